Background: an optimization exercise with open tools, aiming at small area, a short achievable clock period and few clock cycles per item. Do not read the settings as production practice. RTL that was checked went through simulation tests only; none was proved equivalent to the original. The runs stand in the order in which they began. Some may have run side by side, so a run need not build on the results above it, and the first need not be the original design. Some runs may be left out. An edit can pass the tests and still lose a function that they never use. For runs 2 to 7, 12, 13, 19 and 23, only the layout was checked, not whether the RTL still works.

### flow/design.v
`default_nettype none
package life_pkg;
  typedef struct packed {
    logic       valid;
    logic [7:0] data;
  } byte_beat_t;
  typedef enum logic [1:0] {
    OP_NONE,
    OP_RANDOMIZE,
    OP_STEP
  } engine_op_t;
  typedef struct packed {
    logic       valid;
    engine_op_t op;
  } engine_req_t;
  typedef struct packed {
    logic [4-1:0] y;
    logic [5-1:0]  x;
  } cell_addr_t;
  typedef enum logic [2:0] {
    ENG_IDLE,
    ENG_RANDOMIZE,
    ENG_COUNT,
    ENG_COPY,
    ENG_PRINT
  } engine_state_t;
  typedef enum logic [2:0] {PR_IDLE, PR_HOME, PR_CELLS, PR_CR, PR_LF} print_state_t;
endpackage
`default_nettype wire
`timescale 1ns/1ps
`default_nettype none
module conway_top (
  input  logic       clk,
  input  logic       boot_reset,
  input  logic       rx_valid,
  input  logic [7:0] rx_data,
  output logic       rx_ready,
  output logic       tx_valid,
  output logic [7:0] tx_data,
  input  logic       tx_ready
);
  localparam int          L         = 549;  
  localparam int          K         = 35;   
  localparam logic [15:0] LFSR_SEED = 16'hace1;
  localparam logic [15:0] LFSR_TAPS = 16'hb400;
  logic       ph_hdr;
  logic [3:0] ph_y;
  logic [5:0] ph_c;
  logic       nx_hdr;
  logic [3:0] nx_y;
  logic [5:0] nx_c;
  always_comb begin
    nx_hdr = ph_hdr;
    nx_y   = ph_y;
    nx_c   = ph_c + 1'b1;
    if (ph_hdr) begin
      if (ph_c == 6'd4) begin
        nx_hdr = 1'b0;
        nx_y   = 4'd0;
        nx_c   = 6'd0;
      end
    end else if (ph_c == 6'd33) begin
      nx_c = 6'd0;
      if (ph_y == 4'd15) nx_hdr = 1'b1;
      else               nx_y   = ph_y + 1'b1;
    end
  end
  logic is_cell, x0, x31, y0, y15, dead;
  assign is_cell = !ph_hdr && !ph_c[5];
  assign x0   = (ph_c == 6'd0);
  assign x31  = (ph_c == 6'd31);
  assign y0   = (ph_y == 4'd0);
  assign y15  = (ph_y == 4'd15);
  assign dead = ph_hdr && (ph_c == 6'd0);
  logic [L-1:0]  ring;
  logic [K:1]    old;     
  logic [31:0]   lp;      
  logic          cap_u;   
  logic [15:0]   lfsr;
  logic          zero;    
  logic          pass_rand;
  logic          pass_step;
  logic nb_ul, nb_u, nb_ur, nb_l, nb_r, nb_dl, nb_d, nb_dr;
  always_comb begin
    nb_u  = y0 ? ring[39] : old[34];
    nb_ul = y0 ? (x0 ? ring[8] : ring[40]) : (x0 ? old[3] : old[35]);
    nb_ur = x31 ? cap_u : (y0 ? ring[38] : old[33]);
    nb_l  = x0 ? ring[L-31] : old[1];
    nb_r  = x31 ? old[31] : ring[L-1];
    nb_dl = y15 ? lp[30] : (x0 ? ring[L-65] : ring[L-33]);
    nb_d  = y15 ? lp[29] : ring[L-34];
    nb_dr = y15 ? lp[28] : (x31 ? ring[L-3] : ring[L-35]);
  end
  logic [3:0] ncount;
  logic       next_alive;
  logic       cell_val;
  assign ncount = 4'(nb_ul) + 4'(nb_u) + 4'(nb_ur) + 4'(nb_l)
                + 4'(nb_r) + 4'(nb_dl) + 4'(nb_d) + 4'(nb_dr);
  assign next_alive = (ncount == 4'd3) || (ring[0] && ncount == 4'd2);
  assign cell_val   = pass_rand ? lfsr[0] :
                      zero      ? 1'b0    :
                      pass_step ? next_alive : ring[0];
  always_ff @(posedge clk) begin
    ring  <= {ring[L-2:1], cell_val, ring[L-1]};
    old   <= {old[K-1:1], ring[0]};
    lp    <= {lp[30:0], (is_cell && y0) ? ring[0] : lp[31]};
    if (is_cell && x0) cap_u <= nb_u;
  end
  logic       fa;         
  logic       is_auto;    
  logic       running;
  logic [2:0] arm_cnt;    
  logic       nb_hdr;     
  logic [3:0] nb_y;
  logic [5:0] nb_c;
  logic fire, free, accept, is_rand, is_step, is_run, cmd_frame, auto_go, start;
  logic nb_match, load, last_fire, hold;
  logic [7:0] slot_byte;
  assign fire      = tx_valid && tx_ready;
  assign free      = !tx_valid || tx_ready;
  assign accept    = rx_valid && rx_ready;
  assign is_rand   = (rx_data == 8'h30);
  assign is_step   = (rx_data == 8'h31);
  assign is_run    = (rx_data == 8'h20);
  assign cmd_frame = accept && (is_rand || (is_step && !running));
  assign auto_go   = rx_ready && !rx_valid && running && (arm_cnt == 3'd5);
  assign start     = cmd_frame || auto_go;
  assign nb_match  = (nb_hdr == ph_hdr) && (nb_y == ph_y) && (nb_c == ph_c);
  assign load      = fa && free && nb_match && !dead;
  assign last_fire = fire && nb_hdr && (nb_c == 6'd0);
  assign hold      = rx_ready && zero && !running && !start;
  always_comb begin
    if (ph_hdr) begin
      case (ph_c[2:0])
        3'd1:    slot_byte = 8'h1b;
        3'd2:    slot_byte = 8'h5b;
        3'd3:    slot_byte = 8'h3b;
        default: slot_byte = 8'h48;
      endcase
    end else if (!ph_c[5]) begin
      slot_byte = cell_val ? 8'h4f : 8'h20;
    end else if (!ph_c[0]) begin
      slot_byte = 8'h0d;
    end else begin
      slot_byte = 8'h0a;
    end
  end
  always_ff @(posedge clk) begin
    if (pass_rand && is_cell) begin
      lfsr <= {1'b0, lfsr[15:1]} ^ (lfsr[0] ? LFSR_TAPS : 16'h0000);
    end
    if (start || load) begin
      tx_data <= slot_byte;
    end
    if (start || load) begin
      nb_hdr <= nx_hdr;
      nb_y   <= nx_y;
      nb_c   <= nx_c;
    end
    if (boot_reset) begin
      ph_hdr    <= 1'b1;
      ph_y      <= 4'd15;
      ph_c      <= 6'd1;
      fa        <= 1'b0;
      is_auto   <= 1'b0;
      tx_valid  <= 1'b0;
      rx_ready  <= 1'b1;
      running   <= 1'b0;
      arm_cnt   <= 3'd0;
      pass_rand <= 1'b0;
      pass_step <= 1'b0;
      zero      <= 1'b1;
      lfsr      <= LFSR_SEED;
    end else begin
      if (!hold) begin
        ph_hdr <= nx_hdr;
        ph_y   <= nx_y;
        ph_c   <= nx_c;
      end
      if (start) begin
        tx_valid  <= 1'b1;
        fa        <= 1'b1;
        is_auto   <= auto_go;
        pass_rand <= cmd_frame && is_rand;
        pass_step <= !(cmd_frame && is_rand);
        if (cmd_frame && is_rand) zero <= 1'b0;
      end else if (load) begin
        tx_valid <= 1'b1;
      end else if (fire) begin
        tx_valid <= 1'b0;
      end
      if (last_fire) fa <= 1'b0;
      if (dead) begin
        pass_rand <= 1'b0;
        pass_step <= 1'b0;
      end
      if (accept && is_run) begin
        running <= !running;
      end else if (accept && is_step && running) begin
        running <= 1'b0;
      end
      if ((accept && is_run) || (last_fire && is_auto)) begin
        arm_cnt <= 3'd0;
      end else if (dead && arm_cnt != 3'd5) begin
        arm_cnt <= arm_cnt + 1'b1;
      end
      rx_ready <= hold || (dead && !(fa && !last_fire));
    end
  end
endmodule
`default_nettype wire
### flow/run.sh
#!/bin/bash
# synth_recipe.tcl (not shown) runs the flow's synth.tcl, then flattens the netlist and writes it again
# the make line also repeats each setting of config.mk as NAME=value (left out here)
make -C /OpenROAD-flow-scripts/flow DESIGN_CONFIG=/design/flow/config.mk WORK_HOME=/design/flow/orfs CLKGATE_MAP_FILE= SYNTH_SCRIPT=/design/flow/synth_recipe.tcl finish
### flow/config.mk
export PLATFORM = sky130hd
export DESIGN_NAME = conway_top
export DESIGN_NICKNAME = conway_top
export VERILOG_FILES = /design/flow/design.v
export SDC_FILE = /design/flow/constraint.sdc
export NUM_CORES = 4
export LEC_CHECK = 0
export CAP_MARGIN = 20
export CORE_MARGIN = 2
export CORE_UTILIZATION = 40
export PLACE_DENSITY = 0.6
export SLEW_MARGIN = 20
### flow/constraint.sdc
create_clock -name core_clock -period 10.0 [get_ports {clk}]
set_input_delay 2.0000 -clock core_clock [delete_from_list [all_inputs] [get_ports {clk}]]
set_output_delay 2.0000 -clock core_clock [all_outputs]
set_load 0.01 [all_outputs]
==> results of run 1 <==
registers in the layout, indices dropped and copies added, names as in the netlist, 3 cells and up:
register	cells
arm_cnt	3
lfsr	16
lp	32
nb_c	6
nb_y	4
old	35
ph_c	6
ph_y	4
ring	549
tx_data	7
Yosys cell counts (7+ instances only):
library cell	instances	share of area [%]
xor2_1	12	0.68
nand2_1	52	1.3
xnor2_1	7	0.40
nand3_1	13	0.42
clkbuf_1	10	0.24
o21ai_0	8	0.26
nor2_1	19	0.46
ha_1	12	0.97
a21oi_1	15	0.48
inv_1	13	0.31
buf_2	8	0.26
edfxtp_1	19	3.7
dfxtp_1	654	84
worst min path at each step:
stage | startpoint | endpoint | slack (ps)
final | ring[492] | ring[493] | 320
after global routing | ring[318] | ring[319] | 320
after CTS | ring[318] | ring[319] | 320
after detailed placement | ring[139] | ring[140] | 310
after global placement | lp[25] | lp[26] | 310
after floorplan | lp[9] | lp[10] | 310
through the flow:
| stage | hold slack (ps) | std cells | setup WS [ps] | cell area, sq um | util (%) |
|---|---|---|---|---|---|
| 6_report | 319 | 1576 | 4760 | 18100 | 47.1 |
| 3_3_place_gp | 310 | 1475 | 4940 | 16300 | 42.3 |
| 5_1_grt | 318 | 1576 | 4320 | 18100 | 47.1 |
| 4_1_cts | 317 | 1576 | 4780 | 18100 | 47.1 |
| 3_5_place_dp | 312 | 1475 | 4780 | 16300 | 42.3 |
| 2_1_floorplan | 310 | 956 | 5300 | 15500 | - |
logic make-up (layout without fill, tap and decap cells):
group | after synthesis | count (layout) | share of synthesized area [%]
flip-flops | 673 | 673 | 88.1
multiplexers | 11 | 11 | 0.750
AND/OR/NAND/NOR | 136 | 136 | 4.64
adder cells (fa/ha/maj) | 16 | 16 | 1.48
other | 1 | 1 | 0.0242
AO/OA/AOI/OAI | 66 | 66 | 3.01
XOR/XNOR | 19 | 19 | 1.07
buffers and inverters | 34 | 136 | 0.960
layout make-up:
| class | count | area (sq um) | area share (%) |
|---|---|---|---|
| Clock buffer | 89 | 1710 | 9.42 |
| Clock inverter | 12 | 141 | 0.780 |
| Inverter | 13 | 48.8 | 0.269 |
| Multi-Input combinational cell | 249 | 1700 | 9.40 |
| Sequential cell | 673 | 13700 | 75.4 |
| Tap cell | 518 | 648 | 3.58 |
| Timing Repair Buffer | 22 | 215 | 1.19 |
placed cells by master (no fill, tap or decap), types with 14 or more instances in the layout:
master,count
clkbuf_1,17
edfxtp_1,19
a21oi_1,15
dfxtp_1,654
clkbuf_16,58
nand2_1,52
clkbuf_8,14
nor2_1,19
clkdlybuf4s50_1,20
per-layer routing:
layer	vias to the layer above	global-route usage, %	share of wire (%)
met3	48	2.76	5.3
met2	111	12.8	38
met4	0	4.55	3.4
li1	3235	-	-
met5	-	0	0
met1	2998	14.2	53
==> flow_summary.toml, run 1 <==
[run]
cap_violations = 0

[critical_path]
crit_arrival_ps = 5560
slowest_delay_ps = 540
critical_path.most_common_cell = "fa_1"
r2r_start = "ph_c[0]"
crit_path_end = "tx_data[1]"
rrSetupSlack_ps = 4760
crit_fanout = 9
critPathLaunchType = "flop"
r2r_cells = 17
crit_cells = 17
rr_endpoint = "tx_data[1]"
crit_slowest_cell = "fa_1"
path_class = "reg -> reg"
crit_path_end_kind = "flop"
crit_chain = "inv_1 -> ha_1 -> nor3b_1 -> nand2_1 -> a211oi_1 -> a21oi_1 -> fa_1 -> inv_1 -> fa_1 -> fa_1 -> inv_1 -> ha_1 -> fa_1 -> nand4b_1 -> o221ai_1 -> a221oi_1 -> o21ai_0"
critPathTopFamily = "adder cells"
cp.buffers_inverters = 3
worstPathRequired_ps = 10320
startpoint = "ph_c[0]"

[synth]
syn-cell-area_sq_mm = 0.0155
async_flop_share_pct = 0
ys_seq_area_share_pct = 88.1
yosysUniqueCellTypes = 64
syn_inst = 956
synth_edf_count = 19
yosys_most_used_dff = "dfxtp_1"
synth_area_per_cell_sq_um = 16.2
synth_warnings = 1
syn_nets = 984
ys_ff_latch = 673

[finish]
synthToLayoutAreaGrowth_pct = 16.8
fillers = 3337
drive_gt1_share_pct = 9.64
n_antenna_cell = 0
final_nets = 1045

[floorplan]
fp-row-count = 72
core_sq_mm = 0.0385
fp.dieArea_sq_mm = 0.0404
die_h_um = 201
die_w_um = 201
pin_count = 22
initial_utilization_pct = 40.3

[cts]
post_cts_buffers = 0
postCtsHoldBufs = 0
cts_tree = "done"
path_clk_slew_ps = 60
clk_latency_ps = 580
cts-root-buf = "clkbuf_16"
ctsResizeCount = 0
htree_levels = 2
cts_sinks = 673
cts_buffers = 58
clockBufferDepth = 3

[sta]
rsz0062_at_grt = "no"
hold_viol_final = 0
slew_headroom_pct = 41.2
finalSetupViolations = 0
post-route-period-util_pct = 52.4
fin_crit_ps = 5240
drv_slew = 0
finClkSkew_ps = 10.3
tightest_slew_ps = 881
fin_tns_setup_ps = 0
max_freq_mhz = 191

[detailed_routing]
final_antenna_net_count = 0
finalWirelength_mm = 18.8
vias = 6392
drcViolationCount = 0
drtIter0Drc = 264
dr.pass1.iters = 4
wire_per_inst_um = 12.0
viasPerCell = 4.06

[hold_path]
hold_path_class = "reg -> reg"
hold_depth = 0

[global_routing]
grt-ovfl-total = 0
grt_max_degree = 26
grt_first_pass_wirelength_mm = 31.9
grt_pass1_vias = 6372
track_usage_pct = 9.61
antenna_found_initial = 0

[place]
port_buffers = 20
gp_congestion = 0.809
dp_hpwl_mm = 9.85

[status]
status = "no timing/DRC/antenna violations"
Testbench counts, summed over its fixed seeds: cycles 52,704, frames 96.
Power of run 1 is not shown: the default activity estimate is doubtful for this run.
==> run 2, diff against run 1 <==
--- a/flow/design.v
+++ b/flow/design.v
@@ -40,7 +40,7 @@
   input  logic       tx_ready
 );
   localparam int          L         = 549;  
-  localparam int          K         = 35;   
+  localparam int          K         = 34;   
   localparam logic [15:0] LFSR_SEED = 16'hace1;
   localparam logic [15:0] LFSR_TAPS = 16'hb400;
   logic       ph_hdr;
@@ -80,31 +80,52 @@
   logic          zero;    
   logic          pass_rand;
   logic          pass_step;
+  logic n_x0, n_x31, n_y0, n_y15;
+  assign n_x0  = ph_hdr ? (ph_c == 6'd4) : (ph_c == 6'd33);
+  assign n_x31 = !ph_hdr && (ph_c == 6'd30);
+  assign n_y0  = ph_hdr || (y0 && ph_c != 6'd33);
+  assign n_y15 = !ph_hdr && (ph_c == 6'd33 ? (ph_y == 4'd14) : y15);
   logic nb_ul, nb_u, nb_ur, nb_l, nb_r, nb_dl, nb_d, nb_dr;
   always_comb begin
-    nb_u  = y0 ? ring[39] : old[34];
-    nb_ul = y0 ? (x0 ? ring[8] : ring[40]) : (x0 ? old[3] : old[35]);
-    nb_ur = x31 ? cap_u : (y0 ? ring[38] : old[33]);
-    nb_l  = x0 ? ring[L-31] : old[1];
-    nb_r  = x31 ? old[31] : ring[L-1];
-    nb_dl = y15 ? lp[30] : (x0 ? ring[L-65] : ring[L-33]);
-    nb_d  = y15 ? lp[29] : ring[L-34];
-    nb_dr = y15 ? lp[28] : (x31 ? ring[L-3] : ring[L-35]);
-  end
-  logic [3:0] ncount;
-  logic       next_alive;
+    nb_u  = n_y0 ? ring[38] : old[33];
+    nb_ul = n_y0 ? (n_x0 ? ring[7] : ring[39]) : (n_x0 ? old[2] : old[34]);
+    nb_ur = n_x31 ? cap_u : (n_y0 ? ring[37] : old[32]);
+    nb_l  = n_x0 ? ring[L-32] : ring[0];
+    nb_r  = n_x31 ? old[30] : ring[L-2];
+    nb_dl = n_y15 ? lp[29] : (n_x0 ? ring[L-66] : ring[L-34]);
+    nb_d  = n_y15 ? lp[28] : ring[L-35];
+    nb_dr = n_y15 ? lp[27] : (n_x31 ? ring[L-4] : ring[L-36]);
+  end
+  function automatic logic [4:0] count4(input logic a, b, c, d);
+    logic pa, qa, pb, qb;
+    pa = a ^ b;
+    qa = a & b;
+    pb = c ^ d;
+    qb = c & d;
+    count4[0] = !(a | b | c | d);
+    count4[1] = (pa ^ pb) && !qa && !qb;
+    count4[2] = (qa && !pb && !qb) || (qb && !pa && !qa) || (pa && pb);
+    count4[3] = (qa && pb) || (qb && pa);
+    count4[4] = qa && qb;
+  endfunction
+  logic [4:0] cnt_a, cnt_b;
+  logic       eq2, eq3, next_alive, nxt_alive;
   logic       cell_val;
-  assign ncount = 4'(nb_ul) + 4'(nb_u) + 4'(nb_ur) + 4'(nb_l)
-                + 4'(nb_r) + 4'(nb_dl) + 4'(nb_d) + 4'(nb_dr);
-  assign next_alive = (ncount == 4'd3) || (ring[0] && ncount == 4'd2);
+  assign cnt_a = count4(nb_ul, nb_u, nb_ur, nb_l);
+  assign cnt_b = count4(nb_r, nb_dl, nb_d, nb_dr);
+  assign eq2 = (cnt_a[0] && cnt_b[2]) || (cnt_a[1] && cnt_b[1]) || (cnt_a[2] && cnt_b[0]);
+  assign eq3 = (cnt_a[0] && cnt_b[3]) || (cnt_a[1] && cnt_b[2]) ||
+               (cnt_a[2] && cnt_b[1]) || (cnt_a[3] && cnt_b[0]);
+  assign next_alive = eq3 || (ring[L-1] && eq2);
   assign cell_val   = pass_rand ? lfsr[0] :
                       zero      ? 1'b0    :
-                      pass_step ? next_alive : ring[0];
+                      pass_step ? nxt_alive : ring[0];
   always_ff @(posedge clk) begin
     ring  <= {ring[L-2:1], cell_val, ring[L-1]};
     old   <= {old[K-1:1], ring[0]};
     lp    <= {lp[30:0], (is_cell && y0) ? ring[0] : lp[31]};
-    if (is_cell && x0) cap_u <= nb_u;
+    if (n_x0) cap_u <= nb_u;
+    nxt_alive <= next_alive;
   end
   logic       fa;         
   logic       is_auto;    
==> flow_summary.toml, run 2 <==
[floorplan]
pin_count = 22
initial_utilization_pct = 40.5
die_h_um = 202
fp-row-count = 72
core_sq_mm = 0.0386
fp.dieArea_sq_mm = 0.0408
die_w_um = 202

[place]
place_area_sq_mm = 0.0164
dp_hpwl_mm = 9.67
gp_congestion = 0.747
port_buffers = 20

[critical_path]
crit_arrival_ps = 3920
critPathLaunchType = "input pin"
r2r_cells = 13
path_class = "in -> reg"
crit_fanout = 18
crit_path_end_kind = "flop"
worstPathRequired_ps = 10190

[finish]
seq_area_sq_mm = 0.0137
n_antenna_cell = 0
final_common_cell = "dfxtp_1"
largest_register_ffs = 549
top_register = "ring"
fillers = 3270
stdcell_area_sq_mm = 0.0184
multiInputGateArea_sq_mm = 0.00185
reg.largest.list = "ring: 549 flops, old: 34 flops, lp: 32 flops"
drive_gt1_share_pct = 9.64
synthToLayoutAreaGrowth_pct = 17.2
final_nets = 1082
final_cell_mix = "dfxtp_1 (654), clkbuf_16 (60), nand2_1 (55)"
utilization_pct = 47.5

[sta]
slew_headroom_pct = 44.1
hold_viol_final = 0
rsz0062_at_grt = "no"
max_freq_mhz = 268
fin_crit_ps = 3730
drv_slew = 0
finClkSkew_ps = 24.2
fin_tns_setup_ps = 0
tightest_slew_ps = 837
post-route-period-util_pct = 37.3
fin_hold_ws_ps = 307
finalSetupViolations = 0

[synth]
synth_top_area_share_pct = 83.6
synthTopCellsByArea = "dfxtp_1 (84%), edfxtp_1 (3.6%), ha_1 (1.4%)"
yosys_most_used_dff = "dfxtp_1"
yosysMostFrequentCell = "dfxtp_1"
yosys.area.top_type = "dfxtp_1"
synthTopCellsByCount = "dfxtp_1 (654), nand2_1 (55), nand3_1 (25)"
syn_inst = 989
synth_area_per_cell_sq_um = 15.8
syn_nets = 1019
syn-cell-area_sq_mm = 0.0157
synth_warnings = 1
yosysUniqueCellTypes = 62
async_flop_share_pct = 0
ys_seq_area_share_pct = 87.2
ys_ff_latch = 673
synth_edf_count = 19

[cts]
cts_buffers = 59
clk_latency_ps = 580
cts_tree = "done"
postCtsHoldBufs = 0
htree_levels = 2
cts-root-buf = "clkbuf_16"
ctsResizeCount = 0
cts_sinks = 673
path_clk_slew_ps = 60
post_cts_buffers = 0
clockBufferDepth = 3

[global_routing]
grt_first_pass_wirelength_mm = 32.7
antenna_found_initial = 0
grt_pass1_vias = 6566
grt-ovfl-total = 0
track_usage_pct = 9.61
grt_max_degree = 23

[hold_path]
hold_path_class = "reg -> reg"
hold_depth = 0

[detailed_routing]
drtIter0Drc = 275
dr.pass1.iters = 4
final_antenna_net_count = 0
viasPerCell = 4.05
wire_per_inst_um = 11.5
drcViolationCount = 0
vias = 6546
finalWirelength_mm = 18.7

[status]
status = "no timing/DRC/antenna violations"

[run]
cap_violations = 0
==> run 2: cell types whose count changed in the layout (fill, tap and decap cells not counted), moves of 4 or more <==
cell / previous run / this run
fa_1: 4 / 0
nand3_1: 13 / 25
ha_1: 12 / 18
clkinv_2: 4 / 11
mux2_2: 5 / 1
a21oi_1: 15 / 20
mux2i_1: 6 / 10
a31oi_1: 6 / 1
o211ai_1: 3 / 7
o21ai_1: 1 / 7
==> run 2: per-layer routing <==
metal  wire [um]  vias up  GRT usage, %
met5           0        -             0
met4         761        0          4.54
met3         913       60          2.71
met2        6870      108          12.4
met1       10100     3013          14.6
li1            -     3365             -
==> run 2: cell type report <==
cell class,count,share of cell area [%]
well taps,518,3.53
repair buffers,21,1.13
flip-flops and latches,673,74.4
clock buffers,90,9.55
multi-input cells,280,10.1
clock inverters,19,0.981
inverters,17,0.354
==> run 2: kinds of logic (layout without fill, tap and decap cells) <==
logic type	count (synthesis)	in the layout	synth area share (%)
flops	673	673	87.2
simple gates	153	153	5.08
compound gates	74	74	3.14
buf+inv	36	147	0.990
xor+xnor	19	19	1.06
fa+ha+maj	18	18	1.44
mux	15	15	1.07
other cells	1	1	0.0239
==> run 2: worst max-delay path, stage by stage <==
cell and delay (ps):
clkdlybuf4s50_1 470, and4bb_1 210, nand4_1 280, a21o_1 300, nand3_1 640
==> run 2: worst paths after layout <==
kind                                 from    endpoint  slack, ps
worst max-delay path             rx_valid  tx_data[4]       6270
worst min-delay path            ring[396]   ring[397]        310
worst max register to register    ph_c[0]   nxt_alive       6510
worst min register to register  ring[396]   ring[397]        310
==> run 2: per-stage QoR <==
step	worst slack [ps]	cells
after floorplan	6420	989
after global placement	5710	1509
after detailed placement	5670	1509
after CTS	6280	1618
after global routing	6100	1618
final	6270	1618
Power of run 2 is not shown: the default activity estimate is doubtful for this run.
==> run 3, diff against run 2 <==
--- a/flow/design.v
+++ b/flow/design.v
@@ -65,10 +65,9 @@
       else               nx_y   = ph_y + 1'b1;
     end
   end
-  logic is_cell, x0, x31, y0, y15, dead;
+  logic is_cell, y0, y15, dead;
+  logic hold;   
   assign is_cell = !ph_hdr && !ph_c[5];
-  assign x0   = (ph_c == 6'd0);
-  assign x31  = (ph_c == 6'd31);
   assign y0   = (ph_y == 4'd0);
   assign y15  = (ph_y == 4'd15);
   assign dead = ph_hdr && (ph_c == 6'd0);
@@ -81,10 +80,6 @@
   logic          pass_rand;
   logic          pass_step;
   logic n_x0, n_x31, n_y0, n_y15;
-  assign n_x0  = ph_hdr ? (ph_c == 6'd4) : (ph_c == 6'd33);
-  assign n_x31 = !ph_hdr && (ph_c == 6'd30);
-  assign n_y0  = ph_hdr || (y0 && ph_c != 6'd33);
-  assign n_y15 = !ph_hdr && (ph_c == 6'd33 ? (ph_y == 4'd14) : y15);
   logic nb_ul, nb_u, nb_ur, nb_l, nb_r, nb_dl, nb_d, nb_dr;
   always_comb begin
     nb_u  = n_y0 ? ring[38] : old[33];
@@ -125,6 +120,17 @@
     old   <= {old[K-1:1], ring[0]};
     lp    <= {lp[30:0], (is_cell && y0) ? ring[0] : lp[31]};
     if (n_x0) cap_u <= nb_u;
+    if (boot_reset) begin
+      n_x0  <= 1'b0;
+      n_x31 <= 1'b0;
+      n_y0  <= 1'b1;
+      n_y15 <= 1'b0;
+    end else if (!hold) begin
+      n_x0  <= ph_hdr ? (ph_c == 6'd3) : (ph_c == 6'd32);
+      n_x31 <= !ph_hdr && (ph_c == 6'd29);
+      n_y0  <= ph_hdr || (y0 && !ph_c[5]);
+      n_y15 <= !ph_hdr && (ph_c[5] ? (ph_y == 4'd14) : y15);
+    end
     nxt_alive <= next_alive;
   end
   logic       fa;         
@@ -135,7 +141,7 @@
   logic [3:0] nb_y;
   logic [5:0] nb_c;
   logic fire, free, accept, is_rand, is_step, is_run, cmd_frame, auto_go, start;
-  logic nb_match, load, last_fire, hold;
+  logic nb_match, load, last_fire;
   logic [7:0] slot_byte;
   assign fire      = tx_valid && tx_ready;
   assign free      = !tx_valid || tx_ready;
@@ -170,10 +176,10 @@
     if (pass_rand && is_cell) begin
       lfsr <= {1'b0, lfsr[15:1]} ^ (lfsr[0] ? LFSR_TAPS : 16'h0000);
     end
-    if (start || load) begin
+    if (rx_ready || load) begin
       tx_data <= slot_byte;
     end
-    if (start || load) begin
+    if (rx_ready || load) begin
       nb_hdr <= nx_hdr;
       nb_y   <= nx_y;
       nb_c   <= nx_c;
==> flow_summary.toml, run 3 <==
[sta]
tightest_slew_ps = 826
slew_headroom_pct = 44.9
fin_crit_ps = 3590
finClkSkew_ps = 21.0
rsz0062_at_grt = "no"
fin_tns_setup_ps = 0
worst_slack_ps = 6410
drv_slew = 0
post-route-period-util_pct = 35.9
finalSetupViolations = 0
max_freq_mhz = 279
hold_viol_final = 0

[cts]
postCtsHoldBufs = 0
clk_latency_ps = 580
htree_levels = 2
clockBufferDepth = 3
ctsResizeCount = 0
path_clk_slew_ps = 60
cts_tree = "done"
cts_sinks = 677
post_cts_buffers = 0
cts-root-buf = "clkbuf_16"
cts_buffers = 58

[synth]
yosys.area.top_type = "dfxtp_1"
synth_area_per_cell_sq_um = 15.8
yosysUniqueCellTypes = 61
syn_nets = 1030
syn-cell-area_sq_mm = 0.0158
yosysMostFrequentCell = "dfxtp_1"
yosys_most_used_dff = "dfxtp_1"
ys_seq_area_share_pct = 87.2
async_flop_share_pct = 0
synthTopCellsByCount = "dfxtp_1 (658), nand2_1 (55), nor2_1 (25)"
syn_inst = 999
synth_top_area_share_pct = 83.5
synth_warnings = 1
synth_edf_count = 19
synthTopCellsByArea = "dfxtp_1 (84%), edfxtp_1 (3.6%), ha_1 (1.5%)"
ys_ff_latch = 677

[place]
pre_cts_slack_ps = 5690
gp_congestion = 0.779
port_buffers = 20
dp_hpwl_mm = 10.0

[status]
status = "no timing/DRC/antenna violations"

[finish]
largest_register_ffs = 549
drive_gt1_share_pct = 10.6
fillers = 3320
top_register = "ring"
final_cell_mix = "dfxtp_1 (658), clkbuf_16 (60), nand2_1 (55)"
final_common_cell = "dfxtp_1"
reg.largest.list = "ring: 549 flops, old: 34 flops, lp: 32 flops"
n_antenna_cell = 0
synthToLayoutAreaGrowth_pct = 17.9
final_nets = 1090

[floorplan]
die_w_um = 203
pin_count = 22
core_sq_mm = 0.0387
die_h_um = 203
fp.dieArea_sq_mm = 0.0410
fp-row-count = 72
initial_utilization_pct = 40.7

[detailed_routing]
viasPerCell = 4.12
dr.pass1.iters = 4
vias = 6690
wire_per_inst_um = 11.9
drtIter0Drc = 261
finalWirelength_mm = 19.3
drcViolationCount = 0
final_antenna_net_count = 0

[critical_path]
worstPathRequired_ps = 10490
crit_arrival_ps = 4080
crit_path_end_kind = "flop"
crit_fanout = 17
crit_chain = "clkdlybuf4s50_1 -> nor4b_2 -> a311oi_4 -> or4_1 -> a21oi_1"
path_class = "in -> reg"
slowest_delay_ps = 600
critPathLaunchType = "input pin"
crit_slowest_cell = "nor4b_2"

[global_routing]
antenna_found_initial = 1
track_usage_pct = 9.89
grt_max_degree = 29
grt_first_pass_wirelength_mm = 33.4
grt-ovfl-total = 0
grt_pass1_vias = 6787

[run]
cap_violations = 0

[hold_path]
hold_path_class = "reg -> reg"
[run 3: cell types whose count changed after synthesis, moves of 4 or more]
cell / delta
nand4_1: +4
o21ai_1: -7
nand3_1: -5
clkbuf_1: +4
dfxtp_1: +4
a31oi_1: +5
o21ai_0: +7
or2_2: +5
[run 3: area by class of cell]
class | instances | area (sq um) | share of cell area (%)
well taps | 518 | 648 | 3.49
flip-flops and latches | 677 | 13700 | 73.9
inverters | 19 | 71.3 | 0.384
clock inverters | 25 | 320 | 1.72
clock buffers | 82 | 1720 | 9.27
multi-input cells | 281 | 1870 | 10.1
repair buffers | 22 | 215 | 1.16
[run 3: stage by stage]
| step | util, % | cell area, sq um | hold WS (ps) | std cells |
|---|---|---|---|---|
| after floorplan | - | 15800 | 310 | 999 |
| after global placement | 42.7 | 16500 | 312 | 1517 |
| after detailed placement | 42.7 | 16500 | 312 | 1517 |
| after CTS | 48.0 | 18600 | 303 | 1624 |
| after global routing | 48.0 | 18600 | 321 | 1624 |
| final | 48.0 | 18600 | 314 | 1624 |
[run 3: cell families after synthesis]
kind of cell	count (synthesis)	synth area share [%]
and+or+nand+nor	152	4.98
DFF	677	87.2
muxes	14	1.00
AOI/OAI and AO/OA	77	3.25
buffers and inverters	41	1.09
xor gates and xnor gates	18	1.00
other	1	0.0238
adders and majority gates	19	1.51
[run 3: path summary, 6_finish.rpt]
| check | endpoint | start | slack [ps] | depth (start not counted) |
|---|---|---|---|---|
| setup / recovery | n_y15 | rx_data[2] | 6410 | 5 |
| hold / removal | lp[16] | lp[15] | 310 | 0 |
| setup reg to reg | nb_y[2] | ph_c[0] | 7390 | 6 |
| hold reg to reg | lp[16] | lp[15] | 310 | 0 |
[run 3: worst max-delay path: cells and delay by family]
family                 cells  cell delay (ps)
and+or+nand+nor            2             1150
AOI/OAI and AO/OA          2              500
buffers and inverters      1              420
[run 3: per-layer routing]
metal / up-vias / global-route usage (%) / routed length [um]
met5: - / 0 / 0
met4: 0 / 4.67 / 568
met3: 48 / 2.91 / 1000
met2: 119 / 13.2 / 7400
met1: 3123 / 14.6 / 10400
li1: 3400 / - / -
Power of run 3 is not shown: the default activity estimate is doubtful for this run.
==> run 4, diff against run 3 <==
--- a/flow/config.mk
+++ b/flow/config.mk
@@ -7,6 +7,8 @@
 export LEC_CHECK = 0
 export CAP_MARGIN = 20
 export CORE_MARGIN = 2
-export CORE_UTILIZATION = 40
-export PLACE_DENSITY = 0.6
+export CORE_UTILIZATION = 60
+export CTS_CLUSTER_DIAMETER = 50
+export CTS_CLUSTER_SIZE = 24
+export PLACE_DENSITY = 0.75
 export SLEW_MARGIN = 20
==> flow_summary.toml, run 4 <==
[critical_path]
r2r_cells = 6
crit_slowest_cell = "nor4b_2"
path_class = "in -> reg"
critPathLaunchType = "input pin"
crit_path_end_kind = "flop"
crit_chain = "clkdlybuf4s50_1 -> nor4b_2 -> a311oi_4 -> or4_1 -> a21oi_1"
crit_arrival_ps = 4070
crit_fanout = 17
worstPathRequired_ps = 10450
slowest_delay_ps = 610

[place]
pre_cts_slack_ps = 5800
gp_congestion = 0.832
dp.cells = 1333
port_buffers = 20
dp_hpwl_mm = 10.3

[synth]
yosys_most_used_dff = "dfxtp_1"
yosys.area.top_type = "dfxtp_1"
syn_nets = 1030
synthTopCellsByArea = "dfxtp_1 (84%), edfxtp_1 (3.6%), ha_1 (1.5%)"
async_flop_share_pct = 0
yosysMostFrequentCell = "dfxtp_1"
synth_top_area_share_pct = 83.5
syn-cell-area_sq_mm = 0.0158
synth_warnings = 1
synth_area_per_cell_sq_um = 15.8
synthTopCellsByCount = "dfxtp_1 (658), nand2_1 (55), nor2_1 (25)"
yosysUniqueCellTypes = 61
ys_seq_area_share_pct = 87.2
syn_inst = 999
ys_ff_latch = 677
synth_edf_count = 19

[detailed_routing]
drtIter0Drc = 360
wire_per_inst_um = 13.9
viasPerCell = 4.68
wl_met3_um = 874
top_layer_used = "met4"
finalWirelength_mm = 19.4
final_antenna_net_count = 0
drcViolationCount = 0
vias = 6504
dr.pass1.iters = 4
wl_met1_mm = 10.1
met2WireLength_mm = 8.02

[cts]
cts_sinks = 677
cts-root-buf = "clkbuf_16"
htree_levels = 2
cts_buffers = 40
cts_tree = "done"
ctsResizeCount = 0
clockBufferDepth = 3
postCtsHoldBufs = 0
clk_latency_ps = 530
post_cts_buffers = 0
path_clk_slew_ps = 90

[sta]
finalSetupViolations = 0
worst_slack_ps = 6380
tightest_slew_ps = 880
slew_headroom_pct = 41.3
rsz0062_at_grt = "no"
post-route-period-util_pct = 36.2
fin_tns_setup_ps = 0
drv_slew = 0
max_freq_mhz = 276
hold_viol_final = 0
finClkSkew_ps = 20.5
fin_crit_ps = 3620

[global_routing]
antenna_found_initial = 0
track_usage_pct = 14.3
grt_pass1_vias = 6361
grt-ovfl-total = 0
grt_first_pass_wirelength_mm = 32.3
grt_max_degree = 29

[floorplan]
fp-row-count = 59
pin_count = 22
initial_utilization_pct = 60.9
fp.dieArea_sq_mm = 0.0276
die_w_um = 166
die_h_um = 166
core_sq_mm = 0.0259

[hold_path]
hold_depth = 0
hold_path_class = "reg -> reg"

[status]
status = "no timing/DRC/antenna violations"

[finish]
synthToLayoutAreaGrowth_pct = 11.0
top_register = "ring"
final_nets = 1071
drive_gt1_share_pct = 7.01
n_antenna_cell = 0
reg.largest.list = "ring: 549 flops, old: 34 flops, lp: 32 flops"
final_cell_mix = "dfxtp_1 (658), nand2_1 (55), clkbuf_16 (41)"
final_cells = 1391
final_common_cell = "dfxtp_1"
largest_register_ffs = 549

[run]
cap_violations = 0
## run 4: cell count changes in the layout (fill, tap and decap cells not counted), moves of 3 or more
cell / before / now
clkbuf_16: 60 / 41
clkinv_2: 14 / 1
clkbuf_8: 14 / 3
clkbuf_1: 8 / 1
bufinv_16: 6 / 0
inv_8: 0 / 5
inv_6: 0 / 3
## run 4: path summary, 6_finish.rpt
kind	start	end	slack, ps
setup / recovery	rx_data[2]	n_y15	6380
hold / removal	ring[300]	ring[301]	320
setup reg to reg	ph_c[0]	tx_data[2]	7330
hold reg to reg	ring[300]	ring[301]	320
## run 4: critical path, delay by kind of cell
kind                   cells  cell delay (ps)
buffers and inverters      1              410
AND/OR/NAND/NOR            2             1160
AO/OA/AOI/OAI              2              500
## run 4: stage by stage
| stage | hold slack (ps) | util (%) | cell area, sq um |
|---|---|---|---|
| 3_3_place_gp | 310 | 62.9 | 16300 |
| 4_1_cts | 324 | 67.5 | 17500 |
| 5_1_grt | 328 | 67.5 | 17500 |
| 3_5_place_dp | 312 | 62.9 | 16300 |
| 2_1_floorplan | 310 | - | 15800 |
| 6_report | 323 | 67.5 | 17500 |
## run 4: kinds of logic after synthesis
kind of cell | share of synthesized area, %
flip-flops | 87.2
AND/OR/NAND/NOR | 4.98
AO/OA/AOI/OAI | 3.25
buffers and inverters | 1.09
adder cells (fa/ha/maj) | 1.51
XOR/XNOR | 1.00
multiplexers | 1.00
other | 0.0238
## run 4: area by class of cell
class                   count  area (sq um)
repair buffers             21           208
inverters                  19          71.3
fillers                  1720          8410
clock buffers              45          1070
flip-flops and latches    677         13700
well taps                 335           419
clock inverters            13           119
multi-input cells         281          1870
## run 4: per-layer routing
layer / up-vias / GRT usage [%]
met5: - / 0
met4: 0 / 4.91
met3: 33 / 2.93
met2: 99 / 20.9
met1: 3040 / 21.5
li1: 3332 / -
Power of run 4 is not shown: the default activity estimate is doubtful for this run.
==> run 5, diff against run 4 <==
--- a/flow/design.v
+++ b/flow/design.v
@@ -155,7 +155,7 @@
   assign nb_match  = (nb_hdr == ph_hdr) && (nb_y == ph_y) && (nb_c == ph_c);
   assign load      = fa && free && nb_match && !dead;
   assign last_fire = fire && nb_hdr && (nb_c == 6'd0);
-  assign hold      = rx_ready && zero && !running && !start;
+  assign hold      = rx_ready && zero && !running && !rx_valid;
   always_comb begin
     if (ph_hdr) begin
       case (ph_c[2:0])
==> flow_summary.toml, run 5 <==
[detailed_routing]
dr.pass1.iters = 6
finalWirelength_mm = 20.1
drcViolationCount = 0
wire_per_inst_um = 14.4
drtIter0Drc = 457
final_antenna_net_count = 0
vias = 6577
viasPerCell = 4.72

[cts]
cts_buffers = 38
cts_sinks = 677
cts_tree = "done"
clk_latency_ps = 550
cts-root-buf = "clkbuf_16"
postCtsHoldBufs = 0
htree_levels = 2
post_cts_buffers = 0
ctsResizeCount = 0
clockBufferDepth = 3
path_clk_slew_ps = 90

[finish]
final_cell_mix = "dfxtp_1 (658), nand2_1 (51), clkbuf_16 (39)"
synthToLayoutAreaGrowth_pct = 11.4
fillers = 1712
top_register = "ring"
n_antenna_cell = 0
drive_gt1_share_pct = 6.42
reg.largest.list = "ring: 549 flops, old: 34 flops, lp: 32 flops"
largest_register_ffs = 549
final_nets = 1073
final_common_cell = "dfxtp_1"

[synth]
yosys_most_used_dff = "dfxtp_1"
syn_inst = 1002
syn_nets = 1033
yosysMostFrequentCell = "dfxtp_1"
synthTopCellsByCount = "dfxtp_1 (658), nand2_1 (51), nor2_1 (28)"
synth_edf_count = 19
ys_seq_area_share_pct = 87.2
synthTopCellsByArea = "dfxtp_1 (84%), edfxtp_1 (3.6%), ha_1 (1.5%)"
ys_ff_latch = 677
synth_area_per_cell_sq_um = 15.7
synth_warnings = 1
synth_top_area_share_pct = 83.6
syn-cell-area_sq_mm = 0.0158
async_flop_share_pct = 0
yosysUniqueCellTypes = 55
yosys.area.top_type = "dfxtp_1"

[critical_path]
crit_path_end_kind = "flop"
crit_arrival_ps = 4110
rrSetupSlack_ps = 7230
r2r_cells = 6
r2r_start = "ph_c[0]"
worstPathRequired_ps = 10450
critPathLaunchType = "input pin"
path_class = "in -> reg"
rr_endpoint = "tx_data[4]"
crit_fanout = 26

[global_routing]
antenna_found_initial = 0
grt_max_degree = 27
grt_first_pass_wirelength_mm = 33.8
grt-ovfl-total = 0
track_usage_pct = 15.0
grt_pass1_vias = 6670

[run]
cap_violations = 0

[sta]
tightest_slew_ps = 982
fin_crit_ps = 3660
slew_headroom_pct = 34.3
fin_hold_ws_ps = 320
hold_viol_final = 0
rsz0062_at_grt = "no"
post-route-period-util_pct = 36.6
finClkSkew_ps = 16.3
finalSetupViolations = 0
max_freq_mhz = 273
drv_slew = 0
fin_tns_setup_ps = 0

[floorplan]
fp.dieArea_sq_mm = 0.0276
fp-row-count = 59
die_w_um = 166
pin_count = 22
die_h_um = 166
core_sq_mm = 0.0259
initial_utilization_pct = 60.8

[place]
gp_congestion = 0.836
dp_hpwl_mm = 10.7
port_buffers = 20

[hold_path]
min-delay-start = "ring[224]"
hold_depth = 0
hold_path_class = "reg -> reg"
min_to = "ring[225]"

[status]
status = "no timing/DRC/antenna violations"
run 5: stage by stage:
step                utilization [%]  instance area (sq um)  cells  setup WS (ps)
finish                         67.7                  17500   1394           6340
CTS                            67.7                  17500   1394           6340
detailed placement             62.9                  16300   1337           5790
global placement               62.9                  16300   1337           5780
floorplan                         -                  15800   1002           6750
global route                   67.7                  17500   1394           6150
run 5: worst max path at each step:
| stage | start | end | slack, ps | cells after the start |
|---|---|---|---|---|
| finish | boot_reset | arm_cnt[1] | 6340 | 4 |
| global route | boot_reset | arm_cnt[1] | 6150 | 4 |
| CTS | boot_reset | arm_cnt[1] | 6340 | 4 |
| detailed placement | boot_reset | arm_cnt[1] | 5790 | 4 |
| global placement | boot_reset | arm_cnt[1] | 5780 | 4 |
| floorplan | rx_data[2] | arm_cnt[0] | 6750 | 4 |
run 5: metal layers:
metal,track usage (%),up-vias,routed length [um]
li1,-,3348,-
met1,22.2,3098,10100
met2,22.7,101,8790
met3,3.50,30,866
met4,4.05,0,343
met5,0,-,0
run 5: cell type report:
| type | count | area [sq um] | area share [%] |
|---|---|---|---|
| sequential | 677 | 13700 | 78.3 |
| clock buffer | 42 | 997 | 5.68 |
| multi-input combinational | 285 | 1860 | 10.6 |
| tap | 335 | 419 | 2.39 |
| clock inverter | 15 | 245 | 1.40 |
| timing repair buffer | 22 | 215 | 1.23 |
| inverter | 18 | 67.6 | 0.385 |
run 5: worst max-delay path, stage by stage:
cell             delay, ps
clkdlybuf4s50_1        910
inv_1                  610
o311ai_0               340
a211oi_1               240
run 5: cells by family (layout without fill, tap and decap cells):
family / count (synthesis) / after routing / share of synthesized area (%)
DFF: 677 / 677 / 87.2
other: 1 / 1 / 0.0238
buffers and inverters: 40 / 97 / 1.02
xor gates and xnor gates: 19 / 19 / 1.06
and+or+nand+nor: 157 / 157 / 5.03
muxes: 14 / 14 / 1.01
adders and majority gates: 19 / 19 / 1.51
AOI/OAI and AO/OA: 75 / 75 / 3.14
Power of run 5 is not shown: the default activity estimate is doubtful for this run.
==> run 6, diff against run 5 <==
--- a/flow/config.mk
+++ b/flow/config.mk
@@ -7,8 +7,8 @@
 export LEC_CHECK = 0
 export CAP_MARGIN = 20
 export CORE_MARGIN = 2
-export CORE_UTILIZATION = 60
-export CTS_CLUSTER_DIAMETER = 50
-export CTS_CLUSTER_SIZE = 24
-export PLACE_DENSITY = 0.75
+export CORE_UTILIZATION = 70
+export CTS_CLUSTER_DIAMETER = 60
+export CTS_CLUSTER_SIZE = 32
+export PLACE_DENSITY = 0.85
 export SLEW_MARGIN = 20
==> flow_summary.toml, run 6 <==
[detailed_routing]
finalWirelength_mm = 23.7
final_antenna_net_count = 0
top_layer_used = "met4"
vias = 6704
wire_per_inst_um = 17.9
met2WireLength_mm = 11.1
drtIter0Drc = 368
dr.pass1.iters = 4
drcViolationCount = 0
wl_met1_mm = 11.0
wl_met3_um = 951
viasPerCell = 5.06

[cts]
path_clk_slew_ps = 110
ctsResizeCount = 0
htree_levels = 1
cts-root-buf = "clkbuf_16"
post_cts_buffers = 0
cts_buffers = 28
clk_latency_ps = 580
cts_tree = "done"
postCtsHoldBufs = 0
clockBufferDepth = 3
cts_sinks = 677

[run]
cap_violations = 0

[sta]
tightest_slew_ps = 1160
rsz0062_at_grt = "no"
fin_crit_ps = 3970
finClkSkew_ps = 31.5
post-route-period-util_pct = 39.7
drv_slew = 0
slew_headroom_pct = 22.1
finalSetupViolations = 0
max_freq_mhz = 252
hold_viol_final = 0
fin_tns_setup_ps = 0

[floorplan]
core_sq_mm = 0.0220
die_h_um = 154
die_w_um = 154
initial_utilization_pct = 71.8
pin_count = 22
fp-row-count = 54
fp.dieArea_sq_mm = 0.0237

[synth]
synth_top_area_share_pct = 83.6
async_flop_share_pct = 0
syn_nets = 1033
yosysUniqueCellTypes = 55
syn-cell-area_sq_mm = 0.0158
synthTopCellsByCount = "dfxtp_1 (658), nand2_1 (51), nor2_1 (28)"
ys_seq_area_share_pct = 87.2
yosys_most_used_dff = "dfxtp_1"
syn_inst = 1002
yosys.area.top_type = "dfxtp_1"
synth_edf_count = 19
synth_warnings = 1
yosysMostFrequentCell = "dfxtp_1"
synth_area_per_cell_sq_um = 15.7
synthTopCellsByArea = "dfxtp_1 (84%), edfxtp_1 (3.6%), ha_1 (1.5%)"
ys_ff_latch = 677

[critical_path]
critPathLaunchType = "input pin"
path_class = "in -> reg"
crit_arrival_ps = 4450
crit_path_end_kind = "flop"
crit_fanout = 26
worstPathRequired_ps = 10480
r2r_cells = 6

[place]
gp_congestion = 0.830
dp_hpwl_mm = 12.4
port_buffers = 20

[global_routing]
grt_pass1_vias = 6919
track_usage_pct = 20.5
grt_first_pass_wirelength_mm = 37.8
grt_max_degree = 33
grt-ovfl-total = 0
antenna_found_initial = 0

[status]
status = "no timing/DRC/antenna violations"

[finish]
n_antenna_cell = 0
final_nets = 1063
fillers = 1079
top_register = "ring"
largest_register_ffs = 549
final_common_cell = "dfxtp_1"
synthToLayoutAreaGrowth_pct = 8.69
drive_gt1_share_pct = 5.36
final_cell_mix = "dfxtp_1 (658), nand2_1 (51), nor2_1 (28), clkbuf_16 (28), a21oi_1 (24)"
reg.largest.list = "ring: 549 flops, old: 34 flops, lp: 32 flops"

[hold_path]
hold_path_class = "reg -> reg"
hold_depth = 0
## run 6: path summary, 6_finish.rpt
kind	from	end	slack [ps]
max	boot_reset	arm_cnt[1]	6030
min	ring[392]	ring[393]	330
max reg2reg	ph_c[0]	tx_data[5]	7270
min reg2reg	ring[392]	ring[393]	330
## run 6: per-stage QoR
| stage | worst slack (ps) | utilization [%] | hold WS, ps | instance area, sq um | std cells |
|---|---|---|---|---|---|
| 3_3_place_gp | 5840 | 73.9 | 311 | 16200 | 1282 |
| 2_1_floorplan | 6750 | - | 310 | 15800 | 1002 |
| 6_report | 6030 | 78.0 | 325 | 17100 | 1324 |
| 3_5_place_dp | 5550 | 73.9 | 312 | 16200 | 1282 |
| 5_1_grt | 5940 | 78.0 | 330 | 17100 | 1324 |
| 4_1_cts | 6090 | 78.0 | 317 | 17100 | 1324 |
## run 6: kinds of logic (layout without fill, tap and decap cells)
kind of cell	after synthesis	in the layout	synth area share [%]
compound gates	75	75	3.14
flops	677	677	87.2
fa+ha+maj	19	19	1.51
buf+inv	40	82	1.02
mux	14	14	1.01
simple gates	157	157	5.03
other cells	1	1	0.0238
xor+xnor	19	19	1.06
## run 6: cell type report
| cell class | count | area [sq um] | area share (%) |
|---|---|---|---|
| clock inverters | 12 | 159 | 0.928 |
| well taps | 280 | 350 | 2.05 |
| clock buffers | 30 | 728 | 4.25 |
| flip-flops and latches | 677 | 13700 | 80.2 |
| repair buffers | 22 | 215 | 1.26 |
| inverters | 18 | 67.6 | 0.394 |
| multi-input cells | 285 | 1860 | 10.9 |
## run 6: worst max-delay path, stage by stage
cell,delay (ps)
clkdlybuf4s50_1,1010
inv_1,690
o311ai_0,420
a211oi_1,330
## run 6: per-layer routing
layer  GRT usage, %  up-vias
li1               -     3323
met1           28.9     3171
met2           33.5      152
met3           3.13       58
met4           6.01        0
met5              0        -
Power of run 6 is not shown: the default activity estimate is doubtful for this run.
==> run 7, diff against run 6 <==
==> flow/flow/run.sh (new file) <==
#!/bin/bash
# The standard ORFS layout (standard.sh, unchanged synthesis and steps),
# with one change: the port buffers that global placement inserts on every input
# and output are buf_4 cells instead of the flow's default choice.
# The full make/tool output goes to standard.log in the work folder.
set -euo pipefail
bash standard.sh finish "BUFFER_PORTS_ARGS=-buffer_cell sky130_fd_sc_hd__buf_4" > standard.log 2>&1
==> flow/standard.sh (new file) <==
#!/bin/bash
# synth_recipe.tcl (not shown) runs the flow's synth.tcl, then flattens the netlist and writes it again
# the make line also repeats each setting of config.mk as NAME=value (left out here)
make -C /OpenROAD-flow-scripts/flow DESIGN_CONFIG=/design/flow/config.mk WORK_HOME=/design/flow/orfs CLKGATE_MAP_FILE= SYNTH_SCRIPT=/design/flow/synth_recipe.tcl "${@:-finish}"
--- a/flow/config.mk
+++ b/flow/config.mk
@@ -7,8 +7,8 @@
 export LEC_CHECK = 0
 export CAP_MARGIN = 20
 export CORE_MARGIN = 2
-export CORE_UTILIZATION = 70
-export CTS_CLUSTER_DIAMETER = 60
-export CTS_CLUSTER_SIZE = 32
-export PLACE_DENSITY = 0.85
+export CORE_UTILIZATION = 60
+export CTS_CLUSTER_DIAMETER = 50
+export CTS_CLUSTER_SIZE = 24
+export PLACE_DENSITY = 0.75
 export SLEW_MARGIN = 20
removed: flow/run.sh
==> flow_summary.toml, run 7 <==
[critical_path]
crit_chain = "buf_4"
crit_slowest_cell = "dfxtp_1"
slowest_delay_ps = 410
path_class = "reg -> out"
critPathTopFamily = "flip-flops"
cp.buffers_inverters = 1
crit_path_end_kind = "output port"
crit_fanout = 6
crit_arrival_ps = 1080
critPathLaunchType = "flop"
worstPathRequired_ps = 8000

[global_routing]
grt_pass1_vias = 6588
grt_max_degree = 27
track_usage_pct = 14.7
antenna_found_initial = 0
grt_first_pass_wirelength_mm = 33.3
grt-ovfl-total = 0

[cts]
clockBufferDepth = 3
cts_buffers = 38
cts-root-buf = "clkbuf_16"
clk_latency_ps = 530
post_cts_buffers = 0
cts_sinks = 677
ctsResizeCount = 0
htree_levels = 2
cts_tree = "done"
path_clk_slew_ps = 90
postCtsHoldBufs = 0

[finish]
stdcell_area_sq_mm = 0.0174
reg.largest.list = "ring: 549 flops, old: 34 flops, lp: 32 flops"
largest_register_ffs = 549
final_cell_mix = "dfxtp_1 (658), nand2_1 (51), clkbuf_16 (39)"
top_register = "ring"
final_common_cell = "dfxtp_1"
final_nets = 1072
utilization_pct = 67.0
synthToLayoutAreaGrowth_pct = 10.2
n_antenna_cell = 0
drive_gt1_share_pct = 7.95

[synth]
synth_comb_area_leader = "simple AND/OR/NAND/NOR gates"
synthTopCellsByCount = "dfxtp_1 (658), nand2_1 (51), nor2_1 (28)"
yosys.area_share.simple_pct = 5.03
ys_seq_area_share_pct = 87.2
synth_edf_count = 19
syn-cell-area_sq_mm = 0.0158
post_synth_fa_ha_maj_area_fraction_pct = 1.51
synthXorXnorAreaFrac_pct = 1.06
ys_ff_latch = 677
syn_nets = 1033
synth_warnings = 1
synth_area_per_cell_sq_um = 15.7
synthTopCellsByArea = "dfxtp_1 (84%), edfxtp_1 (3.6%), ha_1 (1.5%)"
yosys_most_used_dff = "dfxtp_1"
synth_compound_area_share_pct = 3.14
yosys.area.top_type = "dfxtp_1"
synth_mux_area_share_pct = 1.01
yosysMostFrequentCell = "dfxtp_1"
async_flop_share_pct = 0
synth_top_area_share_pct = 83.6
syn_inst = 1002
yosysUniqueCellTypes = 55

[place]
port_buffers = 20
gp_congestion = 0.851
place_area_sq_mm = 0.0162
dp_hpwl_mm = 10.4

[detailed_routing]
final_antenna_net_count = 0
finalWirelength_mm = 19.8
dr.pass1.iters = 5
drcViolationCount = 0
wire_per_inst_um = 14.2
drtIter0Drc = 417
viasPerCell = 4.71
vias = 6545

[sta]
hold_viol_final = 0
fin_hold_ws_ps = 315
slew_headroom_pct = 29.8
finalSetupViolations = 0
max_freq_mhz = 325
rsz0062_at_grt = "no"
fin_tns_setup_ps = 0
finClkSkew_ps = 16.6
tightest_slew_ps = 1040
post-route-period-util_pct = 30.8
drv_slew = 0
fin_crit_ps = 3080

[floorplan]
initial_utilization_pct = 60.8
fp-row-count = 59
die_w_um = 166
die_h_um = 166
pin_count = 22
fp.dieArea_sq_mm = 0.0276
core_sq_mm = 0.0259

[hold_path]
hold_path_class = "reg -> reg"

[run]
cap_violations = 0

[status]
status = "no timing/DRC/antenna violations"
-- run 7: cell counts after synthesis --
No cell type changed its count.
-- run 7: worst paths after layout --
kind / from / end / slack [ps] / cells past startpoint
max reg2reg: ph_c[0] / tx_data[6] / 7310 / 6
max: rx_ready / rx_ready / 6920 / 1
min reg2reg: ring[511] / ring[512] / 320 / 0
min: ring[511] / ring[512] / 320 / 0
-- run 7: kinds of logic (layout without fill, tap and decap cells) --
group	Yosys count	after routing
fa+ha+maj	19	19
other cells	1	1
simple gates	157	157
flops	677	677
xor+xnor	19	19
mux	14	14
buf+inv	40	94
compound gates	75	75
-- run 7: through the flow --
stage | setup slack, ps | cells
finish | 6920 | 1391
detailed placement | 6370 | 1336
CTS | 6900 | 1391
global placement | 6440 | 1336
floorplan | 6750 | 1002
global route | 6740 | 1391
-- run 7: worst reg2reg max path: stages, from the launching register on --
cell and delay [ps]:
dfxtp_1 600, inv_1 170, ha_1 240, and3b_1 250, a211oi_1 270, nand4_1 150, nand2b_1 630
-- run 7: cell type report --
type / instances / area, sq um
tap: 335 / 419
sequential: 677 / 13700
clock buffer: 42 / 997
timing repair buffer: 21 / 158
inverter: 18 / 67.6
multi-input combinational: 285 / 1860
clock inverter: 13 / 121
fill: 1760 / 8550
-- run 7: per-layer routing --
layer / vias up / GRT usage (%) / part of all wire [%]
li1: 3333 / - / -
met1: 3044 / 22.0 / 51
met2: 126 / 21.8 / 42
met3: 42 / 2.76 / 4.6
met4: 0 / 5.07 / 2.4
met5: - / 0 / 0
Power of run 7 is not shown: the default activity estimate is doubtful for this run.
==> run 8, diff against run 7 <==
--- a/flow/design.v
+++ b/flow/design.v
@@ -120,17 +120,10 @@
     old   <= {old[K-1:1], ring[0]};
     lp    <= {lp[30:0], (is_cell && y0) ? ring[0] : lp[31]};
     if (n_x0) cap_u <= nb_u;
-    if (boot_reset) begin
-      n_x0  <= 1'b0;
-      n_x31 <= 1'b0;
-      n_y0  <= 1'b1;
-      n_y15 <= 1'b0;
-    end else if (!hold) begin
-      n_x0  <= ph_hdr ? (ph_c == 6'd3) : (ph_c == 6'd32);
-      n_x31 <= !ph_hdr && (ph_c == 6'd29);
-      n_y0  <= ph_hdr || (y0 && !ph_c[5]);
-      n_y15 <= !ph_hdr && (ph_c[5] ? (ph_y == 4'd14) : y15);
-    end
+    n_x0  <= !hold && (ph_hdr ? (ph_c == 6'd3) : (ph_c == 6'd32));
+    n_x31 <= !hold && !ph_hdr && (ph_c == 6'd29);
+    n_y0  <= hold || ph_hdr || (y0 && !ph_c[5]);
+    n_y15 <= !hold && !ph_hdr && (ph_c[5] ? (ph_y == 4'd14) : y15);
     nxt_alive <= next_alive;
   end
   logic       fa;         
@@ -184,18 +177,26 @@
       nb_y   <= nx_y;
       nb_c   <= nx_c;
     end
+    if (start) begin
+      is_auto   <= auto_go;
+      pass_step <= !(cmd_frame && is_rand);
+    end else if (dead) begin
+      pass_step <= 1'b0;
+    end
+    if (!running || (last_fire && is_auto)) begin
+      arm_cnt <= 3'd0;
+    end else if (dead && arm_cnt != 3'd5) begin
+      arm_cnt <= arm_cnt + 1'b1;
+    end
     if (boot_reset) begin
       ph_hdr    <= 1'b1;
       ph_y      <= 4'd15;
       ph_c      <= 6'd1;
       fa        <= 1'b0;
-      is_auto   <= 1'b0;
       tx_valid  <= 1'b0;
       rx_ready  <= 1'b1;
       running   <= 1'b0;
-      arm_cnt   <= 3'd0;
       pass_rand <= 1'b0;
-      pass_step <= 1'b0;
       zero      <= 1'b1;
       lfsr      <= LFSR_SEED;
     end else begin
@@ -207,9 +208,7 @@
       if (start) begin
         tx_valid  <= 1'b1;
         fa        <= 1'b1;
-        is_auto   <= auto_go;
         pass_rand <= cmd_frame && is_rand;
-        pass_step <= !(cmd_frame && is_rand);
         if (cmd_frame && is_rand) zero <= 1'b0;
       end else if (load) begin
         tx_valid <= 1'b1;
@@ -217,20 +216,12 @@
         tx_valid <= 1'b0;
       end
       if (last_fire) fa <= 1'b0;
-      if (dead) begin
-        pass_rand <= 1'b0;
-        pass_step <= 1'b0;
-      end
+      if (dead) pass_rand <= 1'b0;
       if (accept && is_run) begin
         running <= !running;
       end else if (accept && is_step && running) begin
         running <= 1'b0;
       end
-      if ((accept && is_run) || (last_fire && is_auto)) begin
-        arm_cnt <= 3'd0;
-      end else if (dead && arm_cnt != 3'd5) begin
-        arm_cnt <= arm_cnt + 1'b1;
-      end
       rx_ready <= hold || (dead && !(fa && !last_fire));
     end
   end
==> flow/flow/run.sh (replaced) <==
#!/bin/bash
# The standard ORFS layout (standard.sh: unchanged synthesis and steps),
# with two changes in how the layout is made:
#  - the port buffers that global placement puts on every input and output are
#    buf_4 cells instead of the flow's default choice;
#  - timing repair works with a larger setup margin, so it also speeds up the
#    paths that already meet the 10 ns clock (constraints are unchanged).
# The full make/tool output goes to standard.log in the work folder.
set -euo pipefail
bash standard.sh finish \
  "BUFFER_PORTS_ARGS=-buffer_cell sky130_fd_sc_hd__buf_4" \
  "SETUP_SLACK_MARGIN=7.2" > standard.log 2>&1
==> flow_summary.toml, run 8 <==
[place]
dp_hpwl_mm = 10.6
port_buffers = 20
gp_congestion = 0.794

[cts]
cts_sinks = 677
clockBufferDepth = 3
clk_latency_ps = 540
cts_tree = "done"
postCtsHoldBufs = 0
cts-root-buf = "clkbuf_16"
path_clk_slew_ps = 90
cts_buffers = 40
htree_levels = 2

[synth]
synth_warnings = 1
yosysUniqueCellTypes = 65
synth_mux_area_share_pct = 0.998
synth_area_per_cell_sq_um = 15.8
yosys.area.top_type = "dfxtp_1"
syn_inst = 998
yosysMostFrequentCell = "dfxtp_1"
synth_compound_area_share_pct = 3.11
post_synth_fa_ha_maj_area_fraction_pct = 1.50
yosys_most_used_dff = "dfxtp_1"
async_flop_share_pct = 0
syn_nets = 1029
ys_ff_latch = 677
synth_edf_count = 21
yosys.area_share.simple_pct = 4.89
synthXorXnorAreaFrac_pct = 0.998
synth_top_area_share_pct = 83.1
synth_comb_area_leader = "simple AND/OR/NAND/NOR gates"
synthTopCellsByCount = "dfxtp_1 (656), nand2_1 (51), nor2_1 (28)"
synthTopCellsByArea = "dfxtp_1 (83%), edfxtp_1 (4.0%), ha_1 (1.5%)"
ys_seq_area_share_pct = 87.1
syn-cell-area_sq_mm = 0.0158

[floorplan]
fp-row-count = 59
initial_utilization_pct = 60.8
die_h_um = 166
core_sq_mm = 0.0260
pin_count = 22
fp.dieArea_sq_mm = 0.0277
die_w_um = 166

[global_routing]
grt_max_degree = 26
track_usage_pct = 14.4
grt_pass1_vias = 6555
grt-ovfl-total = 0
antenna_found_initial = 0
grt_first_pass_wirelength_mm = 32.8

[hold_path]
min-delay-start = "lp[15]"
hold_path_class = "reg -> reg"

[finish]
final_common_cell = "dfxtp_1"
final_cell_mix = "dfxtp_1 (654), nand2_1 (51), clkbuf_16 (42)"
drive_gt1_share_pct = 10.1
final_nets = 1074
top_register = "ring"
n_antenna_cell = 0
fillers = 1732
largest_register_ffs = 549
reg.largest.list = "ring: 549 flops, old: 34 flops, lp: 32 flops"
synthToLayoutAreaGrowth_pct = 12.3

[sta]
rsz0062_at_grt = "yes"
post-route-period-util_pct = 30.7
max_freq_mhz = 326
tightest_slew_ps = 916
fin_tns_setup_ps = 0
finalSetupViolations = 0
hold_viol_final = 0
drv_slew = 0
slew_headroom_pct = 38.4
finClkSkew_ps = 24.9
fin_crit_ps = 3070

[critical_path]
startpoint = "tx_data[3]"
path_class = "reg -> out"
worstPathRequired_ps = 8000
crit_path_end_kind = "output port"
crit_fanout = 1
r2r_start = "n_x31"
crit_chain = "buf_6"
crit_arrival_ps = 1070
crit_slowest_cell = "edfxtp_1"
critPathTopFamily = "flip-flops"
cp.buffers_inverters = 1
slowest_delay_ps = 410
critPathLaunchType = "flop"

[detailed_routing]
drcViolationCount = 0
vias = 6575
drtIter0Drc = 424
final_antenna_net_count = 0
wire_per_inst_um = 14.1
dr.pass1.iters = 5
viasPerCell = 4.70
finalWirelength_mm = 19.7

[status]
status = "no timing/DRC/antenna violations"

[run]
cap_violations = 0
run 8: cell count changes after synthesis, sizes merged, moves of 3 or more:
| cell | change |
|---|---|
| clkbuf | -13 |
| buf | +12 |
| inv | +10 |
| a21oi | -7 |
| nand4 | -7 |
| nand3 | -4 |
| o22ai | +4 |
| nor2b | -3 |
| o211ai | -3 |
run 8: routing by layer:
layer  vias up  global-route usage, %  share of wire, %
met4         0                   5.32               2.7
li1       3331                      -                 -
met1      3071                   21.6                51
met5         -                      0                 0
met3        42                   3.03               4.4
met2       131                   20.9                42
run 8: worst paths after layout:
kind	end	slack, ps	cells past startpoint
worst max-delay path	tx_data[3]	6930	1
worst min-delay path	lp[16]	300	0
worst max register to register	nxt_alive	7430	7
worst min register to register	lp[16]	300	0
run 8: stage by stage:
step | setup WS (ps) | hold WS [ps] | cell area (sq um) | utilization [%] | instances
3_3_place_gp | 6780 | 311 | 16300 | 62.7 | 1333
5_1_grt | 6890 | 303 | 17700 | 68.3 | 1400
6_report | 6930 | 304 | 17700 | 68.3 | 1400
2_1_floorplan | 6950 | 310 | 15800 | - | 998
3_5_place_dp | 6770 | 312 | 16300 | 62.7 | 1333
4_1_cts | 6890 | 299 | 17700 | 68.1 | 1398
run 8: cell families (layout without fill, tap and decap cells):
| logic type | after synthesis | in the layout |
|---|---|---|
| DFF | 677 | 677 |
| and+or+nand+nor | 148 | 148 |
| xor gates and xnor gates | 18 | 18 |
| other | 1 | 1 |
| buffers and inverters | 48 | 115 |
| adders and majority gates | 19 | 19 |
| muxes | 14 | 14 |
| AOI/OAI and AO/OA | 73 | 73 |
run 8: what timing repair did:
item                                    4_1_cts  5_1_grt
resized for setup                             4        5
endpoints found under the setup margin        9       10
setup buffers                                 1        2
gates cloned                                  0        0
pin swaps                                     0        1
run 8: area by class of cell:
type                       instances  area, sq um  share of cell area, %
timing repair buffer              24          199                   1.12
inverter                          27          101                  0.571
clock buffer                      45         1070                   6.04
sequential                       677        13800                   77.6
multi-input combinational        273         1870                   10.5
clock inverter                    19          315                   1.78
tap                              335          419                   2.36
Testbench counts for the RTL of run 8, summed over its fixed seeds: cycles 52,704, frames 96.
Power of run 8 is not shown: the default activity estimate is doubtful for this run.
==> run 9, diff against run 8 <==
==> flow/run.sh (new file) <==
#!/bin/bash
# synth_recipe.tcl (not shown) runs the flow's synth.tcl, then flattens the netlist and writes it again
# the make line also repeats each setting of config.mk as NAME=value (left out here)
make -C /OpenROAD-flow-scripts/flow DESIGN_CONFIG=/design/flow/config.mk WORK_HOME=/design/flow/orfs CLKGATE_MAP_FILE= SYNTH_SCRIPT=/design/flow/synth_recipe.tcl finish
--- a/flow/config.mk
+++ b/flow/config.mk
@@ -8,7 +8,8 @@
 export CAP_MARGIN = 20
 export CORE_MARGIN = 2
 export CORE_UTILIZATION = 60
+export CTS_BUF_LIST = sky130_fd_sc_hd__clkbuf_8
 export CTS_CLUSTER_DIAMETER = 50
-export CTS_CLUSTER_SIZE = 24
+export CTS_CLUSTER_SIZE = 20
 export PLACE_DENSITY = 0.75
 export SLEW_MARGIN = 20
removed: flow/flow/run.sh
removed: flow/standard.sh
==> flow_summary.toml, run 9 <==
[synth]
yosysUniqueCellTypes = 65
synthTopCellsByArea = "dfxtp_1 (83%), edfxtp_1 (4.0%), ha_1 (1.5%)"
synthTopCellsByCount = "dfxtp_1 (656), nand2_1 (51), nor2_1 (28)"
syn-cell-area_sq_mm = 0.0158
synth_edf_count = 21
synth_area_per_cell_sq_um = 15.8
syn_inst = 998
syn_nets = 1029
yosys_most_used_dff = "dfxtp_1"
ys_ff_latch = 677
yosysMostFrequentCell = "dfxtp_1"
yosys.area.top_type = "dfxtp_1"
synth_warnings = 1
synth_top_area_share_pct = 83.1
async_flop_share_pct = 0
ys_seq_area_share_pct = 87.1

[floorplan]
pin_count = 22
fp.dieArea_sq_mm = 0.0277
fp-row-count = 59
die_w_um = 166
initial_utilization_pct = 60.8
core_sq_mm = 0.0260
die_h_um = 166

[sta]
finalSetupViolations = 0
finClkSkew_ps = 17.6
fin_crit_ps = 3540
tightest_slew_ps = 836
rsz0062_at_grt = "no"
slew_headroom_pct = 44.1
hold_viol_final = 0
max_freq_mhz = 282
post-route-period-util_pct = 35.4
drv_slew = 0
fin_tns_setup_ps = 0
fin_hold_ws_ps = 316

[critical_path]
crit_cells = 1
crit_slowest_cell = "clkdlybuf4s50_1"
crit_fanout = 6
r2r_start = "ph_c[0]"
crit_chain = "clkdlybuf4s50_1"
slowest_delay_ps = 560
r2r_cells = 6
critPathTopFamily = "buffers and inverters"
critPathLaunchType = "flop"
crit_arrival_ps = 1540
crit_path_end_kind = "output port"
rrSetupSlack_ps = 7310
worstPathRequired_ps = 8000
path_class = "reg -> out"
rr_endpoint = "nb_hdr"
cp.buffers_inverters = 1

[finish]
final_common_cell = "dfxtp_1"
synthToLayoutAreaGrowth_pct = 7.88
fillers = 1789
drive_gt1_share_pct = 6.46
n_antenna_cell = 0
top_register = "ring"
stdcell_area_sq_mm = 0.0170
seq_area_sq_mm = 0.0138
multiInputGateArea_sq_mm = 0.00183
reg.largest.list = "ring: 549 flops, old: 34 flops, lp: 32 flops"
largest_register_ffs = 549
final_cell_mix = "dfxtp_1 (656), nand2_1 (51), clkbuf_8 (45)"
final_nets = 1073

[detailed_routing]
drtIter0Drc = 384
wire_per_inst_um = 13.3
finalWirelength_mm = 18.4
viasPerCell = 4.68
drcViolationCount = 0
vias = 6489
final_antenna_net_count = 0
dr.pass1.iters = 5

[cts]
cts_buffers = 42
clk_latency_ps = 570
post_cts_buffers = 0
ctsResizeCount = 0
path_clk_slew_ps = 110
clockBufferDepth = 3
cts_tree = "done"
htree_levels = 2
postCtsHoldBufs = 0
cts-root-buf = "clkbuf_8"
cts_sinks = 677

[global_routing]
grt_first_pass_wirelength_mm = 31.8
grt-ovfl-total = 0
track_usage_pct = 13.9
antenna_found_initial = 0
grt_max_degree = 23
grt_pass1_vias = 6471

[place]
dp_hpwl_mm = 10.3
place_area_sq_mm = 0.0163
port_buffers = 20
gp_congestion = 0.785

[run]
cap_violations = 0

[hold_path]
hold_depth = 0
min-delay-start = "lp[1]"
hold_path_class = "reg -> reg"
min_to = "lp[2]"

[status]
status = "no timing/DRC/antenna violations"
-- run 9: cell counts after synthesis --
No cell type changed its count.
-- run 9: layout make-up --
class,instances,area share [%]
Sequential cell,677,80.7
Multi-Input combinational cell,273,10.7
Clock buffer,45,3.63
Tap cell,335,2.46
Timing Repair Buffer,21,1.22
Clock inverter,9,0.639
Inverter,27,0.594
-- run 9: worst max path at each step --
stage / end / startpoint
after global placement: nb_y[2] / tx_ready
after CTS: rx_ready / rx_ready
after detailed placement: nb_c[1] / tx_ready
final: rx_ready / rx_ready
after floorplan: pass_rand / rx_data[2]
after global routing: rx_ready / rx_ready
-- run 9: metrics by stage --
stage	setup slack (ps)	utilization, %	cells
finish	6460	65.6	1387
global route	6360	65.6	1387
CTS	6420	65.6	1387
detailed placement	6120	62.8	1333
global placement	6160	62.8	1333
floorplan	6820	-	998
-- run 9: layer usage --
metal | routed length (um) | vias up | global-route usage, %
li1 | - | 3305 | -
met1 | 9790 | 3024 | 21.2
met2 | 7190 | 113 | 18.9
met3 | 844 | 47 | 3.27
met4 | 587 | 0 | 6.03
met5 | 0 | - | 0
-- run 9: worst reg2reg max path: stages, from the launching register on --
cell and delay (ps):
dfxtp_1 570, inv_1 170, ha_1 280, and3b_1 250, a211oi_1 270, nand4_1 150
nand2b_1 640
-- run 9: kinds of logic (layout without fill, tap and decap cells) --
logic type	count (synthesis)	after routing	share of synthesized area, %
muxes	14	14	0.998
adders and majority gates	19	19	1.50
buffers and inverters	48	102	1.38
xor gates and xnor gates	18	18	0.998
DFF	677	677	87.1
and+or+nand+nor	148	148	4.89
other	1	1	0.0237
AOI/OAI and AO/OA	73	73	3.11
Power of run 9 is not shown: the default activity estimate is doubtful for this run.
==> run 10, diff against run 9 <==
==> flow/flow/run.sh (new file) <==
#!/bin/bash
# The standard ORFS layout (standard.sh, unchanged synthesis and steps),
# with one change: the port buffers that global placement inserts on every input
# and output are buf_4 cells instead of the flow's default choice.
# The full make/tool output goes to standard.log in the work folder.
set -euo pipefail
bash standard.sh finish "BUFFER_PORTS_ARGS=-buffer_cell sky130_fd_sc_hd__buf_4" > standard.log 2>&1
==> flow/standard.sh (new file) <==
#!/bin/bash
# synth_recipe.tcl (not shown) runs the flow's synth.tcl, then flattens the netlist and writes it again
# the make line also repeats each setting of config.mk as NAME=value (left out here)
make -C /OpenROAD-flow-scripts/flow DESIGN_CONFIG=/design/flow/config.mk WORK_HOME=/design/flow/orfs CLKGATE_MAP_FILE= SYNTH_SCRIPT=/design/flow/synth_recipe.tcl "${@:-finish}"
--- a/flow/config.mk
+++ b/flow/config.mk
@@ -8,8 +8,7 @@
 export CAP_MARGIN = 20
 export CORE_MARGIN = 2
 export CORE_UTILIZATION = 60
-export CTS_BUF_LIST = sky130_fd_sc_hd__clkbuf_8
-export CTS_CLUSTER_DIAMETER = 50
-export CTS_CLUSTER_SIZE = 20
+export CTS_CLUSTER_DIAMETER = 60
+export CTS_CLUSTER_SIZE = 30
 export PLACE_DENSITY = 0.75
 export SLEW_MARGIN = 20
removed: flow/run.sh
==> flow_summary.toml, run 10 <==
[global_routing]
grt-ovfl-total = 0
track_usage_pct = 13.9
antenna_found_initial = 0
grt_max_degree = 32
grt_pass1_vias = 6439
grt_first_pass_wirelength_mm = 32.0

[synth]
post_synth_fa_ha_maj_area_fraction_pct = 1.50
yosysUniqueCellTypes = 65
syn_nets = 1029
synth_top_area_share_pct = 83.1
synthTopCellsByCount = "dfxtp_1 (656), nand2_1 (51), nor2_1 (28)"
synth_compound_area_share_pct = 3.11
synth_area_per_cell_sq_um = 15.8
synth_mux_area_share_pct = 0.998
synth_edf_count = 21
syn_inst = 998
synthXorXnorAreaFrac_pct = 0.998
yosys.area.top_type = "dfxtp_1"
ys_ff_latch = 677
synth_warnings = 1
ys_seq_area_share_pct = 87.1
async_flop_share_pct = 0
syn-cell-area_sq_mm = 0.0158
synthTopCellsByArea = "dfxtp_1 (83%), edfxtp_1 (4.0%), ha_1 (1.5%)"
yosysMostFrequentCell = "dfxtp_1"
yosys_most_used_dff = "dfxtp_1"
synth_comb_area_leader = "simple AND/OR/NAND/NOR gates"
yosys.area_share.simple_pct = 4.89

[cts]
ctsResizeCount = 0
clk_latency_ps = 570
path_clk_slew_ps = 110
cts-root-buf = "clkbuf_16"
cts_buffers = 29
htree_levels = 1
post_cts_buffers = 0
clockBufferDepth = 3
cts_tree = "done"
postCtsHoldBufs = 0
cts_sinks = 677

[finish]
n_antenna_cell = 0
reg.largest.list = "ring: 549 flops, old: 34 flops, lp: 32 flops"
final_common_cell = "dfxtp_1"
stdcell_area_sq_mm = 0.0172
final_cell_mix = "dfxtp_1 (656), nand2_1 (51), clkbuf_16 (29)"
top_register = "ring"
final_nets = 1060
largest_register_ffs = 549
drive_gt1_share_pct = 7.23
synthToLayoutAreaGrowth_pct = 8.69

[sta]
rsz0062_at_grt = "no"
fin_crit_ps = 3120
hold_viol_final = 0
post-route-period-util_pct = 31.2
finalSetupViolations = 0
fin_tns_setup_ps = 0
finClkSkew_ps = 10.6
max_freq_mhz = 321
drv_slew = 0
tightest_slew_ps = 882
slew_headroom_pct = 40.7

[detailed_routing]
vias = 6381
final_antenna_net_count = 0
drtIter0Drc = 383
wire_per_inst_um = 13.8
viasPerCell = 4.65
dr.pass1.iters = 5
drcViolationCount = 0
finalWirelength_mm = 18.9

[critical_path]
path_class = "reg -> out"
critPathLaunchType = "flop"
critPathTopFamily = "flip-flops"
r2r_cells = 6
r2r_start = "ph_c[0]"
crit_path_end_kind = "output port"
crit_fanout = 6
rr_endpoint = "tx_data[3]"
crit_slowest_cell = "dfxtp_1"
cp.buffers_inverters = 1
crit_chain = "buf_4"
slowest_delay_ps = 410
worstPathRequired_ps = 8000
rrSetupSlack_ps = 7340
crit_arrival_ps = 1120

[place]
port_buffers = 20
gp_congestion = 0.846
place_area_sq_mm = 0.0163
dp_hpwl_mm = 10.2

[floorplan]
die_h_um = 166
fp-row-count = 59
fp.dieArea_sq_mm = 0.0277
die_w_um = 166
pin_count = 22
initial_utilization_pct = 60.8
core_sq_mm = 0.0260

[run]
cap_violations = 0

[hold_path]
hold_depth = 0
min_to = "ring[447]"
min-delay-start = "ring[446]"
hold_path_class = "reg -> reg"

[status]
status = "no timing/DRC/antenna violations"
run 10: cell counts after synthesis:
No cell type changed its count.
run 10: worst max-delay path by stage:
stage | from | endpoint | slack (ps) | cells after the start
global route | rx_ready | rx_ready | 6820 | 1
detailed placement | tx_ready | nb_y[3] | 6500 | 5
floorplan | rx_data[2] | pass_rand | 6820 | 4
CTS | tx_data[3] | tx_data[3] | 6840 | 1
global placement | tx_ready | nb_y[3] | 6550 | 5
finish | rx_ready | rx_ready | 6880 | 1
run 10: stage by stage:
| step | worst slack (ps) | instances | hold WS [ps] | util [%] |
|---|---|---|---|---|
| after floorplan | 6820 | 998 | 310 | - |
| after global placement | 6550 | 1333 | 311 | 62.6 |
| after detailed placement | 6500 | 1333 | 312 | 62.6 |
| after CTS | 6840 | 1373 | 326 | 66.1 |
| after global routing | 6820 | 1373 | 329 | 66.1 |
| final | 6880 | 1373 | 327 | 66.1 |
run 10: layout make-up:
class,count,area (sq um)
Timing Repair Buffer,21,158
Inverter,27,101
Fill cell,1755,8810
Multi-Input combinational cell,273,1830
Clock inverter,10,176
Sequential cell,677,13800
Tap cell,335,419
Clock buffer,30,729
run 10: metal layers:
layer  wire, um  share of wire, %  global-route usage (%)
met1       9860                52                    21.1
met2       7740                41                    20.4
met3        765               4.0                    2.60
met4        567               3.0                    4.69
met5          0                 0                       0
run 10: kinds of logic after synthesis:
family                     count (synthesis)
muxes                                     14
and+or+nand+nor                          148
AOI/OAI and AO/OA                         73
DFF                                      677
other                                      1
adders and majority gates                 19
buffers and inverters                     48
xor gates and xnor gates                  18
Power of run 10 is not shown: the default activity estimate is doubtful for this run.
==> run 11, diff against run 10 <==
--- a/flow/config.mk
+++ b/flow/config.mk
@@ -8,7 +8,8 @@
 export CAP_MARGIN = 20
 export CORE_MARGIN = 2
 export CORE_UTILIZATION = 60
-export CTS_CLUSTER_DIAMETER = 60
-export CTS_CLUSTER_SIZE = 30
+export CTS_BUF_LIST = sky130_fd_sc_hd__clkbuf_8
+export CTS_CLUSTER_DIAMETER = 50
+export CTS_CLUSTER_SIZE = 20
 export PLACE_DENSITY = 0.75
 export SLEW_MARGIN = 20
==> flow_summary.toml, run 11 <==
[floorplan]
pin_count = 22
initial_utilization_pct = 60.8
core_sq_mm = 0.0260
fp-row-count = 59
die_w_um = 166
fp.dieArea_sq_mm = 0.0277
die_h_um = 166

[finish]
n_antenna_cell = 0
top_register = "ring"
final_cell_mix = "dfxtp_1 (656), nand2_1 (51), clkbuf_8 (47)"
final_nets = 1074
fillers = 1774
final_common_cell = "dfxtp_1"
drive_gt1_share_pct = 8.80
multiInputGateArea_sq_mm = 0.00183
synthToLayoutAreaGrowth_pct = 7.91
reg.largest.list = "ring: 549 flops, old: 34 flops, lp: 32 flops"
largest_register_ffs = 549
seq_area_sq_mm = 0.0138

[global_routing]
gr-usage-met2_pct = 19.1
grt_max_degree = 23
grt-ovfl-total = 0
track_usage_pct = 13.7
grt_busiest_layer = "met1"
antenna_found_initial = 0
grt_pass1_vias = 6413
grtUsageMet1_pct = 20.9
met3_usage_pct = 2.98
grt_first_pass_wirelength_mm = 31.2

[synth]
synth_area_per_cell_sq_um = 15.8
synth_edf_count = 21
yosys_most_used_dff = "dfxtp_1"
ys_seq_area_share_pct = 87.1
synth_top_area_share_pct = 83.1
syn_inst = 998
synthTopCellsByCount = "dfxtp_1 (656), nand2_1 (51), nor2_1 (28)"
synth_warnings = 1
ys_ff_latch = 677
yosysMostFrequentCell = "dfxtp_1"
syn-cell-area_sq_mm = 0.0158
async_flop_share_pct = 0
yosysUniqueCellTypes = 65
yosys.area.top_type = "dfxtp_1"
syn_nets = 1029
synthTopCellsByArea = "dfxtp_1 (83%), edfxtp_1 (4.0%), ha_1 (1.5%)"

[cts]
clockBufferDepth = 3
post_cts_buffers = 0
cts-root-buf = "clkbuf_8"
path_clk_slew_ps = 100
postCtsHoldBufs = 0
cts_tree = "done"
htree_levels = 2
clk_latency_ps = 570
ctsResizeCount = 0
cts_sinks = 677
cts_buffers = 43

[detailed_routing]
viasPerCell = 4.61
drtIter0Drc = 368
dr.pass1.iters = 4
wire_per_inst_um = 13.2
final_antenna_net_count = 0
vias = 6421
drcViolationCount = 0
finalWirelength_mm = 18.4

[sta]
post-route-period-util_pct = 31.3
finClkSkew_ps = 17.7
tightest_slew_ps = 926
slew_headroom_pct = 37.7
fin_tns_setup_ps = 0
max_freq_mhz = 320
rsz0062_at_grt = "no"
drv_slew = 0
hold_viol_final = 0
fin_crit_ps = 3130
finalSetupViolations = 0

[critical_path]
crit_arrival_ps = 1130
critPathTopFamily = "flip-flops"
slowest_delay_ps = 420
crit_chain = "buf_4"
path_class = "reg -> out"
rr_endpoint = "nb_c[4]"
crit_slowest_cell = "dfxtp_1"
startpoint = "rx_ready"
cp.buffers_inverters = 1
r2r_start = "ph_c[0]"
crit_cells = 1
worstPathRequired_ps = 8000
rrSetupSlack_ps = 7310
crit_path_end_kind = "output port"
crit_fanout = 6
r2r_cells = 6
critPathLaunchType = "flop"

[status]
status = "no timing/DRC/antenna violations"

[hold_path]
hold_path_class = "reg -> reg"
hold_depth = 0
min_to = "ring[63]"
min-delay-start = "ring[62]"

[place]
port_buffers = 20
gp_congestion = 0.846
dp_hpwl_mm = 10.2

[run]
cap_violations = 0
run 11: changes by cell type in the layout (fill, tap and decap cells not counted), moves of 2 or more:
cell / before / now
inv_1: 27 / 29
clkinv_8: 0 / 2
clkbuf_16: 29 / 0
clkbuf_8: 0 / 47
inv_12: 3 / 1
inv_6: 0 / 2
run 11: how the worst max path moves through the flow:
stage | slack [ps] | endpoint
2_1_floorplan | 6820 | pass_rand
3_3_place_gp | 6550 | nb_y[3]
3_5_place_dp | 6500 | nb_y[3]
4_1_cts | 6830 | tx_data[3]
5_1_grt | 6820 | rx_ready
6_report | 6870 | rx_ready
run 11: layout make-up:
type	count	area share [%]
multi-input combinational	273	10.7
timing repair buffer	21	0.924
clock inverter	12	0.800
inverter	27	0.594
tap	335	2.46
clock buffer	47	3.79
sequential	677	80.7
run 11: metrics by stage:
step	instance area, sq um	setup WS, ps	std cells	utilization, %	hold slack, ps
after floorplan	15800	6820	998	-	310
after global placement	16300	6550	1333	62.6	311
after detailed placement	16300	6500	1333	62.6	312
after CTS	17100	6830	1392	65.6	329
after global routing	17100	6820	1392	65.6	336
final	17100	6870	1392	65.6	328
run 11: cell families after synthesis:
kind of cell / synth area share (%)
adders and majority gates: 1.50
DFF: 87.1
and+or+nand+nor: 4.89
muxes: 0.998
other: 0.0237
AOI/OAI and AO/OA: 3.11
xor gates and xnor gates: 0.998
buffers and inverters: 1.38
run 11: per-layer routing:
layer / wire length, um / up-vias
li1: - / 3307
met1: 9850 / 2977
met2: 7410 / 93
met3: 711 / 44
met4: 480 / 0
met5: 0 / -
Power of run 11 is not shown: the default activity estimate is doubtful for this run.
==> run 12, diff against run 11 <==
--- a/flow/design.v
+++ b/flow/design.v
@@ -66,7 +66,6 @@
     end
   end
   logic is_cell, y0, y15, dead;
-  logic hold;   
   assign is_cell = !ph_hdr && !ph_c[5];
   assign y0   = (ph_y == 4'd0);
   assign y15  = (ph_y == 4'd15);
@@ -120,10 +119,10 @@
     old   <= {old[K-1:1], ring[0]};
     lp    <= {lp[30:0], (is_cell && y0) ? ring[0] : lp[31]};
     if (n_x0) cap_u <= nb_u;
-    n_x0  <= !hold && (ph_hdr ? (ph_c == 6'd3) : (ph_c == 6'd32));
-    n_x31 <= !hold && !ph_hdr && (ph_c == 6'd29);
-    n_y0  <= hold || ph_hdr || (y0 && !ph_c[5]);
-    n_y15 <= !hold && !ph_hdr && (ph_c[5] ? (ph_y == 4'd14) : y15);
+    n_x0  <= ph_hdr ? (ph_c == 6'd3) : (ph_c == 6'd32);
+    n_x31 <= !ph_hdr && (ph_c == 6'd29);
+    n_y0  <= ph_hdr || (y0 && !ph_c[5]);
+    n_y15 <= !ph_hdr && (ph_c[5] ? (ph_y == 4'd14) : y15);
     nxt_alive <= next_alive;
   end
   logic       fa;         
@@ -148,7 +147,6 @@
   assign nb_match  = (nb_hdr == ph_hdr) && (nb_y == ph_y) && (nb_c == ph_c);
   assign load      = fa && free && nb_match && !dead;
   assign last_fire = fire && nb_hdr && (nb_c == 6'd0);
-  assign hold      = rx_ready && zero && !running && !rx_valid;
   always_comb begin
     if (ph_hdr) begin
       case (ph_c[2:0])
@@ -191,20 +189,18 @@
     if (boot_reset) begin
       ph_hdr    <= 1'b1;
       ph_y      <= 4'd15;
-      ph_c      <= 6'd1;
+      ph_c      <= 6'd0;
       fa        <= 1'b0;
       tx_valid  <= 1'b0;
-      rx_ready  <= 1'b1;
+      rx_ready  <= 1'b0;
       running   <= 1'b0;
       pass_rand <= 1'b0;
       zero      <= 1'b1;
       lfsr      <= LFSR_SEED;
     end else begin
-      if (!hold) begin
-        ph_hdr <= nx_hdr;
-        ph_y   <= nx_y;
-        ph_c   <= nx_c;
-      end
+      ph_hdr <= nx_hdr;
+      ph_y   <= nx_y;
+      ph_c   <= nx_c;
       if (start) begin
         tx_valid  <= 1'b1;
         fa        <= 1'b1;
@@ -222,7 +218,7 @@
       end else if (accept && is_step && running) begin
         running <= 1'b0;
       end
-      rx_ready <= hold || (dead && !(fa && !last_fire));
+      rx_ready <= dead && !(fa && !last_fire);
     end
   end
 endmodule
==> flow_summary.toml, run 12 <==
[synth]
ys_ff_latch = 677
yosys.area.top_type = "dfxtp_1"
synth_warnings = 1
async_flop_share_pct = 0
yosys_most_used_dff = "dfxtp_1"
synth_area_per_cell_sq_um = 16.2
syn-cell-area_sq_mm = 0.0155
syn_nets = 987
syn_inst = 956
yosysUniqueCellTypes = 53
ys_seq_area_share_pct = 88.9
synthTopCellsByArea = "dfxtp_1 (85%), edfxtp_1 (4.1%), ha_1 (1.5%)"
synth_edf_count = 21
synthTopCellsByCount = "dfxtp_1 (656), nand2_1 (50), nor2_1 (27)"
synth_top_area_share_pct = 84.9
yosysMostFrequentCell = "dfxtp_1"

[place]
gp_congestion = 0.736
port_buffers = 20
dp_hpwl_mm = 9.41

[sta]
post-route-period-util_pct = 33.2
hold_viol_final = 0
drv_slew = 0
fin_tns_setup_ps = 0
slew_headroom_pct = 41.6
fin_crit_ps = 3320
rsz0062_at_grt = "no"
finalSetupViolations = 0
max_freq_mhz = 301
tightest_slew_ps = 877
finClkSkew_ps = 18.1

[floorplan]
initial_utilization_pct = 61.3
fp.dieArea_sq_mm = 0.0271
core_sq_mm = 0.0253
pin_count = 22
die_w_um = 165
fp-row-count = 58
die_h_um = 165

[detailed_routing]
wire_per_inst_um = 12.7
finalWirelength_mm = 17.2
final_antenna_net_count = 0
dr.pass1.iters = 4
drcViolationCount = 0
viasPerCell = 4.48
drtIter0Drc = 283
vias = 6048

[status]
status = "no timing/DRC/antenna violations"

[cts]
clockBufferDepth = 3
postCtsHoldBufs = 0
clk_latency_ps = 580
htree_levels = 2
path_clk_slew_ps = 110
cts_sinks = 677
cts-root-buf = "clkbuf_8"
cts_buffers = 42
post_cts_buffers = 0
ctsResizeCount = 0
cts_tree = "done"

[global_routing]
grt_first_pass_wirelength_mm = 28.6
track_usage_pct = 13.2
grt-ovfl-total = 0
grt_max_degree = 22
antenna_found_initial = 0
grt_pass1_vias = 5913

[critical_path]
crit_fanout = 18
crit_arrival_ps = 3520
worstPathRequired_ps = 10200
path_class = "in -> reg"
crit_path_end_kind = "flop"
critPathLaunchType = "input pin"

[finish]
synthToLayoutAreaGrowth_pct = 7.95
top_register = "ring"
largest_register_ffs = 549
n_antenna_cell = 0
final_nets = 1036
final_common_cell = "dfxtp_1"
drive_gt1_share_pct = 8.33
final_cell_mix = "dfxtp_1 (656), nand2_1 (50), clkbuf_8 (43)"
seq_area_sq_mm = 0.0138
multiInputGateArea_sq_mm = 0.00155
reg.largest.list = "ring: 549 flops, old: 34 flops, lp: 32 flops"
fillers = 1743

[run]
cap_violations = 0

[hold_path]
hold_path_class = "reg -> reg"
[run 12: cells by family after synthesis]
group	after synthesis	synth area share, %
adder cells (fa/ha/maj)	19	1.54
multiplexers	12	0.905
other	1	0.0242
flip-flops	677	88.9
AND/OR/NAND/NOR	135	4.29
buffers and inverters	40	1.06
AO/OA/AOI/OAI	54	2.24
XOR/XNOR	18	1.02
[run 12: worst paths after layout]
| kind | startpoint | endpoint | slack, ps | cells past startpoint |
|---|---|---|---|---|
| hold / removal | old[31] | old[32] | 320 | 0 |
| setup / recovery | tx_ready | nb_c[1] | 6680 | 5 |
| hold reg to reg | old[31] | old[32] | 320 | 0 |
| setup reg to reg | ph_c[0] | nb_c[1] | 7130 | 5 |
[run 12: through the flow]
step           util [%]  instances  hold slack [ps]  area (sq um)  setup slack, ps
6_report           66.2       1350              316         16700             6680
5_1_grt            66.2       1350              310         16700             6580
4_1_cts            66.2       1350              315         16700             6700
3_5_place_dp       63.2       1291              312         16000             6070
3_3_place_gp       63.2       1291              311         16000             6170
2_1_floorplan         -        956              310         15500             6460
[run 12: final cells by class]
type	count	area share, %
Clock inverter	16	0.869
Multi-Input combinational cell	239	9.28
Inverter	25	0.562
Timing Repair Buffer	20	0.899
Sequential cell	677	82.4
Tap cell	330	2.47
Clock buffer	43	3.54
[run 12: worst max-delay path: stages]
cell and delay (ps):
buf_4 80, nand2b_1 110, nand4_1 110, or4_1 560, nand2b_1 650
[run 12: metal layers]
layer	vias to the layer above	global-route usage, %	wire length (um)	share of wire, %
li1	3143	-	-	-
met3	33	2.91	673	3.9
met4	0	5.57	412	2.4
met2	81	18.9	6810	40
met1	2791	19.6	9260	54
met5	-	0	0	0
Power of run 12 is not shown: the default activity estimate is doubtful for this run.
==> run 13, diff against run 12 <==
--- a/flow/config.mk
+++ b/flow/config.mk
@@ -7,9 +7,9 @@
 export LEC_CHECK = 0
 export CAP_MARGIN = 20
 export CORE_MARGIN = 2
-export CORE_UTILIZATION = 60
+export CORE_UTILIZATION = 75
 export CTS_BUF_LIST = sky130_fd_sc_hd__clkbuf_8
 export CTS_CLUSTER_DIAMETER = 50
 export CTS_CLUSTER_SIZE = 20
-export PLACE_DENSITY = 0.75
+export PLACE_DENSITY = 0.88
 export SLEW_MARGIN = 20
==> flow_summary.toml, run 13 <==
[detailed_routing]
drcViolationCount = 0
final_antenna_net_count = 0
finalWirelength_mm = 23.5
dr.pass1.iters = 5
wire_per_inst_um = 18.3
viasPerCell = 5.07
vias = 6501
drtIter0Drc = 332

[critical_path]
path_class = "in -> reg"
worstPathRequired_ps = 10210
r2r_start = "ph_c[0]"
crit_arrival_ps = 3500
startpoint = "tx_ready"
crit_path_end_kind = "flop"
crit_fanout = 18
critPathLaunchType = "input pin"

[sta]
tightest_slew_ps = 893
post-route-period-util_pct = 32.9
rsz0062_at_grt = "no"
fin_crit_ps = 3290
slew_headroom_pct = 40.4
finClkSkew_ps = 27.5
max_freq_mhz = 303
hold_viol_final = 0
drv_slew = 0
finalSetupViolations = 0
fin_hold_ws_ps = 326
fin_tns_setup_ps = 0

[floorplan]
core_sq_mm = 0.0202
die_h_um = 148
die_w_um = 148
pin_count = 22
initial_utilization_pct = 76.5
fp.dieArea_sq_mm = 0.0218
fp-row-count = 52

[synth]
yosysUniqueCellTypes = 53
syn-cell-area_sq_mm = 0.0155
ys_ff_latch = 677
yosys.area.top_type = "dfxtp_1"
synth_warnings = 1
yosysMostFrequentCell = "dfxtp_1"
synth_edf_count = 21
synthTopCellsByArea = "dfxtp_1 (85%), edfxtp_1 (4.1%), ha_1 (1.5%)"
synthTopCellsByCount = "dfxtp_1 (656), nand2_1 (50), nor2_1 (27)"
syn_nets = 987
ys_seq_area_share_pct = 88.9
yosys_most_used_dff = "dfxtp_1"
syn_inst = 956
synth_top_area_share_pct = 84.9
async_flop_share_pct = 0
synth_area_per_cell_sq_um = 16.2

[finish]
drive_gt1_share_pct = 8.19
n_antenna_cell = 0
synthToLayoutAreaGrowth_pct = 7.14
final_cell_mix = "dfxtp_1 (656), nand2_1 (50), clkbuf_8 (43)"
largest_register_ffs = 549
reg.largest.list = "ring: 549 flops, old: 34 flops, lp: 32 flops"
final_common_cell = "dfxtp_1"
top_register = "ring"
final_nets = 1035

[global_routing]
grt_max_degree = 22
antenna_found_initial = 0
track_usage_pct = 22.8
grt-ovfl-total = 0
grt_first_pass_wirelength_mm = 37.5
grt_pass1_vias = 6961

[cts]
post_cts_buffers = 0
clockBufferDepth = 3
ctsResizeCount = 0
clk_latency_ps = 600
cts_sinks = 677
cts-root-buf = "clkbuf_8"
path_clk_slew_ps = 120
postCtsHoldBufs = 0
cts_tree = "done"
htree_levels = 2
cts_buffers = 41

[hold_path]
hold_path_class = "reg -> reg"
min-delay-start = "ring[280]"

[place]
port_buffers = 20
dp_hpwl_mm = 13.0
gp_congestion = 0.854

[status]
status = "no timing/DRC/antenna violations"

[run]
cap_violations = 0
-- run 13: final cells by class --
cell class,count,area [sq um]
clock buffer,43,592
fill,919,3650
timing repair buffer,20,150
multi-input combinational,239,1550
inverter,25,93.8
tap,270,338
sequential,677,13800
clock inverter,9,95.1
-- run 13: per-layer routing --
layer | track usage (%) | up-vias | wire (um)
li1 | - | 3136 | -
met1 | 28.7 | 3104 | 9840
met2 | 38.8 | 178 | 11800
met3 | 4.48 | 83 | 1030
met4 | 9.76 | 0 | 848
met5 | 0 | - | 0
-- run 13: logic make-up after synthesis --
| logic type | share of synthesized area (%) |
|---|---|
| muxes | 0.905 |
| adders and majority gates | 1.54 |
| xor gates and xnor gates | 1.02 |
| DFF | 88.9 |
| AOI/OAI and AO/OA | 2.24 |
| and+or+nand+nor | 4.29 |
| buffers and inverters | 1.06 |
| other | 0.0242 |
-- run 13: stage by stage --
| stage | worst slack (ps) | util [%] | std cells | area (sq um) |
|---|---|---|---|---|
| 2_1_floorplan | 6460 | - | 956 | 15500 |
| 3_3_place_gp | 6180 | 78.6 | 1231 | 15900 |
| 3_5_place_dp | 6120 | 78.6 | 1231 | 15900 |
| 4_1_cts | 6730 | 82.0 | 1283 | 16600 |
| 5_1_grt | 6590 | 82.0 | 1283 | 16600 |
| 6_report | 6710 | 82.0 | 1283 | 16600 |
-- run 13: path summary, 6_finish.rpt --
path	slack, ps	end	depth (start not counted)
worst max-delay path	6710	nb_c[1]	5
worst min-delay path	330	ring[281]	0
worst max register to register	7120	nb_c[1]	5
worst min register to register	330	ring[281]	0
-- run 13: worst max-delay path, cell delays in order --
cell and delay (ps):
buf_4 80, nand2b_1 110, nand4_1 100, or4_1 540, nand2b_1 660
Power of run 13 is not shown: the default activity estimate is doubtful for this run.
==> run 14, diff against run 13 <==
--- a/flow/design.v
+++ b/flow/design.v
@@ -129,11 +129,14 @@
   logic       is_auto;    
   logic       running;
   logic [2:0] arm_cnt;    
+  logic       fin;        
+  logic       sync;       
   logic       nb_hdr;     
   logic [3:0] nb_y;
   logic [5:0] nb_c;
+  logic       nb_eq;      
   logic fire, free, accept, is_rand, is_step, is_run, cmd_frame, auto_go, start;
-  logic nb_match, load, last_fire;
+  logic want, load, miss, last_fire, last_slot;
   logic [7:0] slot_byte;
   assign fire      = tx_valid && tx_ready;
   assign free      = !tx_valid || tx_ready;
@@ -144,9 +147,11 @@
   assign cmd_frame = accept && (is_rand || (is_step && !running));
   assign auto_go   = rx_ready && !rx_valid && running && (arm_cnt == 3'd5);
   assign start     = cmd_frame || auto_go;
-  assign nb_match  = (nb_hdr == ph_hdr) && (nb_y == ph_y) && (nb_c == ph_c);
-  assign load      = fa && free && nb_match && !dead;
-  assign last_fire = fire && nb_hdr && (nb_c == 6'd0);
+  assign want      = fa && !fin && (sync || nb_eq);
+  assign load      = want && free;
+  assign miss      = fa && !fin && sync && !free;
+  assign last_fire = fire && fin;
+  assign last_slot = !ph_hdr && (ph_y == 4'd15) && (ph_c == 6'd33);
   always_comb begin
     if (ph_hdr) begin
       case (ph_c[2:0])
@@ -170,11 +175,16 @@
     if (rx_ready || load) begin
       tx_data <= slot_byte;
     end
-    if (rx_ready || load) begin
-      nb_hdr <= nx_hdr;
-      nb_y   <= nx_y;
-      nb_c   <= nx_c;
-    end
+    if (sync) begin
+      nb_hdr <= ph_hdr;
+      nb_y   <= ph_y;
+      nb_c   <= ph_c;
+    end
+    nb_eq <= !sync && (nb_hdr == nx_hdr) && (nb_y == nx_y) && (nb_c == nx_c);
+    if (start || load) sync <= 1'b1;
+    else if (miss)     sync <= 1'b0;
+    if (start)     fin <= 1'b0;
+    else if (load) fin <= last_slot;
     if (start) begin
       is_auto   <= auto_go;
       pass_step <= !(cmd_frame && is_rand);
--- a/flow/config.mk
+++ b/flow/config.mk
@@ -7,9 +7,9 @@
 export LEC_CHECK = 0
 export CAP_MARGIN = 20
 export CORE_MARGIN = 2
-export CORE_UTILIZATION = 75
+export CORE_UTILIZATION = 70
 export CTS_BUF_LIST = sky130_fd_sc_hd__clkbuf_8
 export CTS_CLUSTER_DIAMETER = 50
 export CTS_CLUSTER_SIZE = 20
-export PLACE_DENSITY = 0.88
+export PLACE_DENSITY = 0.82
 export SLEW_MARGIN = 20
==> flow_summary.toml, run 14 <==
[cts]
path_clk_slew_ps = 120
post_cts_buffers = 0
cts-root-buf = "clkbuf_8"
cts_sinks = 680
ctsResizeCount = 0
cts_buffers = 41
clk_latency_ps = 570
clockBufferDepth = 3
htree_levels = 2
postCtsHoldBufs = 0
cts_tree = "done"

[critical_path]
startpoint = "tx_data[3]"
critPathLaunchType = "flop"
rrSetupSlack_ps = 7520
slowest_delay_ps = 430
critPathTopFamily = "flip-flops"
worstPathRequired_ps = 8000
crit_path_end = "tx_data[3]"
crit_slowest_cell = "edfxtp_1"
crit_cells = 1
cp.buffers_inverters = 1
rr_endpoint = "nxt_alive"
crit_chain = "buf_4"
crit_path_end_kind = "output port"
path_class = "reg -> out"
r2r_cells = 8
crit_arrival_ps = 1150
r2r_start = "n_x0"
crit_fanout = 1

[sta]
post-route-period-util_pct = 31.5
hold_viol_final = 0
fin_crit_ps = 3150
finalSetupViolations = 0
tightest_slew_ps = 622
finClkSkew_ps = 20.0
slew_headroom_pct = 58.5
max_freq_mhz = 317
rsz0062_at_grt = "no"
worst_slack_ps = 6850
drv_slew = 0
fin_tns_setup_ps = 0

[synth]
post_synth_fa_ha_maj_area_fraction_pct = 1.52
yosys_most_used_dff = "dfxtp_1"
yosysUniqueCellTypes = 62
synthXorXnorAreaFrac_pct = 0.894
syn-cell-area_sq_mm = 0.0157
ys_ff_latch = 680
syn_inst = 967
syn_nets = 998
yosys.area.top_type = "dfxtp_1"
yosysMostFrequentCell = "dfxtp_1"
yosys.area_share.simple_pct = 4.63
synth_comb_area_leader = "simple AND/OR/NAND/NOR gates"
async_flop_share_pct = 0
synthTopCellsByArea = "dfxtp_1 (84%), edfxtp_1 (4.0%), ha_1 (1.5%)"
ys_seq_area_share_pct = 88.2
synthTopCellsByCount = "dfxtp_1 (659), nand2_1 (52), inv_1 (22)"
synth_warnings = 1
synth_top_area_share_pct = 84.1
synth_edf_count = 21
synth_compound_area_share_pct = 2.66
synth_mux_area_share_pct = 1.09
synth_area_per_cell_sq_um = 16.2

[global_routing]
grt_pass1_vias = 6526
grt_max_degree = 22
grt-ovfl-total = 0
grt_first_pass_wirelength_mm = 33.2
track_usage_pct = 17.6
antenna_found_initial = 0

[place]
dp_hpwl_mm = 11.3
pre_cts_slack_ps = 6320
port_buffers = 20
place_area_sq_mm = 0.0161
dp.cells = 1253
gp_congestion = 0.862

[run]
cap_violations = 0

[detailed_routing]
drtIter0Drc = 307
wire_per_inst_um = 15.4
viasPerCell = 4.84
vias = 6321
dr.pass1.iters = 4
final_antenna_net_count = 0
finalWirelength_mm = 20.2
drcViolationCount = 0

[hold_path]
hold_path_class = "reg -> reg"

[finish]
fillers = 1217
stdcell_area_sq_mm = 0.0168
final_nets = 1047
drive_gt1_share_pct = 8.86
final_cell_mix = "dfxtp_1 (659), nand2_1 (52), clkbuf_8 (43)"
n_antenna_cell = 0
final_common_cell = "dfxtp_1"
largest_register_ffs = 549
final_cells = 1307
top_register = "ring"
synthToLayoutAreaGrowth_pct = 6.93
reg.largest.list = "ring: 549 flops, old: 34 flops, lp: 32 flops"

[floorplan]
fp.dieArea_sq_mm = 0.0236
initial_utilization_pct = 71.6
pin_count = 22
die_h_um = 154
fp-row-count = 54
die_w_um = 154
core_sq_mm = 0.0219

[status]
status = "no timing/DRC/antenna violations"
-- run 14: final cells by class --
type                       count  area, sq um  area share (%)
inverter                      22         82.6           0.493
sequential                   680        13800            82.4
timing repair buffer          20          150           0.896
multi-input combinational    251         1700            10.1
clock inverter                11         72.6           0.433
tap                          280          350            2.09
clock buffer                  43          592            3.53
-- run 14: per-layer routing --
metal	share of wire, %	global-route usage, %	up-vias
met1	49	25.2	2975
met2	46	27.8	110
met4	1.4	4.59	0
met3	3.7	3.69	30
met5	0	0	-
li1	-	-	3206
-- run 14: worst min-delay path by stage --
| stage | from | end | slack [ps] | cells past startpoint |
|---|---|---|---|---|
| global placement | ring[60] | ring[61] | 310 | 0 |
| finish | ring[27] | ring[28] | 330 | 0 |
| global route | ring[380] | ring[381] | 330 | 0 |
| detailed placement | ring[200] | ring[201] | 310 | 0 |
| CTS | ring[59] | ring[60] | 330 | 0 |
| floorplan | lp[9] | lp[10] | 310 | 0 |
-- run 14: stage by stage --
step           hold slack, ps  util [%]
2_1_floorplan             310         -
3_3_place_gp              310      73.6
3_5_place_dp              312      73.6
4_1_cts                   329      76.6
5_1_grt                   333      76.6
6_report                  325      76.6
-- run 14: cells by family (layout without fill, tap and decap cells) --
logic type,count (synthesis),after routing
buf+inv,36,96
compound gates,64,64
xor+xnor,16,16
other cells,1,1
mux,15,15
fa+ha+maj,19,19
flops,680,680
simple gates,136,136
Testbench counts for the RTL of run 14, summed over its fixed seeds: cycles 52,704, frames 96.
Power of run 14 is not shown: the default activity estimate is doubtful for this run.
==> run 15, diff against run 14 <==
==> flow/config.mk (replaced) <==
export PLATFORM = sky130hd
export DESIGN_NAME = conway_top
export DESIGN_NICKNAME = conway_top
export VERILOG_FILES = /design/flow/design.v
export SDC_FILE = /design/flow/constraint.sdc
export NUM_CORES = 4
export LEC_CHECK = 0
export CAP_MARGIN = 20
export CORE_MARGIN = 2
export CORE_UTILIZATION = 60
export CTS_BUF_LIST = sky130_fd_sc_hd__clkbuf_4
export CTS_CLUSTER_DIAMETER = 35
export CTS_CLUSTER_SIZE = 12
export PLACE_DENSITY = 0.75
export SLEW_MARGIN = 20
==> flow_summary.toml, run 15 <==
[critical_path]
critPathLaunchType = "flop"
crit_path_end_kind = "output port"
slowest_delay_ps = 420
crit_slowest_cell = "dfxtp_1"
crit_chain = "buf_4"
worstPathRequired_ps = 8000
crit_fanout = 4
critPathTopFamily = "flip-flops"
path_class = "reg -> out"
crit_arrival_ps = 1270
cp.buffers_inverters = 1

[place]
gp_congestion = 0.805
port_buffers = 20
dp_hpwl_mm = 9.75
dp.cells = 1308

[sta]
finClkSkew_ps = 55.7
max_freq_mhz = 305
finalSetupViolations = 0
post-route-period-util_pct = 32.7
rsz0062_at_grt = "no"
fin_crit_ps = 3270
hold_viol_final = 0
tightest_slew_ps = 623
fin_tns_setup_ps = 0
slew_headroom_pct = 58.4
drv_slew = 0

[global_routing]
grt_max_degree = 21
antenna_found_initial = 1
grt_first_pass_wirelength_mm = 31.1
track_usage_pct = 13.8
grt_pass1_vias = 6512
grt-ovfl-total = 0

[cts]
cts_tree = "done"
path_clk_slew_ps = 110
post_cts_buffers = 0
clockBufferDepth = 3
clk_latency_ps = 690
cts-root-buf = "clkbuf_4"
postCtsHoldBufs = 0
htree_levels = 3
cts_buffers = 74
cts_sinks = 680
ctsResizeCount = 0

[finish]
synthToLayoutAreaGrowth_pct = 8.67
final_cell_mix = "dfxtp_1 (659), clkbuf_4 (81), nand2_1 (52)"
fillers = 1867
largest_register_ffs = 549
final_nets = 1080
reg.largest.list = "ring: 549 flops, old: 34 flops, lp: 32 flops"
final_common_cell = "dfxtp_1"
drive_gt1_share_pct = 13.1
utilization_pct = 65.9
final_cells = 1415
seq_area_sq_mm = 0.0138
multiInputGateArea_sq_mm = 0.00170
top_register = "ring"

[detailed_routing]
vias = 6460
finalWirelength_mm = 17.9
drtIter0Drc = 307
viasPerCell = 4.57
final_antenna_net_count = 0
dr.pass1.iters = 4
wire_per_inst_um = 12.7
drcViolationCount = 0

[synth]
synth_top_area_share_pct = 84.1
synth_warnings = 1
yosysUniqueCellTypes = 62
ys_seq_area_share_pct = 88.2
syn-cell-area_sq_mm = 0.0157
yosys.area.top_type = "dfxtp_1"
async_flop_share_pct = 0
syn_inst = 967
ys_ff_latch = 680
syn_nets = 998
yosys_most_used_dff = "dfxtp_1"
yosysMostFrequentCell = "dfxtp_1"
synthTopCellsByCount = "dfxtp_1 (659), nand2_1 (52), inv_1 (22)"
synth_edf_count = 21
synth_area_per_cell_sq_um = 16.2
synthTopCellsByArea = "dfxtp_1 (84%), edfxtp_1 (4.0%), ha_1 (1.5%)"

[floorplan]
fp-row-count = 59
initial_utilization_pct = 60.7
die_w_um = 166
fp.dieArea_sq_mm = 0.0274
pin_count = 22
die_h_um = 166
core_sq_mm = 0.0258

[hold_path]
hold_path_class = "reg -> reg"

[status]
status = "no timing/DRC/antenna violations"

[run]
cap_violations = 0
-- run 15: changes by cell type in the layout (fill, tap and decap cells not counted), moves of 4 or more --
cell,before,now
clkbuf_8,43,0
clkinv_1,0,4
clkbuf_4,0,81
bufinv_16,0,4
-- run 15: per-stage QoR --
stage	setup slack, ps	instance area, sq um	hold WS [ps]
2_1_floorplan	6600	15700	310
3_3_place_gp	6390	16200	311
3_5_place_dp	6330	16200	312
4_1_cts	6630	17000	286
5_1_grt	6630	17000	291
6_report	6730	17000	289
-- run 15: final timing paths --
kind	startpoint	end	slack (ps)	depth (start not counted)
worst min register to register	ring[8]	ring[9]	290	0
worst min-delay path	ring[8]	ring[9]	290	0
worst max-delay path	rx_ready	rx_ready	6730	1
worst max register to register	n_x0	nxt_alive	7520	8
-- run 15: layout make-up --
type | instances | share of cell area (%)
Clock buffer | 81 | 3.57
Antenna cell | 2 | 0.0294
Tap cell | 335 | 2.46
Sequential cell | 680 | 81.1
Inverter | 22 | 0.485
Timing Repair Buffer | 20 | 0.881
Clock inverter | 24 | 1.49
Multi-Input combinational cell | 251 | 9.95
-- run 15: logic make-up (layout without fill, tap and decap cells) --
family / count (synthesis) / in the layout / share of synthesized area, %
flip-flops: 680 / 680 / 88.2
AND/OR/NAND/NOR: 136 / 136 / 4.63
AO/OA/AOI/OAI: 64 / 64 / 2.66
buffers and inverters: 36 / 147 / 1.02
adder cells (fa/ha/maj): 19 / 19 / 1.52
XOR/XNOR: 16 / 16 / 0.894
multiplexers: 15 / 15 / 1.09
other: 1 / 3 / 0.0239
-- run 15: per-layer routing --
| metal | GRT usage [%] | vias up | wire (um) |
|---|---|---|---|
| met5 | 0 | - | 0 |
| met4 | 7.33 | 0 | 560 |
| met3 | 3.82 | 55 | 864 |
| met2 | 18.4 | 130 | 7030 |
| met1 | 20.4 | 2961 | 9460 |
| li1 | - | 3314 | - |
Power of run 15 is not shown: the default activity estimate is doubtful for this run.
==> run 16, diff against run 15 <==
--- a/flow/config.mk
+++ b/flow/config.mk
@@ -8,8 +8,8 @@
 export CAP_MARGIN = 20
 export CORE_MARGIN = 2
 export CORE_UTILIZATION = 60
-export CTS_BUF_LIST = sky130_fd_sc_hd__clkbuf_4
-export CTS_CLUSTER_DIAMETER = 35
-export CTS_CLUSTER_SIZE = 12
+export CTS_BUF_LIST = sky130_fd_sc_hd__clkbuf_4 sky130_fd_sc_hd__clkbuf_8
+export CTS_CLUSTER_DIAMETER = 40
+export CTS_CLUSTER_SIZE = 16
 export PLACE_DENSITY = 0.75
 export SLEW_MARGIN = 20
==> flow_summary.toml, run 16 <==
[synth]
async_flop_share_pct = 0
synth_edf_count = 21
yosysUniqueCellTypes = 62
syn_nets = 998
synthTopCellsByArea = "dfxtp_1 (84%), edfxtp_1 (4.0%), ha_1 (1.5%)"
synth_top_area_share_pct = 84.1
ys_seq_area_share_pct = 88.2
synth_warnings = 1
syn-cell-area_sq_mm = 0.0157
yosys.area.top_type = "dfxtp_1"
yosys_most_used_dff = "dfxtp_1"
yosysMostFrequentCell = "dfxtp_1"
synthTopCellsByCount = "dfxtp_1 (659), nand2_1 (52), inv_1 (22)"
synth_area_per_cell_sq_um = 16.2
ys_ff_latch = 680
syn_inst = 967

[hold_path]
min-delay-start = "old[11]"
hold_path_class = "reg -> reg"

[cts]
cts_buffers = 54
clk_latency_ps = 590
cts_sinks = 680
postCtsHoldBufs = 0
clockBufferDepth = 3
cts-root-buf = "clkbuf_8"
path_clk_slew_ps = 90
htree_levels = 2
ctsResizeCount = 0
post_cts_buffers = 0
cts_tree = "done"

[finish]
final_cell_mix = "dfxtp_1 (659), clkbuf_8 (61), nand2_1 (52)"
final_common_cell = "dfxtp_1"
n_antenna_cell = 0
drive_gt1_share_pct = 11.5
final_nets = 1060
synthToLayoutAreaGrowth_pct = 10.0
fillers = 1812
reg.largest.list = "ring: 549 flops, old: 34 flops, lp: 32 flops"
utilization_pct = 66.8
top_register = "ring"
largest_register_ffs = 549

[floorplan]
fp-row-count = 59
die_w_um = 166
die_h_um = 166
core_sq_mm = 0.0258
pin_count = 22
initial_utilization_pct = 60.7
fp.dieArea_sq_mm = 0.0274

[critical_path]
crit_path_end_kind = "output port"
startpoint = "tx_data[3]"
worstPathRequired_ps = 8000
crit_chain = "buf_4"
path_class = "reg -> out"
cp.buffers_inverters = 1
r2r_start = "n_x0"
slowest_delay_ps = 410
critPathLaunchType = "flop"
crit_slowest_cell = "edfxtp_1"
critPathTopFamily = "flip-flops"
crit_arrival_ps = 1150
crit_fanout = 1

[detailed_routing]
wire_per_inst_um = 12.9
vias = 6343
dr.pass1.iters = 4
drtIter0Drc = 302
finalWirelength_mm = 18.0
final_antenna_net_count = 0
viasPerCell = 4.57
drcViolationCount = 0

[global_routing]
grt_first_pass_wirelength_mm = 31.0
grt-ovfl-total = 0
grt_pass1_vias = 6373
antenna_found_initial = 0
track_usage_pct = 13.7
grt_max_degree = 21

[sta]
post-route-period-util_pct = 31.5
tightest_slew_ps = 601
hold_viol_final = 0
finalSetupViolations = 0
drv_slew = 0
slew_headroom_pct = 59.9
rsz0062_at_grt = "no"
fin_crit_ps = 3150
max_freq_mhz = 317
finClkSkew_ps = 15.2
fin_tns_setup_ps = 0

[place]
port_buffers = 20
gp_congestion = 0.805
dp_hpwl_mm = 9.75

[run]
cap_violations = 0

[status]
status = "no timing/DRC/antenna violations"
run 16: per-stage QoR:
stage | worst slack (ps) | instance area (sq um) | hold WS [ps] | instances
CTS | 6780 | 17300 | 329 | 1389
global route | 6770 | 17300 | 329 | 1389
global placement | 6390 | 16200 | 311 | 1308
floorplan | 6600 | 15700 | 310 | 967
finish | 6850 | 17300 | 324 | 1389
detailed placement | 6330 | 16200 | 312 | 1308
run 16: kinds of logic (layout without fill, tap and decap cells):
kind of cell	after synthesis	count (layout)	synth area share [%]
xor gates and xnor gates	16	16	0.894
and+or+nand+nor	136	136	4.63
DFF	680	680	88.2
muxes	15	15	1.09
buffers and inverters	36	123	1.02
AOI/OAI and AO/OA	64	64	2.66
other	1	1	0.0239
adders and majority gates	19	19	1.52
run 16: worst paths after layout:
check	cells past startpoint	end	slack, ps
max reg2reg	8	nxt_alive	7570
min	0	old[12]	320
min reg2reg	0	old[12]	320
max	1	tx_data[3]	6850
run 16: area by class of cell:
class / count / area, sq um / area share, %
multi-input cells: 251 / 1700 / 9.83
flip-flops and latches: 680 / 13800 / 80.1
clock buffers: 65 / 870 / 5.04
well taps: 335 / 419 / 2.43
inverters: 22 / 82.6 / 0.479
repair buffers: 20 / 150 / 0.870
clock inverters: 16 / 211 / 1.23
run 16: metal layers:
metal	share of wire (%)	global-route usage [%]	up-vias	wire length, um
li1	-	-	3243	-
met1	53	20.7	2928	9550
met2	40	18.8	124	7110
met3	4.4	3.44	48	793
met4	3.0	5.94	0	533
met5	0	0	-	0
Power of run 16 is not shown: the default activity estimate is doubtful for this run.
==> run 17, diff against run 16 <==
==> flow/flow/run.sh (replaced) <==
#!/bin/bash
# The standard ORFS layout (standard.sh: unchanged synthesis and steps),
# with two changes in how the layout is made:
#  - the port buffers that global placement puts on every input and output are
#    buf_4 cells instead of the flow's default choice;
#  - timing repair works with a larger setup margin, so it also speeds up the
#    paths that already meet the 10 ns clock (constraints are unchanged).
# The full make/tool output goes to standard.log in the work folder.
set -euo pipefail
bash standard.sh finish \
  "BUFFER_PORTS_ARGS=-buffer_cell sky130_fd_sc_hd__buf_4" \
  "SETUP_SLACK_MARGIN=6.95" > standard.log 2>&1
==> flow/config.mk (replaced) <==
export PLATFORM = sky130hd
export DESIGN_NAME = conway_top
export DESIGN_NICKNAME = conway_top
export VERILOG_FILES = /design/flow/design.v
export SDC_FILE = /design/flow/constraint.sdc
export NUM_CORES = 4
export LEC_CHECK = 0
export CAP_MARGIN = 20
export CORE_MARGIN = 2
export CORE_UTILIZATION = 70
export CTS_BUF_LIST = sky130_fd_sc_hd__clkbuf_8
export CTS_CLUSTER_DIAMETER = 50
export CTS_CLUSTER_SIZE = 20
export PLACE_DENSITY = 0.82
export SLEW_MARGIN = 20
==> flow_summary.toml, run 17 <==
[place]
gp_congestion = 0.879
port_buffers = 20
dp_hpwl_mm = 10.9

[critical_path]
startpoint = "tx_data[3]"
crit_arrival_ps = 1170
crit_fanout = 1
crit_chain = "buf_6"
critPathLaunchType = "flop"
crit_path_end_kind = "output port"
critPathTopFamily = "flip-flops"
crit_path_end = "tx_data[3]"
path_class = "reg -> out"
worstPathRequired_ps = 8000
r2r_start = "n_x0"
rr_endpoint = "nxt_alive"
cp.buffers_inverters = 1
crit_cells = 1
slowest_delay_ps = 440
rrSetupSlack_ps = 7560
crit_slowest_cell = "edfxtp_1"
r2r_cells = 8

[detailed_routing]
dr.pass1.iters = 4
final_antenna_net_count = 0
drcViolationCount = 0
viasPerCell = 4.86
wire_per_inst_um = 15.0
drtIter0Drc = 275
vias = 6357
finalWirelength_mm = 19.6

[cts]
cts_sinks = 680
cts-root-buf = "clkbuf_8"
clk_latency_ps = 580
cts_buffers = 41
path_clk_slew_ps = 120
clockBufferDepth = 3
cts_tree = "done"
htree_levels = 2
postCtsHoldBufs = 0

[synth]
synth_area_per_cell_sq_um = 16.2
synth_mux_area_share_pct = 1.09
syn_inst = 967
post_synth_fa_ha_maj_area_fraction_pct = 1.52
syn_nets = 998
synth_warnings = 1
synth_comb_area_leader = "simple AND/OR/NAND/NOR gates"
synth_edf_count = 21
ys_seq_area_share_pct = 88.2
yosysMostFrequentCell = "dfxtp_1"
async_flop_share_pct = 0
synthTopCellsByArea = "dfxtp_1 (84%), edfxtp_1 (4.0%), ha_1 (1.5%)"
yosys.area_share.simple_pct = 4.63
yosys.area.top_type = "dfxtp_1"
synthXorXnorAreaFrac_pct = 0.894
ys_ff_latch = 680
yosys_most_used_dff = "dfxtp_1"
synthTopCellsByCount = "dfxtp_1 (659), nand2_1 (52), inv_1 (22)"
yosysUniqueCellTypes = 62
synth_compound_area_share_pct = 2.66
syn-cell-area_sq_mm = 0.0157
synth_top_area_share_pct = 84.1

[floorplan]
die_h_um = 154
initial_utilization_pct = 71.6
die_w_um = 154
fp.dieArea_sq_mm = 0.0236
fp-row-count = 54
pin_count = 22
core_sq_mm = 0.0219

[sta]
slew_headroom_pct = 61.3
fin_tns_setup_ps = 0
fin_crit_ps = 3170
rsz0062_at_grt = "yes"
tightest_slew_ps = 580
finClkSkew_ps = 27.4
finalSetupViolations = 0
hold_viol_final = 0
post-route-period-util_pct = 31.7
max_freq_mhz = 315
drv_slew = 0

[finish]
reg.largest.list = "ring: 549 flops, old: 34 flops, lp: 32 flops"
n_antenna_cell = 0
synthToLayoutAreaGrowth_pct = 7.88
final_nets = 1050
top_register = "ring"
final_cell_mix = "dfxtp_1 (657), nand2_1 (52), clkbuf_8 (43)"
final_common_cell = "dfxtp_1"
drive_gt1_share_pct = 9.53
fillers = 1210
largest_register_ffs = 549

[run]
cap_violations = 0

[status]
status = "no timing/DRC/antenna violations"

[global_routing]
track_usage_pct = 16.9
grt_max_degree = 22
grt_pass1_vias = 6411
grt_first_pass_wirelength_mm = 32.3
antenna_found_initial = 0
grt-ovfl-total = 0

[hold_path]
min-delay-start = "ring[4]"
hold_path_class = "reg -> reg"
run 17: cell counts after synthesis:
No cell type changed its count.
run 17: layout make-up:
type                            instances  area [sq um]  share of cell area, %
Multi-Input combinational cell        251          1720                   10.2
Tap cell                              280           350                   2.07
Inverter                               22          82.6                  0.488
Clock inverter                          9           141                  0.836
Sequential cell                       680         13800                   81.8
Timing Repair Buffer                   23           199                   1.18
Clock buffer                           43           592                   3.50
run 17: metrics by stage:
stage	instance area [sq um]	hold slack (ps)	cells	setup WS, ps	util, %
2_1_floorplan	15700	310	967	6690	-
3_3_place_gp	16100	310	1253	6510	73.7
3_5_place_dp	16100	312	1253	6470	73.7
4_1_cts	16900	326	1306	6810	77.1
5_1_grt	16900	322	1308	6790	77.3
6_report	16900	319	1308	6830	77.3
run 17: timing repair:
item	4_1_cts	5_1_grt
gates cloned	0	0
endpoints found under the setup margin	9	9
setup buffers	1	2
gates resized for setup	6	4
run 17: per-layer routing:
layer,GRT usage [%],wire [um],vias up,part of all wire [%]
li1,-,-,3207,-
met1,24.7,9730,3000,50
met4,5.46,373,0,1.9
met2,26.0,8780,116,45
met3,3.38,714,34,3.6
met5,0,0,-,0
run 17: worst min-delay path by stage:
stage | endpoint | slack (ps) | depth (start not counted)
2_1_floorplan | lp[10] | 310 | 0
6_report | ring[5] | 320 | 0
3_3_place_gp | ring[61] | 310 | 0
3_5_place_dp | old[11] | 310 | 0
4_1_cts | ring[5] | 330 | 0
5_1_grt | ring[5] | 320 | 0
run 17: cell families (layout without fill, tap and decap cells):
logic type      Yosys count  after routing
compound gates           64             64
xor+xnor                 16             16
fa+ha+maj                19             19
buf+inv                  36             97
flops                   680            680
mux                      15             15
other cells               1              1
simple gates            136            136
Power of run 17 is not shown: the default activity estimate is doubtful for this run.
==> run 18, diff against run 17 <==
==> flow/flow/run.sh (replaced) <==
#!/bin/bash
# The standard ORFS layout (standard.sh, unchanged synthesis and steps),
# with one change: the port buffers that global placement inserts on every input
# and output are buf_4 cells instead of the flow's default choice.
# The full make/tool output goes to standard.log in the work folder.
set -euo pipefail
bash standard.sh finish "BUFFER_PORTS_ARGS=-buffer_cell sky130_fd_sc_hd__buf_4" > standard.log 2>&1
--- a/flow/config.mk
+++ b/flow/config.mk
@@ -5,6 +5,7 @@
 export SDC_FILE = /design/flow/constraint.sdc
 export NUM_CORES = 4
 export LEC_CHECK = 0
+export ABC_AREA = 1
 export CAP_MARGIN = 20
 export CORE_MARGIN = 2
 export CORE_UTILIZATION = 70
==> flow_summary.toml, run 18 <==
[sta]
max_freq_mhz = 320
drv_slew = 0
fin_hold_ws_ps = 330
fin_tns_setup_ps = 0
post-route-period-util_pct = 31.3
finalSetupViolations = 0
finClkSkew_ps = 13.6
fin_crit_ps = 3130
hold_viol_final = 0
worst_slack_ps = 6870
rsz0062_at_grt = "no"
tightest_slew_ps = 671
slew_headroom_pct = 55.2

[global_routing]
antenna_found_initial = 0
grt_first_pass_wirelength_mm = 32.8
grt_pass1_vias = 6820
grt-ovfl-total = 0
track_usage_pct = 17.0
grt_max_degree = 24

[critical_path]
cp.buffers_inverters = 1
crit_slowest_cell = "edfxtp_1"
crit_path_end_kind = "output port"
crit_chain = "buf_4"
critPathTopFamily = "flip-flops"
r2r_start = "ph_hdr"
r2r_cells = 6
crit_arrival_ps = 1130
rr_endpoint = "lfsr[12]"
path_class = "reg -> out"
critPathLaunchType = "flop"
slowest_delay_ps = 410
worstPathRequired_ps = 8000
rrSetupSlack_ps = 7550
crit_fanout = 1

[floorplan]
initial_utilization_pct = 70.7
fp-row-count = 55
die_w_um = 155
pin_count = 22
die_h_um = 155
core_sq_mm = 0.0224
fp.dieArea_sq_mm = 0.0239

[detailed_routing]
drtIter0Drc = 299
drcViolationCount = 0
finalWirelength_mm = 19.4
final_antenna_net_count = 0
viasPerCell = 4.72
wire_per_inst_um = 13.5
vias = 6799
dr.pass1.iters = 5

[finish]
top_register = "ring"
drive_gt1_share_pct = 7.97
final_common_cell = "dfxtp_1"
largest_register_ffs = 549
final_nets = 1177
reg.largest.list = "ring: 549 flops, old: 34 flops, lp: 32 flops"
multiInputGateArea_sq_mm = 0.00172
fillers = 1344
n_antenna_cell = 0
final_cell_mix = "dfxtp_1 (659), nand2_1 (116), inv_1 (70)"
seq_area_sq_mm = 0.0138
synthToLayoutAreaGrowth_pct = 7.12

[synth]
synthTopCellsByCount = "dfxtp_1 (659), nand2_1 (116), inv_1 (68)"
synth_edf_count = 21
yosys_most_used_dff = "dfxtp_1"
syn_inst = 1093
synth_area_per_cell_sq_um = 14.5
ys_ff_latch = 680
ys_seq_area_share_pct = 87.2
yosys.area.top_type = "dfxtp_1"
syn_nets = 1124
syn-cell-area_sq_mm = 0.0159
synth_warnings = 1
async_flop_share_pct = 0
yosysUniqueCellTypes = 36
yosysMostFrequentCell = "dfxtp_1"
synthTopCellsByArea = "dfxtp_1 (83%), edfxtp_1 (4.0%), nand2_1 (2.7%)"
synth_top_area_share_pct = 83.2

[place]
pre_cts_slack_ps = 6750
dp_hpwl_mm = 11.3
port_buffers = 20
gp_congestion = 0.887

[hold_path]
hold_path_class = "reg -> reg"
min-delay-start = "ring[520]"
min_to = "ring[521]"
hold_depth = 0

[status]
status = "no timing/DRC/antenna violations"

[cts]
ctsResizeCount = 0
cts-root-buf = "clkbuf_8"
path_clk_slew_ps = 110
clockBufferDepth = 3
postCtsHoldBufs = 0
cts_sinks = 680
cts_tree = "done"
clk_latency_ps = 560
cts_buffers = 41
htree_levels = 2
post_cts_buffers = 0

[run]
cap_violations = 0
==> run 18: cell types whose count changed after synthesis, sizes merged, moves of 5 or more <==
cell / delta
mux2i: -10
nand2: +67
and3: -5
xor2: -5
nor2: +40
xnor2: -8
inv: +49
nand4: +9
o21ai: +17
nand3: +25
==> run 18: worst max path at each step <==
stage	from	endpoint	slack, ps	cells past startpoint
after global placement	rx_data[3]	is_auto	6800	8
after detailed placement	rx_data[3]	is_auto	6750	8
after CTS	tx_data[1]	tx_data[1]	6830	1
after floorplan	rx_data[3]	is_auto	7000	7
after global routing	tx_data[1]	tx_data[1]	6800	1
final	tx_data[1]	tx_data[1]	6870	1
==> run 18: per-layer routing <==
layer | up-vias | GRT usage, % | share of wire (%)
li1 | 3512 | - | -
met1 | 3127 | 24.9 | 52
met2 | 115 | 25.3 | 42
met3 | 45 | 3.45 | 3.5
met4 | 0 | 6.92 | 2.8
met5 | - | 0 | 0
==> run 18: final cells by class <==
type | instances | area share [%]
Clock inverter | 10 | 0.538
Multi-Input combinational cell | 332 | 10.1
Sequential cell | 680 | 81.4
Tap cell | 285 | 2.10
Inverter | 71 | 1.57
Clock buffer | 42 | 3.40
Timing Repair Buffer | 20 | 0.884
==> run 18: per-stage QoR <==
step                      cell area (sq um)  utilization [%]  std cells
after floorplan                       15900                -       1093
after global placement                16300             72.7       1388
after detailed placement              16300             72.7       1388
after CTS                             17000             75.7       1440
after global routing                  17000             75.7       1440
final                                 17000             75.7       1440
==> run 18: kinds of logic after synthesis <==
| family | synth area share [%] |
|---|---|
| AND/OR/NAND/NOR | 6.92 |
| flip-flops | 87.2 |
| buffers and inverters | 1.98 |
| other | 0.0237 |
| XOR/XNOR | 0.166 |
| AO/OA/AOI/OAI | 2.23 |
| adder cells (fa/ha/maj) | 1.50 |
Power of run 18 is not shown: the default activity estimate is doubtful for this run.
==> run 19, diff against run 18 <==
--- a/flow/design.v
+++ b/flow/design.v
@@ -79,6 +79,10 @@
   logic          pass_rand;
   logic          pass_step;
   logic n_x0, n_x31, n_y0, n_y15;
+  assign n_x0  = ph_hdr ? (ph_c == 6'd4) : (ph_c == 6'd33);
+  assign n_x31 = !ph_hdr && (ph_c == 6'd30);
+  assign n_y0  = ph_hdr || (y0 && ph_c != 6'd33);
+  assign n_y15 = !ph_hdr && (ph_c == 6'd33 ? (ph_y == 4'd14) : y15);
   logic nb_ul, nb_u, nb_ur, nb_l, nb_r, nb_dl, nb_d, nb_dr;
   always_comb begin
     nb_u  = n_y0 ? ring[38] : old[33];
@@ -119,10 +123,6 @@
     old   <= {old[K-1:1], ring[0]};
     lp    <= {lp[30:0], (is_cell && y0) ? ring[0] : lp[31]};
     if (n_x0) cap_u <= nb_u;
-    n_x0  <= ph_hdr ? (ph_c == 6'd3) : (ph_c == 6'd32);
-    n_x31 <= !ph_hdr && (ph_c == 6'd29);
-    n_y0  <= ph_hdr || (y0 && !ph_c[5]);
-    n_y15 <= !ph_hdr && (ph_c[5] ? (ph_y == 4'd14) : y15);
     nxt_alive <= next_alive;
   end
   logic       fa;         
--- a/flow/config.mk
+++ b/flow/config.mk
@@ -5,7 +5,6 @@
 export SDC_FILE = /design/flow/constraint.sdc
 export NUM_CORES = 4
 export LEC_CHECK = 0
-export ABC_AREA = 1
 export CAP_MARGIN = 20
 export CORE_MARGIN = 2
 export CORE_UTILIZATION = 70
==> flow_summary.toml, run 19 <==
[detailed_routing]
top_layer_used = "met4"
wire_per_inst_um = 15.2
wl_met1_mm = 9.98
wl_met3_um = 875
drtIter0Drc = 314
drcViolationCount = 0
final_antenna_net_count = 0
finalWirelength_mm = 20.0
met2WireLength_mm = 8.70
dr.pass1.iters = 4
vias = 6402
viasPerCell = 4.84

[synth]
syn_nets = 1012
synth_top_area_share_pct = 83.8
yosys.area.top_type = "dfxtp_1"
synth_warnings = 1
synth_area_per_cell_sq_um = 15.9
synthTopCellsByCount = "dfxtp_1 (655), nand2_1 (56), a21oi_1 (26)"
yosysUniqueCellTypes = 59
syn_inst = 982
ys_seq_area_share_pct = 87.9
syn-cell-area_sq_mm = 0.0156
async_flop_share_pct = 0
yosys_most_used_dff = "dfxtp_1"
yosysMostFrequentCell = "dfxtp_1"
synth_edf_count = 21
synthTopCellsByArea = "dfxtp_1 (84%), edfxtp_1 (4.0%), ha_1 (1.4%)"
ys_ff_latch = 676

[cts]
postCtsHoldBufs = 0
clockBufferDepth = 3
post_cts_buffers = 0
clk_latency_ps = 590
htree_levels = 2
cts_buffers = 42
ctsResizeCount = 0
cts-root-buf = "clkbuf_8"
cts_sinks = 676
path_clk_slew_ps = 110
cts_tree = "done"

[sta]
tightest_slew_ps = 757
worst_slack_ps = 6490
fin_crit_ps = 3510
finClkSkew_ps = 26.1
fin_tns_setup_ps = 0
hold_viol_final = 0
fin_hold_ws_ps = 319
slew_headroom_pct = 49.1
finalSetupViolations = 0
drv_slew = 0
rsz0062_at_grt = "no"
post-route-period-util_pct = 35.1
max_freq_mhz = 285

[global_routing]
track_usage_pct = 17.6
grt_first_pass_wirelength_mm = 33.4
grt_max_degree = 22
grt_pass1_vias = 6598
grt-ovfl-total = 0
antenna_found_initial = 0

[floorplan]
fp-row-count = 54
die_h_um = 153
initial_utilization_pct = 71.5
pin_count = 22
die_w_um = 153
fp.dieArea_sq_mm = 0.0236
core_sq_mm = 0.0219

[critical_path]
path_class = "reg -> reg"
crit_path_end_kind = "flop"
worstPathRequired_ps = 10440
critPathLaunchType = "flop"
crit_arrival_ps = 3960
crit_fanout = 13

[finish]
n_antenna_cell = 0
fillers = 1258
final_cell_mix = "dfxtp_1 (655), nand2_1 (56), clkbuf_8 (44)"
final_cells = 1323
final_nets = 1061
largest_register_ffs = 549
drive_gt1_share_pct = 8.53
synthToLayoutAreaGrowth_pct = 7.40
reg.largest.list = "ring: 549 flops, old: 34 flops, lp: 32 flops"
top_register = "ring"
final_common_cell = "dfxtp_1"

[place]
pre_cts_slack_ps = 6070
dp_hpwl_mm = 12.0
gp_congestion = 0.911
dp.cells = 1267
port_buffers = 20

[status]
status = "no timing/DRC/antenna violations"

[hold_path]
hold_path_class = "reg -> reg"

[run]
cap_violations = 0
-- run 19: cell count changes in the layout (fill, tap and decap cells not counted), moves of 7 or more --
cell / previous run / this run
a21oi_1: 18 / 26
nand4_1: 10 / 3
mux2i_1: 0 / 8
nor2_1: 54 / 24
inv_1: 70 / 24
nor2b_1: 0 / 8
o21ai_0: 31 / 14
nand2_1: 116 / 56
nand3_1: 39 / 14
-- run 19: layer usage --
layer / up-vias / track usage [%]
li1: 3259 / -
met1: 2991 / 26.0
met2: 112 / 26.1
met3: 40 / 3.86
met4: 0 / 6.25
met5: - / 0
-- run 19: path summary, 6_finish.rpt --
kind / start / endpoint / slack (ps) / depth (start not counted)
worst min-delay path: ring[542] / ring[543] / 320 / 0
worst max-delay path: ph_c[0] / nxt_alive / 6490 / 14
worst max register to register: ph_c[0] / nxt_alive / 6490 / 14
worst min register to register: ring[542] / ring[543] / 320 / 0
-- run 19: kinds of logic after synthesis --
| kind of cell | share of synthesized area [%] |
|---|---|
| AOI/OAI and AO/OA | 3.20 |
| xor gates and xnor gates | 0.672 |
| adders and majority gates | 1.44 |
| buffers and inverters | 1.04 |
| DFF | 87.9 |
| muxes | 1.16 |
| other | 0.0240 |
| and+or+nand+nor | 4.61 |
-- run 19: stage by stage --
| stage | cell area [sq um] | util (%) |
|---|---|---|
| finish | 16800 | 76.7 |
| global route | 16800 | 76.7 |
| CTS | 16800 | 76.7 |
| detailed placement | 16100 | 73.4 |
| global placement | 16100 | 73.4 |
| floorplan | 15600 | - |
-- run 19: layout make-up --
type                            instances  area [sq um]  area share (%)
Sequential cell                       676         13700            81.8
Multi-Input combinational cell        268          1740            10.3
Clock buffer                           44           606            3.60
Tap cell                              280           350            2.09
Timing Repair Buffer                   20           150           0.894
Clock inverter                         12           128           0.760
Inverter                               23          86.3           0.514
-- run 19: critical path, stage by stage (launching register included) --
cell and delay [ps]:
dfxtp_1 590, inv_1 120, ha_1 230, nand4bb_1 180
nor3_2 100, nor2_1 360, inv_2 170, mux2_1 330
mux2_2 280, inv_1 60, ha_1 250, ha_1 210
a221o_1 260, a21oi_1 140, o311ai_1 110
Power of run 19 is not shown: the default activity estimate is doubtful for this run.
==> run 20, diff against run 19 <==
--- a/flow/design.v
+++ b/flow/design.v
@@ -79,10 +79,6 @@
   logic          pass_rand;
   logic          pass_step;
   logic n_x0, n_x31, n_y0, n_y15;
-  assign n_x0  = ph_hdr ? (ph_c == 6'd4) : (ph_c == 6'd33);
-  assign n_x31 = !ph_hdr && (ph_c == 6'd30);
-  assign n_y0  = ph_hdr || (y0 && ph_c != 6'd33);
-  assign n_y15 = !ph_hdr && (ph_c == 6'd33 ? (ph_y == 4'd14) : y15);
   logic nb_ul, nb_u, nb_ur, nb_l, nb_r, nb_dl, nb_d, nb_dr;
   always_comb begin
     nb_u  = n_y0 ? ring[38] : old[33];
@@ -123,6 +119,10 @@
     old   <= {old[K-1:1], ring[0]};
     lp    <= {lp[30:0], (is_cell && y0) ? ring[0] : lp[31]};
     if (n_x0) cap_u <= nb_u;
+    n_x0  <= ph_hdr ? (ph_c == 6'd3) : (ph_c == 6'd32);
+    n_x31 <= !ph_hdr && (ph_c == 6'd29);
+    n_y0  <= ph_hdr || (y0 && !ph_c[5]);
+    n_y15 <= !ph_hdr && (ph_c[5] ? (ph_y == 4'd14) : y15);
     nxt_alive <= next_alive;
   end
   logic       fa;         
==> flow/flow/run.sh (replaced) <==
#!/bin/bash
# The standard ORFS layout (standard.sh: unchanged synthesis and steps),
# with two changes in how the layout is made:
#  - the port buffers that global placement puts on every input and output are
#    buf_4 cells instead of the flow's default choice;
#  - clock tree synthesis gets its options directly: clkbuf_8 sink clusters
#    under a clkbuf_16 root buffer.
# The full make/tool output goes to standard.log in the work folder.
set -euo pipefail
bash standard.sh finish \
  "BUFFER_PORTS_ARGS=-buffer_cell sky130_fd_sc_hd__buf_4" \
  "CTS_ARGS=-sink_clustering_enable -repair_clock_nets -sink_clustering_size 20 -sink_clustering_max_diameter 50 -buf_list sky130_fd_sc_hd__clkbuf_8 -root_buf sky130_fd_sc_hd__clkbuf_16 " > standard.log 2>&1
==> flow_summary.toml, run 20 <==
[global_routing]
grt-ovfl-total = 0
track_usage_pct = 18.3
grt_first_pass_wirelength_mm = 34.2
antenna_found_initial = 0
grt_pass1_vias = 6641
grt_max_degree = 22

[cts]
clockBufferDepth = 3
cts_sinks = 680
cts_buffers = 41
post_cts_buffers = 0
path_clk_slew_ps = 120
cts-root-buf = "clkbuf_16"
postCtsHoldBufs = 0
clk_latency_ps = 520
cts_tree = "done"
htree_levels = 2
ctsResizeCount = 0

[floorplan]
die_h_um = 154
initial_utilization_pct = 71.6
pin_count = 22
die_w_um = 154
core_sq_mm = 0.0219
fp.dieArea_sq_mm = 0.0236
fp-row-count = 54

[finish]
largest_register_ffs = 549
synthToLayoutAreaGrowth_pct = 7.29
top_register = "ring"
reg.largest.list = "ring: 549 flops, old: 34 flops, lp: 32 flops"
final_common_cell = "dfxtp_1"
final_nets = 1047
n_antenna_cell = 0
final_cell_mix = "dfxtp_1 (659), nand2_1 (52), clkbuf_8 (38)"
drive_gt1_share_pct = 8.86

[place]
pre_cts_slack_ps = 6320
dp_hpwl_mm = 11.3
port_buffers = 20
gp_congestion = 0.862

[synth]
yosysUniqueCellTypes = 62
ys_seq_area_share_pct = 88.2
syn_nets = 998
yosys_most_used_dff = "dfxtp_1"
async_flop_share_pct = 0
synthTopCellsByArea = "dfxtp_1 (84%), edfxtp_1 (4.0%), ha_1 (1.5%)"
yosysMostFrequentCell = "dfxtp_1"
synth_area_per_cell_sq_um = 16.2
syn_inst = 967
yosys.area.top_type = "dfxtp_1"
ys_ff_latch = 680
syn-cell-area_sq_mm = 0.0157
synthTopCellsByCount = "dfxtp_1 (659), nand2_1 (52), inv_1 (22)"
synth_warnings = 1
synth_edf_count = 21
synth_top_area_share_pct = 84.1

[critical_path]
crit_arrival_ps = 3410
r2r_cells = 8
crit_path_end_kind = "flop"
crit_path_end = "is_auto"
rr_endpoint = "nxt_alive"
startpoint = "rx_data[1]"
cp.buffers_inverters = 2
path_class = "in -> reg"
rrSetupSlack_ps = 7420
r2r_start = "n_x0"
worstPathRequired_ps = 10230
crit_slowest_cell = "or4b_1"
crit_fanout = 5
critPathLaunchType = "input pin"
critPathTopFamily = "simple AND/OR/NAND/NOR gates"
crit_cells = 5
slowest_delay_ps = 530
crit_chain = "buf_4 -> or4b_1 -> nor4_2 -> a31oi_1 -> inv_1"

[detailed_routing]
final_antenna_net_count = 0
viasPerCell = 4.89
vias = 6392
drtIter0Drc = 291
finalWirelength_mm = 21.1
wire_per_inst_um = 16.1
dr.pass1.iters = 4
drcViolationCount = 0

[sta]
fin_tns_setup_ps = 0
finalSetupViolations = 0
post-route-period-util_pct = 31.8
worst_slack_ps = 6820
rsz0062_at_grt = "no"
tightest_slew_ps = 609
slew_headroom_pct = 59.3
drv_slew = 0
hold_viol_final = 0
max_freq_mhz = 315
fin_crit_ps = 3180
finClkSkew_ps = 14.7

[run]
cap_violations = 0

[status]
status = "no timing/DRC/antenna violations"

[hold_path]
hold_path_class = "reg -> reg"
==> run 20: cell count changes after synthesis, sizes merged, moves of 4 or more <==
cell / delta
a21oi: -8
nor2b: -5
clkbuf: -4
dfxtp: +4
nand2: -4
o221ai: -4
or3: +4
==> run 20: cell type report <==
cell class	instances	area [sq um]
repair buffers	20	150
flip-flops and latches	680	13800
fillers	1197	5070
well taps	280	350
inverters	22	82.6
multi-input cells	251	1700
clock inverters	11	72.6
clock buffers	43	648
==> run 20: metal layers <==
| metal | part of all wire (%) | up-vias | global-route usage, % |
|---|---|---|---|
| met4 | 2.3 | 0 | 6.20 |
| met3 | 3.6 | 46 | 3.61 |
| met5 | 0 | - | 0 |
| met2 | 47 | 115 | 29.4 |
| met1 | 47 | 3026 | 25.3 |
| li1 | - | 3205 | - |
==> run 20: per-stage QoR <==
stage	area, sq um	std cells	hold slack, ps	utilization [%]
after floorplan	15700	967	310	-
after global placement	16100	1253	310	73.6
after detailed placement	16100	1253	312	73.6
after CTS	16800	1307	329	76.8
after global routing	16800	1307	333	76.8
final	16800	1307	325	76.8
==> run 20: cells by family after synthesis <==
| kind of cell | share of synthesized area [%] |
|---|---|
| compound gates | 2.66 |
| xor+xnor | 0.894 |
| fa+ha+maj | 1.52 |
| other cells | 0.0239 |
| flops | 88.2 |
| simple gates | 4.63 |
| mux | 1.09 |
| buf+inv | 1.02 |
==> run 20: how the worst min path moves through the flow <==
stage	from	cells past startpoint	to
after floorplan	lp[9]	0	lp[10]
after global placement	ring[60]	0	ring[61]
after detailed placement	ring[200]	0	ring[201]
after CTS	ring[59]	0	ring[60]
after global routing	ring[380]	0	ring[381]
final	ring[79]	0	ring[80]
Testbench counts for the RTL of run 20, summed over its fixed seeds: cycles 52,704, frames 96.
Power of run 20 is not shown: the default activity estimate is doubtful for this run.
==> run 21, diff against run 20 <==
--- a/flow/flow/run.sh
+++ b/flow/flow/run.sh
@@ -9,4 +9,4 @@
 set -euo pipefail
 bash standard.sh finish \
   "BUFFER_PORTS_ARGS=-buffer_cell sky130_fd_sc_hd__buf_4" \
-  "CTS_ARGS=-sink_clustering_enable -repair_clock_nets -sink_clustering_size 20 -sink_clustering_max_diameter 50 -buf_list sky130_fd_sc_hd__clkbuf_8 -root_buf sky130_fd_sc_hd__clkbuf_16 " > standard.log 2>&1
+  "CTS_ARGS=-sink_clustering_enable -repair_clock_nets -sink_clustering_size 20 -sink_clustering_max_diameter 50 -buf_list sky130_fd_sc_hd__clkbuf_8 -root_buf sky130_fd_sc_hd__clkbuf_16 -distance_between_buffers 100" > standard.log 2>&1
==> flow_summary.toml, run 21 <==
[synth]
yosysUniqueCellTypes = 62
synth_warnings = 1
synth_compound_area_share_pct = 2.66
post_synth_fa_ha_maj_area_fraction_pct = 1.52
syn_inst = 967
ys_seq_area_share_pct = 88.2
synth_edf_count = 21
syn_nets = 998
yosys.area.top_type = "dfxtp_1"
synthTopCellsByArea = "dfxtp_1 (84%), edfxtp_1 (4.0%), ha_1 (1.5%)"
ys_ff_latch = 680
synth_top_area_share_pct = 84.1
synth_mux_area_share_pct = 1.09
async_flop_share_pct = 0
synth_area_per_cell_sq_um = 16.2
syn-cell-area_sq_mm = 0.0157
yosys.area_share.simple_pct = 4.63
yosysMostFrequentCell = "dfxtp_1"
yosys_most_used_dff = "dfxtp_1"
synthXorXnorAreaFrac_pct = 0.894
synth_comb_area_leader = "simple AND/OR/NAND/NOR gates"
synthTopCellsByCount = "dfxtp_1 (659), nand2_1 (52), inv_1 (22)"

[floorplan]
fp.dieArea_sq_mm = 0.0236
die_w_um = 154
pin_count = 22
fp-row-count = 54
core_sq_mm = 0.0219
initial_utilization_pct = 71.6
die_h_um = 154

[sta]
finalSetupViolations = 0
post-route-period-util_pct = 31.8
hold_viol_final = 0
fin_hold_ws_ps = 325
fin_tns_setup_ps = 0
finClkSkew_ps = 14.7
fin_crit_ps = 3180
slew_headroom_pct = 59.3
rsz0062_at_grt = "no"
drv_slew = 0
max_freq_mhz = 315
tightest_slew_ps = 609

[finish]
fillers = 1197
final_common_cell = "dfxtp_1"
n_antenna_cell = 0
multiInputGateArea_sq_mm = 0.00170
final_nets = 1047
drive_gt1_share_pct = 8.86
final_cell_mix = "dfxtp_1 (659), nand2_1 (52), clkbuf_8 (38)"
seq_area_sq_mm = 0.0138
top_register = "ring"
reg.largest.list = "ring: 549 flops, old: 34 flops, lp: 32 flops"
largest_register_ffs = 549
stdcell_area_sq_mm = 0.0168
final_cells = 1307
synthToLayoutAreaGrowth_pct = 7.29

[place]
dp.cells = 1253
dp_hpwl_mm = 11.3
port_buffers = 20
place_area_sq_mm = 0.0161
gp_congestion = 0.862

[critical_path]
crit_fanout = 5
r2r_cells = 8
worstPathRequired_ps = 10230
crit_arrival_ps = 3410
r2r_start = "n_x0"
crit_path_end_kind = "flop"
crit_path_end = "is_auto"
rrSetupSlack_ps = 7420
startpoint = "rx_data[1]"
critPathLaunchType = "input pin"
rr_endpoint = "nxt_alive"
path_class = "in -> reg"

[run]
cap_violations = 0

[detailed_routing]
viasPerCell = 4.89
drtIter0Drc = 291
wire_per_inst_um = 16.1
vias = 6392
final_antenna_net_count = 0
finalWirelength_mm = 21.1
dr.pass1.iters = 4
drcViolationCount = 0

[status]
status = "no timing/DRC/antenna violations"

[hold_path]
hold_path_class = "reg -> reg"
hold_depth = 0
min-delay-start = "ring[79]"

[cts]
cts_tree = "done"
ctsResizeCount = 0
path_clk_slew_ps = 120
post_cts_buffers = 0
clockBufferDepth = 3
cts_sinks = 680
cts_buffers = 41
postCtsHoldBufs = 0
htree_levels = 2
clk_latency_ps = 520
cts-root-buf = "clkbuf_16"

[global_routing]
grt_first_pass_wirelength_mm = 34.2
grt-ovfl-total = 0
antenna_found_initial = 0
track_usage_pct = 18.3
grt_max_degree = 22
grt_pass1_vias = 6641
## run 21: layout make-up
class | count | share of cell area [%]
Sequential cell | 680 | 82.2
Inverter | 22 | 0.491
Timing Repair Buffer | 20 | 0.893
Clock buffer | 43 | 3.85
Multi-Input combinational cell | 251 | 10.1
Tap cell | 280 | 2.08
Clock inverter | 11 | 0.431
## run 21: routing by layer
metal  up-vias  GRT usage, %  share of wire [%]
met4         0          6.20                2.3
met3        46          3.61                3.6
met2       115          29.4                 47
met5         -             0                  0
li1       3205             -                  -
met1      3026          25.3                 47
## run 21: through the flow
step	setup slack (ps)	utilization, %
4_1_cts	6860	76.8
3_3_place_gp	6390	73.6
2_1_floorplan	6600	-
3_5_place_dp	6320	73.6
6_report	6820	76.8
5_1_grt	6750	76.8
## run 21: cell families after synthesis
logic type,Yosys count
multiplexers,15
AND/OR/NAND/NOR,136
AO/OA/AOI/OAI,64
buffers and inverters,36
flip-flops,680
adder cells (fa/ha/maj),19
other,1
XOR/XNOR,16
## run 21: critical path: stages
cell	delay, ps
buf_4	100
or4b_1	530
nor4_2	380
a31oi_1	240
inv_1	160
## run 21: worst min-delay path by stage
stage           endpoint  slack, ps
2_1_floorplan     lp[10]        310
3_3_place_gp    ring[61]        310
3_5_place_dp   ring[201]        310
4_1_cts         ring[60]        330
5_1_grt        ring[381]        330
6_report        ring[80]        320
Power of run 21 is not shown: the default activity estimate is doubtful for this run.
==> run 22, diff against run 21 <==
==> flow/flow/run.sh (replaced) <==
#!/bin/bash
# The standard ORFS layout (standard.sh, unchanged synthesis and steps),
# with one change: the port buffers that global placement inserts on every input
# and output are buf_4 cells instead of the flow's default choice.
# The full make/tool output goes to standard.log in the work folder.
set -euo pipefail
bash standard.sh finish "BUFFER_PORTS_ARGS=-buffer_cell sky130_fd_sc_hd__buf_4" > standard.log 2>&1
--- a/flow/config.mk
+++ b/flow/config.mk
@@ -7,9 +7,9 @@
 export LEC_CHECK = 0
 export CAP_MARGIN = 20
 export CORE_MARGIN = 2
-export CORE_UTILIZATION = 70
+export CORE_UTILIZATION = 60
 export CTS_BUF_LIST = sky130_fd_sc_hd__clkbuf_8
 export CTS_CLUSTER_DIAMETER = 50
 export CTS_CLUSTER_SIZE = 20
-export PLACE_DENSITY = 0.82
+export PLACE_DENSITY = 0.75
 export SLEW_MARGIN = 20
==> flow_summary.toml, run 22 <==
[global_routing]
track_usage_pct = 13.1
grt-ovfl-total = 0
grt_pass1_vias = 6191
antenna_found_initial = 0
grt_first_pass_wirelength_mm = 29.9
grt_max_degree = 21

[synth]
syn-cell-area_sq_mm = 0.0157
syn_inst = 967
synth_edf_count = 21
synth_area_per_cell_sq_um = 16.2
async_flop_share_pct = 0
synth_top_area_share_pct = 84.1
synthTopCellsByArea = "dfxtp_1 (84%), edfxtp_1 (4.0%), ha_1 (1.5%)"
synth_warnings = 1
yosys.area.top_type = "dfxtp_1"
ys_seq_area_share_pct = 88.2
yosysUniqueCellTypes = 62
ys_ff_latch = 680
syn_nets = 998
yosys_most_used_dff = "dfxtp_1"
synthTopCellsByCount = "dfxtp_1 (659), nand2_1 (52), inv_1 (22)"
yosysMostFrequentCell = "dfxtp_1"

[critical_path]
r2r_cells = 8
worstPathRequired_ps = 8000
crit_slowest_cell = "edfxtp_1"
crit_fanout = 1
r2r_start = "n_x0"
startpoint = "tx_data[3]"
crit_chain = "buf_4"
path_class = "reg -> out"
crit_cells = 1
crit_path_end_kind = "output port"
critPathLaunchType = "flop"
slowest_delay_ps = 420
crit_arrival_ps = 1150
critPathTopFamily = "flip-flops"
cp.buffers_inverters = 1

[sta]
tightest_slew_ps = 615
fin_crit_ps = 3150
post-route-period-util_pct = 31.5
drv_slew = 0
finalSetupViolations = 0
hold_viol_final = 0
rsz0062_at_grt = "no"
finClkSkew_ps = 24.6
slew_headroom_pct = 59.0
max_freq_mhz = 318
fin_tns_setup_ps = 0

[floorplan]
die_h_um = 166
fp.dieArea_sq_mm = 0.0274
fp-row-count = 59
initial_utilization_pct = 60.7
core_sq_mm = 0.0258
pin_count = 22
die_w_um = 166

[cts]
cts_buffers = 43
clk_latency_ps = 570
postCtsHoldBufs = 0
htree_levels = 2
ctsResizeCount = 0
cts_tree = "done"
path_clk_slew_ps = 110
cts-root-buf = "clkbuf_8"
post_cts_buffers = 0
clockBufferDepth = 3
cts_sinks = 680

[detailed_routing]
viasPerCell = 4.56
dr.pass1.iters = 5
finalWirelength_mm = 17.3
vias = 6221
drcViolationCount = 0
drtIter0Drc = 288
final_antenna_net_count = 0
wire_per_inst_um = 12.7

[status]
status = "no timing/DRC/antenna violations"

[place]
gp_congestion = 0.805
place_area_sq_mm = 0.0162
port_buffers = 20
dp_hpwl_mm = 9.75

[finish]
final_cell_mix = "dfxtp_1 (659), nand2_1 (52), clkbuf_8 (45)"
fillers = 1840
drive_gt1_share_pct = 9.23
reg.largest.list = "ring: 549 flops, old: 34 flops, lp: 32 flops"
stdcell_area_sq_mm = 0.0169
synthToLayoutAreaGrowth_pct = 7.77
n_antenna_cell = 0
largest_register_ffs = 549
final_nets = 1049
final_common_cell = "dfxtp_1"
top_register = "ring"

[run]
cap_violations = 0

[hold_path]
hold_depth = 0
hold_path_class = "reg -> reg"
min-delay-start = "ring[478]"
## run 22: kinds of logic (layout without fill, tap and decap cells)
group	count (synthesis)	after routing	share of synthesized area, %
other	1	1	0.0239
multiplexers	15	15	1.09
flip-flops	680	680	88.2
buffers and inverters	36	98	1.02
adder cells (fa/ha/maj)	19	19	1.52
XOR/XNOR	16	16	0.894
AND/OR/NAND/NOR	136	136	4.63
AO/OA/AOI/OAI	64	64	2.66
## run 22: stage by stage
stage / std cells / util, % / setup slack [ps] / hold WS, ps
after global placement: 1308 / 62.6 / 6390 / 311
after CTS: 1364 / 65.4 / 6800 / 320
final: 1364 / 65.4 / 6850 / 322
after global routing: 1364 / 65.4 / 6800 / 329
after detailed placement: 1308 / 62.6 / 6330 / 312
after floorplan: 967 / - / 6600 / 310
## run 22: final cells by class
cell class / count / area, sq um / area share [%]
Clock buffer: 45 / 619 / 3.67
Multi-Input combinational cell: 251 / 1700 / 10.0
Tap cell: 335 / 419 / 2.48
Timing Repair Buffer: 20 / 150 / 0.889
Sequential cell: 680 / 13800 / 81.8
Clock inverter: 11 / 108 / 0.637
Inverter: 22 / 82.6 / 0.489
## run 22: layer usage
| layer | vias to the layer above | global-route usage (%) | routed length (um) |
|---|---|---|---|
| met3 | 38 | 2.94 | 685 |
| met5 | - | 0 | 0 |
| met4 | 0 | 5.37 | 448 |
| li1 | 3205 | - | - |
| met2 | 95 | 17.9 | 6700 |
| met1 | 2883 | 20.4 | 9460 |
## run 22: path summary, 6_finish.rpt
check | slack (ps) | to
max reg2reg | 7600 | nxt_alive
min reg2reg | 320 | ring[479]
min | 320 | ring[479]
max | 6850 | tx_data[3]
## run 22: worst reg2reg max path, cell delays in order (launching register included)
cell and delay [ps]:
dfxtp_1 470, mux4_2 550, inv_1 70, ha_1 250, ha_1 210, a211oi_1 280, o22ai_1 120, o21ai_0 190
o211ai_1 140
Power of run 22 is not shown: the default activity estimate is doubtful for this run.
==> run 23, diff against run 22 <==
--- a/flow/design.v
+++ b/flow/design.v
@@ -138,6 +138,8 @@
   logic fire, free, accept, is_rand, is_step, is_run, cmd_frame, auto_go, start;
   logic want, load, miss, last_fire, last_slot;
   logic [7:0] slot_byte;
+  logic [6:0] tx_low;   
+  assign tx_data = {1'b0, tx_low};
   assign fire      = tx_valid && tx_ready;
   assign free      = !tx_valid || tx_ready;
   assign accept    = rx_valid && rx_ready;
@@ -173,7 +175,7 @@
       lfsr <= {1'b0, lfsr[15:1]} ^ (lfsr[0] ? LFSR_TAPS : 16'h0000);
     end
     if (rx_ready || load) begin
-      tx_data <= slot_byte;
+      tx_low <= slot_byte[6:0];
     end
     if (sync) begin
       nb_hdr <= ph_hdr;
==> flow_summary.toml, run 23 <==
[finish]
final_cell_mix = "dfxtp_1 (659), nand2_1 (59), clkbuf_8 (44)"
final_common_cell = "dfxtp_1"
seq_area_sq_mm = 0.0138
multiInputGateArea_sq_mm = 0.00170
top_register = "ring"
final_nets = 1060
fillers = 1800
n_antenna_cell = 0
largest_register_ffs = 549
drive_gt1_share_pct = 8.90
reg.largest.list = "ring: 549 flops, old: 34 flops, lp: 32 flops"
synthToLayoutAreaGrowth_pct = 8.32

[critical_path]
slowest_delay_ps = 540
rr_endpoint = "nxt_alive"
crit_chain = "buf_4 -> or4b_1 -> nor4_2 -> a31oi_1 -> inv_1"
path_class = "in -> reg"
critPathLaunchType = "input pin"
crit_arrival_ps = 3460
r2r_cells = 8
worstPathRequired_ps = 10280
rrSetupSlack_ps = 7550
r2r_start = "n_x0"
crit_slowest_cell = "or4b_1"
critPathTopFamily = "simple AND/OR/NAND/NOR gates"
crit_path_end_kind = "flop"
crit_fanout = 5
cp.buffers_inverters = 2

[synth]
synthTopCellsByCount = "dfxtp_1 (659), nand2_1 (59), nor2_1 (27)"
yosys_most_used_dff = "dfxtp_1"
synth_top_area_share_pct = 84.2
syn_inst = 976
syn_nets = 1007
synthTopCellsByArea = "dfxtp_1 (84%), edfxtp_1 (4.0%), ha_1 (1.5%)"
synth_area_per_cell_sq_um = 16.0
synth_warnings = 1
async_flop_share_pct = 0
synth_edf_count = 21
yosysMostFrequentCell = "dfxtp_1"
syn-cell-area_sq_mm = 0.0157
yosysUniqueCellTypes = 58
yosys.area.top_type = "dfxtp_1"
ys_ff_latch = 680
ys_seq_area_share_pct = 88.3

[floorplan]
initial_utilization_pct = 60.6
die_w_um = 166
die_h_um = 166
fp-row-count = 59
pin_count = 22
fp.dieArea_sq_mm = 0.0274
core_sq_mm = 0.0258

[global_routing]
grt_first_pass_wirelength_mm = 29.8
grt_max_degree = 22
track_usage_pct = 13.7
antenna_found_initial = 0
grt_pass1_vias = 6112
grt-ovfl-total = 0

[detailed_routing]
viasPerCell = 4.51
dr.pass1.iters = 4
final_antenna_net_count = 0
drcViolationCount = 0
wire_per_inst_um = 13.1
drtIter0Drc = 291
finalWirelength_mm = 18.0
vias = 6227

[sta]
hold_viol_final = 0
max_freq_mhz = 315
slew_headroom_pct = 58.6
fin_tns_setup_ps = 0
finClkSkew_ps = 17.5
rsz0062_at_grt = "no"
fin_crit_ps = 3170
tightest_slew_ps = 620
finalSetupViolations = 0
post-route-period-util_pct = 31.7
drv_slew = 0

[cts]
cts_tree = "done"
cts_buffers = 43
htree_levels = 2
clockBufferDepth = 3
post_cts_buffers = 0
ctsResizeCount = 0
cts_sinks = 680
path_clk_slew_ps = 110
cts-root-buf = "clkbuf_8"
clk_latency_ps = 570
postCtsHoldBufs = 0

[hold_path]
hold_path_class = "reg -> reg"
min_to = "ring[193]"
min-delay-start = "ring[192]"
hold_depth = 0

[run]
cap_violations = 0

[place]
port_buffers = 20
dp_hpwl_mm = 9.90
gp_congestion = 0.806

[status]
status = "no timing/DRC/antenna violations"
[run 23: cell count changes after synthesis, sizes merged, moves of 4 or more]
cell / delta
nor2: +7
and3: -4
nand3: +4
buf: -4
nand2: +7
[run 23: stage by stage]
stage | instances | worst slack, ps | hold slack (ps) | instance area, sq um | utilization, %
2_1_floorplan | 976 | 6600 | 310 | 15700 | -
3_3_place_gp | 1319 | 6390 | 310 | 16200 | 62.6
3_5_place_dp | 1319 | 6270 | 312 | 16200 | 62.6
4_1_cts | 1380 | 6830 | 317 | 17000 | 65.7
5_1_grt | 1380 | 6810 | 320 | 17000 | 65.7
6_report | 1380 | 6830 | 317 | 17000 | 65.7
[run 23: area by class of cell]
| type | count | share of cell area [%] |
|---|---|---|
| Sequential cell | 680 | 81.5 |
| Multi-Input combinational cell | 262 | 10.0 |
| Clock buffer | 44 | 3.57 |
| Tap cell | 335 | 2.47 |
| Clock inverter | 17 | 1.10 |
| Timing Repair Buffer | 20 | 0.885 |
| Inverter | 22 | 0.487 |
[run 23: how the worst max path moves through the flow]
stage | start | to | slack (ps) | cells after the start
global route | rx_ready | rx_ready | 6810 | 1
CTS | rx_ready | rx_ready | 6830 | 1
floorplan | rx_data[1] | is_auto | 6600 | 4
detailed placement | rx_data[1] | is_auto | 6270 | 5
global placement | rx_data[1] | is_auto | 6390 | 5
finish | rx_data[1] | is_auto | 6830 | 5
[run 23: cells by family after synthesis]
group,Yosys count,share of synthesized area [%]
AO/OA/AOI/OAI,65,2.72
flip-flops,680,88.3
other,1,0.0239
multiplexers,14,1.01
AND/OR/NAND/NOR,149,4.80
buffers and inverters,34,0.895
XOR/XNOR,14,0.783
adder cells (fa/ha/maj),19,1.52
[run 23: metal layers]
| layer | share of wire (%) | GRT usage [%] |
|---|---|---|
| met1 | 53 | 20.6 |
| met2 | 40 | 19.2 |
| met3 | 4.2 | 3.60 |
| met4 | 2.6 | 5.17 |
| met5 | 0 | 0 |
Power of run 23 is not shown: the default activity estimate is doubtful for this run.
==> run 24, diff against run 23 <==
--- a/flow/design.v
+++ b/flow/design.v
@@ -138,8 +138,6 @@
   logic fire, free, accept, is_rand, is_step, is_run, cmd_frame, auto_go, start;
   logic want, load, miss, last_fire, last_slot;
   logic [7:0] slot_byte;
-  logic [6:0] tx_low;   
-  assign tx_data = {1'b0, tx_low};
   assign fire      = tx_valid && tx_ready;
   assign free      = !tx_valid || tx_ready;
   assign accept    = rx_valid && rx_ready;
@@ -175,7 +173,7 @@
       lfsr <= {1'b0, lfsr[15:1]} ^ (lfsr[0] ? LFSR_TAPS : 16'h0000);
     end
     if (rx_ready || load) begin
-      tx_low <= slot_byte[6:0];
+      tx_data <= slot_byte;
     end
     if (sync) begin
       nb_hdr <= ph_hdr;
==> flow/flow/run.sh (replaced) <==
#!/bin/bash
# The standard ORFS layout (standard.sh: unchanged synthesis and steps),
# with two changes in how the layout is made:
#  - the port buffers that global placement puts on every input and output are
#    buf_4 cells instead of the flow's default choice;
#  - clock tree synthesis gets its options directly (larger sink clusters,
#    so the tree has fewer buffers).
# The full make/tool output goes to standard.log in the work folder.
set -euo pipefail
bash standard.sh finish \
  "BUFFER_PORTS_ARGS=-buffer_cell sky130_fd_sc_hd__buf_4" \
  "CTS_ARGS=-sink_clustering_enable -repair_clock_nets -sink_clustering_size 30 -sink_clustering_max_diameter 60 -buf_list {sky130_fd_sc_hd__clkbuf_8 sky130_fd_sc_hd__clkbuf_16} -root_buf sky130_fd_sc_hd__clkbuf_16" > standard.log 2>&1
==> flow_summary.toml, run 24 <==
[status]
status = "no timing/DRC/antenna violations"

[global_routing]
grt_pass1_vias = 6131
grt-ovfl-total = 0
grt_max_degree = 31
antenna_found_initial = 0
track_usage_pct = 13.1
grt_first_pass_wirelength_mm = 30.0

[synth]
synth_edf_count = 21
ys_ff_latch = 680
yosys_most_used_dff = "dfxtp_1"
async_flop_share_pct = 0
syn-cell-area_sq_mm = 0.0157
ys_seq_area_share_pct = 88.2
synth_area_per_cell_sq_um = 16.2
syn_inst = 967
yosys.area.top_type = "dfxtp_1"
syn_nets = 998
yosysUniqueCellTypes = 62
synth_warnings = 1
synth_top_area_share_pct = 84.1
synthTopCellsByCount = "dfxtp_1 (659), nand2_1 (52), inv_1 (22)"
yosysMostFrequentCell = "dfxtp_1"
synthTopCellsByArea = "dfxtp_1 (84%), edfxtp_1 (4.0%), ha_1 (1.5%)"

[finish]
largest_register_ffs = 549
drive_gt1_share_pct = 8.53
top_register = "ring"
synthToLayoutAreaGrowth_pct = 9.47
reg.largest.list = "ring: 549 flops, old: 34 flops, lp: 32 flops"
final_cell_mix = "dfxtp_1 (659), nand2_1 (52), clkbuf_16 (31)"
n_antenna_cell = 0
final_nets = 1036
final_common_cell = "dfxtp_1"

[cts]
cts_tree = "done"
cts_buffers = 30
path_clk_slew_ps = 100
clk_latency_ps = 570
clockBufferDepth = 3
post_cts_buffers = 0
ctsResizeCount = 0
cts_sinks = 680
cts-root-buf = "clkbuf_16"
postCtsHoldBufs = 0
htree_levels = 1

[sta]
rsz0062_at_grt = "no"
slew_headroom_pct = 59.6
finalSetupViolations = 0
post-route-period-util_pct = 31.7
drv_slew = 0
hold_viol_final = 0
finClkSkew_ps = 17.6
max_freq_mhz = 316
fin_crit_ps = 3170
tightest_slew_ps = 605
fin_tns_setup_ps = 0

[critical_path]
crit_fanout = 1
cp.buffers_inverters = 1
rrSetupSlack_ps = 7640
rr_endpoint = "nxt_alive"
r2r_start = "n_x0"
slowest_delay_ps = 430
path_class = "reg -> out"
critPathLaunchType = "flop"
critPathTopFamily = "flip-flops"
startpoint = "tx_data[3]"
crit_slowest_cell = "edfxtp_1"
crit_cells = 1
r2r_cells = 8
crit_chain = "buf_4"
crit_path_end_kind = "output port"
crit_path_end = "tx_data[3]"
worstPathRequired_ps = 8000
crit_arrival_ps = 1170

[floorplan]
pin_count = 22
die_w_um = 166
die_h_um = 166
initial_utilization_pct = 60.7
fp-row-count = 59
fp.dieArea_sq_mm = 0.0274
core_sq_mm = 0.0258

[detailed_routing]
finalWirelength_mm = 17.6
drcViolationCount = 0
drtIter0Drc = 331
wire_per_inst_um = 13.0
vias = 6213
dr.pass1.iters = 4
viasPerCell = 4.59
final_antenna_net_count = 0

[place]
dp_hpwl_mm = 9.75
port_buffers = 20
gp_congestion = 0.805

[hold_path]
hold_path_class = "reg -> reg"

[run]
cap_violations = 0
## run 24: changes by cell type after synthesis, sizes merged, moves of 3 or more
| cell | change |
|---|---|
| and3 | +4 |
| o21ai | +3 |
| nand2 | -7 |
| nand3 | -4 |
| buf | +4 |
| xor2 | +3 |
| nor2b | -3 |
| nor2 | -7 |
## run 24: worst min-delay path by stage
stage / start / depth (start not counted) / end / slack [ps]
2_1_floorplan: lp[9] / 0 / lp[10] / 310
3_3_place_gp: old[18] / 0 / old[19] / 310
3_5_place_dp: ring[354] / 0 / ring[355] / 310
4_1_cts: ring[246] / 0 / ring[247] / 330
5_1_grt: ring[500] / 0 / ring[501] / 330
6_report: ring[505] / 0 / ring[506] / 330
## run 24: final cells by class
| class | count | area, sq um |
|---|---|---|
| sequential | 680 | 13800 |
| multi-input combinational | 251 | 1700 |
| clock inverter | 14 | 190 |
| inverter | 22 | 82.6 |
| timing repair buffer | 20 | 150 |
| clock buffer | 33 | 803 |
| fill | 1818 | 8670 |
| tap | 335 | 419 |
## run 24: cells by family (layout without fill, tap and decap cells)
group	Yosys count	in the layout	synth area share, %
flip-flops	680	680	88.2
multiplexers	15	15	1.09
adder cells (fa/ha/maj)	19	19	1.52
AO/OA/AOI/OAI	64	64	2.66
AND/OR/NAND/NOR	136	136	4.63
buffers and inverters	36	89	1.02
XOR/XNOR	16	16	0.894
other	1	1	0.0239
## run 24: per-layer routing
layer  vias to the layer above  routed length [um]  GRT usage (%)
li1                       3185                   -              -
met1                      2911                9410           20.3
met2                        82                7200           18.9
met3                        35                 559           2.27
met4                         0                 461           4.12
met5                         -                   0              0
## run 24: stage by stage
step / hold WS (ps) / cell area (sq um) / worst slack (ps) / utilization (%) / cells
2_1_floorplan: 310 / 15700 / 6600 / - / 967
3_3_place_gp: 311 / 16200 / 6390 / 62.6 / 1308
3_5_place_dp: 312 / 16200 / 6330 / 62.6 / 1308
4_1_cts: 332 / 17200 / 6800 / 66.4 / 1355
5_1_grt: 332 / 17200 / 6800 / 66.4 / 1355
6_report: 327 / 17200 / 6830 / 66.4 / 1355
Testbench counts for the RTL of run 24, summed over its fixed seeds: cycles 52,704, frames 96.
Power of run 24 is not shown: the default activity estimate is doubtful for this run.
==> run 25, diff against run 24 <==
--- a/flow/flow/run.sh
+++ b/flow/flow/run.sh
@@ -9,4 +9,4 @@
 set -euo pipefail
 bash standard.sh finish \
   "BUFFER_PORTS_ARGS=-buffer_cell sky130_fd_sc_hd__buf_4" \
-  "CTS_ARGS=-sink_clustering_enable -repair_clock_nets -sink_clustering_size 30 -sink_clustering_max_diameter 60 -buf_list {sky130_fd_sc_hd__clkbuf_8 sky130_fd_sc_hd__clkbuf_16} -root_buf sky130_fd_sc_hd__clkbuf_16" > standard.log 2>&1
+  "CTS_ARGS=-sink_clustering_enable -repair_clock_nets -sink_clustering_size 32 -sink_clustering_max_diameter 60 -buf_list sky130_fd_sc_hd__clkbuf_16" > standard.log 2>&1
==> flow_summary.toml, run 25 <==
[status]
status = "no timing/DRC/antenna violations"

[cts]
postCtsHoldBufs = 0
path_clk_slew_ps = 110
htree_levels = 1
cts_sinks = 680
clockBufferDepth = 3
ctsResizeCount = 0
post_cts_buffers = 0
cts_buffers = 30
clk_latency_ps = 570
cts-root-buf = "clkbuf_16"
cts_tree = "done"

[critical_path]
crit_slowest_cell = "edfxtp_1"
path_class = "reg -> out"
critPathLaunchType = "flop"
slowest_delay_ps = 430
crit_chain = "buf_4"
crit_arrival_ps = 1170
crit_path_end_kind = "output port"
critPathTopFamily = "flip-flops"
worstPathRequired_ps = 8000
crit_fanout = 1
cp.buffers_inverters = 1

[finish]
largest_register_ffs = 549
drive_gt1_share_pct = 8.76
final_nets = 1036
reg.largest.list = "ring: 549 flops, old: 34 flops, lp: 32 flops"
final_cell_mix = "dfxtp_1 (659), nand2_1 (52), clkbuf_16 (31)"
fillers = 1820
final_common_cell = "dfxtp_1"
n_antenna_cell = 0
stdcell_area_sq_mm = 0.0172
synthToLayoutAreaGrowth_pct = 9.93
top_register = "ring"

[detailed_routing]
wire_per_inst_um = 13.2
drcViolationCount = 0
finalWirelength_mm = 18.0
dr.pass1.iters = 5
vias = 6211
drtIter0Drc = 339
final_antenna_net_count = 0
viasPerCell = 4.56

[floorplan]
die_h_um = 166
die_w_um = 166
fp.dieArea_sq_mm = 0.0274
core_sq_mm = 0.0258
pin_count = 22
initial_utilization_pct = 60.7
fp-row-count = 59

[place]
place_area_sq_mm = 0.0162
dp_hpwl_mm = 9.75
gp_congestion = 0.805
port_buffers = 20

[synth]
synth_warnings = 1
synthTopCellsByCount = "dfxtp_1 (659), nand2_1 (52), inv_1 (22)"
ys_ff_latch = 680
ys_seq_area_share_pct = 88.2
yosys_most_used_dff = "dfxtp_1"
synth_edf_count = 21
syn_inst = 967
synthXorXnorAreaFrac_pct = 0.894
yosys.area.top_type = "dfxtp_1"
syn_nets = 998
synth_comb_area_leader = "simple AND/OR/NAND/NOR gates"
synth_top_area_share_pct = 84.1
async_flop_share_pct = 0
yosysUniqueCellTypes = 62
yosys.area_share.simple_pct = 4.63
post_synth_fa_ha_maj_area_fraction_pct = 1.52
synth_area_per_cell_sq_um = 16.2
syn-cell-area_sq_mm = 0.0157
synth_mux_area_share_pct = 1.09
synth_compound_area_share_pct = 2.66
synthTopCellsByArea = "dfxtp_1 (84%), edfxtp_1 (4.0%), ha_1 (1.5%)"
yosysMostFrequentCell = "dfxtp_1"

[global_routing]
grt-ovfl-total = 0
track_usage_pct = 13.4
grt_pass1_vias = 6125
grt_first_pass_wirelength_mm = 30.6
antenna_found_initial = 0
grt_max_degree = 33

[sta]
fin_tns_setup_ps = 0
drv_slew = 0
fin_crit_ps = 3170
max_freq_mhz = 316
finClkSkew_ps = 20.9
slew_headroom_pct = 59.5
finalSetupViolations = 0
tightest_slew_ps = 607
post-route-period-util_pct = 31.7
rsz0062_at_grt = "no"
hold_viol_final = 0

[hold_path]
hold_path_class = "reg -> reg"

[run]
cap_violations = 0
[run 25: cells by family after synthesis]
group / Yosys count
compound gates: 64
fa+ha+maj: 19
flops: 680
other cells: 1
simple gates: 136
mux: 15
xor+xnor: 16
buf+inv: 36
[run 25: final cells by class]
type                            count  area, sq um  share of cell area [%]
Clock buffer                       31          776                    4.50
Tap cell                          335          419                    2.43
Clock inverter                     23          289                    1.68
Multi-Input combinational cell    251         1700                    9.84
Timing Repair Buffer               20          150                   0.871
Inverter                           22         82.6                   0.479
Sequential cell                   680        13800                    80.2
[run 25: through the flow]
stage          worst slack, ps  cells  hold slack (ps)  util (%)
2_1_floorplan             6600    967              310         -
3_3_place_gp              6390   1308              311      62.6
3_5_place_dp              6330   1308              312      62.6
4_1_cts                   6800   1362              328      66.7
5_1_grt                   6790   1362              324      66.7
6_report                  6830   1362              323      66.7
[run 25: final timing paths]
kind | to | slack [ps] | startpoint | cells after the start
max | tx_data[3] | 6830 | tx_data[3] | 1
min | ring[230] | 320 | ring[229] | 0
max reg2reg | nxt_alive | 7610 | n_x0 | 8
min reg2reg | ring[230] | 320 | ring[229] | 0
[run 25: per-layer routing]
metal  up-vias  wire length (um)  part of all wire, %  GRT usage [%]
met4         0               413                  2.3           4.01
met1      2892              9680                   54           20.7
met3        29               595                  3.3           2.37
met5         -                 0                    0              0
met2        91              7350                   41           19.4
li1       3199                 -                    -              -
Power of run 25 is not shown: the default activity estimate is doubtful for this run.
==> run 26, diff against run 25 <==
--- a/flow/flow/run.sh
+++ b/flow/flow/run.sh
@@ -9,4 +9,4 @@
 set -euo pipefail
 bash standard.sh finish \
   "BUFFER_PORTS_ARGS=-buffer_cell sky130_fd_sc_hd__buf_4" \
-  "CTS_ARGS=-sink_clustering_enable -repair_clock_nets -sink_clustering_size 32 -sink_clustering_max_diameter 60 -buf_list sky130_fd_sc_hd__clkbuf_16" > standard.log 2>&1
+  "CTS_ARGS=-sink_clustering_enable -repair_clock_nets -sink_clustering_size 40 -sink_clustering_max_diameter 45 -buf_list sky130_fd_sc_hd__clkbuf_16" > standard.log 2>&1
==> flow_summary.toml, run 26 <==
[status]
status = "no timing/DRC/antenna violations"

[cts]
clk_latency_ps = 550
htree_levels = 2
ctsResizeCount = 0
cts-root-buf = "clkbuf_16"
post_cts_buffers = 0
cts_buffers = 39
cts_tree = "done"
cts_sinks = 680
clockBufferDepth = 3
path_clk_slew_ps = 100
postCtsHoldBufs = 0

[critical_path]
worstPathRequired_ps = 10220
r2r_cells = 8
path_class = "in -> reg"
r2r_start = "n_x0"
rrSetupSlack_ps = 7610
crit_path_end = "is_auto"
critPathLaunchType = "input pin"
crit_arrival_ps = 3360
rr_endpoint = "nxt_alive"
startpoint = "rx_data[1]"
crit_path_end_kind = "flop"
crit_fanout = 5

[global_routing]
grtUsageMet1_pct = 20.8
grt-ovfl-total = 0
grt_first_pass_wirelength_mm = 31.1
gr-usage-met2_pct = 19.6
met3_usage_pct = 3.15
grt_max_degree = 34
grt_busiest_layer = "met1"
antenna_found_initial = 0
grt_pass1_vias = 6230
track_usage_pct = 13.8

[detailed_routing]
drtIter0Drc = 292
final_antenna_net_count = 0
dr.pass1.iters = 4
finalWirelength_mm = 18.3
wire_per_inst_um = 13.3
drcViolationCount = 0
viasPerCell = 4.56
vias = 6287

[synth]
synth_edf_count = 21
syn-cell-area_sq_mm = 0.0157
yosys_most_used_dff = "dfxtp_1"
yosysMostFrequentCell = "dfxtp_1"
yosys.area.top_type = "dfxtp_1"
yosysUniqueCellTypes = 62
syn_nets = 998
async_flop_share_pct = 0
synthTopCellsByCount = "dfxtp_1 (659), nand2_1 (52), inv_1 (22)"
synth_warnings = 1
syn_inst = 967
synth_area_per_cell_sq_um = 16.2
synthTopCellsByArea = "dfxtp_1 (84%), edfxtp_1 (4.0%), ha_1 (1.5%)"
ys_ff_latch = 680
synth_top_area_share_pct = 84.1
ys_seq_area_share_pct = 88.2

[finish]
fillers = 1766
n_antenna_cell = 0
utilization_pct = 68.0
drive_gt1_share_pct = 10.3
top_register = "ring"
reg.largest.list = "ring: 549 flops, old: 34 flops, lp: 32 flops"
final_common_cell = "dfxtp_1"
final_cell_mix = "dfxtp_1 (659), nand2_1 (52), clkbuf_16 (39)"
synthToLayoutAreaGrowth_pct = 12.1
final_nets = 1045
largest_register_ffs = 549

[sta]
hold_viol_final = 0
fin_crit_ps = 3140
tightest_slew_ps = 603
rsz0062_at_grt = "no"
fin_hold_ws_ps = 279
finalSetupViolations = 0
max_freq_mhz = 318
finClkSkew_ps = 44.6
slew_headroom_pct = 59.7
post-route-period-util_pct = 31.4
drv_slew = 0
fin_tns_setup_ps = 0

[floorplan]
die_w_um = 166
fp-row-count = 59
fp.dieArea_sq_mm = 0.0274
core_sq_mm = 0.0258
die_h_um = 166
initial_utilization_pct = 60.7
pin_count = 22

[run]
cap_violations = 0

[place]
gp_congestion = 0.805
port_buffers = 20
dp_hpwl_mm = 9.75

[hold_path]
hold_path_class = "reg -> reg"
min-delay-start = "ring[33]"
## run 26: cell count changes in the layout (fill, tap and decap cells not counted), sizes merged
cell,change
bufinv,-2
clkbuf,+8
clkinv,+5
inv,+5
## run 26: cells by family after synthesis
logic type / share of synthesized area [%]
compound gates: 2.66
xor+xnor: 0.894
fa+ha+maj: 1.52
buf+inv: 1.02
flops: 88.2
mux: 1.09
other cells: 0.0239
simple gates: 4.63
## run 26: stage by stage
step | cells | area (sq um) | setup slack [ps]
2_1_floorplan | 967 | 15700 | 6600
3_3_place_gp | 1308 | 16200 | 6390
3_5_place_dp | 1308 | 16200 | 6330
4_1_cts | 1378 | 17600 | 6880
5_1_grt | 1378 | 17600 | 6780
6_report | 1378 | 17600 | 6860
## run 26: per-layer routing
layer	share of wire, %	vias to the layer above	wire, um
met5	0	-	0
met4	2.7	0	497
met3	3.7	43	672
met2	41	87	7470
met1	53	2925	9650
li1	-	3232	-
## run 26: layout make-up
cell class | instances | area, sq um | share of cell area (%)
Sequential cell | 680 | 13800 | 78.7
Multi-Input combinational cell | 251 | 1700 | 9.65
Clock buffer | 39 | 976 | 5.56
Clock inverter | 31 | 422 | 2.40
Tap cell | 335 | 419 | 2.39
Timing Repair Buffer | 20 | 150 | 0.855
Inverter | 22 | 82.6 | 0.470
## run 26: worst min-delay path by stage
stage,endpoint,cells after the start
after floorplan,lp[10],0
after detailed placement,ring[355],0
after global routing,old[11],0
after global placement,old[19],0
after CTS,ring[34],0
final,ring[34],0
## run 26: critical path, cell delays in order
cell and delay, ps:
buf_4 110, or4b_1 530, nor4_2 340, a31oi_1 240
inv_1 150
Power of run 26 is not shown: the default activity estimate is doubtful for this run.
==> run 27, diff against run 26 <==
--- a/flow/design.v
+++ b/flow/design.v
@@ -152,28 +152,39 @@
   assign miss      = fa && !fin && sync && !free;
   assign last_fire = fire && fin;
   assign last_slot = !ph_hdr && (ph_y == 4'd15) && (ph_c == 6'd33);
+  function automatic logic [7:0] code_byte(input logic [2:0] code);
+    case (code)
+      3'd0:    code_byte = 8'h1b;
+      3'd1:    code_byte = 8'h5b;
+      3'd2:    code_byte = 8'h3b;
+      3'd3:    code_byte = 8'h48;
+      3'd4:    code_byte = 8'h4f;
+      3'd5:    code_byte = 8'h20;
+      3'd6:    code_byte = 8'h0d;
+      default: code_byte = 8'h0a;
+    endcase
+  endfunction
+  logic [2:0] slot_code;
+  logic [2:0] tx_code;
   always_comb begin
     if (ph_hdr) begin
-      case (ph_c[2:0])
-        3'd1:    slot_byte = 8'h1b;
-        3'd2:    slot_byte = 8'h5b;
-        3'd3:    slot_byte = 8'h3b;
-        default: slot_byte = 8'h48;
-      endcase
+      slot_code = {1'b0, ph_c[1:0] - 2'd1};    
     end else if (!ph_c[5]) begin
-      slot_byte = cell_val ? 8'h4f : 8'h20;
-    end else if (!ph_c[0]) begin
-      slot_byte = 8'h0d;
+      slot_code = cell_val ? 3'd4 : 3'd5;
     end else begin
-      slot_byte = 8'h0a;
-    end
-  end
+      slot_code = {2'b11, ph_c[0]};            
+    end
+  end
+  assign slot_byte = code_byte(slot_code);
   always_ff @(posedge clk) begin
     if (pass_rand && is_cell) begin
       lfsr <= {1'b0, lfsr[15:1]} ^ (lfsr[0] ? LFSR_TAPS : 16'h0000);
     end
     if (rx_ready || load) begin
+      tx_code <= slot_code;
       tx_data <= slot_byte;
+    end else begin
+      tx_data <= code_byte(tx_code);
     end
     if (sync) begin
       nb_hdr <= ph_hdr;
==> flow/flow/run.sh (replaced) <==
#!/bin/bash
# The standard ORFS layout (standard.sh, unchanged synthesis and steps),
# with one change: the port buffers that global placement inserts on every input
# and output are buf_4 cells instead of the flow's default choice.
# The full make/tool output goes to standard.log in the work folder.
set -euo pipefail
bash standard.sh finish "BUFFER_PORTS_ARGS=-buffer_cell sky130_fd_sc_hd__buf_4" > standard.log 2>&1
==> flow_summary.toml, run 27 <==
[status]
status = "no timing/DRC/antenna violations"

[synth]
synth_edf_count = 17
syn_nets = 1023
syn-cell-area_sq_mm = 0.0158
ys_ff_latch = 683
yosys_most_used_dff = "dfxtp_1"
syn_inst = 994
synth_area_per_cell_sq_um = 15.9
ys_seq_area_share_pct = 87.8
synthTopCellsByArea = "dfxtp_1 (85%), edfxtp_1 (3.2%), ha_1 (1.3%)"
synthTopCellsByCount = "dfxtp_1 (666), nand2_1 (53), nor2_1 (27)"
yosys.area.top_type = "dfxtp_1"
yosysMostFrequentCell = "dfxtp_1"
async_flop_share_pct = 0
synth_warnings = 1
yosysUniqueCellTypes = 57
synth_top_area_share_pct = 84.6

[sta]
finalSetupViolations = 0
fin_hold_ws_ps = 322
slew_headroom_pct = 55.3
finClkSkew_ps = 17.7
tightest_slew_ps = 667
fin_tns_setup_ps = 0
drv_slew = 0
rsz0062_at_grt = "no"
post-route-period-util_pct = 32.5
fin_crit_ps = 3250
hold_viol_final = 0
max_freq_mhz = 308

[global_routing]
grt_pass1_vias = 6331
grt_first_pass_wirelength_mm = 30.6
gr-usage-met2_pct = 18.6
grt-ovfl-total = 0
grtUsageMet1_pct = 20.5
grt_max_degree = 22
grt_busiest_layer = "met1"
met3_usage_pct = 2.86
track_usage_pct = 13.4
antenna_found_initial = 0

[floorplan]
die_h_um = 166
initial_utilization_pct = 60.8
core_sq_mm = 0.0259
fp.dieArea_sq_mm = 0.0276
die_w_um = 166
pin_count = 22
fp-row-count = 59

[finish]
reg.largest.list = "ring: 549 flops, old: 34 flops, lp: 32 flops"
n_antenna_cell = 0
synthToLayoutAreaGrowth_pct = 7.79
largest_register_ffs = 549
final_common_cell = "dfxtp_1"
drive_gt1_share_pct = 8.46
top_register = "ring"
final_nets = 1068
final_cell_mix = "dfxtp_1 (666), nand2_1 (53), clkbuf_8 (46)"

[cts]
postCtsHoldBufs = 0
cts_tree = "done"
cts_buffers = 42
cts-root-buf = "clkbuf_8"
htree_levels = 2
post_cts_buffers = 0
clockBufferDepth = 3
ctsResizeCount = 0
path_clk_slew_ps = 110
clk_latency_ps = 570
cts_sinks = 683

[critical_path]
crit_fanout = 5
crit_path_end_kind = "output port"
crit_arrival_ps = 1250
crit_slowest_cell = "dfxtp_1"
path_class = "reg -> out"
critPathTopFamily = "flip-flops"
crit_chain = "buf_4"
cp.buffers_inverters = 1
critPathLaunchType = "flop"
slowest_delay_ps = 500
worstPathRequired_ps = 8000

[hold_path]
hold_path_class = "reg -> reg"

[detailed_routing]
dr.pass1.iters = 5
drcViolationCount = 0
finalWirelength_mm = 18.0
wire_per_inst_um = 13.0
vias = 6390
final_antenna_net_count = 0
viasPerCell = 4.61
drtIter0Drc = 322

[place]
gp_congestion = 0.797
port_buffers = 20
dp_hpwl_mm = 10.2

[run]
cap_violations = 0
-- run 27: cell types whose count changed after synthesis, sizes merged, moves of 3 or more --
cell / delta
o211ai: +3
and3: -3
or2: -3
nor2b: +5
o21ai: +5
nor3: +3
clkbuf: +7
dfxtp: +7
nor2: +6
edfxtp: -4
-- run 27: area by class of cell --
class	instances	area, sq um
clock buffers	46	633
clock inverters	11	118
fillers	1776	8920
inverters	22	82.6
multi-input cells	270	1750
flip-flops and latches	683	13800
well taps	335	419
repair buffers	20	150
-- run 27: final timing paths --
| path | end | startpoint | cells past startpoint | slack, ps |
|---|---|---|---|---|
| max | rx_ready | rx_ready | 1 | 6750 |
| min | ring[21] | ring[20] | 0 | 320 |
| max reg2reg | nxt_alive | n_x0 | 8 | 7540 |
| min reg2reg | ring[21] | ring[20] | 0 | 320 |
-- run 27: metal layers --
metal  vias up  wire length [um]
met5         -                 0
met4         0               509
met3        46               752
met2        96              7100
met1      2962              9620
li1       3286                 -
-- run 27: cell families (layout without fill, tap and decap cells) --
| kind of cell | count (synthesis) | count (layout) | share of synthesized area [%] |
|---|---|---|---|
| flops | 683 | 683 | 87.8 |
| simple gates | 147 | 147 | 4.67 |
| compound gates | 77 | 77 | 3.23 |
| buf+inv | 41 | 99 | 1.11 |
| fa+ha+maj | 17 | 17 | 1.35 |
| xor+xnor | 14 | 14 | 0.778 |
| mux | 14 | 14 | 1.02 |
| other cells | 1 | 1 | 0.0238 |
-- run 27: per-stage QoR --
step / cell area, sq um / std cells / utilization, % / worst slack (ps)
3_3_place_gp: 16200 / 1330 / 62.7 / 6240
6_report: 17000 / 1387 / 65.6 / 6750
3_5_place_dp: 16200 / 1330 / 62.7 / 6210
4_1_cts: 17000 / 1387 / 65.6 / 6750
5_1_grt: 17000 / 1387 / 65.6 / 6700
2_1_floorplan: 15800 / 994 / - / 6450
-- run 27: worst register-to-register path, delay by kind of cell, from the launching register on --
kind / cells / cell delay, ps
DFF: 1 / 470
buffers and inverters: 1 / 80
muxes: 1 / 560
adders and majority gates: 2 / 460
AOI/OAI and AO/OA: 4 / 790
Testbench counts for the RTL of run 27, summed over its fixed seeds: cycles 52,704, frames 96.
Power of run 27 is not shown: the default activity estimate is doubtful for this run.
==> run 28, diff against run 27 <==
==> flow/flow/run.sh (replaced) <==
#!/bin/bash
# The standard ORFS layout (standard.sh: unchanged synthesis and steps),
# with two changes in how the layout is made:
#  - the port buffers that global placement puts on every input and output are
#    buf_4 cells instead of the flow's default choice;
#  - timing repair works with a larger setup margin, so it also speeds up the
#    paths that already meet the 10 ns clock (constraints are unchanged).
# The full make/tool output goes to standard.log in the work folder.
set -euo pipefail
bash standard.sh finish \
  "BUFFER_PORTS_ARGS=-buffer_cell sky130_fd_sc_hd__buf_4" \
  "SETUP_SLACK_MARGIN=7.0" > standard.log 2>&1
==> flow_summary.toml, run 28 <==
[synth]
yosys.area.top_type = "dfxtp_1"
synth_warnings = 1
syn_inst = 994
synthTopCellsByArea = "dfxtp_1 (85%), edfxtp_1 (3.2%), ha_1 (1.3%)"
yosys_most_used_dff = "dfxtp_1"
synth_top_area_share_pct = 84.6
synthTopCellsByCount = "dfxtp_1 (666), nand2_1 (53), nor2_1 (27)"
syn_nets = 1023
synth_area_per_cell_sq_um = 15.9
yosysMostFrequentCell = "dfxtp_1"
syn-cell-area_sq_mm = 0.0158
yosysUniqueCellTypes = 57
ys_ff_latch = 683
ys_seq_area_share_pct = 87.8
async_flop_share_pct = 0
synth_edf_count = 17

[detailed_routing]
drcViolationCount = 0
viasPerCell = 4.62
wire_per_inst_um = 13.3
final_antenna_net_count = 0
drtIter0Drc = 368
dr.pass1.iters = 4
finalWirelength_mm = 18.4
vias = 6413

[finish]
final_cell_mix = "dfxtp_1 (657), nand2_1 (53), clkbuf_8 (46)"
fillers = 1762
largest_register_ffs = 549
seq_area_sq_mm = 0.0139
top_register = "ring"
final_nets = 1070
reg.largest.list = "ring: 549 flops, old: 34 flops, lp: 32 flops"
final_common_cell = "dfxtp_1"
n_antenna_cell = 0
synthToLayoutAreaGrowth_pct = 8.37
drive_gt1_share_pct = 9.87
multiInputGateArea_sq_mm = 0.00177

[cts]
cts_buffers = 43
clockBufferDepth = 3
htree_levels = 2
cts_sinks = 683
postCtsHoldBufs = 0
cts_tree = "done"
path_clk_slew_ps = 110
cts-root-buf = "clkbuf_8"
clk_latency_ps = 580

[place]
gp_congestion = 0.778
port_buffers = 20
dp_hpwl_mm = 9.96

[global_routing]
track_usage_pct = 13.7
grt_max_degree = 22
grt-ovfl-total = 0
grt_first_pass_wirelength_mm = 31.3
grt_pass1_vias = 6467
antenna_found_initial = 0

[critical_path]
critPathLaunchType = "flop"
path_class = "reg -> out"
crit_arrival_ps = 1060
crit_chain = "buf_6"
slowest_delay_ps = 370
critPathTopFamily = "flip-flops"
crit_path_end_kind = "output port"
crit_fanout = 2
crit_slowest_cell = "dfxtp_4"
worstPathRequired_ps = 8000
cp.buffers_inverters = 1

[floorplan]
core_sq_mm = 0.0259
fp-row-count = 59
fp.dieArea_sq_mm = 0.0276
die_w_um = 166
initial_utilization_pct = 60.8
die_h_um = 166
pin_count = 22

[sta]
fin_tns_setup_ps = 0
drv_slew = 0
rsz0062_at_grt = "yes"
hold_viol_final = 0
max_freq_mhz = 327
slew_headroom_pct = 51.4
tightest_slew_ps = 723
fin_crit_ps = 3060
finalSetupViolations = 0
finClkSkew_ps = 24.1
post-route-period-util_pct = 30.6

[hold_path]
hold_path_class = "reg -> reg"

[run]
cap_violations = 0

[status]
status = "no timing/DRC/antenna violations"
-- run 28: cell counts after synthesis --
Identical to the previous run, type by type.
-- run 28: cells by family after synthesis --
logic type               after synthesis  share of synthesized area [%]
flip-flops                           683                           87.8
AND/OR/NAND/NOR                      147                           4.67
AO/OA/AOI/OAI                         77                           3.23
buffers and inverters                 41                           1.11
adder cells (fa/ha/maj)               17                           1.35
XOR/XNOR                              14                          0.778
multiplexers                          14                           1.02
other                                  1                         0.0238
-- run 28: path summary, 6_finish.rpt --
| path | from | end | slack, ps | depth (start not counted) |
|---|---|---|---|---|
| min | ring[519] | ring[520] | 310 | 0 |
| max | rx_ready | rx_ready | 6940 | 1 |
| min reg2reg | ring[519] | ring[520] | 310 | 0 |
| max reg2reg | ph_c[0] | nb_eq | 7500 | 8 |
-- run 28: cell type report --
cell class	instances	area share (%)
Sequential cell	683	81.1
Multi-Input combinational cell	270	10.4
Clock buffer	46	3.71
Tap cell	335	2.45
Timing Repair Buffer	21	1.12
Clock inverter	12	0.740
Inverter	22	0.483
-- run 28: per-layer routing --
layer / vias up / global-route usage, % / part of all wire [%]
li1: 3293 / - / -
met1: 2973 / 20.7 / 54
met2: 102 / 19.6 / 40
met3: 45 / 2.81 / 3.7
met4: 0 / 5.48 / 2.9
met5: - / 0 / 0
-- run 28: per-stage QoR --
step	setup WS (ps)	utilization, %	instance area, sq um	std cells	hold WS [ps]
finish	6940	65.9	17100	1389	314
global route	6900	65.9	17100	1389	323
floorplan	6540	-	15800	994	310
global placement	6370	62.8	16300	1330	310
CTS	6910	65.9	17100	1389	307
detailed placement	6330	62.8	16300	1330	312
-- run 28: timing repair --
item,4_1_cts,5_1_grt
resized for setup,18,2
pin swaps,1,0
endpoints found under the setup margin,13,14
setup buffers,1,0
Power of run 28 is not shown: the default activity estimate is doubtful for this run.
==> run 29, diff against run 28 <==
--- a/flow/config.mk
+++ b/flow/config.mk
@@ -7,9 +7,9 @@
 export LEC_CHECK = 0
 export CAP_MARGIN = 20
 export CORE_MARGIN = 2
-export CORE_UTILIZATION = 60
+export CORE_UTILIZATION = 70
 export CTS_BUF_LIST = sky130_fd_sc_hd__clkbuf_8
 export CTS_CLUSTER_DIAMETER = 50
 export CTS_CLUSTER_SIZE = 20
-export PLACE_DENSITY = 0.75
+export PLACE_DENSITY = 0.82
 export SLEW_MARGIN = 20
==> flow_summary.toml, run 29 <==
[floorplan]
core_sq_mm = 0.0220
die_h_um = 154
fp.dieArea_sq_mm = 0.0237
pin_count = 22
fp-row-count = 54
initial_utilization_pct = 71.8
die_w_um = 154

[synth]
synth_area_per_cell_sq_um = 15.9
syn_nets = 1023
yosys.area.top_type = "dfxtp_1"
synth_edf_count = 17
synthTopCellsByCount = "dfxtp_1 (666), nand2_1 (53), nor2_1 (27)"
syn-cell-area_sq_mm = 0.0158
synthTopCellsByArea = "dfxtp_1 (85%), edfxtp_1 (3.2%), ha_1 (1.3%)"
async_flop_share_pct = 0
yosys_most_used_dff = "dfxtp_1"
yosysMostFrequentCell = "dfxtp_1"
ys_ff_latch = 683
syn_inst = 994
ys_seq_area_share_pct = 87.8
synth_top_area_share_pct = 84.6
synth_warnings = 1
yosysUniqueCellTypes = 57

[finish]
fillers = 1260
drive_gt1_share_pct = 9.26
reg.largest.list = "ring: 549 flops, old: 34 flops, lp: 32 flops"
final_common_cell = "dfxtp_1"
utilization_pct = 77.0
top_register = "ring"
final_cell_mix = "dfxtp_1 (657), nand2_1 (53), clkbuf_8 (42)"
final_nets = 1069
n_antenna_cell = 0
largest_register_ffs = 549
synthToLayoutAreaGrowth_pct = 7.23

[sta]
max_freq_mhz = 328
fin_tns_setup_ps = 0
rsz0062_at_grt = "yes"
hold_viol_final = 0
slew_headroom_pct = 57.6
worst_slack_ps = 6950
fin_crit_ps = 3050
tightest_slew_ps = 631
finClkSkew_ps = 20.4
finalSetupViolations = 0
post-route-period-util_pct = 30.5
drv_slew = 0

[cts]
path_clk_slew_ps = 110
htree_levels = 2
cts_buffers = 41
cts_tree = "done"
clk_latency_ps = 580
cts-root-buf = "clkbuf_8"
cts_sinks = 683
clockBufferDepth = 3

[place]
gp_congestion = 0.811
port_buffers = 20
dp_hpwl_mm = 11.0
pre_cts_slack_ps = 6330

[global_routing]
grt_first_pass_wirelength_mm = 32.2
met3_usage_pct = 3.16
grt_pass1_vias = 6486
grt_max_degree = 22
grt-ovfl-total = 0
grtUsageMet1_pct = 25.2
track_usage_pct = 17.0
grt_busiest_layer = "met2"
antenna_found_initial = 0
gr-usage-met2_pct = 25.4

[critical_path]
crit_chain = "buf_6"
crit_path_end_kind = "output port"
cp.buffers_inverters = 1
crit_fanout = 3
r2r_start = "ph_c[0]"
critPathTopFamily = "flip-flops"
slowest_delay_ps = 380
r2r_cells = 7
crit_arrival_ps = 1050
path_class = "reg -> out"
crit_slowest_cell = "dfxtp_2"
rr_endpoint = "nb_eq"
worstPathRequired_ps = 8000
rrSetupSlack_ps = 7540
critPathLaunchType = "flop"
crit_cells = 1

[detailed_routing]
vias = 6457
drtIter0Drc = 245
final_antenna_net_count = 0
viasPerCell = 4.87
drcViolationCount = 0
wire_per_inst_um = 14.7
dr.pass1.iters = 4
finalWirelength_mm = 19.5

[hold_path]
min_to = "ring[541]"
hold_depth = 0
min-delay-start = "ring[540]"
hold_path_class = "reg -> reg"

[status]
status = "no timing/DRC/antenna violations"

[run]
cap_violations = 0
[run 29: cell types whose count changed in the layout (fill, tap and decap cells not counted)]
cell	previous run	this run
inv_8	4	1
clkbuf_8	46	42
clkinv_8	1	0
buf_6	9	10
inv_6	2	4
bufinv_16	1	0
clkinv_2	2	1
[run 29: stage by stage]
step                      area [sq um]  hold slack, ps  instances
after floorplan                  15800             310        994
after global placement           16200             311       1275
after detailed placement         16200             312       1275
after CTS                        16900             323       1326
after global routing             16900             330       1327
final                            16900             321       1327
[run 29: cell type report]
cell class              instances  area, sq um  share of cell area [%]
well taps                     280          350                    2.07
flip-flops and latches        683        13900                    82.0
multi-input cells             270         1770                    10.5
inverters                      22         82.6                   0.489
repair buffers                 22          203                    1.20
clock inverters                 8         58.8                   0.348
clock buffers                  42          578                    3.42
[run 29: kinds of logic (layout without fill, tap and decap cells)]
group / after synthesis / in the layout / synth area share, %
flip-flops: 683 / 683 / 87.8
multiplexers: 14 / 14 / 1.02
buffers and inverters: 41 / 94 / 1.11
AND/OR/NAND/NOR: 147 / 147 / 4.67
AO/OA/AOI/OAI: 77 / 77 / 3.23
XOR/XNOR: 14 / 14 / 0.778
adder cells (fa/ha/maj): 17 / 17 / 1.35
other: 1 / 1 / 0.0238
[run 29: what timing repair did]
| action | CTS | global route |
|---|---|---|
| setup buffers | 1 | 1 |
| setup endpoints to repair | 13 | 17 |
| hold buffers | 0 | 0 |
| pin swaps | 1 | 0 |
| resized for setup | 17 | 4 |
[run 29: how the worst max path moves through the flow]
| stage | from | end | slack, ps |
|---|---|---|---|
| floorplan | rx_data[1] | is_auto | 6540 |
| global placement | rx_data[1] | is_auto | 6370 |
| detailed placement | rx_data[1] | pass_rand | 6330 |
| CTS | rx_ready | rx_ready | 6920 |
| global route | tx_valid | tx_valid | 6920 |
| finish | tx_valid | tx_valid | 6950 |
[run 29: metal layers]
metal	vias up	share of wire [%]
met5	-	0
met4	0	2.4
met3	43	3.2
met2	96	43
met1	3034	51
li1	3284	-
Power of run 29 is not shown: the default activity estimate is doubtful for this run.

afterwards: timing with drivers on the ports:
Ports are ideal in the flow. The routed layouts listed here were re-timed in OpenROAD. Step 1: set_driving_cell puts a clkbuf_16 on clk and a buf_2 on each other input, an assumption about the parent block. Step 2 adds t to the input delays and takes it off the output delays; t is the mean of the earliest and latest rising clock arrival at the registers after step 1. Input paths then give back, and output paths get back, about the clock's delay inside the block. a / b / c = ideal / step 1 / step 2; a / b = the first two.
run	t (ns)	setup WS [ns]	hold slack, ns	clock arrival spread, ns
run 1	0.625	4.756 / 4.756 / 4.756	0.319 / 0.319 / 0.319	0.014 / 0.015
run 2	0.617	6.272 / 6.295 / 5.677	0.307 / 0.307 / 0.307	0.028 / 0.029
run 3	0.623	6.411 / 6.389 / 5.815	0.314 / 0.314 / 0.314	0.037 / 0.037
run 4	0.566	6.382 / 6.403 / 5.837	0.323 / 0.323 / 0.323	0.027 / 0.027
run 5	0.585	6.340 / 6.365 / 5.780	0.320 / 0.320 / 0.320	0.023 / 0.024
run 6	0.618	6.029 / 6.053 / 5.435	0.325 / 0.325 / 0.325	0.036 / 0.036
run 7	0.566	6.924 / 6.879 / 6.385	0.315 / 0.315 / 0.315	0.020 / 0.021
run 8	0.575	6.931 / 6.883 / 6.739	0.304 / 0.304 / 0.304	0.028 / 0.028
run 9	0.605	6.456 / 6.413 / 6.120	0.316 / 0.316 / 0.316	0.020 / 0.021
run 10	0.613	6.880 / 6.831 / 6.502	0.327 / 0.327 / 0.327	0.014 / 0.015
run 11	0.604	6.872 / 6.827 / 6.490	0.328 / 0.328 / 0.328	0.017 / 0.018
run 12	0.613	6.675 / 6.692 / 6.078	0.316 / 0.316 / 0.316	0.022 / 0.023
run 13	0.616	6.705 / 6.717 / 6.101	0.326 / 0.326 / 0.326	0.034 / 0.034
run 14	0.599	6.849 / 6.810 / 6.287	0.325 / 0.325 / 0.325	0.024 / 0.024
run 15	0.713	6.726 / 6.683 / 6.329	0.289 / 0.289 / 0.289	0.063 / 0.064
run 16	0.627	6.846 / 6.803 / 6.311	0.324 / 0.324 / 0.324	0.022 / 0.022
run 17	0.598	6.830 / 6.794 / 6.465	0.319 / 0.319 / 0.319	0.038 / 0.038
run 18	0.594	6.874 / 6.834 / 6.737	0.330 / 0.330 / 0.330	0.017 / 0.018
run 19	0.613	6.487 / 6.487 / 6.043	0.319 / 0.319 / 0.319	0.030 / 0.030
run 20	0.556	6.821 / 6.844 / 6.288	0.325 / 0.325 / 0.325	0.019 / 0.019
run 21	0.556	6.821 / 6.844 / 6.288	0.325 / 0.325 / 0.325	0.019 / 0.019
run 22	0.601	6.853 / 6.811 / 6.341	0.322 / 0.322 / 0.322	0.027 / 0.027
run 23	0.606	6.828 / 6.841 / 6.243	0.317 / 0.317 / 0.317	0.023 / 0.024
run 24	0.609	6.832 / 6.786 / 6.340	0.327 / 0.327 / 0.327	0.022 / 0.022
run 25	0.611	6.832 / 6.785 / 6.317	0.323 / 0.323 / 0.323	0.028 / 0.027
run 26	0.573	6.856 / 6.877 / 6.306	0.279 / 0.279 / 0.279	0.048 / 0.049
run 27	0.603	6.754 / 6.713 / 6.216	0.322 / 0.322 / 0.322	0.023 / 0.023
run 28	0.605	6.942 / 6.902 / 6.470	0.314 / 0.314 / 0.314	0.036 / 0.037
run 29	0.604	6.953 / 6.914 / 6.467	0.321 / 0.321 / 0.321	0.024 / 0.024
After both steps every run listed still meets setup and hold. The setup slack of run 13, which loses most, moves by +0.012 ns with the drivers and by -0.604 ns with both steps.
